From an optimization exercise on the open Yosys and OpenROAD flow, aimed at small area, a short achievable clock period and few clock cycles per item; shortcuts taken in it are not production practice. In this exercise RTL edits were held to simulation tests only and were not proved equivalent to the original. Order is by start time. A run may have started before the one above it ended, and the first run may already hold edits. The series may have gaps, and a smaller design here may also do less where the tests do not look. No activity file was given, so power comes from the tool's default toggle rates.

==> design/flow/design.v <==
`timescale 1ns / 1ps
package trcf_pkg;
   localparam int FIELD_LEN_W = 13;
   localparam logic [1:0] CMD_SEGMENT = 2'd0;
   localparam logic [1:0] CMD_LISTEN  = 2'd1;
   localparam logic [1:0] CMD_CONSUME = 2'd2;
   localparam logic [1:0] CMD_TICK    = 2'd3;
   localparam logic [2:0] SEG_SYN  = 3'd0;
   localparam logic [2:0] SEG_FIN  = 3'd2;
   localparam logic [2:0] SEG_DATA = 3'd4;
   localparam logic [1:0] REPLY_SYNACK  = 2'd0;
   localparam logic [1:0] REPLY_FINACK  = 2'd1;
   localparam logic [1:0] REPLY_DATAACK = 2'd2;
   localparam logic [1:0] STATUS_OK      = 2'd0;
   localparam logic [1:0] STATUS_REFUSED = 2'd1;
   localparam logic [1:0] STATUS_SHORT   = 2'd2;
   localparam logic [1:0] STATUS_NO_SLOT = 2'd3;
   localparam logic [1:0] CONN_CLOSED = 2'd0;
   localparam logic [1:0] CONN_LISTEN = 2'd1;
   localparam logic [1:0] CONN_OPEN   = 2'd2;
   localparam logic [1:0] CONN_CWAIT  = 2'd3;
   localparam logic [2:0] REG_ENABLE    = 3'd0;
   localparam logic [2:0] REG_PORT0     = 3'd1;
   localparam logic [2:0] REG_CLOSEWAIT = 3'd5;
   localparam logic [15:0] CLOSEWAIT_RESET = 16'd100;
   typedef struct packed {
      logic [FIELD_LEN_W-1:0] read_length;
      logic [FIELD_LEN_W-1:0] seg_length;
      logic [31:0]            seq_num;
      logic [15:0]            to_port;
      logic [15:0]            from_port;
      logic [7:0]             src_node;
      logic [2:0]             seg_type;
      logic [1:0]             slot;
   } req_data_type;
   typedef struct packed {
      logic [FIELD_LEN_W-1:0] buffered_bytes;
      logic [1:0]             slot_state;
      logic [1:0]             status;
      logic [31:0]            reply_ack_num;
      logic [15:0]            reply_from_port;
      logic [15:0]            reply_to_port;
      logic [7:0]             reply_node;
      logic                   reply_valid;
   } rsp_data_type;
   typedef struct packed {
      logic [1:0]             conn_state;
      logic [7:0]             peer_node;
      logic [15:0]            peer_port;
      logic [31:0]            expected_seq;
      logic [FIELD_LEN_W-1:0] used_bytes;
      logic [15:0]            closewait_count;
   } slot_entry_type;
   localparam int SLOT_ENTRY_W = 2 + 8 + 16 + 32 + FIELD_LEN_W + 16;
   typedef struct packed {
      logic [31:0] a;
      logic [31:0] b;
      logic        sub;
   } alu_op_type;
   typedef struct packed {
      logic [31:0] result;
      logic        borrow;
      logic        zero;
   } alu_res_type;
endpackage
`timescale 1ns / 1ps
import trcf_pkg::*;
module transport_receiver_connection_fsm
#(
   parameter int SLOTS     = 4,
   parameter int BUF_BYTES = 4096
) (
   input  logic         clock,
   input  logic         reset,
   input  logic         req_tvalid,
   output logic         req_tready,
   input  logic [103:0] req_tdata,
   input  logic [1:0]   req_tuser,
   output logic         rsp_tvalid,
   input  logic         rsp_tready,
   output logic [95:0]  rsp_tdata,
   output logic [1:0]   rsp_tuser,
   input  logic         csr_valid,
   output logic         csr_ready,
   input  logic [2:0]   csr_index,
   input  logic [15:0]  csr_data
);
   logic [3:0]  enable_ff;
   logic [15:0] port_ff [4];
   logic [15:0] closewait_ff;
   assign csr_ready = !reset;
   always_ff @(posedge clock) begin
      if (reset) begin
         enable_ff    <= '0;
         closewait_ff <= CLOSEWAIT_RESET;
         for (int i = 0; i < 4; i++) port_ff[i] <= '0;
      end else if (csr_valid) begin
         if (csr_index == 3'd0) enable_ff <= csr_data[3:0];
         if (csr_index == 3'd5) closewait_ff <= csr_data;
         for (int i = 0; i < 4; i++) begin
            if (csr_index == 3'(i + 1)) port_ff[i] <= csr_data;
         end
      end
   end
   logic [1:0]  r_slot;
   logic [2:0]  r_type;
   logic [7:0]  r_node;
   logic [15:0] r_from;
   logic [15:0] r_to;
   logic [31:0] r_seq;
   logic [12:0] r_slen;
   logic [12:0] r_rlen;
   assign r_slot = req_tdata[1:0];
   assign r_type = req_tdata[4:2];
   assign r_node = req_tdata[12:5];
   assign r_from = req_tdata[28:13];
   assign r_to   = req_tdata[44:29];
   assign r_seq  = req_tdata[76:45];
   assign r_slen = req_tdata[89:77];
   assign r_rlen = req_tdata[102:90];
   logic is_seg, is_lis, is_con, is_tick;
   logic t_syn, t_fin, t_data;
   assign is_seg  = (req_tuser == CMD_SEGMENT);
   assign is_lis  = (req_tuser == CMD_LISTEN);
   assign is_con  = (req_tuser == CMD_CONSUME);
   assign is_tick = (req_tuser == CMD_TICK);
   assign t_syn   = (r_type == SEG_SYN);
   assign t_fin   = (r_type == SEG_FIN);
   assign t_data  = (r_type == SEG_DATA);
   logic [1:0]  st_ff   [4];
   logic [7:0]  node_ff [4];
   logic [15:0] pport_ff[4];
   logic [31:0] seq_ff  [4];    
   logic [11:0] used_ff [4];
   logic       rv_ff;
   logic [3:0] rsel_ff;         
   logic [3:0] asel_ff;         
   logic [3:0] hsel_ff;         
   logic [1:0] status_ff;
   logic [1:0] rtype_ff;
   logic acc;
   assign req_tready = !reset && (!rv_ff || rsp_tready);
   assign acc        = req_tvalid && req_tready;
   logic [3:0]  match, sel, kdec;
   logic [31:0] seq_sum;
   logic [12:0] addop;
   logic        found;
   assign seq_sum = r_seq + {19'd0, r_slen};
   assign addop   = is_con ? ~r_rlen : r_slen;
   always_comb begin
      for (int i = 0; i < 4; i++) begin
         match[i] = enable_ff[i] && (port_ff[i] == r_to);
         kdec[i]  = (r_slot == 2'(i));
      end
      sel[0] = match[0];
      sel[1] = match[1] && !match[0];
      sel[2] = match[2] && !match[1] && !match[0];
      sel[3] = match[3] && !match[2] && !match[1] && !match[0];
      found  = |match;
   end
   logic [3:0]  peer_eq, seq_eq, add_ok;
   logic [12:0] add_res [4];
   logic [3:0]  w_peer, w_seq, w_data, w_fin, w_lis, w_con;
   logic [3:0]  ok_i, reply_i, short_i;
   logic [1:0]  rt_i [4];
   logic [3:0]  tclose;
   logic [15:0] tdec [4];
   always_comb begin
      for (int i = 0; i < 4; i++) begin
         peer_eq[i] = (node_ff[i] == r_node) && (pport_ff[i] == r_from);
         seq_eq[i]  = (seq_ff[i] == r_seq);
         add_res[i] = {1'b0, used_ff[i]} + {1'b0, addop[11:0]} + {12'd0, is_con};
         add_ok[i]  = (add_res[i][12] == is_con) && (addop[12] == is_con);
         w_peer[i]  = 1'b0;
         w_seq[i]   = 1'b0;
         w_data[i]  = 1'b0;
         w_fin[i]   = 1'b0;
         w_lis[i]   = 1'b0;
         w_con[i]   = 1'b0;
         ok_i[i]    = 1'b0;
         reply_i[i] = 1'b0;
         short_i[i] = 1'b0;
         rt_i[i]    = REPLY_SYNACK;
         case (st_ff[i])
            CONN_LISTEN: begin
               if (t_syn) begin
                  w_peer[i]  = 1'b1;
                  w_seq[i]   = 1'b1;
                  ok_i[i]    = 1'b1;
                  reply_i[i] = 1'b1;
               end
            end
            CONN_OPEN: begin
               if (peer_eq[i]) begin
                  if (t_syn) begin
                     w_seq[i]   = 1'b1;
                     ok_i[i]    = 1'b1;
                     reply_i[i] = 1'b1;
                  end else if (t_data) begin
                     ok_i[i] = 1'b1;
                     rt_i[i] = REPLY_DATAACK;
                     if (!seq_eq[i]) begin
                        reply_i[i] = 1'b1;
                     end else if (add_ok[i]) begin
                        w_seq[i]   = 1'b1;
                        w_data[i]  = 1'b1;
                        reply_i[i] = 1'b1;
                     end
                  end else if (t_fin) begin
                     w_fin[i]   = 1'b1;
                     ok_i[i]    = 1'b1;
                     reply_i[i] = 1'b1;
                     rt_i[i]    = REPLY_FINACK;
                  end
               end
            end
            CONN_CWAIT: begin
               if (t_fin) begin
                  ok_i[i]    = 1'b1;
                  reply_i[i] = 1'b1;
                  rt_i[i]    = REPLY_FINACK;
               end
            end
            default: ;
         endcase
         w_lis[i]   = enable_ff[i] && (st_ff[i] == CONN_CLOSED);
         w_con[i]   = enable_ff[i] && (st_ff[i] == CONN_OPEN) && add_ok[i];
         short_i[i] = enable_ff[i] && (st_ff[i] == CONN_OPEN) && !add_ok[i];
         tclose[i] = (seq_ff[i][15:1] == 15'd0);
         tdec[i]   = seq_ff[i][15:0] - 16'd1;
      end
   end
   logic [31:0] wseq;
   assign wseq = t_data ? seq_sum : r_seq;
   always_ff @(posedge clock) begin
      for (int i = 0; i < 4; i++) begin
         if (reset) begin
            st_ff[i]   <= CONN_CLOSED;
            used_ff[i] <= '0;
         end else if (acc) begin
            if (is_seg && sel[i]) begin
               if (w_peer[i]) begin
                  node_ff[i]  <= r_node;
                  pport_ff[i] <= r_from;
                  st_ff[i]    <= CONN_OPEN;
               end
               if (w_seq[i]) seq_ff[i] <= wseq;
               if (w_data[i]) used_ff[i] <= add_res[i][11:0];
               if (w_fin[i]) begin
                  st_ff[i]         <= CONN_CWAIT;
                  seq_ff[i][15:0]  <= closewait_ff;
               end
            end
            if (is_lis && kdec[i] && w_lis[i]) st_ff[i] <= CONN_LISTEN;
            if (is_con && kdec[i] && w_con[i]) used_ff[i] <= add_res[i][11:0];
            if (is_tick && st_ff[i] == CONN_CWAIT) begin
               if (tclose[i]) begin
                  st_ff[i]   <= CONN_CLOSED;
                  used_ff[i] <= '0;
               end else begin
                  seq_ff[i][15:0] <= tdec[i];
               end
            end
         end
      end
   end
   logic [1:0] status_n, rtype_n;
   logic [3:0] rsel_n, asel_n, hsel_n;
   always_comb begin
      status_n = STATUS_OK;
      rtype_n  = REPLY_SYNACK;
      rsel_n   = '0;
      asel_n   = '0;
      hsel_n   = kdec;
      if (is_seg) begin
         hsel_n = sel;
         if (!found) begin
            status_n = STATUS_NO_SLOT;
         end else begin
            status_n = STATUS_REFUSED;
            for (int i = 0; i < 4; i++) begin
               if (sel[i]) begin
                  if (ok_i[i]) status_n = STATUS_OK;
                  if (reply_i[i]) begin
                     rtype_n   = rt_i[i];
                     rsel_n[i] = 1'b1;
                     asel_n[i] = (rt_i[i] == REPLY_DATAACK);
                  end
               end
            end
         end
      end else if (is_lis) begin
         status_n = (|(kdec & w_lis)) ? STATUS_OK : STATUS_REFUSED;
      end else if (is_con) begin
         status_n = (|(kdec & w_con))   ? STATUS_OK :
                    (|(kdec & short_i)) ? STATUS_SHORT : STATUS_REFUSED;
      end
   end
   always_ff @(posedge clock) begin
      if (reset) begin
         rv_ff <= 1'b0;
      end else if (acc) begin
         rv_ff <= 1'b1;
      end else if (rsp_tready) begin
         rv_ff <= 1'b0;
      end
   end
   always_ff @(posedge clock) begin
      if (acc) begin
         status_ff <= status_n;
         rtype_ff  <= rtype_n;
         rsel_ff   <= rsel_n;
         asel_ff   <= asel_n;
         hsel_ff   <= hsel_n;
      end
   end
   logic [7:0]  o_node;
   logic [15:0] o_to, o_from;
   logic [31:0] o_ack;
   logic [1:0]  o_state;
   logic [11:0] o_used;
   always_comb begin
      o_node  = '0;
      o_to    = '0;
      o_from  = '0;
      o_ack   = '0;
      o_state = '0;
      o_used  = '0;
      for (int i = 0; i < 4; i++) begin
         o_node  = o_node  | ({8{rsel_ff[i]}}  & node_ff[i]);
         o_to    = o_to    | ({16{rsel_ff[i]}} & pport_ff[i]);
         o_from  = o_from  | ({16{rsel_ff[i]}} & port_ff[i]);
         o_ack   = o_ack   | ({32{asel_ff[i]}} & seq_ff[i]);
         o_state = o_state | ({2{hsel_ff[i]}}  & st_ff[i]);
         o_used  = o_used  | ({12{hsel_ff[i]}} & used_ff[i]);
      end
   end
   assign rsp_tvalid = rv_ff;
   assign rsp_tuser  = rtype_ff;
   assign rsp_tdata  = {6'd0, 1'b0, o_used, o_state, status_ff, o_ack, o_from, o_to, o_node,
                        |rsel_ff};
endmodule
==> design/flow/run.sh <==
#!/bin/bash
# synth_recipe.tcl (not shown) runs the flow's synth.tcl, then flattens the netlist and writes it again
# the make line also repeats each setting of config.mk as NAME=value (left out here)
make -C /OpenROAD-flow-scripts/flow DESIGN_CONFIG=/design/flow/config.mk WORK_HOME=/design/flow/orfs CLKGATE_MAP_FILE= SYNTH_SCRIPT=/design/flow/synth_recipe.tcl finish
==> design/flow/config.mk <==
export PLATFORM = sky130hd
export DESIGN_NAME = transport_receiver_connection_fsm
export DESIGN_NICKNAME = transport_receiver_connection_fsm
export VERILOG_FILES = /design/flow/design.v
export SDC_FILE = /design/flow/constraint.sdc
export NUM_CORES = 4
export LEC_CHECK = 0
export CAP_MARGIN = 20
export CORE_MARGIN = 2
export CORE_UTILIZATION = 40
export SLEW_MARGIN = 20
==> design/flow/constraint.sdc <==
create_clock -name core_clock -period 8.0 [get_ports {clock}]
set_input_delay 1.6000 -clock core_clock [delete_from_list [all_inputs] [get_ports {clock}]]
set_output_delay 1.6000 -clock core_clock [all_outputs]
set_load 0.01 [all_outputs]
==> run notes, run 1 <==
Of all nets on the critical path, the largest fanout is 24. Once layout is done, the placed cells without fillers occupy 30000 sq um. The tools report the end-of-flow core utilization as 48.4%. At the end of routability-driven placement, the weighted congestion stood at 0.982. The logs give 0 for the number of setup buffers added after CTS and 28200 sq um for the instance area after placement. In the synthesized netlist, the number of instances is 2780. The clock net in this run drives a total of 381 sinks. The count of different cell masters after synthesis was 98; the timing-limited maximum frequency was 156 MHz. The wire length of the first global-routing pass is 147 mm, and the detailed-route wire length per cell is 26.2 microns.

No sink is reached through more buffers than the 3 on the longest clock path. In this run, post-CTS hold repair placed 0 buffers. The number of antenna violations at the first check in global routing was 8. The detailed router finished its first iteration with 2549 violations. The die covers 64900 sq um. For the worst setup path, the data arrival time is 6.76 ns. For the pin with the worst max-slew slack, the measured transition is 1.10 ns. The critical setup path kind was in2reg. The category of the worst setup path launch point is an input port. For this run the aggregate overflow at the end of global routing stands at 0. TritonCTS built the clock tree. The number of placed instances, taps included, is 3732.

During I/O placement, the number of pins put on the boundary was 231. On the worst path, the slowest cell contributes a delay of 0.75 ns. The number of CTS-inserted buffers is 48. The tools report the number of global-route vias before repair as 22700.

Setup repair after global routing left no endpoint under its margin. IR analysis of the VDD net gives a maximum drop of 0.000164 V. The total length of routed wires was 100 mm.

The post-synthesis cell area was 25200 sq um. Predominant post-synthesis flop cell: edfxtp_1. The highest-delay cell along the critical path is nor3_1.

The sum of negative setup slack was 0 ns; the register bit count reported by yosys was 381. The routed layout has 23200 vias. Row generation in the floorplan step produced 91 rows.

The number of warnings printed during yosys synthesis came out at 10. Counting instances, the worst hold path has a depth of 2. After synthesis, the share of flip-flops with an asynchronous set or reset is 0%. Measured against its own limit, the worst slew margin works out to 25.6%. The tools report the portion of the post-synthesis area used by sequential elements as 39.9%.

Counting flops with a built-in enable in the synthesized netlist gives 240. The run finished with no timing, DRC or antenna violations. For the worst flop-to-flop path, the logic depth is 11. The cell area power density was 175 nW/um^2; the number of filler cells placed in the layout was 5855.

Number of iterations in the first detailed-routing pass: 6. The H-tree generated during clock tree synthesis spans 2 levels. The final critical-path share of the clock period is 80.1%.

The critical path goes through clkdlybuf4s50_1, buf_4, nand2b_1, buf_4, o21ai_0, ha_1, a211oi_1, o21ai_0, a31oi_1, o21ai_0, mux2i_1, a21oi_1, nor3_1, mux2i_1, o21ai_0. Type of element capturing the critical path: a register. The run gives 0 as the max-cap check violation count. In the routed layout, each cell is associated on average with a via count of 6.06.

The number of gates resized after CTS was 0. The net count of the finished layout is 3163. For this run, design rule violations remaining after detail routing come to 0. In this run the clock root is driven by a clkbuf_16. The HPWL after detailed placement came out at 74.9 mm. The type of the most critical hold path is reg2reg.

By instance count, the cell type seen most on the critical path is o21ai_0. The die span in y was 255 microns. Input and output buffers added on the ports amount to 222. The logs give 0 for the total count of max-transition violations in the final report and 40.6% for the initial core utilization. Cells with a size suffix above 1 make up 6.83% of the layout. After clock tree synthesis, the clock-pin slew on the worst setup and hold paths is 0.06 ns. The critical path data required time was 8.35 ns; the remaining antenna violation count after routing was 0. The final-report hold violation count is 0, and the core outline area is 61900 sq um. The filler-free cell count of the finished design was 3826; the area added between synthesis and finish was 19.3%. For the total setup violations reported at the end of the flow, the log shows 0.

The run gives 10.7 nW as the static leakage. The clock latency on the worst-skew pair was 0.62 ns; the mean area per synthesized cell was 9.05 sq um. The die boundary width was 255 microns; the worst setup skew after layout was 0.0418 ns.

The final critical path time including I/O delays and setup was 6.41 ns. Global routing used 30.4% of the available tracks. The maximum number of pins on one net before global-route repair is 93.
[worst paths after layout]
| check | end | from | slack, ns |
|---|---|---|---|
| setup / recovery | seq_ff[1][2]$_DFFE_PP_ | req_tuser[0] | 1.59 |
| setup reg to reg | seq_ff[1][2]$_DFFE_PP_ | used_ff[1][0]$_SDFFE_PP0P_ | 3.66 |
| hold reg to reg | port_ff[2][7]$_SDFFE_PP0P_ | port_ff[2][7]$_SDFFE_PP0P_ | 0.48 |
| hold / removal | port_ff[2][7]$_SDFFE_PP0P_ | port_ff[2][7]$_SDFFE_PP0P_ | 0.48 |
[report_power, final]
| group | internal [mW] | switching, mW |
|---|---|---|
| clock network | 1.50 | 0.937 |
| logic | 0.251 | 0.384 |
| registers | 2.11 | 0.0583 |
| total | 3.87 | 1.38 |
[layer usage]
layer | routed length, microns | GRT usage [%]
met5 | 46 | 0
met4 | 4950 | 13.9
met3 | 8530 | 6.02
met2 | 46200 | 49.5
met1 | 40400 | 39.0
[layout make-up]
cell class                 instances  area, sq um  share of cell area [%]
multi-input combinational       2190        14300                    47.7
sequential                       381        10000                    33.4
timing repair buffer             284         2680                    8.94
clock buffer                      61         1410                    4.69
tap                              837         1050                    3.49
clock inverter                    28          363                    1.21
inverter                          41          154                   0.513
antenna                            4         10.0                  0.0334
[sequential cells by signal, indices dropped and copies added (netlist names), 2 cells and up]
signal and cells:
rtype_ff 2, node_ff 32, port_ff 64, seq_ff 128, used_ff 48, st_ff 8, status_ff 2, pport_ff 64
rsel_ff 4, hsel_ff 4, asel_ff 4, closewait_ff 16, enable_ff 4
[cells in the final DEF, fill, tap and decap left out, types with 22 or more instances in the layout]
master	n
nor2_1	173
clkbuf_16	53
xnor2_1	172
inv_1	40
nand2_1	406
ha_1	78
edfxtp_1	240
o22ai_1	32
nand4_1	52
nand3_1	57
dfxtp_1	141
nand2b_1	24
a22oi_1	197
xor2_1	210
clkdlybuf4s50_1	221
nor3_1	71
a21oi_1	178
buf_4	61
o21ai_0	95
mux2i_1	32
a22o_1	22
nor4_1	65
[kinds of logic after synthesis]
group / count (synthesis) / synth area share [%]
buf+inv: 215 / 3.52
fa+ha+maj: 87 / 4.60
flops: 381 / 39.9
xor+xnor: 383 / 13.4
other cells: 1 / 0.0149
compound gates: 678 / 17.9
mux: 40 / 1.63
simple gates: 995 / 19.1
[critical path, delay by kind of cell]
family | cells | cell delay, ns
AOI/OAI and AO/OA | 7 | 2.08
muxes | 2 | 0.74
adders and majority gates | 1 | 0.42
and+or+nand+nor | 2 | 1.03
buffers and inverters | 3 | 0.87
[cells in the mapped netlist, types with 5 or more instances]
library cell	count	area share [%]
a21oi_1	178	3.5
or4_1	12	0.36
a22o_1	22	0.77
a21o_1	15	0.45
buf_4	10	0.30
xor2_1	210	7.3
or2_2	7	0.17
fa_1	9	0.72
nor3_2	6	0.24
mux2_2	8	0.36
o2bb2ai_1	10	0.35
o211ai_1	11	0.33
nor2b_1	20	0.50
a22oi_1	197	5.9
clkbuf_1	144	2.1
xnor2_1	172	6.0
edfxtp_1	240	29
buf_2	7	0.14
o21bai_1	9	0.27
nand3_1	57	1.1
and3_1	19	0.47
nand2_1	406	6.1
nor4b_1	8	0.28
o21ai_0	96	1.9
inv_1	41	0.61
dfxtp_1	141	11
nor4_1	65	1.6
a31oi_1	21	0.52
or3_1	15	0.37
nand2b_1	24	0.60
nor3_1	75	1.5
mux2i_1	32	1.3
o22ai_1	32	0.80
ha_1	78	3.9
a211oi_1	18	0.54
nor2_1	175	2.6
nor3b_1	6	0.18
and2_1	11	0.27
buf_1	10	0.15
nand4_1	52	1.3
o21a_1	9	0.27
and4_1	5	0.17
[metrics by stage]
stage	setup slack (ns)	power, mW	hold slack, ns
6_report	1.59	5.25	0.481
5_1_grt	1.43	5.39	0.504
4_1_cts	1.66	5.27	0.482
3_5_place_dp	1.03	2.84	0.474
3_3_place_gp	1.05	2.83	0.470
2_1_floorplan	1.33	2.53	0.459
Testbench counts, summed over its fixed seeds: cycles 4,808, items 4,800.
==> run 2: changes to the inputs <==
==> design/flow/design.v (replaced) <==
`timescale 1ns / 1ps
package trcf_pkg;
   localparam int FIELD_LEN_W = 13;
   localparam logic [1:0] CMD_SEGMENT = 2'd0;
   localparam logic [1:0] CMD_LISTEN  = 2'd1;
   localparam logic [1:0] CMD_CONSUME = 2'd2;
   localparam logic [1:0] CMD_TICK    = 2'd3;
   localparam logic [2:0] SEG_SYN  = 3'd0;
   localparam logic [2:0] SEG_FIN  = 3'd2;
   localparam logic [2:0] SEG_DATA = 3'd4;
   localparam logic [1:0] REPLY_SYNACK  = 2'd0;
   localparam logic [1:0] REPLY_FINACK  = 2'd1;
   localparam logic [1:0] REPLY_DATAACK = 2'd2;
   localparam logic [1:0] STATUS_OK      = 2'd0;
   localparam logic [1:0] STATUS_REFUSED = 2'd1;
   localparam logic [1:0] STATUS_SHORT   = 2'd2;
   localparam logic [1:0] STATUS_NO_SLOT = 2'd3;
   localparam logic [1:0] CONN_CLOSED = 2'd0;
   localparam logic [1:0] CONN_LISTEN = 2'd1;
   localparam logic [1:0] CONN_OPEN   = 2'd2;
   localparam logic [1:0] CONN_CWAIT  = 2'd3;
   localparam logic [2:0] REG_ENABLE    = 3'd0;
   localparam logic [2:0] REG_PORT0     = 3'd1;
   localparam logic [2:0] REG_CLOSEWAIT = 3'd5;
   localparam logic [15:0] CLOSEWAIT_RESET = 16'd100;
   typedef struct packed {
      logic [FIELD_LEN_W-1:0] read_length;
      logic [FIELD_LEN_W-1:0] seg_length;
      logic [31:0]            seq_num;
      logic [15:0]            to_port;
      logic [15:0]            from_port;
      logic [7:0]             src_node;
      logic [2:0]             seg_type;
      logic [1:0]             slot;
   } req_data_type;
   typedef struct packed {
      logic [FIELD_LEN_W-1:0] buffered_bytes;
      logic [1:0]             slot_state;
      logic [1:0]             status;
      logic [31:0]            reply_ack_num;
      logic [15:0]            reply_from_port;
      logic [15:0]            reply_to_port;
      logic [7:0]             reply_node;
      logic                   reply_valid;
   } rsp_data_type;
   typedef struct packed {
      logic [1:0]             conn_state;
      logic [7:0]             peer_node;
      logic [15:0]            peer_port;
      logic [31:0]            expected_seq;
      logic [FIELD_LEN_W-1:0] used_bytes;
      logic [15:0]            closewait_count;
   } slot_entry_type;
   localparam int SLOT_ENTRY_W = 2 + 8 + 16 + 32 + FIELD_LEN_W + 16;
   typedef struct packed {
      logic [31:0] a;
      logic [31:0] b;
      logic        sub;
   } alu_op_type;
   typedef struct packed {
      logic [31:0] result;
      logic        borrow;
      logic        zero;
   } alu_res_type;
endpackage
`timescale 1ns / 1ps
import trcf_pkg::*;
module transport_receiver_connection_fsm
#(
   parameter int SLOTS     = 4,
   parameter int BUF_BYTES = 4096
) (
   input  logic         clock,
   input  logic         reset,
   input  logic         req_tvalid,
   output logic         req_tready,
   input  logic [103:0] req_tdata,
   input  logic [1:0]   req_tuser,
   output logic         rsp_tvalid,
   input  logic         rsp_tready,
   output logic [95:0]  rsp_tdata,
   output logic [1:0]   rsp_tuser,
   input  logic         csr_valid,
   output logic         csr_ready,
   input  logic [2:0]   csr_index,
   input  logic [15:0]  csr_data
);
   logic [3:0]  enable_ff;
   logic [15:0] port_ff [4];
   logic [15:0] closewait_ff;
   assign csr_ready = !reset;
   logic [15:0] csr_wdata;
   assign csr_wdata = reset ? 16'd0 : csr_data;
   always_ff @(posedge clock) begin
      if (reset || (csr_valid && csr_index == 3'd0)) enable_ff <= csr_wdata[3:0];
      if (reset || (csr_valid && csr_index == 3'd5)) begin
         closewait_ff <= reset ? CLOSEWAIT_RESET : csr_data;
      end
      for (int i = 0; i < 4; i++) begin
         if (reset || (csr_valid && csr_index == 3'(i + 1))) port_ff[i] <= csr_wdata;
      end
   end
   logic        s1v;
   logic [3:0]  s1_sel;         
   logic        s1_seg, s1_lis, s1_con, s1_tick;
   logic        s1_syn, s1_fin, s1_data;
   logic [7:0]  s1_node;
   logic [15:0] s1_from;
   logic [31:0] s1_seq;
   logic [12:0] s1_op;          
   logic        fire;
   assign req_tready = !reset && (!s1v || rsp_tready);
   assign fire       = s1v && rsp_tready;
   logic [15:0] r_to;
   logic [3:0]  match, sel_in;
   logic        in_con;
   assign r_to   = req_tdata[44:29];
   assign in_con = (req_tuser == CMD_CONSUME);
   always_comb begin
      for (int i = 0; i < 4; i++) begin
         match[i] = enable_ff[i] && (port_ff[i] == r_to);
      end
      if (req_tuser == CMD_SEGMENT) begin
         sel_in[0] = match[0];
         sel_in[1] = match[1] && !match[0];
         sel_in[2] = match[2] && !match[1] && !match[0];
         sel_in[3] = match[3] && !match[2] && !match[1] && !match[0];
      end else begin
         for (int i = 0; i < 4; i++) sel_in[i] = (req_tdata[1:0] == 2'(i));
      end
   end
   always_ff @(posedge clock) begin
      if (reset) begin
         s1v <= 1'b0;
      end else if (req_tready) begin
         s1v <= req_tvalid;
      end
   end
   always_ff @(posedge clock) begin
      if (req_tvalid && req_tready) begin
         s1_sel  <= sel_in;
         s1_seg  <= (req_tuser == CMD_SEGMENT);
         s1_lis  <= (req_tuser == CMD_LISTEN);
         s1_con  <= in_con;
         s1_tick <= (req_tuser == CMD_TICK);
         s1_syn  <= (req_tdata[4:2] == SEG_SYN);
         s1_fin  <= (req_tdata[4:2] == SEG_FIN);
         s1_data <= (req_tdata[4:2] == SEG_DATA);
         s1_node <= req_tdata[12:5];
         s1_from <= req_tdata[28:13];
         s1_seq  <= req_tdata[76:45];
         s1_op   <= in_con ? ~req_tdata[102:90] : req_tdata[89:77];
      end
   end
   logic [1:0]  st_ff   [4];
   logic [7:0]  node_ff [4];
   logic [15:0] pport_ff[4];
   logic [31:0] seq_ff  [4];    
   logic [11:0] used_ff [4];
   logic [1:0]  m_st;
   logic [7:0]  m_node;
   logic [15:0] m_pport, m_port;
   logic [31:0] m_seq;
   logic [11:0] m_used;
   logic        m_en;
   always_comb begin
      m_st    = '0;
      m_node  = '0;
      m_pport = '0;
      m_port  = '0;
      m_seq   = '0;
      m_used  = '0;
      m_en    = 1'b0;
      for (int i = 0; i < 4; i++) begin
         m_st    = m_st    | ({2{s1_sel[i]}}  & st_ff[i]);
         m_node  = m_node  | ({8{s1_sel[i]}}  & node_ff[i]);
         m_pport = m_pport | ({16{s1_sel[i]}} & pport_ff[i]);
         m_port  = m_port  | ({16{s1_sel[i]}} & port_ff[i]);
         m_seq   = m_seq   | ({32{s1_sel[i]}} & seq_ff[i]);
         m_used  = m_used  | ({12{s1_sel[i]}} & used_ff[i]);
         m_en    = m_en    | (s1_sel[i] & enable_ff[i]);
      end
   end
   logic        peer_eq, seq_eq, add_ok, cnt_le1, found;
   logic [12:0] add_res;
   logic [31:0] seq_sum;
   assign found   = |s1_sel;
   assign peer_eq = (m_node == s1_node) && (m_pport == s1_from);
   assign seq_eq  = (m_seq == s1_seq);
   assign add_res = {1'b0, m_used} + {1'b0, s1_op[11:0]} + {12'd0, s1_con};
   assign add_ok  = (add_res[12] == s1_con) && (s1_op[12] == s1_con);
   assign seq_sum = s1_seq + {19'd0, s1_op};
   assign cnt_le1 = (m_seq[15:1] == 15'd0);
   logic [1:0]  status, rtype, o_st;
   logic        reply, dack, o_zero_used, new_peer;
   logic        w_peer, w_seq, w_used, w_fin, w_lis;
   always_comb begin
      status      = STATUS_OK;
      rtype       = REPLY_SYNACK;
      reply       = 1'b0;
      dack        = 1'b0;
      o_st        = m_st;
      o_zero_used = 1'b0;
      new_peer    = 1'b0;
      w_peer      = 1'b0;
      w_seq       = 1'b0;
      w_used      = 1'b0;
      w_fin       = 1'b0;
      w_lis       = 1'b0;
      if (s1_seg) begin
         if (!found) begin
            status = STATUS_NO_SLOT;
         end else begin
            status = STATUS_REFUSED;
            case (m_st)
               CONN_LISTEN: begin
                  if (s1_syn) begin
                     w_peer   = 1'b1;
                     w_seq    = 1'b1;
                     new_peer = 1'b1;
                     o_st     = CONN_OPEN;
                     status   = STATUS_OK;
                     reply    = 1'b1;
                  end
               end
               CONN_OPEN: begin
                  if (peer_eq) begin
                     if (s1_syn) begin
                        w_seq  = 1'b1;
                        status = STATUS_OK;
                        reply  = 1'b1;
                     end else if (s1_data) begin
                        status = STATUS_OK;
                        rtype  = REPLY_DATAACK;
                        if (!seq_eq) begin
                           reply = 1'b1;
                           dack  = 1'b1;
                        end else if (add_ok) begin
                           w_seq  = 1'b1;
                           w_used = 1'b1;
                           reply  = 1'b1;
                           dack   = 1'b1;
                        end
                     end else if (s1_fin) begin
                        w_fin  = 1'b1;
                        o_st   = CONN_CWAIT;
                        status = STATUS_OK;
                        reply  = 1'b1;
                        rtype  = REPLY_FINACK;
                     end
                  end
               end
               CONN_CWAIT: begin
                  if (s1_fin) begin
                     status = STATUS_OK;
                     reply  = 1'b1;
                     rtype  = REPLY_FINACK;
                  end
               end
               default: ;
            endcase
         end
      end else if (s1_lis) begin
         if (m_en && m_st == CONN_CLOSED) begin
            w_lis = 1'b1;
            o_st  = CONN_LISTEN;
         end else begin
            status = STATUS_REFUSED;
         end
      end else if (s1_con) begin
         if (!m_en || m_st != CONN_OPEN) begin
            status = STATUS_REFUSED;
         end else if (!add_ok) begin
            status = STATUS_SHORT;
         end else begin
            w_used = 1'b1;
         end
      end else begin
         if (m_st == CONN_CWAIT && cnt_le1) begin
            o_st        = CONN_CLOSED;
            o_zero_used = 1'b1;
         end
      end
      if (!reply) rtype = REPLY_SYNACK;
   end
   logic [7:0]  o_node;
   logic [15:0] o_to, o_from;
   logic [31:0] o_ack;
   logic [11:0] o_used;
   assign o_node = !reply ? 8'd0  : new_peer ? s1_node : m_node;
   assign o_to   = !reply ? 16'd0 : new_peer ? s1_from : m_pport;
   assign o_from = !reply ? 16'd0 : m_port;
   assign o_ack  = !dack ? 32'd0 : seq_eq ? seq_sum : m_seq;
   assign o_used = o_zero_used ? 12'd0 : w_used ? add_res[11:0] : m_used;
   assign rsp_tvalid = s1v;
   assign rsp_tuser  = rtype;
   assign rsp_tdata  = {6'd0, 1'b0, o_used, o_st, status, o_ack, o_from, o_to, o_node, reply};
   logic [31:0] wseq;
   assign wseq = s1_data ? seq_sum : s1_seq;
   logic [3:0]  tick_i, close_i, w_st_i, w_used_i;
   logic [1:0]  st_n [4];
   logic [11:0] used_n [4];
   always_comb begin
      for (int i = 0; i < 4; i++) begin
         tick_i[i]   = fire && s1_tick && st_ff[i] == CONN_CWAIT;
         close_i[i]  = tick_i[i] && (seq_ff[i][15:1] == 15'd0);
         w_st_i[i]   = reset || close_i[i] || (fire && s1_sel[i] && (w_peer || w_fin || w_lis));
         w_used_i[i] = reset || close_i[i] || (fire && s1_sel[i] && w_used);
         st_n[i]     = (reset || close_i[i]) ? CONN_CLOSED : o_st;
         used_n[i]   = (reset || close_i[i]) ? 12'd0 : add_res[11:0];
      end
   end
   always_ff @(posedge clock) begin
      for (int i = 0; i < 4; i++) begin
         if (w_st_i[i]) st_ff[i] <= st_n[i];
         if (w_used_i[i]) used_ff[i] <= used_n[i];
         if (fire && s1_sel[i] && w_peer) begin
            node_ff[i]  <= s1_node;
            pport_ff[i] <= s1_from;
         end
         if (fire && s1_sel[i] && w_seq) seq_ff[i] <= wseq;
         if (fire && s1_sel[i] && w_fin) seq_ff[i][15:0] <= closewait_ff;
         if (tick_i[i] && !close_i[i]) seq_ff[i][15:0] <= seq_ff[i][15:0] - 16'd1;
      end
   end
endmodule
==> run notes, run 2 <==
The endpoint of the lowest-slack register-to-register path is used_ff[0][6]$_SDFFCE_PP0P_. The area added between synthesis and finish came out at 18.3%. For this run, the number of Yosys warnings is 9. The top cell types in the final layout, fill and taps aside, are edfxtp_1, clkdlybuf4s50_1, nor2_1, a21oi_1, nand2_1. The synthesized netlist devotes 1.97% of its cell area to adder and majority cells. The tools report the core outline area as 59200 sq um. The share of cells above drive strength 1 was 6.66%. Timing startpoint of the critical path: s1_sel[3]$_DFFE_PP_.

The worst register-to-register path begins at s1_sel[3]$_DFFE_PP_. Mean area per synthesized cell: 11.2 sq um. The tools report the category of the worst setup path launch point as a register. After clock tree synthesis, the setup repair step added 0 buffers. The number of CTS-inserted buffers was 49.

The final layout contains routed wiring with a total length of 74.5 mm. The first routing iteration left 2063 violations. The register with the most flip-flops in the layout has 128 of them.

The die boundary width was 249 microns. The final critical path time including I/O delays and setup was 7.53 ns; the remaining global-route overflow was 0. IR analysis of the VDD net gives a maximum drop of 0.000153 V. Counting flops with an async set or reset pin after synthesis yields a share of 0%. The final critical path takes up 94.2% of the cycle. The type of the most critical hold path is reg2reg. The worst register-to-register path has a depth of 13. The library cell used most frequently in the layout, excluding fill and tap cells, is edfxtp_1. By area, the combinational part of the netlist is dominated by simple AND/OR/NAND/NOR gates. The largest register by flop count was seq_ff. The post-cts sizing count is 0, and the multiplexer area fraction after synthesis is 3.47%. The critical path is of the reg2out type. After synthesis the netlist holds a flip-flop and latch count of 445.

The die span in y was 249 microns. In the final layout, the registers with the most flip-flops are seq_ff (128), port_ff (64), pport_ff (64). The worst register-to-register path has a setup slack of 2.46 ns. The pre-antenna-repair detailed-routing pass consisted of 5 iterations. In this run the worst path has a maximum fanout of 33.

The clock tree synthesis step divided the H-tree into 2 levels. Yosys attributes the largest share of cell area to edfxtp_1, a22oi_1, a21oi_1. Sequential elements use 55.5% of the synthesized area. For this design the ratio of total power to cell area is 205 nW/um^2.

The hold-critical path depth is 0, and the detailed-route wire length per cell is 23.8 microns. The post-route standard cell area excluding fillers is 28500 sq um, and the number of antenna violations at the first check in global routing is 0. The final-report hold violation count came out at 0. The end point of the worst hold path is pport_ff[3][2]$_DFFE_PP_. For this run, design rule violations remaining after detail routing come to 0. The number of core rows was 89; the initial core utilization was 40.6%.

The compound-gate portion of the synthesized area is 14.4%, and the number of vias in the routed layout is 18500. In this run the most critical hold path is launched from s1_from[2]$_DFFE_PP_. The average via count per standard cell came out at 5.91.

The flow ran to the end and the layout has no timing, DRC or antenna violations. The tool flagged a number of max-cap violations equal to 0. The type of element capturing the critical path was an output pin. The run gives 0 as the remaining antenna violation count after routing.

Most frequent cell after synthesis: edfxtp_1. The library cell occupying the most area in the post-synthesis netlist was edfxtp_1. TritonCTS built the clock tree. The logs give 0 for the total count of max-transition violations in the final report and 62100 sq um for the die outline area. The static leakage was 9.71 nW.

The first global-routing pass estimated 110 mm of wire. The sum of negative setup slack came out at 0 ns. For this design, the sink count on the clock tree is 445. For this run, the post-layout net count is 2487.

The worst setup skew after layout was 0.0189 ns; the total setup violations reported at the end of the flow was 0. The number of flops mapped to enable cells by yosys was 444. In this run the tightest slew margin relative to its limit is 27.8%. The fraction of post-synthesis cell area in the top cell type by area is 55.4%, and the instance area after placement is 27000 sq um. The run gives 231 as the I/O pin count.

The number of hold buffers added after CTS was 0. For the worst setup path, the data arrival time is 5.93 ns. In this run the clock root is driven by a clkbuf_16. The simple-gate portion of the synthesized area came out at 15.0%.

The congestion estimate from routability-driven global placement came to 0.914. The logs give 23.2% for the total track usage and 2140 for the synthesized instance count. Post-synthesis cell area: 24100 sq um. By count the netlist is led by edfxtp_1, nor2_1, a21oi_1. Setup repair after global routing left no endpoint under its margin. Clock latency on the worst-skew pair: 0.60 ns.

The logs give 3 for the worst-case clock buffer depth and 17600 for the number of global-route vias before repair. For this run, the top clock speed supported by timing is 133 MHz. Buffers placed on the I/O ports in this run total 222.

The run gives 72 as the count of different cell masters after synthesis. The tools report the HPWL after detailed placement as 52.8 mm. Entering global routing, the biggest net connects 90 pins. At the pin with the least slew margin, the transition time is 1.08 ns. The synthesized netlist devotes 6.15% of its cell area to XOR and XNOR gates. After clock tree synthesis, the clock-pin slew on the worst setup and hold paths is 0.06 ns. Critical path data required time: 6.40 ns.

The predominant post-synthesis flop cell was edfxtp_1.
-- run 2: changes by cell type after synthesis, sizes merged, moves of 45 or more --
cell | previous run | this run
ha | 78 | 33
edfxtp | 240 | 444
xor2 | 210 | 80
dfxtp | 141 | 1
nand2 | 407 | 159
and3 | 20 | 65
xnor2 | 173 | 89
a22oi | 197 | 146
clkbuf | 144 | 72
-- run 2: worst max path at each step --
stage                               to  slack [ns]  depth (start not counted)
after global placement    rsp_tuser[0]        1.19                         12
after floorplan           rsp_tuser[0]        2.27                         17
after detailed placement  rsp_tuser[0]        1.12                         12
after global routing      rsp_tuser[0]        0.25                         12
after CTS                 rsp_tuser[0]        0.45                         12
final                     rsp_tuser[0]        0.47                         12
-- run 2: final cells by class --
type / instances / area [sq um]
flip-flops and latches: 445 / 13400
clock inverters: 20 / 183
well taps: 773 / 967
fillers: 5367 / 30800
clock buffers: 67 / 1330
multi-input cells: 1529 / 9930
inverters: 35 / 131
diodes: 1 / 2.50
repair buffers: 261 / 2570
-- run 2: cell families after synthesis --
| logic type | after synthesis |
|---|---|
| DFF | 445 |
| other | 1 |
| and+or+nand+nor | 722 |
| muxes | 82 |
| adders and majority gates | 36 |
| AOI/OAI and AO/OA | 513 |
| xor gates and xnor gates | 169 |
| buffers and inverters | 172 |
-- run 2: power breakdown --
| group | total [mW] | switching, mW | internal, mW |
|---|---|---|---|
| logic | 0.849 | 0.493 | 0.355 |
| registers | 2.81 | 0.0965 | 2.71 |
| clock network | 2.17 | 0.925 | 1.25 |
-- run 2: metal layers --
layer  vias up  routed length, microns  GRT usage, %
met5         -                       0             0
met1      9112                   32300          32.6
met2       837                   33800          36.4
met4         0                    1710          6.32
li1       8470                       -             -
met3        99                    6690          4.83
-- run 2: worst max-delay path: stages, from the launching register on --
cell	delay, ns
edfxtp_1	0.74
a221oi_1	0.51
fa_1	0.32
fa_1	0.24
nor2b_1	0.08
o31ai_1	0.35
nand2_1	0.14
a221o_1	0.40
a311o_1	0.46
o2111a_1	0.19
o41a_2	0.70
nor4b_1	0.45
clkdlybuf4s50_1	0.74
-- run 2: metrics by stage --
step / std cells / worst slack, ns / hold WS, ns / util (%) / power (mW)
6_report: 3131 / 0.467 / 0.583 / 48.0 / 5.83
5_1_grt: 3130 / 0.250 / 0.607 / 48.0 / 6.05
4_1_cts: 3130 / 0.452 / 0.577 / 48.0 / 5.86
3_5_place_dp: 3043 / 1.12 / 0.569 / 45.5 / 3.70
3_3_place_gp: 3042 / 1.19 / 0.555 / 45.5 / 3.68
2_1_floorplan: 2146 / 2.27 / 0.518 / - / 3.35
Testbench counts for the RTL of run 2, summed over its fixed seeds: cycles 4,808, items 4,800.
==> run 3: changes to the inputs <==
--- a/design/flow/config.mk
+++ b/design/flow/config.mk
@@ -10,2 +10,3 @@
 export CORE_UTILIZATION = 40
+export SETUP_SLACK_MARGIN = 4
 export SLEW_MARGIN = 20
==> run notes, run 3 <==
The top cell family by delay on the critical path is compound AO/OA/AOI/OAI gates. TritonCTS built the clock tree. For the worst setup slack for register-to-register paths, the log shows 2.70 ns. Measured along the x axis, the die boundary spans 249 microns.

Once detail routing completed, the nets flagged for antenna violations numbered 0. Across the run, the number of max-cap violations was 0. The final critical-path share of the clock period came out at 77.4%. The number of vias in the routed layout was 19400. Counting flops with an async set or reset pin after synthesis yields a share of 0%.

The number of cell instances on the worst register-to-register path was 28. The die covers 62100 sq um. The tools report the root buffer cell as clkbuf_16.

The die span in y came out at 249 microns. The tools report the end-of-flow core utilization as 52.9%. Data arrives at the worst endpoint at 4.59 ns. The area added between synthesis and finish is 30.4%. Most frequent cell after synthesis: edfxtp_1.

Number of antenna violations at the first check in global routing: 1. In the layout the commonest cells are edfxtp_1, nor2_1, a21oi_1, nand2_1, clkdlybuf4s50_1. In this run the tool buffered the top-level ports with 222 buffer cells. The worst hold path passes through 0 cells. The number of global-route vias before repair is 18900. Synthesis handed over a netlist of 2140 instances.

The most frequent standard cell in the layout excluding fill and tap cells is edfxtp_1. Wires add up to 82.4 mm. In the global route stage, overall resource usage came out at 25.4%. Global routing used 4.83% of the available met3 tracks. In the final layout, the registers with the most flip-flops are seq_ff (128), port_ff (64), pport_ff (64).

The flow ran to the end and the layout has no timing, DRC or antenna violations. The tools report the reg-to-reg critical path startpoint as s1_sel[0]$_DFFE_PP_. Type of the most critical hold path: reg2reg.

The synthesized netlist contains 72 unique library cells. Setup repair after global routing could not meet its margin everywhere. Cells with a size suffix above 1 make up 21.5% of the layout. The instance area after placement was 28000 sq um. For this run, the number of Yosys warnings is 9.

The worst-case IR drop observed on VDD is 0.000147 V. Clock skew on the completed layout was measured at 0.0142 ns. TritonCTS sink count: 445.

The most used flip-flop cell after synthesis is edfxtp_1. The tools report the initial core utilization as 40.6%. The sequential cell area came out at 13400 sq um. The worst setup path is of the reg2out kind.

Sequential cells were found to cover 55.5% of the synthesized design area. Largest register by flop count: seq_ff. The critical path goes through a22o_1, a221oi_4, fa_2, fa_2, nor2b_2, o31ai_4, nand2_1, a221o_1, a311o_1, o2111a_2, o41a_4, buf_16, nor4b_4, buf_4. Among the stages of the critical path, the cell type that occurs most often is fa_2.

The register with the most flip-flops in the layout has 128 of them. The cell area power density came out at 195 nW/um^2. The post-synthesis cell area is 24100 sq um. The largest total area in the synthesized netlist belongs to edfxtp_1.

The slowest stage of the critical path belongs to the cell edfxtp_1. The number of buffers and inverters on the critical path is 2. The register bit count reported by yosys came out at 445. In this run the critical register-to-register path is captured at used_ff[1][0]$_SDFFCE_PP0P_. Clock-pin slew was measured on the worst setup and hold paths at 0.06 ns.

The largest fanout on the critical path works out to 5. The total number of nets in the final design is 2594, and the mean area per synthesized cell is 11.2 sq um. The routed design could run at a clock period as short as 6.19 ns. The headroom to the max-slew limit was 28.7%. The repair_antennas step left the layout with diodes totalling 0. Ranked by total cell area, the synthesized netlist is headed by edfxtp_1, a22oi_1, a21oi_1. Count of routing violations after the opening detailed-route iteration: 1903. The start point of the worst hold path was s1_from[15]$_DFFE_PP_. In the synthesized netlist, the cells that appear most often are edfxtp_1, nor2_1, a21oi_1.

Clock tree synthesis inserted a total of 51 buffers. In the routed design, unresolved DRC markers number 0. The logs give 0 ns for the sum of negative setup slack and 31400 sq um for the post-route standard cell area excluding fillers. The logs give 10.9 nW for the static leakage and 0 for the final-report hold violation count. STA classifies the critical path endpoint as an output pin. Setup violations remaining at the end of the flow were counted as 0. For the final RePlAce weighted congestion, the log shows 0.914.

Counting the fill cells in the layout gives 5154. The total area inside the core boundary comes to 59200 sq um. The met1 track demand over resource was 34.4%.

The I/O pin count was 231. The tools report the end point of the worst hold path as pport_ff[0][15]$_DFFE_PP_. After detailed routing, the average wire length per cell comes to 25.5 microns. The number of core rows came out at 89. The tightest hold path in the finished design has a slack of 0.581 ns. The worst setup path is launched from a register. Clock latency on the worst-skew pair: 0.61 ns. The global routing's busiest layer was met2.

The total count of max-transition violations in the final report came out at 0. The number of flops mapped to enable cells by yosys is 444. The first TritonRoute pass finished after 6 iterations.

The first global-routing pass estimated 120 mm of wire. The run gives 50 as the maximum number of pins on one net before global-route repair. In this run the deepest clock path goes through 3 buffers. The run gives 161 MHz as the timing-limited maximum frequency. For this run, global-route usage on met2 was measured as 40.8%. The H-tree was split into 2 levels. The largest incremental delay on the critical path came out at 0.47 ns. The remaining global-route overflow is 0, and the HPWL after detailed placement is 54.5 mm. After synthesis, the largest area contributor takes up 55.4% of total cell area. The design draws 6.12 mW.

The critical path data required time is 6.40 ns, and the measured slew at the worst slew-check pin is 1.07 ns. The multi-input combinational cell area is 11600 sq um, and the average via count per standard cell is 6.00.
[run 3: cell types whose count changed in the layout (fill, tap and decap cells not counted), sizes merged, moves of 3 or more]
| cell | change |
|---|---|
| clkbuf | +4 |
| buf | +170 |
| a21o | +3 |
| clkdlybuf4s15 | +13 |
| clkdlybuf4s50 | -95 |
| a41o | +4 |
| clkinv | +4 |
[run 3: metal layers]
metal | vias up | wire length [microns]
met2 | 938 | 38300
met3 | 172 | 6880
li1 | 8708 | -
met4 | 2 | 2790
met5 | - | 13
met1 | 9591 | 34500
[run 3: how the worst max path moves through the flow]
stage | depth (start not counted) | endpoint | slack (ns) | start
2_1_floorplan | 18 | rsp_tdata[0] | 2.67 | s1_sel[0]$_DFFE_PP_
3_3_place_gp | 14 | rsp_tdata[61] | 1.35 | s1_sel[2]$_DFFE_PP_
3_5_place_dp | 14 | rsp_tdata[61] | 1.27 | s1_sel[2]$_DFFE_PP_
4_1_cts | 14 | rsp_tuser[0] | 1.74 | s1_sel[0]$_DFFE_PP_
5_1_grt | 14 | rsp_tuser[0] | 1.70 | s1_sel[0]$_DFFE_PP_
6_report | 14 | rsp_tuser[0] | 1.81 | s1_sel[0]$_DFFE_PP_
[run 3: worst register-to-register path: cells and delay by family (launching register included)]
family	cells	cell delay, ns
AOI/OAI and AO/OA	7	1.92
adders and majority gates	2	0.51
buffers and inverters	16	1.90
DFF	1	0.47
and+or+nand+nor	3	0.22
[run 3: layout make-up]
cell class | instances | area share, %
Inverter | 35 | 0.431
Clock inverter | 24 | 0.730
Clock buffer | 63 | 4.21
Multi-Input combinational cell | 1537 | 37.0
Sequential cell | 445 | 42.6
Tap cell | 773 | 3.08
Timing Repair Buffer | 358 | 11.9
[run 3: power by group]
group          total (mW)  switching, mW  internal, mW  leakage (nW)
Sequential           2.81         0.0985          2.71          4.16
Clock                2.23          0.964          1.26         0.753
Combinational        1.08          0.629         0.449          5.98
[run 3: repair_timing]
| action | in CTS | in global routing |
|---|---|---|
| endpoints found under the setup margin | 357 | 323 |
| setup buffers | 68 | 17 |
| cloned | 14 | 8 |
| hold buffers | 0 | 0 |
| pin swaps | 42 | 34 |
| gates resized for setup | 484 | 85 |
[run 3: per-stage QoR]
stage	cells	setup slack [ns]
CTS	3210	1.74
detailed placement	3041	1.27
floorplan	2146	2.67
finish	3235	1.81
global placement	3039	1.35
global route	3235	1.70
[run 3: logic make-up after synthesis]
group | after synthesis | share of synthesized area (%)
adder cells (fa/ha/maj) | 36 | 1.97
flip-flops | 445 | 55.5
other | 1 | 0.0156
AO/OA/AOI/OAI | 513 | 14.4
AND/OR/NAND/NOR | 722 | 15.0
multiplexers | 82 | 3.47
XOR/XNOR | 169 | 6.15
buffers and inverters | 172 | 3.51
==> run 4: changes to the inputs <==
==> design/flow/design.v: back to that of run 1 <==
==> run notes, run 4 <==
For this block, the routed nets add up to 102 mm of wire. The end of the critical path is seq_ff[3][0]$_DFFE_PP_. The portion of the post-synthesis area used by sequential elements was 39.9%.

The tools report the endpoint of the lowest-slack register-to-register path as seq_ff[0][10]$_DFFE_PP_. The tools report the initial core utilization as 40.6%. The sum of negative setup slack was 0 ns.

The register bit count reported by yosys works out to 381. For this design the static power due to leakage is 11.9 nW. STA classifies the critical path startpoint as an input port.

For the max-cap check violation count, the log shows 0. In the global route stage, overall resource usage came out at 30.4%. The HPWL after detailed placement is 72.2 mm. By count the netlist is led by nand2_1, edfxtp_1, xor2_1. The number of cell instances on the worst register-to-register path came out at 7.

The timing startpoint of the critical path was req_tuser[0]. The most common cell in the synthesized netlist is nand2_1. Counting along the longest clock path gives a buffer depth of 3.

The average via count per standard cell was 6.06. The die is 255 microns wide. The area added between synthesis and finish is 31.0%. The critical setup path kind is in2reg.

The cell that appears most often on the critical path is buf_6. Of the cells placed in the final design, the portion with a size suffix greater than 1 is 17.7%. For this run, the share of the core covered by cells in the final layout is 53.2%. The number of core rows was 91.

At the worst endpoint, the arrival time is 5.12 ns. In the synthesized netlist the dominant register cell turns out to be edfxtp_1. Global routing finished with a remaining overflow of 0. The startpoint identified for the worst register-to-register timing path is seq_ff[0][6]$_DFFE_PP_. The worst-case IR drop observed on VDD is 0.000153 V.

Hold is met by 0.485 ns. The number of different library cells used by synthesis comes to 98. Instance area after placement: 28400 sq um. edfxtp_1 takes more of the synthesized area than any other cell. The worst setup skew after layout came out at 0.0165 ns.

The layout has 5633 filler cells. More flip-flops sit in one register than any other, and that register is seq_ff. Type of the most critical hold path: reg2reg.

The total count of max-transition violations in the final report was 0. The logs give 22700 for the number of global-route vias before repair and 0 for the final-report hold violation count. The root buffer cell was clkbuf_16. Overall power consumption after layout is estimated at 5.17 mW.

The total setup violations reported at the end of the flow came out at 0. Leaving out fill and tap cells, the most frequent cell in the layout is nand2_1. The largest individual stage delay along the critical path comes from the cell o311ai_4. The run finished with no timing, DRC or antenna violations. Yosys mapped a number of flops with a built-in enable equal to 240.

The tools report the number of iterations in the first detailed-routing pass as 6. The fraction of post-synthesis cell area in the top cell type by area is 28.6%, and the worst setup slack for register-to-register paths is 4.44 ns. The final RePlAce weighted congestion is 0.983. The tools report the number of vias in the routed layout as 23900. Leaving out fill and tap cells, the most frequent cells in the layout are nand2_1, edfxtp_1, xor2_1, clkdlybuf4s50_1, a22oi_1. The run gives 147 mm as the wire length of the first global-routing pass. The final critical path time including I/O delays and setup is 4.75 ns. The run gives 5 as the number of antenna violations at the first check in global routing.

The register clock-pin slew on the reported worst setup and hold paths came out at 0.07 ns. The signal on the critical path passes through buf_6, buf_6, nand2b_4, buf_6, buf_4, o21ai_2, ha_1, and4_4, a221o_1, and2_2, o311ai_4, a21boi_2, mux2_4, mux2_4, a21o_1. The detailed-route wire length per cell is 25.8 microns. The largest incremental delay on the critical path is 0.46 ns, and the remaining antenna violation count after routing is 0. The critical path data required time is 8.37 ns. For this run, design rule violations remaining after detail routing come to 0.

Dividing total power by cell area gives a power density of 157 nW/um^2. The worst pin sits at a relative slew slack of 23.9%. The later pin in the worst-skew pair is clocked with a latency of 0.61 ns. The core outline area is 61900 sq um. Synthesis produced a netlist whose cell count is 2780. Buffers placed on the I/O ports in this run total 222. The count of routing violations after the opening detailed-route iteration is 2712, and the flip-flop count of the largest register after layout is 128. The die covers 64900 sq um. The die span in y was 255 microns; the post-synthesis cell area was 25200 sq um. For this run, the post-layout net count is 3279. Setup repair after global routing could not meet its margin everywhere.

Of the available clock period, the critical path in the final layout requires 59.3%. The post-route standard cell area excluding fillers is 33000 sq um, and the mean area per synthesized cell is 9.05 sq um. TritonCTS built the clock tree. The H-tree was split into 2 levels. 231 I/O pins were placed. Counting flops with an async set or reset pin after synthesis yields a share of 0%. Entering global routing, the biggest net connects 90 pins. The worst setup path is captured at a register.

Of all nets on the critical path, the largest fanout is 5. The measured slew at the worst slew-check pin was 1.13 ns. Timing would allow up to 211 MHz. Clock tree synthesis inserted a total of 47 buffers. After synthesis, the cell types taking the most area are edfxtp_1, dfxtp_1, xor2_1.

The run gives 10 as the number of warnings printed during yosys synthesis. The largest registers in the layout are seq_ff (128), port_ff (64), pport_ff (64). TritonCTS sink count: 381.
-- run 4: cell count changes after synthesis, sizes merged, moves of 51 or more --
cell	change
nand2	+248
edfxtp	-204
dfxtp	+140
xor2	+130
xnor2	+84
clkbuf	+72
a22oi	+51
-- run 4: worst max-delay path: cells and delay by family --
kind | cells | cell delay (ns)
compound gates | 5 | 1.43
buf+inv | 4 | 0.47
mux | 2 | 0.60
simple gates | 3 | 0.66
fa+ha+maj | 1 | 0.37
-- run 4: repair_timing --
item                       in CTS  in global routing
setup endpoints to repair     336                351
pin swaps                      64                 73
resized for setup             246                188
gates cloned                    4                  2
hold buffers                    0                  0
setup buffers                  84                 41
-- run 4: final cells by class --
cell class / instances / area (sq um) / area share [%]
Inverter: 41 / 165 / 0.501
Multi-Input combinational cell: 2193 / 16000 / 48.6
Sequential cell: 381 / 10000 / 30.4
Timing Repair Buffer: 398 / 4050 / 12.3
Clock inverter: 21 / 264 / 0.801
Tap cell: 837 / 1050 / 3.18
Antenna cell: 2 / 5.00 / 0.0152
Clock buffer: 67 / 1370 / 4.15
-- run 4: cell families after synthesis --
group                    Yosys count  share of synthesized area (%)
AND/OR/NAND/NOR                  995                           19.1
AO/OA/AOI/OAI                    678                           17.9
XOR/XNOR                         383                           13.4
flip-flops                       381                           39.9
buffers and inverters            215                           3.52
adder cells (fa/ha/maj)           87                           4.60
multiplexers                      40                           1.63
other                              1                         0.0149
-- run 4: through the flow --
step                setup WS [ns]  instances
finish                       3.25       3940
global route                 3.20       3939
CTS                          3.26       3895
detailed placement           1.37       3719
global placement             1.45       3719
floorplan                    2.71       2786
-- run 4: per-layer routing --
layer | share of wire [%] | wire length [microns] | vias up | track usage, %
met2 | 47 | 47400 | 1173 | 49.1
li1 | - | - | 10800 | -
met1 | 40 | 40900 | 11700 | 39.8
met5 | 0.046 | 47 | - | 0
met4 | 5.1 | 5190 | 6 | 14.2
met3 | 8.0 | 8140 | 298 | 4.86
-- run 4: worst min path at each step --
stage / startpoint / end / slack (ns) / cells past startpoint
after global routing: port_ff[0][5]$_SDFFE_PP0P_ / port_ff[0][5]$_SDFFE_PP0P_ / 0.51 / 2
after global placement: port_ff[3][10]$_SDFFE_PP0P_ / port_ff[3][10]$_SDFFE_PP0P_ / 0.47 / 2
after floorplan: closewait_ff[1]$_SDFFE_PP0P_ / closewait_ff[1]$_SDFFE_PP0P_ / 0.46 / 2
final: port_ff[2][7]$_SDFFE_PP0P_ / port_ff[2][7]$_SDFFE_PP0P_ / 0.48 / 2
after CTS: port_ff[0][2]$_SDFFE_PP0P_ / port_ff[0][2]$_SDFFE_PP0P_ / 0.48 / 2
after detailed placement: port_ff[1][5]$_SDFFE_PP0P_ / port_ff[1][5]$_SDFFE_PP0P_ / 0.48 / 2
-- run 4: report_power, final --
group | internal [mW] | total, mW | leakage, nW | switching, mW
Sequential | 2.11 | 2.17 | 3.32 | 0.0542
Clock | 1.34 | 2.27 | 0.791 | 0.931
Combinational | 0.298 | 0.731 | 7.80 | 0.432
Total | 3.75 | 5.17 | 11.9 | 1.42
Testbench counts for the RTL of run 4, summed over its fixed seeds: cycles 4,808, items 4,800.
==> run 5: changes to the inputs <==
==> design/flow/design.v (replaced) <==
`timescale 1ns / 1ps
package trcf_pkg;
   localparam int FIELD_LEN_W = 13;
   localparam logic [1:0] CMD_SEGMENT = 2'd0;
   localparam logic [1:0] CMD_LISTEN  = 2'd1;
   localparam logic [1:0] CMD_CONSUME = 2'd2;
   localparam logic [1:0] CMD_TICK    = 2'd3;
   localparam logic [2:0] SEG_SYN  = 3'd0;
   localparam logic [2:0] SEG_FIN  = 3'd2;
   localparam logic [2:0] SEG_DATA = 3'd4;
   localparam logic [1:0] REPLY_SYNACK  = 2'd0;
   localparam logic [1:0] REPLY_FINACK  = 2'd1;
   localparam logic [1:0] REPLY_DATAACK = 2'd2;
   localparam logic [1:0] STATUS_OK      = 2'd0;
   localparam logic [1:0] STATUS_REFUSED = 2'd1;
   localparam logic [1:0] STATUS_SHORT   = 2'd2;
   localparam logic [1:0] STATUS_NO_SLOT = 2'd3;
   localparam logic [1:0] CONN_CLOSED = 2'd0;
   localparam logic [1:0] CONN_LISTEN = 2'd1;
   localparam logic [1:0] CONN_OPEN   = 2'd2;
   localparam logic [1:0] CONN_CWAIT  = 2'd3;
   localparam logic [2:0] REG_ENABLE    = 3'd0;
   localparam logic [2:0] REG_PORT0     = 3'd1;
   localparam logic [2:0] REG_CLOSEWAIT = 3'd5;
   localparam logic [15:0] CLOSEWAIT_RESET = 16'd100;
   typedef struct packed {
      logic [FIELD_LEN_W-1:0] read_length;
      logic [FIELD_LEN_W-1:0] seg_length;
      logic [31:0]            seq_num;
      logic [15:0]            to_port;
      logic [15:0]            from_port;
      logic [7:0]             src_node;
      logic [2:0]             seg_type;
      logic [1:0]             slot;
   } req_data_type;
   typedef struct packed {
      logic [FIELD_LEN_W-1:0] buffered_bytes;
      logic [1:0]             slot_state;
      logic [1:0]             status;
      logic [31:0]            reply_ack_num;
      logic [15:0]            reply_from_port;
      logic [15:0]            reply_to_port;
      logic [7:0]             reply_node;
      logic                   reply_valid;
   } rsp_data_type;
   typedef struct packed {
      logic [1:0]             conn_state;
      logic [7:0]             peer_node;
      logic [15:0]            peer_port;
      logic [31:0]            expected_seq;
      logic [FIELD_LEN_W-1:0] used_bytes;
      logic [15:0]            closewait_count;
   } slot_entry_type;
   localparam int SLOT_ENTRY_W = 2 + 8 + 16 + 32 + FIELD_LEN_W + 16;
   typedef struct packed {
      logic [31:0] a;
      logic [31:0] b;
      logic        sub;
   } alu_op_type;
   typedef struct packed {
      logic [31:0] result;
      logic        borrow;
      logic        zero;
   } alu_res_type;
endpackage
`timescale 1ns / 1ps
import trcf_pkg::*;
module transport_receiver_connection_fsm
#(
   parameter int SLOTS     = 4,
   parameter int BUF_BYTES = 4096
) (
   input  logic         clock,
   input  logic         reset,
   input  logic         req_tvalid,
   output logic         req_tready,
   input  logic [103:0] req_tdata,
   input  logic [1:0]   req_tuser,
   output logic         rsp_tvalid,
   input  logic         rsp_tready,
   output logic [95:0]  rsp_tdata,
   output logic [1:0]   rsp_tuser,
   input  logic         csr_valid,
   output logic         csr_ready,
   input  logic [2:0]   csr_index,
   input  logic [15:0]  csr_data
);
   logic [3:0]  enable_ff;
   logic [15:0] port_ff [4];
   logic [15:0] closewait_ff;
   assign csr_ready = !reset;
   logic [15:0] csr_wdata;
   assign csr_wdata = reset ? 16'd0 : csr_data;
   always_ff @(posedge clock) begin
      if (reset || (csr_valid && csr_index == 3'd0)) enable_ff <= csr_wdata[3:0];
      if (reset || (csr_valid && csr_index == 3'd5)) begin
         closewait_ff <= reset ? CLOSEWAIT_RESET : csr_data;
      end
      for (int i = 0; i < 4; i++) begin
         if (reset || (csr_valid && csr_index == 3'(i + 1))) port_ff[i] <= csr_wdata;
      end
   end
   logic        rv_ff;
   logic        acc;
   assign req_tready = !reset && (!rv_ff || rsp_tready);
   assign acc        = req_tvalid && req_tready;
   logic [15:0] r_to;
   logic [3:0]  match, s1_sel;
   logic        s1_seg, s1_lis, s1_con, s1_tick;
   logic        s1_syn, s1_fin, s1_data;
   logic [7:0]  s1_node;
   logic [15:0] s1_from;
   logic [31:0] s1_seq;
   logic [12:0] s1_op;          
   assign r_to    = req_tdata[44:29];
   assign s1_seg  = (req_tuser == CMD_SEGMENT);
   assign s1_lis  = (req_tuser == CMD_LISTEN);
   assign s1_con  = (req_tuser == CMD_CONSUME);
   assign s1_tick = (req_tuser == CMD_TICK);
   assign s1_syn  = (req_tdata[4:2] == SEG_SYN);
   assign s1_fin  = (req_tdata[4:2] == SEG_FIN);
   assign s1_data = (req_tdata[4:2] == SEG_DATA);
   assign s1_node = req_tdata[12:5];
   assign s1_from = req_tdata[28:13];
   assign s1_seq  = req_tdata[76:45];
   assign s1_op   = s1_con ? ~req_tdata[102:90] : req_tdata[89:77];
   always_comb begin
      for (int i = 0; i < 4; i++) begin
         match[i] = enable_ff[i] && (port_ff[i] == r_to);
      end
      if (s1_seg) begin
         s1_sel[0] = match[0];
         s1_sel[1] = match[1] && !match[0];
         s1_sel[2] = match[2] && !match[1] && !match[0];
         s1_sel[3] = match[3] && !match[2] && !match[1] && !match[0];
      end else begin
         for (int i = 0; i < 4; i++) s1_sel[i] = (req_tdata[1:0] == 2'(i));
      end
   end
   logic [1:0]  st_ff   [4];
   logic [7:0]  node_ff [4];
   logic [15:0] pport_ff[4];
   logic [31:0] seq_ff  [4];    
   logic [11:0] used_ff [4];
   logic [1:0]  m_st;
   logic [7:0]  m_node;
   logic [15:0] m_pport;
   logic [31:0] m_seq;
   logic [11:0] m_used;
   logic        m_en;
   always_comb begin
      m_st    = '0;
      m_node  = '0;
      m_pport = '0;
      m_seq   = '0;
      m_used  = '0;
      m_en    = 1'b0;
      for (int i = 0; i < 4; i++) begin
         m_st    = m_st    | ({2{s1_sel[i]}}  & st_ff[i]);
         m_node  = m_node  | ({8{s1_sel[i]}}  & node_ff[i]);
         m_pport = m_pport | ({16{s1_sel[i]}} & pport_ff[i]);
         m_seq   = m_seq   | ({32{s1_sel[i]}} & seq_ff[i]);
         m_used  = m_used  | ({12{s1_sel[i]}} & used_ff[i]);
         m_en    = m_en    | (s1_sel[i] & enable_ff[i]);
      end
   end
   function automatic logic [32:0] padd32(input logic [31:0] a, input logic [31:0] b,
                                          input logic cin);
      logic [31:0] g, p, gg, pp, gn, pn;
      logic [32:0] r;
      g  = a & b;
      p  = a ^ b;
      gg = g;
      pp = p;
      gg[0] = g[0] | (p[0] & cin);
      for (int l = 0; l < 5; l++) begin
         gn = gg;
         pn = pp;
         for (int i = 0; i < 32; i++) begin
            if (((i >> l) & 1) == 1) begin
               gn[i] = gg[i] | (pp[i] & gg[((i >> l) << l) - 1]);
               pn[i] = pp[i] & pp[((i >> l) << l) - 1];
            end
         end
         gg = gn;
         pp = pn;
      end
      r[0] = p[0] ^ cin;
      for (int i = 1; i < 32; i++) r[i] = p[i] ^ gg[i-1];
      r[32] = gg[31];
      padd32 = r;
   endfunction
   function automatic logic [12:0] padd12(input logic [11:0] a, input logic [11:0] b,
                                          input logic cin);
      logic [32:0] r;
      r = padd32({20'd0, a}, {20'd0, b}, cin);
      padd12 = r[12:0];
   endfunction
   function automatic logic [15:0] dec16(input logic [15:0] x);
      logic [15:0] r;
      logic        z;
      z = 1'b1;
      for (int j = 0; j < 16; j++) begin
         r[j] = x[j] ^ z;
         z    = z & !x[j];
      end
      dec16 = r;
   endfunction
   logic        peer_eq, seq_eq, add_ok, cnt_le1, found;
   logic [12:0] add_res;
   logic [31:0] seq_sum;
   assign found   = |s1_sel;
   assign peer_eq = (m_node == s1_node) && (m_pport == s1_from);
   assign seq_eq  = (m_seq == s1_seq);
   assign add_res = padd12(m_used, s1_op[11:0], s1_con);
   assign add_ok  = (add_res[12] == s1_con) && (s1_op[12] == s1_con);
   assign seq_sum = padd32(s1_seq, {19'd0, s1_op}, 1'b0);
   assign cnt_le1 = (m_seq[15:1] == 15'd0);
   logic [1:0]  status, rtype, o_st;
   logic        reply, dack;
   logic        w_peer, w_seq, w_used, w_fin, w_lis;
   always_comb begin
      status      = STATUS_OK;
      rtype       = REPLY_SYNACK;
      reply       = 1'b0;
      dack        = 1'b0;
      o_st        = m_st;
      w_peer      = 1'b0;
      w_seq       = 1'b0;
      w_used      = 1'b0;
      w_fin       = 1'b0;
      w_lis       = 1'b0;
      if (s1_seg) begin
         if (!found) begin
            status = STATUS_NO_SLOT;
         end else begin
            status = STATUS_REFUSED;
            case (m_st)
               CONN_LISTEN: begin
                  if (s1_syn) begin
                     w_peer   = 1'b1;
                     w_seq    = 1'b1;
                     o_st     = CONN_OPEN;
                     status   = STATUS_OK;
                     reply    = 1'b1;
                  end
               end
               CONN_OPEN: begin
                  if (peer_eq) begin
                     if (s1_syn) begin
                        w_seq  = 1'b1;
                        status = STATUS_OK;
                        reply  = 1'b1;
                     end else if (s1_data) begin
                        status = STATUS_OK;
                        rtype  = REPLY_DATAACK;
                        if (!seq_eq) begin
                           reply = 1'b1;
                           dack  = 1'b1;
                        end else if (add_ok) begin
                           w_seq  = 1'b1;
                           w_used = 1'b1;
                           reply  = 1'b1;
                           dack   = 1'b1;
                        end
                     end else if (s1_fin) begin
                        w_fin  = 1'b1;
                        o_st   = CONN_CWAIT;
                        status = STATUS_OK;
                        reply  = 1'b1;
                        rtype  = REPLY_FINACK;
                     end
                  end
               end
               CONN_CWAIT: begin
                  if (s1_fin) begin
                     status = STATUS_OK;
                     reply  = 1'b1;
                     rtype  = REPLY_FINACK;
                  end
               end
               default: ;
            endcase
         end
      end else if (s1_lis) begin
         if (m_en && m_st == CONN_CLOSED) begin
            w_lis = 1'b1;
            o_st  = CONN_LISTEN;
         end else begin
            status = STATUS_REFUSED;
         end
      end else if (s1_con) begin
         if (!m_en || m_st != CONN_OPEN) begin
            status = STATUS_REFUSED;
         end else if (!add_ok) begin
            status = STATUS_SHORT;
         end else begin
            w_used = 1'b1;
         end
      end else begin
         if (m_st == CONN_CWAIT && cnt_le1) begin
            o_st        = CONN_CLOSED;
         end
      end
      if (!reply) rtype = REPLY_SYNACK;
   end
   logic [3:0] rsel_ff;         
   logic [3:0] asel_ff;         
   logic [3:0] hsel_ff;         
   logic [1:0] status_ff;
   logic [1:0] rtype_ff;
   always_ff @(posedge clock) begin
      if (reset) begin
         rv_ff <= 1'b0;
      end else if (acc) begin
         rv_ff <= 1'b1;
      end else if (rsp_tready) begin
         rv_ff <= 1'b0;
      end
   end
   always_ff @(posedge clock) begin
      if (acc) begin
         status_ff <= status;
         rtype_ff  <= rtype;
         rsel_ff   <= reply ? s1_sel : 4'd0;
         asel_ff   <= dack ? s1_sel : 4'd0;
         hsel_ff   <= s1_sel;
      end
   end
   logic [7:0]  o_node;
   logic [15:0] o_to, o_from;
   logic [31:0] o_ack;
   logic [1:0]  o_state;
   logic [11:0] o_used;
   always_comb begin
      o_node  = '0;
      o_to    = '0;
      o_from  = '0;
      o_ack   = '0;
      o_state = '0;
      o_used  = '0;
      for (int i = 0; i < 4; i++) begin
         o_node  = o_node  | ({8{rsel_ff[i]}}  & node_ff[i]);
         o_to    = o_to    | ({16{rsel_ff[i]}} & pport_ff[i]);
         o_from  = o_from  | ({16{rsel_ff[i]}} & port_ff[i]);
         o_ack   = o_ack   | ({32{asel_ff[i]}} & seq_ff[i]);
         o_state = o_state | ({2{hsel_ff[i]}}  & st_ff[i]);
         o_used  = o_used  | ({12{hsel_ff[i]}} & used_ff[i]);
      end
   end
   assign rsp_tvalid = rv_ff;
   assign rsp_tuser  = rtype_ff;
   assign rsp_tdata  = {6'd0, 1'b0, o_used, o_state, status_ff, o_ack, o_from, o_to, o_node,
                        |rsel_ff};
   logic [31:0] wseq;
   assign wseq = s1_data ? seq_sum : s1_seq;
   logic [3:0]  tick_i, close_i, w_st_i, w_used_i;
   logic [1:0]  st_n [4];
   logic [11:0] used_n [4];
   always_comb begin
      for (int i = 0; i < 4; i++) begin
         tick_i[i]   = acc && s1_tick && st_ff[i] == CONN_CWAIT;
         close_i[i]  = tick_i[i] && (seq_ff[i][15:1] == 15'd0);
         w_st_i[i]   = reset || close_i[i] || (acc && s1_sel[i] && (w_peer || w_fin || w_lis));
         w_used_i[i] = reset || close_i[i] || (acc && s1_sel[i] && w_used);
         st_n[i]     = (reset || close_i[i]) ? CONN_CLOSED : o_st;
         used_n[i]   = (reset || close_i[i]) ? 12'd0 : add_res[11:0];
      end
   end
   always_ff @(posedge clock) begin
      for (int i = 0; i < 4; i++) begin
         if (w_st_i[i]) st_ff[i] <= st_n[i];
         if (w_used_i[i]) used_ff[i] <= used_n[i];
         if (acc && s1_sel[i] && w_peer) begin
            node_ff[i]  <= s1_node;
            pport_ff[i] <= s1_from;
         end
         if (acc && s1_sel[i] && w_seq) seq_ff[i] <= wseq;
         if (acc && s1_sel[i] && w_fin) seq_ff[i][15:0] <= closewait_ff;
         if (tick_i[i] && !close_i[i]) seq_ff[i][15:0] <= dec16(seq_ff[i][15:0]);
      end
   end
endmodule
==> run notes, run 5 <==
The run finished with no timing, DRC or antenna violations. The register bit count reported by yosys is 381, and the HPWL after detailed placement is 54.1 mm. Global routing consumed, on the met2 layer, 46.4% of the routing resources.

Setup repair after global routing could not meet its margin everywhere. The fraction of power consumed by the clock network was 37.2%; the number of vias in the routed layout was 19000. The region available for standard cell placement spans 55000 sq um.

The cell area power density is 180 nW/um^2, and the detailed-route wire length per cell is 26.1 microns. For this design the static power due to leakage is 12.2 nW. The register clock-pin slew on the reported worst setup and hold paths was 0.05 ns. In the post-route analysis, the smallest setup slack over all paths is 1.39 ns. The tools report the maximum number of pins on one net before global-route repair as 48. For the net switching power of the design, the log shows 1.49 mW. The most frequent standard cell in the layout excluding fill and tap cells is edfxtp_1.

The net count of the finished layout is 2614. The hold buffer count at CTS is 0. For this run, the number of Yosys warnings is 9. The number of iterations in the first detailed-routing pass is 8.

OpenSTA, run right after detailed placement, puts the worst setup slack at 0.0314 ns. In the synthesized netlist the async set-or-reset flop fraction comes to 0%. The routed design has 82.7 mm of wire. The top cell family by delay on the critical path was compound AO/OA/AOI/OAI gates. The largest register by flop count was seq_ff. In the final layout, the registers with the most flip-flops are seq_ff (128), port_ff (64), pport_ff (64). Counting along the longest clock path gives a buffer depth of 3.

Ranked by total cell area, the synthesized netlist is headed by edfxtp_1, a22oi_1, mux2i_1. The final critical path time including I/O delays and setup works out to 6.61 ns. The biggest area contributor in the post-synthesis netlist is edfxtp_1. The most frequent cell after synthesis was edfxtp_1. 0 antenna diodes ended up in the layout. Sequential cells burn 43.4% of the power. For this run the aggregate overflow at the end of global routing stands at 0. At the end of routability-driven placement, the weighted congestion stood at 0.902.

The category of the worst setup path launch point is an input port. For the number of global-route vias before repair, the log shows 18800. For the global routing usage on met3, the log shows 4.68%.

Static timing analysis puts the maximum clock frequency at 151 MHz. For this run, design rule violations remaining after detail routing come to 0. I/O pin count: 231. The tree built by TritonCTS fans out to 381 sinks.

The cell that appears most often on the critical path is a21o_1. In the synthesized netlist, the number of instances is 1978. Synthesis instantiated 83 different standard cells from the library.

The critical path data required time came out at 8.30 ns. Sum of negative setup slack: 0 ns. The cell sitting at the root of the clock tree is a clkbuf_16. The die covers 57300 sq um. The mean area per synthesized cell works out to 11.2 sq um. Max-cap violations in this run came to 0. For the met1 track demand over resource, the log shows 36.6%. CTS built an H-tree with a depth of 2. In this run, CTS created clock tree buffers numbering 44.

For the post-synthesis cell area, the log shows 22200 sq um. The type of element capturing the critical path is a register. For the headroom to the max-slew limit, the log shows 29.8%. Area added between synthesis and finish: 38.2%. Of all nets on the critical path, the largest fanout is 7.

The detailed router finished its first iteration with 2059 violations. On the critical path, the stage with the largest delay is an instance of or4b_4. Together, buffers and inverters on the worst path number 5.

Cell internal power was estimated by the tool at 4.03 mW. The top cell types in the final layout, fill and taps aside, are edfxtp_1, nand2_1, clkdlybuf4s50_1, a22oi_1, buf_4. The share of total power dissipated in combinational logic is 19.4%.

The worst hold path belongs to the class reg2reg. Critical setup path kind: in2reg. The run gives 0 as the remaining antenna violation count after routing. The synthesized design devotes to its leading area cell type 51.5% of total area.

Hold is met by 0.635 ns. In the global route stage, overall resource usage came out at 28.1%. The total count of max-transition violations in the final report was 0; the largest incremental delay on the critical path was 0.56 ns. The most used flip-flop cell after synthesis is edfxtp_1. The clock latency on the worst-skew pair came out at 0.59 ns. For the final database, setup skew stands at 0.0263 ns. The initialized floorplan defines 86 standard-cell rows. The share of cells above drive strength 1 was 23.1%.

The final-report hold violation count was 0; the total power was 5.52 mW. The data arrival at the endpoint of the critical path was 6.90 ns; the final critical-path share of the clock period was 82.6%. The die is 239 microns wide. The count of buffers from port buffering works out to 222.

The global routing's busiest layer is met2. The first global-routing pass estimated 120 mm of wire. Net switching is 26.9% of the power. The number of flops mapped to enable cells by yosys came out at 380. The tools report the maximum VDD drop as 0.000154 V. The number of antenna violations at the first check in global routing is 2.

For the pin with the worst max-slew slack, the measured transition is 1.05 ns. The commonest cells after synthesis are edfxtp_1, nand2_1, a22oi_1. The die span in y was 239 microns; the total setup violations reported at the end of the flow was 0. The average via count per standard cell works out to 5.99.

The portion of the post-synthesis area used by sequential elements is 51.5%. The flip-flop count of the largest register after layout works out to 128. TritonCTS built the clock tree.

Initial core utilization: 40.3%.
## run 5: power by group through the flow
stage          combinational [mW]  sequential, mW  clock, mW
2_1_floorplan               0.495            2.40          0
3_3_place_gp                0.832            2.42          0
3_5_place_dp                0.846            2.43          0
4_1_cts                     0.991            2.39       2.08
5_1_grt                      1.14            2.40       2.15
6_report                     1.07            2.39       2.05
## run 5: layout make-up
type | instances | area [sq um]
Timing Repair Buffer | 465 | 5080
Inverter | 103 | 405
Clock buffer | 50 | 1140
Sequential cell | 381 | 11400
Tap cell | 748 | 936
Clock inverter | 27 | 293
Fill cell | 4547 | 24300
Multi-Input combinational cell | 1396 | 11400
## run 5: final timing paths
kind,end,start,depth (start not counted),slack [ns]
hold / removal,rv_ff$_SDFFE_PP0P_,rv_ff$_SDFFE_PP0P_,3,0.64
setup reg to reg,seq_ff[3][14]$_DFFE_PP_,port_ff[2][9]$_DFFE_PP_,26,1.99
setup / recovery,seq_ff[3][14]$_DFFE_PP_,req_tdata[38],27,1.39
hold reg to reg,rv_ff$_SDFFE_PP0P_,rv_ff$_SDFFE_PP0P_,3,0.64
## run 5: cells by family after synthesis
family                   after synthesis  synth area share, %
multiplexers                         112                 5.06
flip-flops                           381                 51.5
buffers and inverters                209                 3.90
XOR/XNOR                             127                 5.02
adder cells (fa/ha/maj)               93                 5.55
other                                  1               0.0169
AND/OR/NAND/NOR                      613                 13.8
AO/OA/AOI/OAI                        442                 15.2
## run 5: worst reg2reg max path: stages (launching register included)
cell      delay, ns
edfxtp_1       0.47
xor2_4         0.22
or4b_4         0.56
nor3_4         0.21
a211o_1        0.20
o21a_4         0.20
inv_6          0.04
a222oi_1       0.19
a21boi_2       0.24
fa_2           0.22
inv_2          0.04
fa_2           0.38
a21o_1         0.18
a21o_1         0.17
a21o_1         0.16
a21oi_2        0.15
o21bai_2       0.12
a21o_1         0.19
a22o_1         0.24
o41ai_2        0.33
nand2_1        0.15
o21ai_4        0.12
nand4_1        0.14
buf_4          0.17
o211ai_4       0.27
a21bo_4        0.22
buf_12         0.13
## run 5: repair_timing
action,in CTS,in global routing
pin swaps,72,56
setup buffers,111,47
resized for setup,286,126
endpoints found under the setup margin,479,486
cloned,9,5
## run 5: per-stage QoR
| step | util (%) | cells | cell area, sq um |
|---|---|---|---|
| global placement | 47.2 | 2921 | 25900 |
| floorplan | - | 1984 | 22700 |
| detailed placement | 47.2 | 2921 | 25900 |
| global route | 55.8 | 3170 | 30700 |
| finish | 55.8 | 3170 | 30700 |
| CTS | 53.8 | 3118 | 29600 |
## run 5: routing by layer
layer | up-vias | wire length, microns
met5 | - | 0
met4 | 0 | 3640
met3 | 201 | 6470
met2 | 974 | 39600
met1 | 9437 | 33000
li1 | 8375 | -
Testbench counts for the RTL of run 5, summed over its fixed seeds: cycles 4,808, items 4,800.
==> run 6: changes to the inputs <==
--- a/design/flow/design.v
+++ b/design/flow/design.v
@@ -113,3 +113,3 @@
    logic [31:0] s1_seq;
-   logic [12:0] s1_op;          
+   logic [12:0] r_slen, r_rlen;
    assign r_to    = req_tdata[44:29];
@@ -125,3 +125,4 @@
    assign s1_seq  = req_tdata[76:45];
-   assign s1_op   = s1_con ? ~req_tdata[102:90] : req_tdata[89:77];
+   assign r_slen  = req_tdata[89:77];
+   assign r_rlen  = req_tdata[102:90];
    always_comb begin
@@ -145,5 +146,2 @@
    logic [1:0]  m_st;
-   logic [7:0]  m_node;
-   logic [15:0] m_pport;
-   logic [31:0] m_seq;
    logic [11:0] m_used;
@@ -152,5 +150,2 @@
       m_st    = '0;
-      m_node  = '0;
-      m_pport = '0;
-      m_seq   = '0;
       m_used  = '0;
@@ -159,5 +154,2 @@
          m_st    = m_st    | ({2{s1_sel[i]}}  & st_ff[i]);
-         m_node  = m_node  | ({8{s1_sel[i]}}  & node_ff[i]);
-         m_pport = m_pport | ({16{s1_sel[i]}} & pport_ff[i]);
-         m_seq   = m_seq   | ({32{s1_sel[i]}} & seq_ff[i]);
          m_used  = m_used  | ({12{s1_sel[i]}} & used_ff[i]);
@@ -166,54 +158,26 @@
    end
-   function automatic logic [32:0] padd32(input logic [31:0] a, input logic [31:0] b,
-                                          input logic cin);
-      logic [31:0] g, p, gg, pp, gn, pn;
-      logic [32:0] r;
-      g  = a & b;
-      p  = a ^ b;
-      gg = g;
-      pp = p;
-      gg[0] = g[0] | (p[0] & cin);
-      for (int l = 0; l < 5; l++) begin
-         gn = gg;
-         pn = pp;
-         for (int i = 0; i < 32; i++) begin
-            if (((i >> l) & 1) == 1) begin
-               gn[i] = gg[i] | (pp[i] & gg[((i >> l) << l) - 1]);
-               pn[i] = pp[i] & pp[((i >> l) << l) - 1];
-            end
-         end
-         gg = gn;
-         pp = pn;
-      end
-      r[0] = p[0] ^ cin;
-      for (int i = 1; i < 32; i++) r[i] = p[i] ^ gg[i-1];
-      r[32] = gg[31];
-      padd32 = r;
-   endfunction
-   function automatic logic [12:0] padd12(input logic [11:0] a, input logic [11:0] b,
-                                          input logic cin);
-      logic [32:0] r;
-      r = padd32({20'd0, a}, {20'd0, b}, cin);
-      padd12 = r[12:0];
-   endfunction
-   function automatic logic [15:0] dec16(input logic [15:0] x);
-      logic [15:0] r;
-      logic        z;
-      z = 1'b1;
-      for (int j = 0; j < 16; j++) begin
-         r[j] = x[j] ^ z;
-         z    = z & !x[j];
-      end
-      dec16 = r;
-   endfunction
-   logic        peer_eq, seq_eq, add_ok, cnt_le1, found;
-   logic [12:0] add_res;
+   logic        peer_eq, seq_eq, add_ok, found;
    logic [31:0] seq_sum;
    assign found   = |s1_sel;
-   assign peer_eq = (m_node == s1_node) && (m_pport == s1_from);
-   assign seq_eq  = (m_seq == s1_seq);
-   assign add_res = padd12(m_used, s1_op[11:0], s1_con);
-   assign add_ok  = (add_res[12] == s1_con) && (s1_op[12] == s1_con);
-   assign seq_sum = padd32(s1_seq, {19'd0, s1_op}, 1'b0);
-   assign cnt_le1 = (m_seq[15:1] == 15'd0);
+   logic [3:0] peq_i, seq_i;
+   always_comb begin
+      for (int i = 0; i < 4; i++) begin
+         peq_i[i] = (node_ff[i] == s1_node) && (pport_ff[i] == s1_from);
+         seq_i[i] = (seq_ff[i] == s1_seq);
+      end
+   end
+   assign peer_eq = |(s1_sel & peq_i);
+   assign seq_eq  = |(s1_sel & seq_i);
+   logic [12:0] addop;
+   logic [13:0] sum_i [4];
+   logic [3:0]  ok_i;
+   assign addop = s1_con ? {~r_rlen[11:0], 1'b1} : {r_slen[11:0], 1'b0};
+   always_comb begin
+      for (int i = 0; i < 4; i++) begin
+         sum_i[i] = {1'b0, used_ff[i], 1'b1} + {1'b0, addop};
+         ok_i[i]  = (sum_i[i][13] == s1_con) && !(s1_con ? r_rlen[12] : r_slen[12]);
+      end
+   end
+   assign add_ok = |(s1_sel & ok_i);
+   assign seq_sum = s1_seq + {19'd0, r_slen};
    logic [1:0]  status, rtype, o_st;
@@ -300,5 +264,2 @@
       end else begin
-         if (m_st == CONN_CWAIT && cnt_le1) begin
-            o_st        = CONN_CLOSED;
-         end
       end
@@ -355,5 +316,9 @@
    logic [31:0] wseq;
+   logic [1:0]  wst;
    assign wseq = s1_data ? seq_sum : s1_seq;
-   logic [3:0]  tick_i, close_i, w_st_i, w_used_i;
-   logic [1:0]  st_n [4];
+   assign wst  = (reset || s1_tick) ? CONN_CLOSED :
+                 s1_lis             ? CONN_LISTEN :
+                 s1_fin             ? CONN_CWAIT  : CONN_OPEN;
+   logic [3:0]  tick_i, close_i, w_st_i, w_used_i, w_shi_i, w_slo_i;
+   logic [15:0] slo_n [4];
    logic [11:0] used_n [4];
@@ -365,4 +330,7 @@
          w_used_i[i] = reset || close_i[i] || (acc && s1_sel[i] && w_used);
-         st_n[i]     = (reset || close_i[i]) ? CONN_CLOSED : o_st;
-         used_n[i]   = (reset || close_i[i]) ? 12'd0 : add_res[11:0];
+         w_shi_i[i]  = acc && s1_sel[i] && w_seq;
+         w_slo_i[i]  = (acc && s1_sel[i] && (w_seq || w_fin)) || (tick_i[i] && !close_i[i]);
+         used_n[i]   = (reset || s1_tick) ? 12'd0 : sum_i[i][12:1];
+         slo_n[i]    = s1_tick ? seq_ff[i][15:0] - 16'd1 :
+                       s1_fin  ? closewait_ff : wseq[15:0];
       end
@@ -371,3 +339,3 @@
       for (int i = 0; i < 4; i++) begin
-         if (w_st_i[i]) st_ff[i] <= st_n[i];
+         if (w_st_i[i]) st_ff[i] <= wst;
          if (w_used_i[i]) used_ff[i] <= used_n[i];
@@ -377,5 +345,4 @@
          end
-         if (acc && s1_sel[i] && w_seq) seq_ff[i] <= wseq;
-         if (acc && s1_sel[i] && w_fin) seq_ff[i][15:0] <= closewait_ff;
-         if (tick_i[i] && !close_i[i]) seq_ff[i][15:0] <= dec16(seq_ff[i][15:0]);
+         if (w_shi_i[i]) seq_ff[i][31:16] <= wseq[31:16];
+         if (w_slo_i[i]) seq_ff[i][15:0] <= slo_n[i];
       end
==> run notes, run 6 <==
The library cell occupying the most area in the post-synthesis netlist was edfxtp_1. During placement, the flow inserted port buffers numbering 222. The share of cells above drive strength 1 is 21.7%. The most frequent cell after synthesis was edfxtp_1. The floorplan has 88 rows.

Setup violations remaining at the end of the flow were counted as 0. The critical setup path kind is in2reg. Detailed routing placed a total of 6.27 mm of wire on met3. The register clock-pin slew on the reported worst setup and hold paths came out at 0.06 ns. The synthesized design contains 381 register bits. Power spread over the standard cell area amounts to 180 nW/um^2. After detailed routing, the number of vias per cell comes to 5.81. The static leakage is 11.4 nW. For the detailed route wirelength on metal2, the log shows 41.5 mm.

For the headroom to the max-slew limit, the log shows 37.4%. The run gives 5.13 ns as the data arrival at the endpoint of the critical path. The logs give 5.67 mW for the total power and 0 for the remaining global-route overflow. The I/O pin count came out at 231. The largest registers in the layout are seq_ff (128), port_ff (64), pport_ff (64).

For the worst-case clock buffer depth, the log shows 3. Of the synthesized area, sequential elements account for 49.5%. The highest layer used for signal routing was met5.

The logs give 5 for the number of iterations in the first detailed-routing pass and 4727 for the number of filler cells placed in the layout. STA classifies the critical path endpoint as a register. The tool flagged a number of max-cap violations equal to 0.

Entering global routing, the biggest net connects 51 pins. After synthesis, the cell types taking the most area are edfxtp_1, xnor2_1, xor2_1. TritonCTS created 46 clock buffers.

After the last flow step, the layout net total stands at 2755. Final critical path time including I/O delays and setup: 4.80 ns. The number of warnings printed during yosys synthesis was 10; the timing-limited maximum frequency was 208 MHz. The post-route worst hold slack was 0.648 ns; the number of placed instances with taps included was 3053.

After technology mapping, the gate count stands at 2158. The HPWL after detailed placement was 57.4 mm; the number of flops mapped to enable cells by yosys was 380. The category of the worst setup path launch point was an input port. At the pin with the least slew margin, the transition time is 0.933 ns. The core region is 57400 sq um. The post-route standard cell area excluding fillers is 31500 sq um, and the end-of-flow core utilization is 55.0%.

The detailed-route wire length per cell works out to 25.3 microns. The least setup slack across all paths after layout is 3.20 ns, and the area added between synthesis and finish is 36.7%. Routability-driven placement finished with a final weighted congestion of 0.920.

Clock tree synthesis selected as its root buffer the cell clkbuf_16. The fraction of post-synthesis cell area in the top cell type by area was 49.4%; the number of global-route vias before repair was 19400. The most frequent standard cell in the layout excluding fill and tap cells is edfxtp_1. The setup slack after placement is 1.10 ns. In the synthesized netlist the dominant register cell turns out to be edfxtp_1. The final-report hold violation count came out at 0. The DRC violation count after routing was 0.

The H-tree generated during clock tree synthesis spans 2 levels. The total count of max-transition violations in the final report is 0, and the count of routing violations after the opening detailed-route iteration is 1743. The final critical-path share of the clock period is 60.0%, and the die outline area is 59600 sq um. Number of antenna violations at the first check in global routing: 3.

For this run, asynchronously set or reset flops after synthesis account for 0%. Setup repair after global routing could not meet its margin everywhere. The register with the most flip-flops in the layout has 128 of them.

The TritonCTS sink count was 381; the total routed wire length on the met1 layer was 33.1 mm. For the clock latency on the worst-skew pair, the log shows 0.60 ns. The die is 244 microns tall.

seq_ff holds more flip-flops than any other register. After synthesis, the netlist uses 81 different library cells. The run gives 0 as the remaining antenna violation count after routing. Data on the critical path is required at its endpoint by 8.32 ns. Clock skew on the completed layout was measured at 0.0235 ns. Summed over all failing endpoints, the final setup total negative slack is 0 ns. The die boundary width is 244 microns, and the mean area per synthesized cell is 10.7 sq um.

TritonCTS built the clock tree. For this block, the via count after detailed routing is 19500. Global routing used 27.4% of the available tracks. For the wire length of the first global-routing pass, the log shows 122 mm. After synthesis, the most frequently instantiated cells are edfxtp_1, xnor2_1, nand2_1. The initial utilization of the core area, before any placement, comes to 40.2%. Summed over all layers, the routed wires come to 84.7 mm. The logs give 0.000178 V for the maximum VDD drop and 3350 for the filler-free cell count of the finished design. The instance area after placement is 26400 sq um. In the layout the commonest cells are edfxtp_1, xnor2_1, nand2_1, clkdlybuf4s50_1, a22oi_1. Summing every instance area after synthesis gives 23100 sq um.

Type of the most critical hold path: reg2reg. Largest fanout on the critical path: 8. The run finished with no timing, DRC or antenna violations.
==> run 6: cell types whose count changed in the layout (fill, tap and decap cells not counted), sizes merged, moves of 19 or more <==
cell | before | now
xor2 | 61 | 183
mux2i | 112 | 3
nor3 | 25 | 57
a222oi | 47 | 0
nor4 | 35 | 73
inv | 104 | 58
a21oi | 48 | 74
xnor2 | 66 | 209
clkdlybuf4s50 | 201 | 182
o21ai | 48 | 101
nand2 | 244 | 203
==> run 6: area by class of cell <==
class / count / area [sq um] / area share (%)
Antenna cell: 1 / 2.50 / 0.00793
Clock buffer: 56 / 1210 / 3.84
Clock inverter: 26 / 209 / 0.662
Inverter: 56 / 239 / 0.758
Multi-Input combinational cell: 1602 / 12500 / 39.7
Sequential cell: 381 / 11400 / 36.2
Tap cell: 765 / 957 / 3.03
Timing Repair Buffer: 461 / 4950 / 15.7
Timing Repair inverter: 2 / 31.3 / 0.0992
==> run 6: worst paths after layout <==
path                                                from                          end  slack, ns  depth (start not counted)
worst max-delay path                        req_tuser[1]  used_ff[1][0]$_SDFFCE_PN0P_       3.20                         20
worst min-delay path                  rv_ff$_SDFFE_PP0P_           rv_ff$_SDFFE_PP0P_       0.65                          3
worst min register to register        rv_ff$_SDFFE_PP0P_           rv_ff$_SDFFE_PP0P_       0.65                          3
worst max register to register  port_ff[0][12]$_DFFE_PP_  used_ff[1][0]$_SDFFCE_PN0P_       3.85                         14
==> run 6: critical path, cell delays in order <==
cell and delay, ns:
buf_6 0.07, buf_6 0.08, nor2b_4 0.14, buf_12 0.18, inv_16 0.07, o21ai_4 0.27, ha_1 0.39, a21oi_1 0.19
o21ai_1 0.13, a31o_2 0.28, a21oi_4 0.16, mux2i_1 0.20, nand2_1 0.11, o2111ai_4 0.13, and2_4 0.22, buf_4 0.12
a41oi_4 0.12, buf_12 0.17, o21ai_4 0.24, clkbuf_16 0.22
==> run 6: routing by layer <==
layer  up-vias  global-route usage [%]
met5         -                       0
met4         6                    12.0
met3       171                    4.04
li1       8752                       -
met1      9610                    34.8
met2       918                    46.3
==> run 6: logic make-up (layout without fill, tap and decap cells) <==
| family | after synthesis | count (layout) | synth area share, % |
|---|---|---|---|
| flops | 381 | 381 | 49.5 |
| compound gates | 455 | 455 | 13.4 |
| mux | 4 | 4 | 0.179 |
| other cells | 1 | 8 | 0.0162 |
| simple gates | 669 | 669 | 14.7 |
| buf+inv | 181 | 601 | 3.10 |
| xor+xnor | 392 | 392 | 14.9 |
| fa+ha+maj | 75 | 75 | 4.23 |
==> run 6: power breakdown <==
part | internal, mW | total (mW) | switching [mW]
combinational | 0.584 | 1.27 | 0.690
clock | 1.14 | 2.02 | 0.875
sequential | 2.30 | 2.37 | 0.0691
==> run 6: timing repair <==
item	CTS	global route
setup buffers	159	35
gates resized for setup	379	133
pin swaps	82	55
setup endpoints to repair	474	404
hold endpoints to repair	0	0
hold buffers	0	0
gates cloned	17	3
Testbench counts for the RTL of run 6, summed over its fixed seeds: cycles 4,808, items 4,800.
==> run 7: changes to the inputs <==
--- a/design/flow/design.v
+++ b/design/flow/design.v
@@ -173,2 +173,4 @@
    logic [3:0]  ok_i;
+   logic [12:0] fcar_i [4];
+   logic [12:0] cbor_i [4];
    assign addop = s1_con ? {~r_rlen[11:0], 1'b1} : {r_slen[11:0], 1'b0};
@@ -177,3 +179,5 @@
          sum_i[i] = {1'b0, used_ff[i], 1'b1} + {1'b0, addop};
-         ok_i[i]  = (sum_i[i][13] == s1_con) && !(s1_con ? r_rlen[12] : r_slen[12]);
+         fcar_i[i] = {1'b0, used_ff[i]} + {1'b0, r_slen[11:0]};
+         cbor_i[i] = {1'b0, used_ff[i]} - {1'b0, r_rlen[11:0]};
+         ok_i[i]  = s1_con ? (!cbor_i[i][12] && !r_rlen[12]) : (!fcar_i[i][12] && !r_slen[12]);
       end
--- a/design/flow/config.mk
+++ b/design/flow/config.mk
@@ -12 +12,2 @@
 export SLEW_MARGIN = 20
+export TNS_END_PERCENT = 5
==> run notes, run 7 <==
The most frequent cell after synthesis was edfxtp_1. In this run the power density over the cells is 182 nW/um^2. The run gives 2 as the number of H-tree levels. The synthesized design contains 380 enable-type register cells. TritonCTS built the clock tree. The sequential cell area is 11400 sq um. The number of cell instances on the worst register-to-register path is 16. In this run the critical register-to-register path is launched from port_ff[0][15]$_DFFE_PP_. The cell count after synthesis came out at 2306. Cells with a size suffix above 1 make up 11.3% of the layout. The slowest stage of the critical path is the clkdlybuf4s50_1 cell.

The tools report the type of element capturing the critical path as a register. At the pin with the least slew margin, the transition time is 0.974 ns. The critical path data required time was 8.29 ns; the final critical-path share of the clock period was 59.6%.

Most frequent standard cell in the layout excluding fill and tap cells: edfxtp_1. The root buffer cell is clkbuf_16. Walking the worst path, the cells encountered are clkdlybuf4s50_1, xnor2_1, nand4_1, nor4_1, o211ai_1, nand4_1, o2111ai_2, a211oi_2, buf_4, buf_4, and3_4, buf_12. The register bit count reported by yosys works out to 381.

Counting instances, the worst hold path has a depth of 3. The average via count per standard cell is 5.91, and the final RePlAce weighted congestion is 0.928. For this design the top-level I/O count stands at 231. The number of core rows came out at 90. The first global-routing pass estimated 122 mm of wire.

The count of buffers added on input and output ports is 222. The tools report the end point of the worst hold path as rv_ff$_SDFFE_PP0P_. For this design, the sink count on the clock tree is 381.

The fraction of post-synthesis cell area in the top cell type by area was 46.4%; the share of the synthesized netlist area taken by xor and xnor gates was 14.4%. The critical path starts at req_tdata[56]. The mean area per synthesized cell was 10.7 sq um; the post-synthesis cell area was 24600 sq um. The largest registers in the layout are seq_ff (128), port_ff (64), pport_ff (64).

The final route contains 19700 vias. Final hold analysis gives a worst-case slack of 0.604 ns. The analysis attributes to cell leakage a power of 11.0 nW. The internal power component is 3.97 mW, and the switching portion of total power is 28.3%.

The core region is 60600 sq um. The library cell occupying the most area in the post-synthesis netlist was edfxtp_1. The total track usage came out at 25.5%. The worst setup path is of the in2reg kind. STA classifies the critical path startpoint as an input port. The number of hold buffers added after CTS was 0. After synthesis, the cell types taking the most area are edfxtp_1, xnor2_1, ha_1. The run gives 40.6% as the initial core utilization.

Setup repair after global routing could not meet its margin everywhere. Number of global-route vias before repair: 19100. The main combinational cell family by area after synthesis was XOR/XNOR gates.

The die is 252 microns tall. For the net switching power of the design, the log shows 1.56 mW. Dividing the detail-routed wire length by the instance count gives 24.8 microns.

The endpoint identified for the worst register-to-register timing path is used_ff[2][7]$_SDFFCE_PN0P_. The tools report the HPWL after detailed placement as 60.2 mm. For the sum of negative setup slack, the log shows 0 ns. The logs give 0.0190 ns for the worst setup skew after layout and 0 for the final-report hold violation count. The compound-gate portion of the synthesized area came out at 14.2%. The run gives 0 as the total count of max-transition violations in the final report. The run gives 2213 as the count of routing violations after the opening detailed-route iteration. The fraction of registers with async set or reset after synthesis works out to 0%.

Ranked by flip-flop count, first place goes to seq_ff. For the total setup violations reported at the end of the flow, the log shows 0. The top cell types in the final layout, fill and taps aside, are edfxtp_1, xnor2_1, nand2_1, clkdlybuf4s50_1, a22oi_1. The data arrival at the endpoint of the critical path is 5.06 ns, and the multiplexer area fraction after synthesis is 0.173%.

The total number of nets in the final design was 2813; the total length of routed wires was 82.9 mm. The run gives 9 as the number of antenna violations at the first check in global routing. Of the total power, combinational logic draws 20.1%.

The total overflow left after global routing is 0. Of the total synthesized cell area, the portion taken by full adders, half adders and majority gates is 8.25%. Headroom to the max-slew limit: 35.1%. Summing the sequential cell areas from Yosys gives 46.5% of the chip area. In this design, the stage delay of the slowest critical-path cell is 0.78 ns. Among all flip-flop cells after synthesis, the most frequent one is edfxtp_1. The tools report the number of CTS-inserted buffers as 44.

The die boundary width is 252 microns, and the simple-gate portion of the synthesized area is 13.1%. In this run, the clock network consumes 36.5% of the power. In the routed design, unresolved DRC markers number 0.

Sequential cells burn 43.4% of the power. Timing would allow up to 210 MHz. Flip-flop count of the largest register after layout: 128. For this run, the number of Yosys warnings is 12.

The max-cap check violation count came out at 0. The multi-input combinational cell area was 13200 sq um; the area added between synthesis and finish was 23.3%. In this run, distinct cell masters in the synthesized netlist total 73. By count the netlist is led by edfxtp_1, xnor2_1, nand2_1. Start point of the worst hold path: rv_ff$_SDFFE_PP0P_. VDD sags by at most 0.000142 V. The number of filler cells placed in the layout came out at 5448. The number of iterations in the first detailed-routing pass was 5; the maximum number of pins on one net before global-route repair was 53. Type of the most critical hold path: reg2reg.

The flow ran to the end and the layout has no timing, DRC or antenna violations. Across all register-to-register paths, the minimum setup slack is 3.94 ns. The die covers 63500 sq um. The largest fanout on the critical path is 16. The logs give 0.59 ns for the clock latency on the worst-skew pair and 0 for the remaining antenna violation count after routing. Clock-pin slew was measured on the worst setup and hold paths at 0.06 ns. The worst-case clock buffer depth is 3, and the final critical path time including I/O delays and setup is 4.77 ns.
run 7: how the worst max path moves through the flow:
stage                                              end  slack, ns  depth (start not counted)
after floorplan            used_ff[0][0]$_SDFFCE_PN0P_       2.94                         16
after global placement         seq_ff[0][20]$_DFFE_PP_       1.46                         16
after detailed placement       seq_ff[0][20]$_DFFE_PP_       1.40                         16
after CTS                      seq_ff[2][22]$_DFFE_PP_       3.32                         12
after global routing      used_ff[3][11]$_SDFFCE_PN0P_       3.16                         14
final                          seq_ff[3][20]$_DFFE_PP_       3.23                         12
run 7: area by class of cell:
class	count	area share [%]
clock buffer	58	3.87
sequential	381	37.7
antenna	4	0.0330
timing repair buffer	301	10.2
multi-input combinational	1737	43.4
clock inverter	20	0.768
inverter	59	0.760
tap	782	3.23
run 7: per-layer routing:
layer | GRT usage [%] | part of all wire [%] | routed length, microns | up-vias
met3 | 5.35 | 8.5 | 7050 | 135
met2 | 40.5 | 46 | 38300 | 888
li1 | - | - | - | 9031
met4 | 7.29 | 2.8 | 2320 | 10
met5 | 0 | 0.070 | 58 | -
met1 | 35.3 | 42 | 35200 | 9672
run 7: repair_timing:
action,in CTS,in global routing
setup buffers,51,6
gates resized for setup,213,56
pin swaps,50,11
cloned,7,0
endpoints found under the setup margin,438,431
run 7: critical path, delay by kind of cell:
family,cells,cell delay (ns)
and+or+nand+nor,4,1.17
xor gates and xnor gates,1,0.40
AOI/OAI and AO/OA,3,0.64
buffers and inverters,4,1.20
run 7: cells by family (layout without fill, tap and decap cells):
family,Yosys count,after routing
and+or+nand+nor,650,654
xor gates and xnor gates,405,405
muxes,4,4
other,1,11
adders and majority gates,159,159
DFF,381,381
AOI/OAI and AO/OA,508,508
buffers and inverters,198,438
run 7: through the flow:
| stage | util, % | power, mW | instance area, sq um | setup slack [ns] | std cells |
|---|---|---|---|---|---|
| floorplan | - | 3.08 | 24900 | 2.94 | 2312 |
| global placement | 45.4 | 3.44 | 27500 | 1.46 | 3196 |
| detailed placement | 45.4 | 3.47 | 27500 | 1.40 | 3196 |
| CTS | 49.7 | 5.53 | 30100 | 3.32 | 3332 |
| global route | 50.0 | 5.75 | 30300 | 3.16 | 3339 |
| finish | 50.0 | 5.53 | 30300 | 3.23 | 3342 |
run 7: power groups by stage:
stage / Sequential (mW) / Combinational [mW] / Clock (mW)
global placement: 2.44 / 1.01 / 0
floorplan: 2.40 / 0.682 / 0
CTS: 2.40 / 1.08 / 2.05
global route: 2.41 / 1.21 / 2.13
finish: 2.40 / 1.11 / 2.02
detailed placement: 2.44 / 1.03 / 0
Testbench counts for the RTL of run 7, summed over its fixed seeds: cycles 4,808, items 4,800.
==> run 8: changes to the inputs <==
--- a/design/flow/design.v
+++ b/design/flow/design.v
@@ -172,2 +172,5 @@
    logic [13:0] sum_i [4];
+   logic [7:0]  lo_i [4];
+   logic [6:0]  hi0_i [4];
+   logic [6:0]  hi1_i [4];
    logic [3:0]  ok_i;
@@ -178,3 +181,6 @@
       for (int i = 0; i < 4; i++) begin
-         sum_i[i] = {1'b0, used_ff[i], 1'b1} + {1'b0, addop};
+         lo_i[i]  = {1'b0, used_ff[i][5:0], 1'b1} + {1'b0, addop[6:0]};
+         hi0_i[i] = {1'b0, used_ff[i][11:6]} + {1'b0, addop[12:7]};
+         hi1_i[i] = {1'b0, used_ff[i][11:6]} + {1'b0, addop[12:7]} + 7'd1;
+         sum_i[i] = {lo_i[i][7] ? hi1_i[i] : hi0_i[i], lo_i[i][6:0]};
          fcar_i[i] = {1'b0, used_ff[i]} + {1'b0, r_slen[11:0]};
@@ -185,3 +191,7 @@
    assign add_ok = |(s1_sel & ok_i);
-   assign seq_sum = s1_seq + {19'd0, r_slen};
+   logic [13:0] seq_lo;
+   logic [18:0] seq_hi1;
+   assign seq_lo  = {1'b0, s1_seq[12:0]} + {1'b0, r_slen};
+   assign seq_hi1 = s1_seq[31:13] + 19'd1;
+   assign seq_sum = {seq_lo[13] ? seq_hi1 : s1_seq[31:13], seq_lo[12:0]};
    logic [1:0]  status, rtype, o_st;
==> run notes, run 8 <==
The average via count per standard cell works out to 5.87. Critical setup path kind: in2reg. STA classifies the critical path endpoint as a register.

The simple-gate portion of the synthesized area is 13.0%, and the total track usage is 25.6%. The largest register by flop count was seq_ff. For the remaining antenna violation count after routing, the log shows 0. TritonCTS built the clock tree.

The clock passes through at most 3 buffers. Summing the areas of all xor and xnor instances in the mapped netlist gives 14.9% of the synthesized area. The tools report the total setup violations reported at the end of the flow as 0.

Summing the areas of all compound-gate instances in the mapped netlist gives 13.9% of the synthesized area. Number of global-route vias before repair: 19400. In this run the static leakage power is 11.5 nW. Summed over all layers, the routed wires come to 84.0 mm. Setup repair after global routing could not meet its margin everywhere.

The path class of the tightest hold or removal check is reg2reg. At the end of the flow the core is filled with cells to 51.5%. The number of H-tree levels was 2; the final critical path time including I/O delays and setup was 4.50 ns. The logs give 0 for the final-report hold violation count and 1927 for the count of routing violations after the opening detailed-route iteration.

For the data arrival at the endpoint of the critical path, the log shows 4.80 ns. For the maximum VDD drop, the log shows 0.000178 V. The final critical path takes up 56.2% of the cycle.

The core region is 60600 sq um. The logs give 90 for the number of core rows and 8.30 ns for the critical path data required time. After synthesis, the cell types taking the most area are edfxtp_1, xnor2_1, ha_1. From synthesis to final layout, the design area changed by 26.6%.

For the internal power component, the log shows 4.05 mW. The detailed-route wire length per cell is 24.8 microns. The share of cells above drive strength 1 works out to 13.4%. The most frequent cell after synthesis is edfxtp_1.

In this run switching power makes up 28.7% of total power. For the pin with the worst max-slew slack, the measured transition is 0.989 ns. Power spread over the standard cell area amounts to 182 nW/um^2. After synthesis, the most frequently instantiated cells are edfxtp_1, xnor2_1, nand2_1. For the total count of max-transition violations in the final report, the log shows 0. The root buffer cell was clkbuf_16. At the end of routability-driven placement, the weighted congestion stood at 0.939. Static timing analysis puts the maximum clock frequency at 222 MHz. The logs give 45 for the number of CTS-inserted buffers and 63600 sq um for the die outline area.

Fraction of power consumed by the clock network: 36.6%. Headroom to the max-slew limit came out at 34.1%. The clock reaches the later pin of the worst-skew pair after 0.61 ns. Counting flops and latches in the post-synthesis netlist gives 381. The run finished with no timing, DRC or antenna violations. Main combinational cell family by area after synthesis: XOR/XNOR gates. After global routing the overflow that remains totals 0. The net switching power of the design came out at 1.63 mW. In the layout the commonest cells are edfxtp_1, xnor2_1, nand2_1, a22oi_1, clkdlybuf4s50_1. Pin placement for this block handled 231 I/O pins. Combinational logic is responsible for 21.0% of the overall power. The number of antenna violations at the first check in global routing came out at 5. During placement, the flow inserted port buffers numbering 222. Of the post-synthesis cell area, the dominant cell type holds 46.3%. The filler-free cell count of the finished design is 3390, and the largest fanout on the critical path is 8. The wire length of the first global-routing pass was 122 mm.

For this run, the number of Yosys warnings is 15. The flip-flop count of the largest register after layout is 128, and the arithmetic-cell share of the synthesized area counting full adders, half adders and majority gates is 8.81%. The synthesized instance count was 2311; the HPWL after detailed placement was 59.9 mm. After detailed routing, the number of remaining DRC violations is 0. The TritonCTS sink count came out at 381. STA classifies the critical path startpoint as an input port. The run gives 0.0398 ns as the worst setup skew after layout. The multiplexer area fraction after synthesis works out to 0%. After synthesis, the mean cell area works out to 10.7 sq um.

The die boundary width was 252 microns. The number of placed instances with taps included is 3220. The tools report the maximum number of pins on one net before global-route repair as 48.

The fraction of registers with async set or reset after synthesis was 0%. After clock tree synthesis, the flow added hold-fix buffers numbering 0. Counting flops with a built-in enable in the synthesized netlist gives 380.

The register clock-pin slew on the reported worst setup and hold paths is 0.06 ns. The tool flagged a number of max-cap violations equal to 0. Summing the sequential cell areas from Yosys gives 46.4% of the chip area. Most frequent standard cell in the layout excluding fill and tap cells: edfxtp_1. Library cell occupying the most area in the post-synthesis netlist: edfxtp_1. In the final layout, the registers with the most flip-flops are seq_ff (128), port_ff (64), pport_ff (64).

The number of vias in the routed layout is 19900. Total number of nets in the final design: 2873. The sequential power share is 42.4%. The pre-antenna-repair detailed-routing pass consisted of 6 iterations.

Summing every instance area after synthesis gives 24600 sq um. The die is 252 microns tall. Summed over all failing endpoints, the final setup total negative slack is 0 ns.

Among all flip-flop cells after synthesis, the most frequent one is edfxtp_1. The run gives 64 as the count of different cell masters after synthesis. For this configuration, the core starts out at a cell density of 40.6%.
==> run 8: cell types whose count changed after synthesis, moves of 9 or more <==
cell	change
a21o_1	+34
a21oi_1	-17
clkbuf_1	-12
nand2_1	+15
nand4_1	+17
nor3_1	-19
o211ai_1	-9
xnor2_1	+31
xor2_1	-18
==> run 8: logic make-up after synthesis <==
kind of cell / count (synthesis)
xor gates and xnor gates: 418
adders and majority gates: 168
buffers and inverters: 190
DFF: 381
other: 1
and+or+nand+nor: 652
AOI/OAI and AO/OA: 501
==> run 8: metal layers <==
metal	part of all wire, %	up-vias	GRT usage, %
met5	0.055	-	0
met4	3.8	8	9.35
met3	7.8	177	4.43
met2	48	858	43.1
met1	40	9785	33.2
li1	-	9078	-
==> run 8: worst paths after layout <==
path                            start                endpoint  slack, ns  cells after the start
min                rv_ff$_SDFFE_PP0P_      rv_ff$_SDFFE_PP0P_       0.65                      3
min reg2reg        rv_ff$_SDFFE_PP0P_      rv_ff$_SDFFE_PP0P_       0.65                      3
max reg2reg  port_ff[2][13]$_DFFE_PP_  seq_ff[1][6]$_DFFE_PP_       4.11                     17
max                     req_tdata[38]  seq_ff[1][6]$_DFFE_PP_       3.50                     18
==> run 8: final cells by class <==
type / instances / area (sq um)
clock buffer: 56 / 1170
tap: 782 / 978
clock inverter: 23 / 292
inverter: 69 / 270
sequential: 381 / 11400
antenna: 1 / 2.50
timing repair buffer: 328 / 3410
fill: 5346 / 29400
multi-input combinational: 1750 / 13600
==> run 8: power groups by stage <==
stage	clock [mW]	combinational [mW]	sequential [mW]
after floorplan	0	0.708	2.40
after global placement	0	1.06	2.43
after detailed placement	0	1.08	2.44
after CTS	2.10	1.13	2.40
after global routing	2.18	1.30	2.41
final	2.08	1.19	2.40
==> run 8: what timing repair did <==
item                       CTS  global route
cloned                       8             1
pin swaps                   66            53
setup endpoints to repair  444           439
gates resized for setup    242           119
setup buffers               54            27
==> run 8: metrics by stage <==
step	power (mW)	cell area, sq um	hold WS (ns)	worst slack, ns
4_1_cts	5.63	30500	0.659	3.61
2_1_floorplan	3.10	24900	0.605	3.35
5_1_grt	5.89	31200	0.706	3.47
3_5_place_dp	3.51	27800	0.615	1.66
3_3_place_gp	3.49	27800	0.596	1.67
6_report	5.67	31200	0.654	3.50
==> run 8: critical path, cell delays in order <==
cell and delay (ns):
buf_8 0.12, xnor2_4 0.16, nand4_1 0.22, or4_4 0.51, o2111ai_4 0.23, o31ai_2 0.09
buf_6 0.15, nand2_2 0.05, nand4_1 0.21, buf_4 0.23, ha_4 0.25, and3_4 0.20
and2_4 0.16, a211oi_4 0.04, buf_12 0.15, o22ai_4 0.16, buf_6 0.15, buf_12 0.12
Testbench counts for the RTL of run 8, summed over its fixed seeds: cycles 4,808, items 4,800.
==> run 9: changes to the inputs <==
--- a/design/flow/design.v
+++ b/design/flow/design.v
@@ -145,16 +145,3 @@
    logic [11:0] used_ff [4];
-   logic [1:0]  m_st;
-   logic [11:0] m_used;
-   logic        m_en;
-   always_comb begin
-      m_st    = '0;
-      m_used  = '0;
-      m_en    = 1'b0;
-      for (int i = 0; i < 4; i++) begin
-         m_st    = m_st    | ({2{s1_sel[i]}}  & st_ff[i]);
-         m_used  = m_used  | ({12{s1_sel[i]}} & used_ff[i]);
-         m_en    = m_en    | (s1_sel[i] & enable_ff[i]);
-      end
-   end
-   logic        peer_eq, seq_eq, add_ok, found;
+   logic        found;
    logic [31:0] seq_sum;
@@ -168,4 +155,2 @@
    end
-   assign peer_eq = |(s1_sel & peq_i);
-   assign seq_eq  = |(s1_sel & seq_i);
    logic [12:0] addop;
@@ -190,3 +175,2 @@
    end
-   assign add_ok = |(s1_sel & ok_i);
    logic [13:0] seq_lo;
@@ -196,29 +180,26 @@
    assign seq_sum = {seq_lo[13] ? seq_hi1 : s1_seq[31:13], seq_lo[12:0]};
-   logic [1:0]  status, rtype, o_st;
-   logic        reply, dack;
-   logic        w_peer, w_seq, w_used, w_fin, w_lis;
-   always_comb begin
-      status      = STATUS_OK;
-      rtype       = REPLY_SYNACK;
-      reply       = 1'b0;
-      dack        = 1'b0;
-      o_st        = m_st;
-      w_peer      = 1'b0;
-      w_seq       = 1'b0;
-      w_used      = 1'b0;
-      w_fin       = 1'b0;
-      w_lis       = 1'b0;
-      if (s1_seg) begin
-         if (!found) begin
-            status = STATUS_NO_SLOT;
-         end else begin
-            status = STATUS_REFUSED;
-            case (m_st)
+   logic [1:0]  status_i [4];
+   logic [1:0]  rtype_i [4];
+   logic [3:0]  reply_i, dack_i;
+   logic [3:0]  w_peer_i, w_seq_i, w_used_i_, w_fin_i, w_lis_i;
+   always_comb begin
+      for (int i = 0; i < 4; i++) begin
+         status_i[i]  = STATUS_OK;
+         rtype_i[i]   = REPLY_SYNACK;
+         reply_i[i]   = 1'b0;
+         dack_i[i]    = 1'b0;
+         w_peer_i[i]  = 1'b0;
+         w_seq_i[i]   = 1'b0;
+         w_used_i_[i] = 1'b0;
+         w_fin_i[i]   = 1'b0;
+         w_lis_i[i]   = 1'b0;
+         if (s1_seg) begin
+            status_i[i] = STATUS_REFUSED;
+            case (st_ff[i])
                CONN_LISTEN: begin
                   if (s1_syn) begin
-                     w_peer   = 1'b1;
-                     w_seq    = 1'b1;
-                     o_st     = CONN_OPEN;
-                     status   = STATUS_OK;
-                     reply    = 1'b1;
+                     w_peer_i[i] = 1'b1;
+                     w_seq_i[i]  = 1'b1;
+                     status_i[i] = STATUS_OK;
+                     reply_i[i]  = 1'b1;
                   end
@@ -226,25 +207,24 @@
                CONN_OPEN: begin
-                  if (peer_eq) begin
+                  if (peq_i[i]) begin
                      if (s1_syn) begin
-                        w_seq  = 1'b1;
-                        status = STATUS_OK;
-                        reply  = 1'b1;
+                        w_seq_i[i]  = 1'b1;
+                        status_i[i] = STATUS_OK;
+                        reply_i[i]  = 1'b1;
                      end else if (s1_data) begin
-                        status = STATUS_OK;
-                        rtype  = REPLY_DATAACK;
-                        if (!seq_eq) begin
-                           reply = 1'b1;
-                           dack  = 1'b1;
-                        end else if (add_ok) begin
-                           w_seq  = 1'b1;
-                           w_used = 1'b1;
-                           reply  = 1'b1;
-                           dack   = 1'b1;
+                        status_i[i] = STATUS_OK;
+                        rtype_i[i]  = REPLY_DATAACK;
+                        if (!seq_i[i]) begin
+                           reply_i[i] = 1'b1;
+                           dack_i[i]  = 1'b1;
+                        end else if (ok_i[i]) begin
+                           w_seq_i[i]   = 1'b1;
+                           w_used_i_[i] = 1'b1;
+                           reply_i[i]   = 1'b1;
+                           dack_i[i]    = 1'b1;
                         end
                      end else if (s1_fin) begin
-                        w_fin  = 1'b1;
-                        o_st   = CONN_CWAIT;
-                        status = STATUS_OK;
-                        reply  = 1'b1;
-                        rtype  = REPLY_FINACK;
+                        w_fin_i[i]  = 1'b1;
+                        status_i[i] = STATUS_OK;
+                        reply_i[i]  = 1'b1;
+                        rtype_i[i]  = REPLY_FINACK;
                      end
@@ -254,5 +234,5 @@
                   if (s1_fin) begin
-                     status = STATUS_OK;
-                     reply  = 1'b1;
-                     rtype  = REPLY_FINACK;
+                     status_i[i] = STATUS_OK;
+                     reply_i[i]  = 1'b1;
+                     rtype_i[i]  = REPLY_FINACK;
                   end
@@ -261,21 +241,31 @@
             endcase
+         end else if (s1_lis) begin
+            if (enable_ff[i] && st_ff[i] == CONN_CLOSED) begin
+               w_lis_i[i] = 1'b1;
+            end else begin
+               status_i[i] = STATUS_REFUSED;
+            end
+         end else if (s1_con) begin
+            if (!enable_ff[i] || st_ff[i] != CONN_OPEN) begin
+               status_i[i] = STATUS_REFUSED;
+            end else if (!ok_i[i]) begin
+               status_i[i] = STATUS_SHORT;
+            end else begin
+               w_used_i_[i] = 1'b1;
+            end
          end
-      end else if (s1_lis) begin
-         if (m_en && m_st == CONN_CLOSED) begin
-            w_lis = 1'b1;
-            o_st  = CONN_LISTEN;
-         end else begin
-            status = STATUS_REFUSED;
-         end
-      end else if (s1_con) begin
-         if (!m_en || m_st != CONN_OPEN) begin
-            status = STATUS_REFUSED;
-         end else if (!add_ok) begin
-            status = STATUS_SHORT;
-         end else begin
-            w_used = 1'b1;
-         end
-      end else begin
+         if (!reply_i[i]) rtype_i[i] = REPLY_SYNACK;
+      end
+   end
+   logic [1:0]  status, rtype;
+   logic        reply, dack;
+   always_comb begin
+      status = (s1_seg && !found) ? STATUS_NO_SLOT : 2'd0;
+      rtype  = 2'd0;
+      for (int i = 0; i < 4; i++) begin
+         status = status | ({2{s1_sel[i]}} & status_i[i]);
+         rtype  = rtype  | ({2{s1_sel[i]}} & rtype_i[i]);
       end
-      if (!reply) rtype = REPLY_SYNACK;
+      reply = |(s1_sel & reply_i);
+      dack  = |(s1_sel & dack_i);
    end
@@ -299,4 +289,4 @@
          rtype_ff  <= rtype;
-         rsel_ff   <= reply ? s1_sel : 4'd0;
-         asel_ff   <= dack ? s1_sel : 4'd0;
+         rsel_ff   <= s1_sel & reply_i;
+         asel_ff   <= s1_sel & dack_i;
          hsel_ff   <= s1_sel;
@@ -342,6 +332,6 @@
          close_i[i]  = tick_i[i] && (seq_ff[i][15:1] == 15'd0);
-         w_st_i[i]   = reset || close_i[i] || (acc && s1_sel[i] && (w_peer || w_fin || w_lis));
-         w_used_i[i] = reset || close_i[i] || (acc && s1_sel[i] && w_used);
-         w_shi_i[i]  = acc && s1_sel[i] && w_seq;
-         w_slo_i[i]  = (acc && s1_sel[i] && (w_seq || w_fin)) || (tick_i[i] && !close_i[i]);
+         w_st_i[i]   = reset || close_i[i] || (acc && s1_sel[i] && (w_peer_i[i] || w_fin_i[i] || w_lis_i[i]));
+         w_used_i[i] = reset || close_i[i] || (acc && s1_sel[i] && w_used_i_[i]);
+         w_shi_i[i]  = acc && s1_sel[i] && w_seq_i[i];
+         w_slo_i[i]  = (acc && s1_sel[i] && (w_seq_i[i] || w_fin_i[i])) || (tick_i[i] && !close_i[i]);
          used_n[i]   = (reset || s1_tick) ? 12'd0 : sum_i[i][12:1];
@@ -355,3 +345,3 @@
          if (w_used_i[i]) used_ff[i] <= used_n[i];
-         if (acc && s1_sel[i] && w_peer) begin
+         if (acc && s1_sel[i] && w_peer_i[i]) begin
             node_ff[i]  <= s1_node;
==> run notes, run 9 <==
For the worst setup path, the data required time is 8.41 ns. The logs give 92 for the number of core rows and 1.86 ns for the setup slack after placement. The count of buffers from port buffering was 222. The die covers 65600 sq um.

The logs give 2957 for the total number of nets in the final design and 46 for the number of CTS-inserted buffers. Average via count per standard cell: 5.88. Of all nets on the critical path, the largest fanout is 7. The total power is 5.92 mW.

The number of iterations in the first detailed-routing pass is 6, and the number of warnings printed during yosys synthesis is 17. The worst path meets setup with 3.85 ns of slack. Setup violations remaining at the end of the flow were counted as 0. The critical path in this run is classified as in2reg. The static leakage is 11.9 nW. The run gives 0 as the DRC violation count after routing.

By area, the combinational part of the netlist is dominated by compound AO/OA/AOI/OAI gates. In this run the standard cell core region covers 63000 sq um. The timing-limited maximum frequency is 241 MHz. For the number of global-route vias before repair, the log shows 20400. In this run the number of H-tree levels came out at 2.

The sequential cell area is 11400 sq um, and the arithmetic-cell share of the synthesized area counting full adders, half adders and majority gates is 9.27%. Clock-pin slew was measured on the worst setup and hold paths at 0.06 ns. For the remaining global-route overflow, the log shows 0. The sum of negative setup slack was 0 ns; the max-cap check violation count was 0. TritonCTS built the clock tree. The measured slew at the worst slew-check pin works out to 0.957 ns. The floorplan step set the die width to 256 microns. Switching portion of total power: 29.1%.

The data arrival at the endpoint of the critical path is 4.56 ns. Of the total power, registers draw 40.5%. For the count of routing violations after the opening detailed-route iteration, the log shows 1913. The layout has 5677 filler cells. After synthesis, the cell types taking the most area are edfxtp_1, ha_1, xnor2_1. The share of the synthesized netlist area taken by xor and xnor gates is 14.3%, and the end-of-flow core utilization is 50.2%. Type of the most critical hold path: reg2reg. The run gives 45.0% as the portion of the post-synthesis area used by sequential elements.

The mean area per synthesized cell is 10.5 sq um, and the final critical-path share of the clock period is 51.8%. The tools report the total length of routed wires as 90.8 mm. The post-route worst hold slack came out at 0.617 ns. Library cell occupying the most area in the post-synthesis netlist: edfxtp_1. The synthesized netlist devotes 13.2% of its cell area to simple gates. The type of element capturing the critical path was a register. VDD sags by at most 0.000148 V. The commonest cells after synthesis are edfxtp_1, xnor2_1, nand2_1.

The run finished with no timing, DRC or antenna violations. The run gives 4.20 mW as the internal power component. Predominant post-synthesis flop cell: edfxtp_1. The run gives 0 as the total count of max-transition violations in the final report.

The net switching power of the design came out at 1.72 mW. Synthesis instantiated 76 different standard cells from the library. The run gives 0.0160 ns as the worst setup skew after layout. For the post-synthesis cell area, the log shows 25400 sq um. From synthesis to final layout, the design area changed by 24.2%.

The register bit count reported by yosys is 381, and the number of antenna violations at the first check in global routing is 6. The largest registers in the layout are seq_ff (128), port_ff (64), pport_ff (64). The tree built by TritonCTS fans out to 381 sinks. Counting every instance in the synthesized netlist gives 2422. The tools report the initial core utilization as 40.4%.

The register with the most flip-flops in the final layout is seq_ff. The library cell used most frequently in the layout, excluding fill and tap cells, is edfxtp_1. The clock reaches the later pin of the worst-skew pair after 0.60 ns.

In the synthesized netlist the async set-or-reset flop fraction comes to 0%. In this run the deepest clock path goes through 3 buffers. During I/O placement, the number of pins put on the boundary was 231. Leaving out fill and tap cells, the most frequent cells in the layout are edfxtp_1, xnor2_1, nand2_1, xor2_1, a22oi_1. At the end of routability-driven placement, the weighted congestion stood at 0.959. The worst path in the final design needs a cycle of 4.15 ns, including I/O delays and setup.

The wire length of the first global-routing pass is 132 mm, and the compound-gate portion of the synthesized area is 14.4%. The tools report the fraction of power consumed by the clock network as 38.2%. The number of flops mapped to enable cells by yosys works out to 380. For the combinational share of power, the log shows 21.3%.

Of the post-synthesis cell area, the dominant cell type holds 44.9%. The cell area power density came out at 188 nW/um^2. The number of vias in the routed layout is 20800, and the detailed-route wire length per cell is 25.7 microns. Across every metal layer, demand over resource in global routing totals 26.7%. Headroom to the max-slew limit: 36.0%.

The multi-input combinational cells in the finished layout cover a total of 14100 sq um. The final-report hold violation count is 0, and the flip-flop count of the largest register after layout is 128. The maximum number of pins on one net before global-route repair came out at 46. Yosys instantiated no cell more often than edfxtp_1. Root buffer cell: clkbuf_16. In this run, post-CTS hold repair placed 0 buffers. Setup repair after global routing could not meet its margin everywhere. The multiplexer area fraction after synthesis was 0.404%. The wire-length estimate of the detail-placed layout is 65.1 mm. The die span in y was 256 microns.

The post-route netlist has 13.4% of its cells at a drive strength greater than 1. The detail route stage leaves a number of antenna-violating nets equal to 0. The category of the worst setup path launch point is an input port.
## run 9: cell types whose count changed after synthesis, sizes merged, moves of 12 or more
cell,previous run,this run
nand3,28,47
ha,159,174
nor4,47,59
a21o,58,39
a21oi,61,92
xor2,105,181
xnor2,313,233
clkbuf,107,123
nand4,80,49
## run 9: area by class of cell
class | instances | share of cell area [%]
Multi-Input combinational cell | 1833 | 44.6
Sequential cell | 381 | 36.2
Timing Repair Buffer | 306 | 9.72
Clock buffer | 50 | 3.69
Tap cell | 846 | 3.35
Clock inverter | 35 | 1.46
Inverter | 75 | 0.935
Antenna cell | 4 | 0.0317
Timing Repair inverter | 1 | 0.0158
## run 9: power by group through the flow
stage | Clock, mW | Combinational (mW) | Sequential, mW
2_1_floorplan | 0 | 0.726 | 2.40
3_5_place_dp | 0 | 1.12 | 2.44
3_3_place_gp | 0 | 1.10 | 2.43
6_report | 2.26 | 1.26 | 2.40
5_1_grt | 2.36 | 1.37 | 2.41
4_1_cts | 2.29 | 1.20 | 2.40
## run 9: critical path, stage by stage
cell and delay [ns]:
clkdlybuf4s50_1 0.59, ha_1 0.48, and3_1 0.18, nand4_1 0.14, a311o_2 0.50, or4_4 0.60, nor3_4 0.20, xor2_2 0.24
## run 9: worst paths after layout
path                                        startpoint                 endpoint  slack [ns]  cells after the start
worst max-delay path                     req_tdata[89]  seq_ff[0][31]$_DFFE_PP_        3.85                      8
worst min-delay path                rv_ff$_SDFFE_PP0P_       rv_ff$_SDFFE_PP0P_        0.62                      3
worst max register to register  seq_ff[1][9]$_DFFE_PP_   seq_ff[1][5]$_DFFE_PP_        4.84                      9
worst min register to register      rv_ff$_SDFFE_PP0P_       rv_ff$_SDFFE_PP0P_        0.62                      3
## run 9: logic make-up after synthesis
logic type	count (synthesis)
compound gates	543
xor+xnor	414
fa+ha+maj	183
buf+inv	216
flops	381
mux	9
other cells	1
simple gates	675
## run 9: timing repair
| item | in CTS | in global routing |
|---|---|---|
| setup buffers | 25 | 26 |
| cloned | 7 | 0 |
| resized for setup | 195 | 145 |
| endpoints found under the setup margin | 435 | 379 |
| pin swaps | 23 | 32 |
## run 9: metrics by stage
step                instance area [sq um]  cells
finish                              31600   3531
global route                        31600   3529
CTS                                 31000   3501
detailed placement                  28500   3384
global placement                    28500   3384
floorplan                           25600   2428
## run 9: per-layer routing
| metal | vias up | wire length [microns] | track usage, % |
|---|---|---|---|
| met5 | - | 33 | 0 |
| met4 | 6 | 4250 | 11.3 |
| met3 | 197 | 6750 | 4.03 |
| met2 | 968 | 43000 | 44.5 |
| met1 | 10200 | 36700 | 34.5 |
| li1 | 9417 | - | - |
Testbench counts for the RTL of run 9, summed over its fixed seeds: cycles 4,808, items 4,800.
==> run 10: changes to the inputs <==
==> design/flow/flow/run.sh (new file) <==
#!/bin/bash
# The standard layout (standard.sh, unchanged synthesis and steps), except that the
# ports are buffered with the smallest buffer cell instead of the one buffer_ports picks.
# Every port still gets its own buffer. ORFS writes each step's log under orfs/logs; the
# make output of the whole run goes to standard.log here.
set -euo pipefail
export BUFFER_PORTS_ARGS="-buffer_cell sky130_fd_sc_hd__buf_1"
bash standard.sh > standard.log 2>&1
==> design/flow/standard.sh (new file) <==
#!/bin/bash
# synth_recipe.tcl (not shown) runs the flow's synth.tcl, then flattens the netlist and writes it again
# the make line also repeats each setting of config.mk as NAME=value (left out here)
make -C /OpenROAD-flow-scripts/flow DESIGN_CONFIG=/design/flow/config.mk WORK_HOME=/design/flow/orfs CLKGATE_MAP_FILE= SYNTH_SCRIPT=/design/flow/synth_recipe.tcl "${@:-finish}"
removed: design/flow/run.sh
==> run notes, run 10 <==
The number of filler cells placed in the layout is 5925, and the number of core rows is 92. For this run, design rule violations remaining after detail routing come to 0. Setup repair after global routing could not meet its margin everywhere.

Yosys printed 17 warnings. Total count of max-transition violations in the final report: 0. Largest register by flop count: seq_ff. The area added between synthesis and finish is 14.8%.

Power spread over the standard cell area amounts to 192 nW/um^2. In the final timing run, aggregate negative setup slack is 0 ns. Internal power comes to 3.96 mW. The top cell type by area accounts for 44.9% of the synthesized area.

Dividing the detail-routed wire length by the instance count gives 24.8 microns. The type of element capturing the critical path was a register. In this run, synthesis produced a sequential element count of 381. Sequential cells account for 42.7% of the total power.

In the synthesized netlist the dominant register cell turns out to be edfxtp_1. Post-synthesis cell area: 25400 sq um. For this run, the register share of the synthesized area comes to 45.0%. The logs give 86.8 mm for the total length of routed wires and 25.7% for the total track usage.

Counting every instance in the synthesized netlist gives 2422. Before antenna repair, the detailed router went through 5 iterations. The critical path data required time was 8.29 ns. TritonCTS built the clock tree.

The final critical path time including I/O delays and setup came out at 4.04 ns. Mean area per synthesized cell: 10.5 sq um. The flow ran to the end and the layout has no timing, DRC or antenna violations. The category of the worst setup path launch point was an input port. The worst-case IR drop observed on VDD is 0.000181 V. The wire length of the first global-routing pass is 128 mm. During I/O placement, the number of pins put on the boundary was 231. The congestion estimate from routability-driven global placement came to 0.968.

For the remaining antenna violation count after routing, the log shows 0. Flip-flop count of the largest register after layout: 128. The signal on the critical path passes through buf_1, inv_1, ha_1, nand2_1, o21ai_1, a211oi_1, nor4_4, a211oi_1, buf_4, nor4_4, a32oi_1, o31ai_4, buf_4, buf_4. The final-report hold violation count is 0, and the count of routing violations after the opening detailed-route iteration is 2100. The endpoint identified for the worst register-to-register timing path is used_ff[3][9]$_SDFFCE_PN0P_. The worst-case clock buffer depth was 3; the largest fanout on the critical path was 6. For this run, the slowest stage of the critical path takes 0.32 ns.

The number of global-route vias before repair is 20400, and the measured slew at the worst slew-check pin is 0.954 ns. The most frequent cell after synthesis is edfxtp_1. Global routing finished with a remaining overflow of 0. The average via count per standard cell is 5.80, and the number of CTS-inserted buffers is 47. For hold timing, the worst endpoint is rv_ff$_SDFFE_PP0P_. The post-route worst hold slack is 0.610 ns. The start point of the worst hold path is rv_ff$_SDFFE_PP0P_. The logs give 2 for the number of H-tree levels and 0 for the max-cap check violation count. The TritonCTS sink count was 381; the initial core utilization was 40.4%.

By count the netlist is led by edfxtp_1, xnor2_1, nand2_1. Register clock-pin slew on the reported worst setup and hold paths: 0.06 ns. Headroom to the max-slew limit came out at 36.0%.

For the final database, setup skew stands at 0.0225 ns. The clock network accounts for 37.5% of the total power. The share of cells above drive strength 1 is 8.77%. The die boundary width was 256 microns; the die outline area was 65600 sq um. Net switching is 29.5% of the power. The total number of nets in the final design was 2931; the end-of-flow core utilization was 46.4%. The hold buffer count at CTS was 0; the number of flops mapped to enable cells by yosys was 380. The tools report the reg-to-reg critical path startpoint as used_ff[3][9]$_SDFFCE_PN0P_. Summing all placed instances gives a cell area of 27100 sq um.

In this run the clock root is driven by a clkbuf_16. The worst hold path was traced through 3 stages. By startpoint and endpoint, the worst setup path is classified as in2reg. Of the available clock period, the critical path in the final layout requires 50.4%.

The run gives 64.6 mm as the HPWL after detailed placement. Setup violations remaining at the end of the flow were counted as 0. Per report_power, the combinational group accounts for 19.7% of the total.

By instance count, the cell type seen most on the critical path is buf_4. The tools report the number of vias in the routed layout as 20400. Once layout is done, the placed cells without fillers occupy 29200 sq um. The number of cell instances on the worst register-to-register path is 12, and the count of different cell masters after synthesis is 76. The die span in y works out to 256 microns. For this design the static power due to leakage is 10.6 nW.

Derived from the worst setup path, the maximum achievable clock frequency is 248 MHz. After floorplanning, the core was sized to cover 63000 sq um. In the final layout, the multi-input gates occupy 13500 sq um.

The data arrival at the endpoint of the critical path is 4.33 ns, and the maximum number of pins on one net before global-route repair is 46. The tightest min-delay check is of the reg2reg type. The net switching power of the design was 1.65 mW; the fraction of registers with async set or reset after synthesis was 0%.

Leaving out fill and tap cells, the most frequent cells in the layout are edfxtp_1, xnor2_1, nand2_1, buf_1, xor2_1. In the final layout, the registers with the most flip-flops are seq_ff (128), port_ff (64), pport_ff (64). Leaving out fill and tap cells, the most frequent cell in the layout is edfxtp_1.

The count of buffers from port buffering works out to 222. At the later pin of the worst-skew pair, clock insertion delay measures 0.59 ns. The number of antenna violations at the first check in global routing was 10. By area the synthesized netlist is led by edfxtp_1, ha_1, xnor2_1. Sequential cell area: 11400 sq um. Library cell occupying the most area in the post-synthesis netlist: edfxtp_1.

The tools report the worst setup slack for register-to-register paths as 4.68 ns. The slowest stage of the critical path is the ha_1 cell.
==> run 10: cell types whose count changed in the layout (fill, tap and decap cells not counted), sizes merged, moves of 6 or more <==
| cell | previous run | this run |
|---|---|---|
| clkbuf | 66 | 77 |
| clkinvlp | 9 | 3 |
| dlygate4sd2 | 28 | 0 |
| dlymetal6s2s | 35 | 0 |
| clkdlybuf4s50 | 137 | 0 |
| buf | 82 | 262 |
==> run 10: worst max-delay path by stage <==
stage	start	cells after the start	to
after global placement	req_tdata[99]	12	seq_ff[3][29]$_DFFE_PP_
after floorplan	req_tuser[0]	13	used_ff[2][11]$_SDFFCE_PN0P_
after detailed placement	req_tdata[101]	12	seq_ff[3][27]$_DFFE_PP_
after CTS	req_tdata[83]	10	seq_ff[0][31]$_DFFE_PP_
after global routing	req_tdata[16]	11	used_ff[3][11]$_SDFFCE_PN0P_
final	req_tdata[100]	14	used_ff[3][9]$_SDFFCE_PN0P_
==> run 10: logic make-up after synthesis <==
group | synth area share [%]
buf+inv | 3.44
xor+xnor | 14.3
compound gates | 14.4
flops | 45.0
mux | 0.404
other cells | 0.0147
simple gates | 13.2
fa+ha+maj | 9.27
==> run 10: repair_timing <==
action                     CTS  global route
pin swaps                   10             6
setup endpoints to repair  284           302
gates resized for setup     46            50
gates cloned                 1             1
setup buffers               11            12
==> run 10: critical path, delay by kind of cell <==
kind | cells | cell delay (ns)
adders and majority gates | 1 | 0.32
and+or+nand+nor | 3 | 0.63
AOI/OAI and AO/OA | 5 | 0.95
buffers and inverters | 5 | 0.83
==> run 10: layout make-up <==
cell class	instances	share of cell area, %
antenna	4	0.0343
multi-input combinational	1832	46.3
tap	846	3.63
clock buffer	58	4.17
sequential	381	39.1
inverter	75	0.998
timing repair buffer	281	4.79
clock inverter	29	0.960
==> run 10: power groups by stage <==
stage / sequential, mW / combinational [mW] / clock [mW]
finish: 2.40 / 1.11 / 2.11
global route: 2.40 / 1.22 / 2.22
CTS: 2.40 / 1.06 / 2.14
detailed placement: 2.44 / 1.04 / 0
global placement: 2.43 / 1.02 / 0
floorplan: 2.40 / 0.726 / 0
==> run 10: metal layers <==
layer	global-route usage (%)	wire length (microns)	vias to the layer above
met2	43.3	41400	882
met3	3.76	6150	189
met4	10.9	3910	12
li1	-	-	9362
met1	32.9	35300	9905
met5	0	75	-
==> run 10: through the flow <==
stage / worst slack [ns] / cells / power (mW)
after CTS: 3.87 / 3489 / 5.60
after floorplan: 3.83 / 2428 / 3.12
after detailed placement: 2.20 / 3390 / 3.48
final: 3.96 / 3506 / 5.61
after global placement: 2.21 / 3390 / 3.45
after global routing: 3.88 / 3504 / 5.84
==> run 11: changes to the inputs <==
--- a/design/flow/config.mk
+++ b/design/flow/config.mk
@@ -10,2 +10,5 @@
 export CORE_UTILIZATION = 40
+export CTS_BUF_LIST = sky130_fd_sc_hd__clkbuf_16
+export CTS_CLUSTER_DIAMETER = 100
+export CTS_CLUSTER_SIZE = 24
 export SETUP_SLACK_MARGIN = 4
==> run notes, run 11 <==
In this run, CTS created clock tree buffers numbering 23. The top cell types in the final layout, fill and taps aside, are edfxtp_1, xnor2_1, nand2_1, buf_1, xor2_1. In this run the power spent charging and discharging nets is 1.52 mW. The routed design has 86.2 mm of wire. The most critical setup path has its startpoint at req_tdata[6].

The initial core utilization is 40.4%, and the register clock-pin slew on the reported worst setup and hold paths is 0.09 ns. Number of iterations in the first detailed-routing pass: 7. Yosys attributes the largest share of cell area to edfxtp_1, ha_1, xnor2_1. The area added between synthesis and finish was 12.0%; the die outline area was 65600 sq um. Setup repair after global routing could not meet its margin everywhere.

The register with the most flip-flops in the layout has 128 of them. The total setup violations reported at the end of the flow was 0. The tools report the endpoint of the lowest-slack register-to-register path as used_ff[3][7]$_SDFFCE_PN0P_. Sequential cells account for 49.1% of the total power.

Clock skew on the completed layout was measured at 0.0430 ns. The most frequent standard cell in the layout excluding fill and tap cells was edfxtp_1. For this design, the sink count on the clock tree is 381. Summing the sequential cell areas from Yosys gives 45.0% of the chip area. The count of buffers from port buffering came out at 222. The run gives 0 as the max-cap check violation count.

Summed over all instances, the cell type with the most area after synthesis is edfxtp_1. The internal power component was 3.35 mW; the count of different cell masters after synthesis was 76. For the total count of max-transition violations in the final report, the log shows 0.

The total track usage was 25.4%. The reg-to-reg critical path startpoint is used_ff[3][9]$_SDFFCE_PN0P_. The most critical setup path has its endpoint at seq_ff[1][1]$_DFFE_PP_. In this run the worst path has a maximum fanout of 16. The clock latency on the worst-skew pair is 0.60 ns, and the maximum number of pins on one net before global-route repair is 46. In this run the tightest slew margin relative to its limit is 33.3%. Counting flops per register, the top entry is seq_ff.

The detailed-route wire length per cell was 24.9 microns. Yosys instantiated no cell more often than edfxtp_1. The run gives 63000 sq um as the core outline area.

For the remaining antenna violation count after routing, the log shows 0. The die is 256 microns wide. The routed layout has 20100 vias.

The largest individual stage delay along the critical path comes from the cell nor4_1. The average via count per standard cell is 5.81. Among all flip-flop cells after synthesis, the most frequent one is edfxtp_1. The average instance in the mapped netlist occupies 10.5 sq um. The fraction of registers with async set or reset after synthesis is 0%, and the DRC violation count after routing is 0. The run finished with no timing, DRC or antenna violations.

Of the cells placed in the final design, the portion with a size suffix greater than 1 is 7.86%. Cell area power density: 171 nW/um^2. The final critical path time including I/O delays and setup is 4.03 ns.

The total number of nets in the final design is 2904, and the setup slack after placement is 2.20 ns. The post-route worst hold slack is 0.611 ns, and the final critical-path share of the clock period is 50.3%. The layout has 6003 filler cells. 231 I/O pins were placed. The end-of-flow core utilization was 45.2%; the worst-case clock buffer depth was 3. The synthesized design contains 380 enable-type register cells.

The number of hold buffers added after CTS was 0. Summing all multi-input logic gate instances after layout gives 13500 sq um. Yosys printed 17 warnings.

For the worst setup path, the data arrival time is 4.30 ns. Remaining global-route overflow: 0. At the end of routability-driven placement, the weighted congestion stood at 0.968. The critical setup path kind was in2reg. The synthesized instance count was 2422; the critical path data required time was 8.28 ns.

The run gives 0.000140 V as the maximum VDD drop. The root buffer cell was clkbuf_16. Counting instances, the worst hold path has a depth of 3.

The number of cell instances on the worst register-to-register path came out at 11. The run gives 20000 as the number of global-route vias before repair. The worst setup path is launched from an input port.

For the HPWL after detailed placement, the log shows 64.6 mm. The logs give 9 for the number of antenna violations at the first check in global routing and 92 for the number of core rows. Based on the critical path, the design can be clocked at up to 248 MHz. For the pin with the worst max-slew slack, the measured transition is 1.00 ns.

TritonCTS built the clock tree. In the final layout, the registers with the most flip-flops are seq_ff (128), port_ff (64), pport_ff (64). The type of the most critical hold path is reg2reg.

Walking the worst path, the cells encountered are buf_1, xor2_1, nor4_1, nand4_1, nor3_2, nand2_1, nor2_1, a31oi_4, o21ai_4, buf_12. The first global-routing pass estimated 127 mm of wire. The switching portion of total power works out to 31.2%.

Type of element capturing the critical path: a register. The number of H-tree levels was 1; the count of routing violations after the opening detailed-route iteration was 2155. The sum of negative setup slack came out at 0 ns.

The largest single stage delay on the critical path is 0.54 ns. Setup slack on the critical path of the routed design comes to 3.97 ns. In the final layout, flip-flops and latches occupy 11400 sq um. The fraction of post-synthesis cell area in the top cell type by area was 44.9%. The post-synthesis cell area was 25400 sq um; the final-report hold violation count was 0. The logs give 4.73 ns for the worst setup slack for register-to-register paths and 22.6% for the combinational share of power.

The commonest cells after synthesis are edfxtp_1, xnor2_1, nand2_1. For the static leakage, the log shows 10.3 nW. The die span in y was 256 microns; the fraction of power consumed by the clock network was 28.2%.

Counting flops and latches in the post-synthesis netlist gives 381.
==> run 11: cell counts after synthesis <==
No cell type changed its count.
==> run 11: worst min-delay path by stage <==
stage                                    endpoint                            from
after floorplan           seq_ff[0][13]$_DFFE_PP_  closewait_ff[13]$_SDFFCE_PP0P_
after global placement         rv_ff$_SDFFE_PP0P_              rv_ff$_SDFFE_PP0P_
after detailed placement       rv_ff$_SDFFE_PP0P_              rv_ff$_SDFFE_PP0P_
after CTS                      rv_ff$_SDFFE_PP0P_              rv_ff$_SDFFE_PP0P_
after global routing           rv_ff$_SDFFE_PP0P_              rv_ff$_SDFFE_PP0P_
final                          rv_ff$_SDFFE_PP0P_              rv_ff$_SDFFE_PP0P_
==> run 11: metrics by stage <==
| step | instance area (sq um) | instances | power, mW |
|---|---|---|---|
| 3_3_place_gp | 27100 | 3390 | 3.45 |
| 4_1_cts | 28200 | 3443 | 4.85 |
| 5_1_grt | 28500 | 3455 | 5.07 |
| 3_5_place_dp | 27100 | 3390 | 3.48 |
| 6_report | 28500 | 3457 | 4.87 |
| 2_1_floorplan | 25600 | 2428 | 3.12 |
==> run 11: final cells by class <==
| cell class | count | area share [%] |
|---|---|---|
| Multi-Input combinational cell | 1832 | 47.4 |
| Sequential cell | 381 | 40.1 |
| Timing Repair Buffer | 278 | 4.95 |
| Tap cell | 846 | 3.72 |
| Clock buffer | 23 | 2.02 |
| Inverter | 75 | 1.01 |
| Clock inverter | 18 | 0.711 |
| Antenna cell | 4 | 0.0351 |
==> run 11: power by group through the flow <==
stage               combinational (mW)  sequential [mW]  clock, mW
finish                            1.10             2.39       1.38
global route                      1.21             2.40       1.46
CTS                               1.07             2.39       1.39
detailed placement                1.04             2.44          0
global placement                  1.02             2.43          0
floorplan                        0.726             2.40          0
==> run 11: per-layer routing <==
metal / vias to the layer above / global-route usage, % / share of wire (%)
met4: 12 / 9.47 / 4.0
met2: 828 / 43.3 / 48
met3: 162 / 3.50 / 6.8
li1: 9289 / - / -
met1: 9803 / 33.0 / 41
met5: - / 0 / 0.089
==> run 11: timing repair <==
action	4_1_cts	5_1_grt
endpoints found under the hold margin	0	0
resized for setup	48	54
endpoints found under the setup margin	289	288
cloned	1	2
pin swaps	10	6
setup buffers	11	8
==> run 11: cells by family (layout without fill, tap and decap cells) <==
family | count (synthesis) | in the layout | share of synthesized area (%)
compound gates | 543 | 544 | 14.4
xor+xnor | 414 | 414 | 14.3
fa+ha+maj | 183 | 183 | 9.27
buf+inv | 216 | 394 | 3.44
flops | 381 | 381 | 45.0
mux | 9 | 9 | 0.404
other cells | 1 | 11 | 0.0147
simple gates | 675 | 675 | 13.2
==> run 11: critical path: cells and delay by family <==
kind / cells / cell delay (ns)
buf+inv: 2 / 0.50
simple gates: 5 / 1.66
compound gates: 2 / 0.34
xor+xnor: 1 / 0.18
==> run 12: changes to the inputs <==
--- a/design/flow/config.mk
+++ b/design/flow/config.mk
@@ -10,6 +10,3 @@
 export CORE_UTILIZATION = 40
-export CTS_BUF_LIST = sky130_fd_sc_hd__clkbuf_16
-export CTS_CLUSTER_DIAMETER = 100
-export CTS_CLUSTER_SIZE = 24
-export SETUP_SLACK_MARGIN = 4
+export SETUP_SLACK_MARGIN = 4.4
 export SLEW_MARGIN = 20
==> run notes, run 12 <==
The flow ran to the end and the layout has no timing, DRC or antenna violations. Among all cell types in the netlist, the one instantiated most often is edfxtp_1. The worst setup skew after layout is 0.0195 ns, and the number of flops mapped to enable cells by yosys is 380.

The start point of the worst hold path was rv_ff$_SDFFE_PP0P_. The biggest area contributor in the post-synthesis netlist is edfxtp_1. The cell area power density is 184 nW/um^2. The critical path is of the in2reg type.

The compound-gate portion of the synthesized area works out to 14.4%. Measured in cells, the most critical reg-to-reg path has a length of 9. The logs give 21100 for the number of vias in the routed layout and 0 for the total setup violations reported at the end of the flow. The tools report the final RePlAce weighted congestion as 0.955.

The predominant post-synthesis flop cell is edfxtp_1. The worst register-to-register path ends at used_ff[2][7]$_SDFFCE_PN0P_. Once detailed placement completed, the half-perimeter wirelength came to 65.4 mm. The register with the most flip-flops in the layout has 128 of them. Total length of routed wires: 92.4 mm.

The worst register-to-register path has a setup slack of 4.87 ns. The die covers 65600 sq um. The TritonCTS sink count came out at 381. TritonCTS built the clock tree.

The detailed-route wire length per cell was 26.1 microns. For this run, the post-layout net count is 2965. The combinational share of power was 21.8%. Yosys attributes the largest share of cell area to edfxtp_1, ha_1, xnor2_1. Summed over all layers, the global routing overflow is 0. Total track usage: 27.0%. In the layout the commonest cells are edfxtp_1, xnor2_1, nand2_1, xor2_1, a22oi_1. The share of the synthesized netlist area taken by xor and xnor gates works out to 14.3%. The register clock-pin slew on the reported worst setup and hold paths was 0.06 ns; the number of H-tree levels was 2. The logs give 11 for the number of antenna violations at the first check in global routing and 35.6% for the fraction of power consumed by the clock network. The largest registers in the layout are seq_ff (128), port_ff (64), pport_ff (64). The net switching power of the design is 1.71 mW. Synthesis produced a netlist whose cell count is 2422. STA puts the critical path data arrival time at 4.11 ns. The library cell used most frequently in the layout, excluding fill and tap cells, is edfxtp_1.

The count of nets left with antenna violations once routing finished came out at 0. Summing the areas of all fa, ha and maj instances in the mapped netlist gives 9.27% of the synthesized area. The path class of the tightest hold or removal check is reg2reg.

The wire length of the first global-routing pass is 134 mm, and the portion of the post-synthesis area used by sequential elements is 45.0%. The measured slew at the worst slew-check pin was 0.926 ns; the switching portion of total power was 30.4%. The I/O pin count was 231; the critical path data required time was 8.28 ns. After synthesis, the largest family of logic cells by area is compound AO/OA/AOI/OAI gates. In the final timing run, aggregate negative setup slack is 0 ns. The static leakage is 11.2 nW. The final critical-path share of the clock period is 47.9%. The initial core utilization was 40.4%; the number of core rows was 92. For this run, design rule violations remaining after detail routing come to 0. The largest register by flop count is seq_ff.

Setup repair after global routing could not meet its margin everywhere. The final-report hold violation count was 0; the hold-critical path depth was 3. From synthesis to final layout, the design area changed by 20.3%. Derived from the worst setup path, the maximum achievable clock frequency is 261 MHz. The run gives 5819 as the number of filler cells placed in the layout.

The worst-case clock buffer depth was 3. Fraction of registers with async set or reset after synthesis: 0%. By count the netlist is led by edfxtp_1, xnor2_1, nand2_1. The logs give 42.6% for the sequential power share and 20600 for the number of global-route vias before repair.

For this run, the number of Yosys warnings is 17. Hold repair after CTS inserted 0 buffers. The tools report the total count of max-transition violations in the final report as 0. STA classifies the critical path endpoint as a register.

The number of iterations in the first detailed-routing pass is 8. The core outline area is 63000 sq um. Internal power comes to 3.92 mW. The share of cells above drive strength 1 is 16.0%. The maximum number of pins on one net before global-route repair was 46; the count of buffers from port buffering was 222. The root buffer cell was clkbuf_16. The startpoint identified for the worst register-to-register timing path is seq_ff[2][5]$_DFFE_PP_.

The count of different cell masters after synthesis was 76; the die span in y was 256 microns. End point of the worst hold path: rv_ff$_SDFFE_PP0P_. Average via count per standard cell: 5.96. At the later pin of the worst-skew pair, clock insertion delay measures 0.59 ns.

Measured along the x axis, the die boundary spans 256 microns. For this block, the initial DRC count from the detailed router was 2106. The largest fanout on the critical path is 16.

The run gives 30600 sq um as the post-route standard cell area excluding fillers. Clock tree synthesis inserted a total of 45 buffers. Multiplexer area fraction after synthesis: 0.404%. The worst path in the final design needs a cycle of 3.83 ns, including I/O delays and setup. In this run the cell area of the synthesized design comes to 25400 sq um. The placed instances occupy a cell area of 27200 sq um. The synthesized design contains 381 register bits. Across the run, the number of max-cap violations was 0. Of the post-synthesis cell area, the dominant cell type holds 44.9%. The mean area per synthesized cell is 10.5 sq um, and the headroom to the max-slew limit is 38.1%.

Category of the worst setup path launch point: an input port. The run gives 0.000150 V as the maximum VDD drop. The synthesized netlist devotes 13.2% of its cell area to simple gates.
## run 12: cell counts after synthesis
Identical to the previous run, type by type.
## run 12: layout make-up
| type | count | area (sq um) | share of cell area [%] |
|---|---|---|---|
| inverters | 75 | 298 | 0.974 |
| repair buffers | 310 | 2030 | 6.63 |
| flip-flops and latches | 381 | 11400 | 37.4 |
| clock buffers | 55 | 1180 | 3.87 |
| diodes | 3 | 7.51 | 0.0245 |
| multi-input cells | 1839 | 14400 | 47.0 |
| clock inverters | 28 | 215 | 0.704 |
| well taps | 846 | 1060 | 3.46 |
## run 12: power groups by stage
stage | registers [mW] | clock network, mW | logic (mW)
5_1_grt | 2.41 | 2.11 | 1.33
2_1_floorplan | 2.40 | 0 | 0.749
4_1_cts | 2.40 | 2.03 | 1.17
6_report | 2.40 | 2.00 | 1.23
3_5_place_dp | 2.44 | 0 | 1.07
3_3_place_gp | 2.44 | 0 | 1.04
## run 12: logic make-up (layout without fill, tap and decap cells)
kind of cell / count (synthesis) / in the layout
flops: 381 / 381
fa+ha+maj: 183 / 183
compound gates: 543 / 545
mux: 9 / 9
other cells: 1 / 10
buf+inv: 216 / 468
xor+xnor: 414 / 414
simple gates: 675 / 681
## run 12: routing by layer
layer / vias up / GRT usage, % / wire length [microns]
met2: 1015 / 44.9 / 43900
met4: 12 / 10.6 / 3640
met1: 10400 / 35.7 / 37800
li1: 9449 / - / -
met3: 187 / 3.59 / 6910
met5: - / 0 / 73
## run 12: worst max-delay path by stage
| stage | start | end | slack [ns] | depth (start not counted) |
|---|---|---|---|---|
| 6_report | req_tdata[54] | seq_ff[1][9]$_DFFE_PP_ | 4.17 | 10 |
| 5_1_grt | req_tdata[77] | seq_ff[0][12]$_DFFE_PP_ | 4.17 | 12 |
| 4_1_cts | req_tdata[49] | seq_ff[1][31]$_DFFE_PP_ | 4.23 | 9 |
| 3_5_place_dp | req_tdata[91] | used_ff[3][2]$_SDFFCE_PN0P_ | 2.24 | 11 |
| 3_3_place_gp | req_tuser[1] | seq_ff[3][25]$_DFFE_PP_ | 2.28 | 11 |
| 2_1_floorplan | req_tdata[101] | seq_ff[3][0]$_DFFE_PP_ | 4.04 | 10 |
## run 12: worst max-delay path: stages
cell and delay [ns]:
buf_2 0.18, xnor2_1 0.51, nand4_1 0.26, nor4_1 0.35
nand2_1 0.28, o21bai_1 0.27, nand2_1 0.15, a31oi_4 0.13
o21ai_4 0.17, buf_12 0.19
## run 12: metrics by stage
stage | hold WS (ns) | power (mW) | std cells | worst slack, ns | utilization, %
finish | 0.624 | 5.63 | 3537 | 4.17 | 48.6
detailed placement | 0.612 | 3.51 | 3375 | 2.24 | 43.3
global placement | 0.583 | 3.48 | 3375 | 2.28 | 43.3
global route | 0.704 | 5.85 | 3536 | 4.17 | 48.6
floorplan | 0.608 | 3.15 | 2428 | 4.04 | -
CTS | 0.635 | 5.60 | 3508 | 4.23 | 47.8
## run 12: what timing repair did
item	CTS	global route
gates cloned	8	4
setup buffers	42	22
pin swaps	27	32
endpoints found under the setup margin	493	417
gates resized for setup	218	73
==> run 13: changes to the inputs <==
--- a/design/flow/config.mk
+++ b/design/flow/config.mk
@@ -10,3 +10,7 @@
 export CORE_UTILIZATION = 40
-export SETUP_SLACK_MARGIN = 4.4
+export CTS_BUF_LIST = sky130_fd_sc_hd__clkbuf_16
+export CTS_CLUSTER_DIAMETER = 100
+export CTS_CLUSTER_SIZE = 24
+export PLACE_DENSITY = 0.7
+export SETUP_SLACK_MARGIN = 4
 export SLEW_MARGIN = 20
==> run notes, run 13 <==
The run finished with no timing, DRC or antenna violations. The library cell used most frequently in the layout, excluding fill and tap cells, is edfxtp_1. Highest-delay cell along the critical path: or3_1.

After routing the design area is 28200 sq um. The synthesized netlist occupies a cell area of 25400 sq um. The measured slew at the worst slew-check pin came out at 0.899 ns.

By area the synthesized netlist is led by edfxtp_1, ha_1, xnor2_1. For the final database, setup skew stands at 0.0259 ns. The filler-free cell count of the finished design is 3438, and the cell area power density is 170 nW/um^2. In this run the tightest slew margin relative to its limit is 39.5%. The count of routing violations after the opening detailed-route iteration was 2428. The detailed-route wire length per cell came out at 24.4 microns.

Summed over all failing endpoints, the final setup total negative slack is 0 ns. Pin placement for this block handled 231 I/O pins. The tools report the final RePlAce weighted congestion as 0.964. TritonCTS built the clock tree. The end-of-flow core utilization was 44.8%; the critical path data required time was 8.36 ns. The synthesized design devotes to its leading area cell type 44.9% of total area. For the worst-skew pair, the clock arrives at the later sink with an insertion delay of 0.58 ns.

The synthesized instance count came out at 2422. In the layout the commonest cells are edfxtp_1, xnor2_1, nand2_1, buf_1, xor2_1. Dividing the detail-routed via count by the number of cells gives 5.89. During synthesis, Yosys emitted a total of 17 warnings.

After synthesis, the most frequently instantiated cells are edfxtp_1, xnor2_1, nand2_1. The count of buffers from port buffering is 222. Walking the worst path, the cells encountered are buf_1, ha_1, nor2_1, o21ai_1, nand4_1, a311o_1, or3_1, nor3_2, xor2_1. STA classifies the critical path startpoint as an input port. Type of the most critical hold path: reg2reg. The routed design has 83.8 mm of wire. The worst setup slack for register-to-register paths is 4.65 ns. The share of cells above drive strength 1 was 6.61%; the data arrival at the endpoint of the critical path was 4.58 ns. In this run the static leakage power is 10.1 nW. Endpoint of the lowest-slack register-to-register path: used_ff[0][11]$_SDFFCE_PN0P_.

The tools report the remaining global-route overflow as 0. For this run, the post-layout net count is 2888. The DRC violation count after routing came out at 0. The largest registers in the layout are seq_ff (128), port_ff (64), pport_ff (64). The total count of max-transition violations in the final report came out at 0. For the total setup violations reported at the end of the flow, the log shows 0. The register clock-pin slew on the reported worst setup and hold paths is 0.10 ns, and the TritonCTS sink count is 381.

The end point of the worst hold path was rv_ff$_SDFFE_PP0P_. Including well taps, the total number of placed cells is 3384. In this run the vertical extent of the chip is 256 microns. The remaining antenna violation count after routing was 0. Dividing the final minimum period by the clock period gives 52.7%.

The placed instances occupy a cell area of 27100 sq um. Number of antenna violations at the first check in global routing: 11. In this run the core area contains 92 standard-cell rows.

The clock passes through at most 3 buffers. seq_ff holds more flip-flops than any other register. In this run, distinct cell masters in the synthesized netlist total 76.

The final route contains 20200 vias. The cell sitting at the root of the clock tree is a clkbuf_16. Based on the critical path, the design can be clocked at up to 237 MHz.

The area added between synthesis and finish works out to 11.0%. Among all flip-flop cells after synthesis, the most frequent one is edfxtp_1. The die boundary width works out to 256 microns. For the number of iterations in the first detailed-routing pass, the log shows 5. Of all flip-flops after synthesis, the portion carrying an async set or reset was 0%.

The logs give 24.6% for the total track usage and 4.78 mW for the total power. The worst hold path was traced through 3 stages. The setup path with the least slack is of type in2reg. For the initial core utilization, the log shows 40.4%.

For this design, the CTS-stage hold fixing added 0 buffers. The number of CTS-inserted buffers is 23. For this run, the slowest stage of the critical path takes 0.54 ns. The final-report hold violation count is 0, and the HPWL after detailed placement is 62.7 mm. A synthesized cell averages 10.5 sq um.

Counting I/O delays and the setup requirement, the final critical path takes 4.22 ns. The run gives 65600 sq um as the die outline area. For the core outline area, the log shows 63000 sq um.

For the worst flop-to-flop path, the logic depth is 9. The number of H-tree levels was 1; the largest fanout on the critical path was 7. The worst hold path begins at rv_ff$_SDFFE_PP0P_.

Sequential cells were found to cover 45.0% of the synthesized design area. Setup repair after global routing could not meet its margin everywhere. Max-cap violations in this run came to 0.

The maximum number of pins on one net before global-route repair came out at 46. The tools report the reg-to-reg critical path startpoint as used_ff[0][2]$_SDFFCE_PN0P_. The tools report the type of element capturing the critical path as a register. The register with the most flip-flops in the layout has 128 of them.

VDD sags by at most 0.000205 V. Yosys mapped a number of flops with a built-in enable equal to 380. The library cell occupying the most area in the post-synthesis netlist was edfxtp_1. The number of global-route vias before repair came out at 19800. The most common cell in the synthesized netlist is edfxtp_1. The first global-routing pass estimated 124 mm of wire.

Counting flops and latches in the post-synthesis netlist gives 381.
## run 13: logic make-up (layout without fill, tap and decap cells)
family	Yosys count	count (layout)	share of synthesized area, %
muxes	9	9	0.404
other	1	11	0.0147
DFF	381	381	45.0
buffers and inverters	216	375	3.44
adders and majority gates	183	183	9.27
and+or+nand+nor	675	675	13.2
AOI/OAI and AO/OA	543	544	14.4
xor gates and xnor gates	414	414	14.3
## run 13: how the worst max path moves through the flow
stage | startpoint | endpoint | slack [ns]
3_5_place_dp | req_tuser[0] | seq_ff[0][9]$_DFFE_PP_ | 2.08
6_report | req_tdata[49] | seq_ff[0][28]$_DFFE_PP_ | 3.78
4_1_cts | req_tuser[0] | used_ff[3][11]$_SDFFCE_PN0P_ | 3.84
3_3_place_gp | req_tuser[0] | seq_ff[3][27]$_DFFE_PP_ | 2.18
5_1_grt | req_tuser[0] | used_ff[2][11]$_SDFFCE_PN0P_ | 3.74
2_1_floorplan | req_tuser[0] | used_ff[2][11]$_SDFFCE_PN0P_ | 3.83
## run 13: through the flow
| step | hold slack, ns | setup slack (ns) |
|---|---|---|
| CTS | 0.606 | 3.84 |
| global placement | 0.579 | 2.18 |
| global route | 0.637 | 3.74 |
| finish | 0.611 | 3.78 |
| detailed placement | 0.586 | 2.08 |
| floorplan | 0.608 | 3.83 |
## run 13: area by class of cell
class                      count  area, sq um
fill                        5972        34700
multi-input combinational   1832        13500
sequential                   381        11400
timing repair buffer         262         1260
tap                          846         1060
clock buffer                  23          576
inverter                      75          285
clock inverter                15          140
antenna                        4         10.0
## run 13: repair_timing
item                                    in CTS  in global routing
setup buffers                                8                  3
endpoints found under the setup margin     274                324
endpoints found under the hold margin        0                  0
resized for setup                           34                 40
cloned                                       1                  0
pin swaps                                    5                  2
## run 13: critical path: cells and delay by family
family          cells  cell delay [ns]
simple gates        4             1.05
compound gates      2             0.71
buf+inv             1             0.52
fa+ha+maj           1             0.37
xor+xnor            1             0.34
## run 13: where the power goes
| group | total [mW] | internal [mW] | switching (mW) | leakage, nW |
|---|---|---|---|---|
| sequential | 2.39 | 2.30 | 0.0914 | 3.56 |
| clock | 1.31 | 0.554 | 0.754 | 0.364 |
| combinational | 1.09 | 0.420 | 0.666 | 6.15 |
| total | 4.78 | 3.27 | 1.51 | 10.1 |
## run 13: layer usage
metal  share of wire (%)  vias to the layer above  track usage (%)
li1                    -                     9243                -
met1                  40                     9892             32.1
met2                  47                      923             40.2
met3                 8.2                      168             4.47
met4                 4.5                       14             10.3
met5               0.092                        -                0
==> run 14: changes to the inputs <==
--- a/design/flow/config.mk
+++ b/design/flow/config.mk
@@ -9,3 +9,3 @@
 export CORE_MARGIN = 2
-export CORE_UTILIZATION = 40
+export CORE_UTILIZATION = 50
 export CTS_BUF_LIST = sky130_fd_sc_hd__clkbuf_16
@@ -13,3 +13,2 @@
 export CTS_CLUSTER_SIZE = 24
-export PLACE_DENSITY = 0.7
 export SETUP_SLACK_MARGIN = 4
==> run notes, run 14 <==
The sequential power share was 50.9%; the wire length of the first global-routing pass was 126 mm. The net count of the finished layout is 2891. The maximum number of pins on one net before global-route repair is 46. The TritonCTS sink count is 381. Summing all flip-flop and latch instances after layout gives 11400 sq um.

Counting instances in the post-synthesis netlist gives the leading cell types as edfxtp_1, xnor2_1, nand2_1. The clock network is responsible for 26.0% of the overall power. The total count of max-transition violations in the final report came out at 0. In this run, placement finished with an instance count of 3210. Type of element capturing the critical path: an output pin.

The internal portion of the total power is 3.25 mW. The first detailed-routing pass took 5 iterations. In the post-synthesis netlist, the cell with the most instances is edfxtp_1.

The register with the most flip-flops in the layout has 128 of them. The congestion estimate from routability-driven global placement came to 0.972. In this run the cell area of the synthesized design comes to 25400 sq um. The post-route netlist has 7.41% of its cells at a drive strength greater than 1. The top cell types in the final layout, fill and taps aside, are edfxtp_1, xnor2_1, nand2_1, buf_1, xor2_1.

The total overflow left after global routing is 0. The largest single stage delay on the critical path is 0.32 ns. The maximum VDD drop was 0.000167 V; the combinational share of power was 23.1%. The largest registers in the layout are seq_ff (128), port_ff (64), pport_ff (64). seq_ff holds more flip-flops than any other register. The logs give 7 for the number of antenna violations at the first check in global routing and 246 MHz for the timing-limited maximum frequency. The worst pin sits at a relative slew slack of 37.8%. Synthesized instance count: 2422. Dividing the detail-routed wire length by the instance count gives 26.3 microns. From left edge to right edge, the die measures 230 microns. Counting distinct cell types in the post-synthesis netlist gives 76. After detailed routing, the number of remaining DRC violations is 0.

Setup repair after global routing could not meet its margin everywhere. The biggest area contributor in the post-synthesis netlist is edfxtp_1. For this design the top-level I/O count stands at 231.

At the worst endpoint, the arrival time is 2.47 ns. The tools report the number of global-route vias before repair as 19900. The setup path with the least slack is of type in2out. The count of nets left with antenna violations once routing finished came out at 0.

The logs give 85.9 mm for the total length of routed wires and 13600 sq um for the multi-input combinational cell area. Broken down by cell family, the worst path's largest delay share belongs to buffers and inverters. The initial core utilization is 50.7%, and the filler-free cell count of the finished design is 3270. After layout, the minimum clock period comes to 4.07 ns. TritonCTS built the clock tree. The floorplan has 82 rows. The cell area power density was 168 nW/um^2; the critical path data required time was 6.40 ns. At the pin with the least slew margin, the transition time is 0.931 ns.

The flow ran to the end and the layout has no timing, DRC or antenna violations. The library cell used most frequently in the layout, excluding fill and tap cells, is edfxtp_1. The largest individual stage delay along the critical path comes from the cell clkbuf_8.

The worst setup path is launched from an input port. In this run the mean area of a mapped cell was 10.5 sq um. Setup violations remaining at the end of the flow were counted as 0.

The run gives 56.0% as the end-of-flow core utilization. Together, buffers and inverters on the worst path number 4. Net switching is 31.2% of the power. The fraction of post-synthesis cell area in the top cell type by area was 44.9%; the final-report hold violation count was 0.

Average via count per standard cell: 6.19. The layout has 4442 filler cells. Compared with the post-synthesis result, the final layout area differs by 10.6%. The analysis attributes to cell leakage a power of 10.2 nW. The die span in y was 230 microns. The detailed router placed 20200 vias in this run.

The number of CTS-inserted buffers was 21. The Yosys step of the flow raised 17 warnings. Synthesis inferred 381 register bits. The count of routing violations after the opening detailed-route iteration is 1983, and the HPWL after detailed placement is 65.0 mm. Input and output buffers added on the ports amount to 222.

The portion of the post-synthesis area used by sequential elements is 45.0%. Across every metal layer, demand over resource in global routing totals 31.7%. Max-cap check violation count: 0. No sink is reached through more buffers than the 3 on the longest clock path. Clock skew on the completed layout was measured at 0.0413 ns. Yosys attributes the largest share of cell area to edfxtp_1, ha_1, xnor2_1. In the synthesized netlist the async set-or-reset flop fraction comes to 0%. The number of flops mapped to enable cells by yosys is 380. The most used flip-flop cell after synthesis is edfxtp_1. The core outline area is 50200 sq um.

In the finished design, the share of the clock period the worst path needs comes to 50.9%. After clock tree synthesis, the clock-pin slew on the worst setup and hold paths is 0.10 ns. The worst hold path belongs to the class reg2reg. The clock latency on the worst-skew pair is 0.58 ns, and the sum of negative setup slack is 0 ns. The floorplan step defined a die boundary enclosing 52700 sq um. The largest fanout on the critical path was 40; the net switching power of the design was 1.48 mW. For the number of H-tree levels, the log shows 1. The cell sitting at the root of the clock tree is a clkbuf_16.

The critical path goes through clkbuf_2, clkbuf_8, clkinvlp_4, buf_1.
-- run 14: cell types whose count changed in the layout (fill, tap and decap cells not counted), moves of 2 or more --
| cell | before | now |
|---|---|---|
| diode_2 | 4 | 7 |
| buf_2 | 0 | 5 |
| o21ai_1 | 26 | 23 |
| inv_1 | 76 | 79 |
| inv_12 | 2 | 0 |
| clkbuf_2 | 21 | 25 |
| nor4_1 | 51 | 49 |
| o21ai_2 | 3 | 8 |
| buf_1 | 200 | 194 |
-- run 14: repair_timing --
action	4_1_cts	5_1_grt
hold buffers	0	0
pin swaps	7	5
gates resized for setup	24	82
endpoints found under the setup margin	299	349
cloned	1	3
setup buffers	7	6
-- run 14: final timing paths --
kind	startpoint	endpoint	slack (ns)	depth (start not counted)
worst max register to register	seq_ff[1][9]$_DFFE_PP_	rtype_ff[0]$_DFFE_PP_	4.74	8
worst min register to register	rv_ff$_SDFFE_PP0P_	rv_ff$_SDFFE_PP0P_	0.61	3
worst max-delay path	reset	csr_ready	3.93	4
worst min-delay path	rv_ff$_SDFFE_PP0P_	rv_ff$_SDFFE_PP0P_	0.61	3
-- run 14: worst min-delay path, delay by kind of cell, from the launching register on --
kind	cells	cell delay (ns)
flip-flops	1	0.32
AND/OR/NAND/NOR	3	0.26
-- run 14: layout make-up --
type | count | share of cell area (%)
repair buffers | 267 | 4.66
clock inverters | 15 | 0.463
well taps | 672 | 2.99
diodes | 7 | 0.0623
clock buffers | 21 | 1.87
flip-flops and latches | 381 | 40.7
multi-input cells | 1832 | 48.3
inverters | 75 | 1.02
-- run 14: routing by layer --
metal / vias up / part of all wire [%] / track usage, %
met5: - / 0.014 / 0
met4: 2 / 5.1 / 14.6
met3: 166 / 6.5 / 3.17
met2: 819 / 47 / 51.3
met1: 9986 / 42 / 43.1
li1: 9262 / - / -
-- run 14: power by group through the flow --
stage | clock [mW] | sequential (mW) | combinational (mW)
2_1_floorplan | 0 | 2.40 | 0.726
3_3_place_gp | 0 | 2.45 | 1.00
3_5_place_dp | 0 | 2.45 | 1.03
4_1_cts | 1.25 | 2.41 | 1.05
5_1_grt | 1.31 | 2.42 | 1.20
6_report | 1.23 | 2.41 | 1.09
-- run 14: through the flow --
step                      setup slack (ns)  power [mW]  hold slack (ns)  instance area [sq um]
after floorplan                       3.83        3.12            0.608                  25600
after global placement                2.29        3.45            0.587                  26900
after detailed placement              2.31        3.49            0.598                  26900
after CTS                             3.80        4.71            0.614                  27700
after global routing                  3.88        4.92            0.646                  28100
final                                 3.93        4.73            0.614                  28100
-- run 14: cells by family (layout without fill, tap and decap cells) --
logic type      Yosys count  after routing  share of synthesized area [%]
flops                   381            381                           45.0
simple gates            675            675                           13.2
fa+ha+maj               183            183                           9.27
buf+inv                 216            378                           3.44
other cells               1             14                         0.0147
xor+xnor                414            414                           14.3
mux                       9              9                          0.404
compound gates          543            544                           14.4
==> run 15: changes to the inputs <==
--- a/design/flow/config.mk
+++ b/design/flow/config.mk
@@ -9,3 +9,3 @@
 export CORE_MARGIN = 2
-export CORE_UTILIZATION = 50
+export CORE_UTILIZATION = 40
 export CTS_BUF_LIST = sky130_fd_sc_hd__clkbuf_16
@@ -13,4 +13,4 @@
 export CTS_CLUSTER_SIZE = 24
-export SETUP_SLACK_MARGIN = 4
+export SETUP_SLACK_MARGIN = 4.2
 export SLEW_MARGIN = 20
-export TNS_END_PERCENT = 5
+export TNS_END_PERCENT = 0
==> run notes, run 15 <==
The flow ran to the end and the layout has no timing, DRC or antenna violations. The layout has 5907 filler cells. The number of antenna violations at the first check in global routing is 8, and the maximum VDD drop is 0.000125 V. In the post-synthesis netlist, the biggest area contributors are edfxtp_1, ha_1, xnor2_1. Including well taps, the total number of placed cells is 3375. The clock reaches the later pin of the worst-skew pair after 0.58 ns. The share of the Yosys chip area taken by registers is 45.0%.

The tools report the instance area after placement as 27200 sq um. The worst setup path is launched from an input port. The type of the most critical hold path is reg2reg. Root buffer cell: clkbuf_16.

The share of the synthesized netlist area taken by xor and xnor gates is 14.3%. For the final-report hold violation count, the log shows 0. Filler-free cell count of the finished design: 3466. Summed over all nets, the switching power comes to 1.54 mW. For this run, the leading register cell type out of synthesis is edfxtp_1.

Switching portion of total power: 31.7%. Between clock sinks in the finished design, the worst skew comes to 0.0224 ns. The core region is 63000 sq um.

In this run, flip-flops and latches consume 49.3% of the power. The synthesized netlist devotes 13.2% of its cell area to simple gates. The register bit count reported by yosys was 381; the fraction of post-synthesis cell area in the top cell type by area was 44.9%. Synthesis produced 2422 cells. The logs give 64.8 mm for the HPWL after detailed placement and 25400 sq um for the post-synthesis cell area.

The detailed route wirelength on metal2 is 41.6 mm. The mean area per synthesized cell works out to 10.5 sq um. The worst path needs 3.90 ns of the cycle, external delays included. For this run the aggregate overflow at the end of global routing stands at 0. The total length of routed wires came out at 88.1 mm. Largest register by flop count: seq_ff. In the layout the commonest cells are edfxtp_1, xnor2_1, nand2_1, xor2_1, a22oi_1. In this run, the number of DRC markers left after iteration 0 of detailed routing was 2065.

The compound-gate portion of the synthesized area was 14.4%. The logs give 3.32 mW for the internal power component and 46 for the maximum number of pins on one net before global-route repair. The floorplan has 92 rows. Yosys instantiated no cell more often than edfxtp_1. The critical path in this run is classified as in2out. The tools report the total number of nets in the final design as 2917.

Detailed-route wire length per cell: 25.4 microns. The total setup violations reported at the end of the flow was 0; the number of warnings printed during yosys synthesis was 17. The number of vias in the routed layout was 20600; the share of cells above drive strength 1 was 12.1%.

The die span in y was 256 microns. At the worst endpoint, the arrival time is 2.30 ns. The multi-input combinational cells in the finished layout cover a total of 14100 sq um. The die covers 65600 sq um. The run gives 22 as the number of CTS-inserted buffers. The remaining antenna violation count after routing is 0.

Combinational cells account for 24.5% of the total power. STA classifies the critical path endpoint as an output pin. Of all cell types, the one taking the most synthesized area is edfxtp_1.

In this run the worst path has a maximum fanout of 10. The number of iterations in the first detailed-routing pass is 8. Setup repair after global routing could not meet its margin everywhere. The register clock-pin slew on the reported worst setup and hold paths works out to 0.09 ns.

The flip-flop count of the largest register after layout was 128. The first global-routing pass estimated 127 mm of wire. In the finished design, the share of the clock period the worst path needs comes to 48.7%. After detailed routing, the wire length on met1 is 36.2 mm.

The total count of max-transition violations in the final report was 0. Most frequent standard cell in the layout excluding fill and tap cells: edfxtp_1. Counting flops with a built-in enable in the synthesized netlist gives 380. The post-route worst hold slack was 0.605 ns; the number of global-route vias before repair was 20100. The highest layer used for signal routing was met5. The tools report the headroom to the max-slew limit as 38.7%.

The hold buffer count at CTS came out at 0. Dividing the detail-routed via count by the number of cells gives 5.96. Number of H-tree levels: 1. The tools report the count of different cell masters after synthesis as 76.

The total track usage was 25.4%. The count of buffers from port buffering was 222; the measured slew at the worst slew-check pin was 0.911 ns. The cell area power density came out at 166 nW/um^2.

For this run, asynchronously set or reset flops after synthesis account for 0%. During I/O placement, the number of pins put on the boundary was 231. For the setup slack after placement, the log shows 2.04 ns.

The multiplexer area fraction after synthesis is 0.404%. In the final layout, the registers with the most flip-flops are seq_ff (128), port_ff (64), pport_ff (64). Across the run, the number of max-cap violations was 0. Static timing analysis puts the maximum clock frequency at 257 MHz.

The critical path data required time came out at 6.40 ns. Of the total synthesized cell area, the portion taken by full adders, half adders and majority gates is 9.27%. The die is 256 microns wide.

The initial utilization of the core area, before any placement, comes to 40.4%. For this run, design rule violations remaining after detail routing come to 0. Adding up every negative setup slack in the final design gives 0 ns. The commonest cells after synthesis are edfxtp_1, xnor2_1, nand2_1.

TritonCTS built the clock tree. Summing all non-filler instances in the final layout gives an area of 29300 sq um. The TritonCTS sink count is 381, and the fraction of power consumed by the clock network is 26.2%. The clock passes through at most 3 buffers.

The area added between synthesis and finish was 15.1%. Routability-driven placement finished with a final weighted congestion of 0.942. Summed over all nets, wire length on met3 after detailed routing comes to 6.51 mm. The sequential cell area was 11400 sq um; the least setup slack across all paths after layout was 4.10 ns. In this run the static leakage power is 10.5 nW. Main combinational cell family by area after synthesis: compound AO/OA/AOI/OAI gates.
-- run 15: cell counts after synthesis --
No cell type changed its count.
-- run 15: path summary, 6_finish.rpt --
path / start / cells after the start / slack, ns / endpoint
setup / recovery: reset / 4 / 4.10 / req_tready
hold / removal: rv_ff$_SDFFE_PP0P_ / 3 / 0.60 / rv_ff$_SDFFE_PP0P_
setup reg to reg: used_ff[1][10]$_SDFFCE_PN0P_ / 10 / 4.85 / seq_ff[1][5]$_DFFE_PP_
hold reg to reg: rv_ff$_SDFFE_PP0P_ / 3 / 0.60 / rv_ff$_SDFFE_PP0P_
-- run 15: area by class of cell --
cell class,instances,area share [%]
timing repair buffer,290,5.65
inverter,75,0.996
sequential,381,39.1
multi-input combinational,1834,48.3
tap,846,3.62
clock buffer,23,1.97
clock inverter,13,0.419
antenna,4,0.0342
-- run 15: metrics by stage --
step | utilization [%] | total power, mW
6_report | 46.5 | 4.86
3_3_place_gp | 43.2 | 3.46
4_1_cts | 44.9 | 4.77
2_1_floorplan | - | 3.14
5_1_grt | 46.5 | 5.06
3_5_place_dp | 43.2 | 3.49
-- run 15: routing by layer --
layer,global-route usage (%),vias to the layer above
li1,-,9299
met1,33.7,10200
met2,42.5,953
met3,3.48,193
met4,8.64,10
met5,0,-
-- run 15: cell families (layout without fill, tap and decap cells) --
family | count (synthesis) | count (layout)
and+or+nand+nor | 675 | 677
AOI/OAI and AO/OA | 543 | 544
xor gates and xnor gates | 414 | 414
DFF | 381 | 381
buffers and inverters | 216 | 401
adders and majority gates | 183 | 183
muxes | 9 | 9
other | 1 | 11
-- run 15: what timing repair did --
action                     4_1_cts  5_1_grt
gates cloned                     1        5
gates resized for setup         40      172
setup endpoints to repair      403      414
pin swaps                       12       41
setup buffers                   16       29
-- run 15: power groups by stage --
| stage | Combinational [mW] | Sequential [mW] | Clock [mW] |
|---|---|---|---|
| 3_5_place_dp | 1.05 | 2.44 | 0 |
| 4_1_cts | 1.08 | 2.39 | 1.29 |
| 3_3_place_gp | 1.03 | 2.44 | 0 |
| 6_report | 1.19 | 2.40 | 1.28 |
| 5_1_grt | 1.30 | 2.40 | 1.36 |
| 2_1_floorplan | 0.744 | 2.40 | 0 |
-- run 15: critical path, stage by stage --
cell,delay (ns)
clkbuf_4,0.18
buf_12,0.18
nor2_1,0.17
clkbuf_2,0.16
==> run 16: changes to the inputs <==
--- a/design/flow/config.mk
+++ b/design/flow/config.mk
@@ -13,3 +13,3 @@
 export CTS_CLUSTER_SIZE = 24
-export SETUP_SLACK_MARGIN = 4.2
+export SETUP_SLACK_MARGIN = 4.35
 export SLEW_MARGIN = 20
==> run notes, run 16 <==
Of all nets on the critical path, the largest fanout is 10. Once placement finished, the instance area stood at 27200 sq um. The number of clock buffers added by TritonCTS is 22. For the pin with the worst max-slew slack, the measured transition is 0.951 ns. In the final layout, the registers with the most flip-flops are seq_ff (128), port_ff (64), pport_ff (64). The first global-routing pass estimated 128 mm of wire.

The logs give 0 for the remaining global-route overflow and 0 for the total count of max-transition violations in the final report. For the number of H-tree levels, the log shows 1. The type of element capturing the critical path is a register. The top cell type by area accounts for 44.9% of the synthesized area.

Leaving out fill and tap cells, the most frequent cell in the layout is edfxtp_1. The number of warnings printed during yosys synthesis was 17. After detailed routing, the average wire length per cell comes to 25.3 microns.

Setup repair after global routing could not meet its margin everywhere. In the final timing run, aggregate negative setup slack is 0 ns. Most frequent cell after synthesis: edfxtp_1.

The net count of the finished layout is 2913. The cell area power density works out to 167 nW/um^2. In the synthesized netlist the dominant register cell turns out to be edfxtp_1.

In this run, the combinational gates consume 24.2% of the power. The die span in y was 256 microns. The tools report the total track usage as 25.6%.

edfxtp_1 takes more of the synthesized area than any other cell. The number of vias in the routed layout is 20600, and the maximum VDD drop is 0.000126 V. After routing the design area is 29000 sq um. The net switching power of the design is 1.53 mW. After technology mapping, the gate count stands at 2422. The portion of the post-synthesis area used by sequential elements is 45.0%, and the count of buffers from port buffering is 222. The highest-delay cell along the critical path is o21ai_0.

The register bit count reported by yosys was 381. TritonCTS built the clock tree. STA puts the critical path data arrival time at 4.24 ns.

The category of the worst setup path launch point was an input port. The DRC violation count after routing was 0; the critical path data required time was 8.32 ns. In the finished design, the share of the clock period the worst path needs comes to 49.1%. The share of total power dissipated in sequential elements is 49.5%. After floorplanning, the core was sized to cover 63000 sq um.

Sorting the synthesized cells by how often they occur yields edfxtp_1, xnor2_1, nand2_1. The critical path goes through buf_2, buf_8, nand2b_4, buf_4, buf_4, o21ai_0, ha_1, xnor2_1, nand2_1, nor2_2, xnor2_1, nor2_1. The register clock-pin slew on the reported worst setup and hold paths was 0.10 ns; the flip-flop count of the largest register after layout was 128. The first TritonRoute pass finished after 6 iterations.

Ranked by flip-flop count, first place goes to seq_ff. In the layout the commonest cells are edfxtp_1, xnor2_1, nand2_1, xor2_1, a22oi_1. The type of the most critical hold path is reg2reg. The run finished with no timing, DRC or antenna violations. The logs give 0.942 for the final RePlAce weighted congestion and 231 for the I/O pin count. The clock arrives with 0.0206 ns of skew.

The tools report the internal power component as 3.31 mW. Maximum number of pins on one net before global-route repair: 46. The end-of-flow core utilization was 46.1%; the total power was 4.84 mW. The fraction of registers with async set or reset after synthesis was 0%; the remaining antenna violation count after routing was 0.

The tools report the number of antenna violations at the first check in global routing as 8. The logs give 381 for the TritonCTS sink count and 10.4 nW for the static leakage. The routed design could run at a clock period as short as 3.93 ns. The share of cells above drive strength 1 is 11.1%, and the fraction of power consumed by the clock network is 26.3%. For the max-cap check violation count, the log shows 0. Dividing the detail-routed via count by the number of cells gives 5.94. The total buffers and inverters traversed by the critical path was 4; the hold buffer count at CTS was 0. No sink is reached through more buffers than the 3 on the longest clock path.

The worst setup path is of the in2reg kind. Sorting the synthesized cells by area gives the leading types as edfxtp_1, ha_1, xnor2_1. The die outline area is 65600 sq um. The clock latency on the worst-skew pair is 0.58 ns, and the mean area per synthesized cell is 10.5 sq um.

After legalization and detailed placement, the total HPWL measured 64.8 mm. For this block, the initial DRC count from the detailed router was 2045. The worst setup slack for register-to-register paths came out at 4.88 ns. On the worst path, the slowest cell contributes a delay of 0.75 ns. In this run the tightest slew margin relative to its limit is 35.9%. The die boundary width was 256 microns. After synthesis, the netlist uses 76 different library cells. The number of core rows is 92, and the total setup violations reported at the end of the flow is 0.

The switching portion of total power is 31.5%, and the post-route worst hold slack is 0.605 ns. The timing-limited maximum frequency was 255 MHz. Counting flops with a built-in enable in the synthesized netlist gives 380.

The area added between synthesis and finish works out to 14.1%. The synthesized netlist occupies a cell area of 25400 sq um. For the final-report hold violation count, the log shows 0.

The run gives 87.6 mm as the total length of routed wires. The kind of cell with the highest combined delay along the critical path is compound AO/OA/AOI/OAI gates. For this configuration, the core starts out at a cell density of 40.4%.

CTS placed an instance of clkbuf_16 at the clock tree root. The number of global-route vias before repair is 20300.
==> run 16: cell count changes in the layout (fill, tap and decap cells not counted), sizes merged <==
cell,delta
buf,+31
bufbuf,+2
clkbuf,-37
==> run 16: routing by layer <==
layer | track usage (%) | vias to the layer above | routed length, microns
met4 | 8.41 | 10 | 3370
li1 | - | 9287 | -
met1 | 34.1 | 10200 | 36100
met3 | 3.42 | 179 | 6370
met5 | 0 | - | 60
met2 | 43.1 | 939 | 41700
==> run 16: per-stage QoR <==
step                cells  setup WS, ns
floorplan            2428          4.04
global route         3461          4.04
global placement     3375          2.13
finish               3462          4.07
CTS                  3445          4.12
detailed placement   3375          2.04
==> run 16: power by group through the flow <==
stage	combinational, mW	sequential (mW)	clock, mW
after floorplan	0.744	2.40	0
after global placement	1.03	2.44	0
after detailed placement	1.05	2.44	0
after CTS	1.11	2.39	1.29
after global routing	1.28	2.40	1.36
final	1.17	2.40	1.27
==> run 16: cell type report <==
class | count | area [sq um]
Clock buffer | 23 | 576
Inverter | 75 | 292
Clock inverter | 13 | 123
Antenna cell | 4 | 10.0
Sequential cell | 381 | 11400
Tap cell | 846 | 1060
Multi-Input combinational cell | 1834 | 13900
Timing Repair Buffer | 286 | 1580
Fill cell | 5915 | 34000
==> run 16: path summary, 6_finish.rpt <==
check | startpoint | to | depth (start not counted)
worst max-delay path | req_tuser[0] | used_ff[2][11]$_SDFFCE_PN0P_ | 12
worst min-delay path | rv_ff$_SDFFE_PP0P_ | rv_ff$_SDFFE_PP0P_ | 3
worst max register to register | seq_ff[2][8]$_DFFE_PP_ | used_ff[2][6]$_SDFFCE_PN0P_ | 8
worst min register to register | rv_ff$_SDFFE_PP0P_ | rv_ff$_SDFFE_PP0P_ | 3
==> run 16: repair_timing <==
action / 4_1_cts / 5_1_grt
resized for setup: 95 / 62
pin swaps: 20 / 19
cloned: 4 / 2
setup buffers: 30 / 11
endpoints found under the setup margin: 434 / 421
==> run 16: cell families (layout without fill, tap and decap cells) <==
logic type | Yosys count | after routing | synth area share (%)
buf+inv | 216 | 397 | 3.44
xor+xnor | 414 | 414 | 14.3
fa+ha+maj | 183 | 183 | 9.27
flops | 381 | 381 | 45.0
compound gates | 543 | 544 | 14.4
simple gates | 675 | 677 | 13.2
mux | 9 | 9 | 0.404
other cells | 1 | 11 | 0.0147
==> run 16: tightest hold or removal path, stage by stage, from the launching register on <==
cell,delay [ns]
dfxtp_1,0.32
nor2b_1,0.13
nor2_1,0.08
nor2_1,0.04
==> run 17: changes to the inputs <==
--- a/design/flow/config.mk
+++ b/design/flow/config.mk
@@ -13,3 +13,4 @@
 export CTS_CLUSTER_SIZE = 24
-export SETUP_SLACK_MARGIN = 4.35
+export GPL_ROUTABILITY_DRIVEN = 0
+export SETUP_SLACK_MARGIN = 4.2
 export SLEW_MARGIN = 20
==> run notes, run 17 <==
The most common cell in the synthesized netlist is edfxtp_1. The Yosys step of the flow raised 17 warnings. The worst setup path is captured at a register. The final critical path time including I/O delays and setup is 3.94 ns, and the post-synthesis cell area is 25400 sq um. The run gives 48.5% as the sequential power share.

Setup repair after global routing could not meet its margin everywhere. For this run, design rule violations remaining after detail routing come to 0. The run finished with no timing, DRC or antenna violations.

The share of cells above drive strength 1 was 10.1%. The first global-routing pass estimated 124 mm of wire. At the worst endpoint, the required time is 8.29 ns.

Leaving out fill and tap cells, the most frequent cell in the layout is edfxtp_1. The number of global-route vias before repair came out at 19900. Setup violations remaining at the end of the flow were counted as 0. The tools report the remaining global-route overflow as 0. By area the synthesized netlist is led by edfxtp_1, ha_1, xnor2_1.

The completed layout was analyzed and its total power is 4.94 mW. For this run, the detailed router's first-pass iteration total came to 7. After legalization and detailed placement, the total HPWL measured 64.1 mm. After detailed routing, the total wire length is 85.7 mm. The internal power of the cells totals 3.38 mW. Counting flops with an async set or reset pin after synthesis yields a share of 0%.

In this run the mean area of a mapped cell was 10.5 sq um. The critical path in this run is classified as in2reg. The count of buffers from port buffering was 222; the switching portion of total power was 31.5%.

The run gives 0 as the final-report hold violation count. After detailed routing, the average wire length per cell comes to 24.8 microns. For this run, the share of the core covered by cells in the final layout is 45.9%. The type of the most critical hold path is reg2reg.

The logs give 0 for the total count of max-transition violations in the final report and 0.60 ns for the clock latency on the worst-skew pair. In the final layout, the registers with the most flip-flops are seq_ff (128), port_ff (64), pport_ff (64). Counting every sink on the clock net gives 381. The floorplan step defined a core boundary enclosing 63000 sq um.

After filler insertion, the fill cell instance count of the layout stands at 5922. For this design the ratio of total power to cell area is 171 nW/um^2. The die is 256 microns tall. The die boundary width came out at 256 microns.

The logs give 23.0% for the combinational share of power and 0 for the max-cap check violation count. The number of H-tree levels is 1, and the area added between synthesis and finish is 13.7%. By count the netlist is led by edfxtp_1, xnor2_1, nand2_1. IR analysis of the VDD net gives a maximum drop of 0.000153 V.

The largest register by flop count was seq_ff. The tools report the count of routing violations after the opening detailed-route iteration as 2074. The category of the worst setup path launch point is an input port. The register bit count reported by yosys is 381.

The final critical-path share of the clock period works out to 49.2%. The synthesized design contains 380 enable-type register cells. The number of clock buffers added by TritonCTS is 24.

The share of total power dissipated in the clock network is 28.4%. For the total number of nets in the final design, the log shows 2896. The clock arrives with 0.0272 ns of skew.

Entering global routing, the biggest net connects 46 pins. In the layout the commonest cells are edfxtp_1, xnor2_1, nand2_1, buf_1, xor2_1. The synthesized instance count is 2422. The critical path goes through clkbuf_2, xnor2_1, nand4_1, nor4_2, nand2_1, nor3_4, a21oi_1, o31ai_4, buf_12. The root buffer cell is clkbuf_16. In this run the power spent charging and discharging nets is 1.55 mW. Clock-pin slew was measured on the worst setup and hold paths at 0.09 ns.

The average via count per standard cell is 5.91. The portion of the post-synthesis area used by sequential elements is 45.0%. The tools report the worst-case clock buffer depth as 3. The run gives 40.4% as the initial core utilization. After routing, the total negative slack on setup checks comes to 0 ns.

231 I/O pins were placed. The measured slew at the worst slew-check pin was 0.947 ns. Global routing consumed, over all layers together, 24.8% of the routing resources.

The run gives 10.3 nW as the static leakage. The register with the most flip-flops in the layout has 128 of them. Along the worst path, the maximum fanout reaches 12. The number of antenna violations at the first check in global routing was 11; the fraction of post-synthesis cell area in the top cell type by area was 44.9%.

The run gives 0 as the remaining antenna violation count after routing. Timing-limited maximum frequency: 254 MHz. The data arrival at the endpoint of the critical path came out at 4.23 ns.

Detailed routing inserted a total of 20400 vias. The die outline area is 65600 sq um. TritonCTS built the clock tree. The worst pin sits at a relative slew slack of 36.7%. Among all flip-flop cells after synthesis, the most frequent one is edfxtp_1. The synthesized design spends more area on one cell type than any other, namely edfxtp_1. Highest-delay cell along the critical path: nor4_2. The number of core rows came out at 92.

The largest incremental delay on the critical path came out at 0.52 ns. The count of different cell masters after synthesis came out at 76.
run 17: cell types whose count changed in the layout (fill, tap and decap cells not counted), sizes merged, moves of 2 or more:
cell,change
buf,-45
bufbuf,-2
clkbuf,+32
clkinv,-3
inv,+4
run 17: what timing repair did:
action | in CTS | in global routing
endpoints found under the hold margin | 0 | 0
setup endpoints to repair | 360 | 401
hold buffers | 0 | 0
gates cloned | 0 | 5
pin swaps | 8 | 12
setup buffers | 11 | 10
resized for setup | 21 | 125
run 17: cell type report:
| type | count | area (sq um) | share of cell area (%) |
|---|---|---|---|
| Clock inverter | 16 | 189 | 0.653 |
| Tap cell | 846 | 1060 | 3.66 |
| Inverter | 75 | 292 | 1.01 |
| Clock buffer | 25 | 626 | 2.16 |
| Antenna cell | 5 | 12.5 | 0.0433 |
| Sequential cell | 381 | 11400 | 39.5 |
| Multi-Input combinational cell | 1832 | 13900 | 48.0 |
| Timing Repair Buffer | 269 | 1430 | 4.96 |
run 17: metrics by stage:
stage / setup WS [ns] / cells / hold slack, ns / area, sq um
floorplan: 4.04 / 2428 / 0.608 / 25700
global placement: 2.39 / 3377 / 0.584 / 27200
detailed placement: 2.39 / 3377 / 0.598 / 27200
CTS: 3.89 / 3429 / 0.613 / 28300
global route: 4.05 / 3447 / 0.646 / 28900
finish: 4.06 / 3449 / 0.609 / 28900
run 17: cells by family (layout without fill, tap and decap cells):
kind of cell    count (synthesis)  count (layout)  share of synthesized area (%)
fa+ha+maj                     183             183                           9.27
other cells                     1              12                         0.0147
simple gates                  675             676                           13.2
buf+inv                       216             385                           3.44
compound gates                543             543                           14.4
flops                         381             381                           45.0
mux                             9               9                          0.404
xor+xnor                      414             414                           14.3
run 17: final timing paths:
kind	end	depth (start not counted)	slack [ns]	startpoint
setup / recovery	used_ff[2][4]$_SDFFCE_PN0P_	9	4.06	req_tdata[53]
hold / removal	rv_ff$_SDFFE_PP0P_	3	0.61	rv_ff$_SDFFE_PP0P_
setup reg to reg	used_ff[2][4]$_SDFFCE_PN0P_	8	4.80	seq_ff[2][8]$_DFFE_PP_
hold reg to reg	rv_ff$_SDFFE_PP0P_	3	0.61	rv_ff$_SDFFE_PP0P_
run 17: per-layer routing:
layer | GRT usage (%) | wire length [microns]
met5 | 0 | 67
met4 | 8.82 | 3630
met3 | 3.84 | 6610
met2 | 41.8 | 40900
met1 | 32.3 | 34500
run 17: power groups by stage:
| stage | registers, mW | clock network [mW] | logic (mW) |
|---|---|---|---|
| global placement | 2.44 | 0 | 1.02 |
| floorplan | 2.40 | 0 | 0.744 |
| finish | 2.40 | 1.40 | 1.14 |
| detailed placement | 2.44 | 0 | 1.05 |
| CTS | 2.39 | 1.43 | 1.07 |
| global route | 2.40 | 1.49 | 1.24 |
run 17: worst max-delay path, delay by kind of cell:
family | cells | cell delay, ns
xor gates and xnor gates | 1 | 0.47
and+or+nand+nor | 4 | 1.30
buffers and inverters | 2 | 0.39
AOI/OAI and AO/OA | 2 | 0.45

[afterwards: timing with drivers on the ports]
In the flow no input, the clock included, has a driving cell. The finished layouts below were timed again as built, in two steps.
Step 1, drivers: a clkbuf_16 drives clock and a buf_2 each remaining input, both assumed.
Step 2 times the ports against the registers' clock, not the clock port: input delays grow and output delays shrink by t, the midpoint of the rising clock arrivals with the driver on.
Slacks: ideal ports / drivers / drivers and shift; pairs: ideal ports / drivers.
run | shift t [ns] | slack for setup (ns) | latest minus earliest clock arrival (ns) | worst register clock-pin slew, ns | worst slew at a driven data input, ns
run 1 | 0.663 | 1.590 / 1.549 / 0.886 | 0.042 / 0.042 | 0.07 / 0.07 | 0.12
run 2 | 0.649 | 0.467 / 0.407 / 1.056 | 0.019 / 0.019 | 0.06 / 0.06 | 0.07
run 3 | 0.665 | 1.807 / 1.743 / 2.408 | 0.014 / 0.014 | 0.06 / 0.06 | 0.08
run 4 | 0.665 | 3.252 / 3.246 / 2.580 | 0.017 / 0.017 | 0.07 / 0.07 | 0.13
run 5 | 0.644 | 1.394 / 1.410 / 0.766 | 0.027 / 0.026 | 0.06 / 0.06 | 0.08
run 6 | 0.655 | 3.196 / 3.166 / 2.512 | 0.023 / 0.023 | 0.06 / 0.06 | 0.10
run 7 | 0.645 | 3.231 / 3.263 / 2.617 | 0.019 / 0.019 | 0.07 / 0.07 | 0.16
run 8 | 0.658 | 3.504 / 3.520 / 2.862 | 0.039 / 0.040 | 0.06 / 0.06 | 0.12
run 9 | 0.653 | 3.852 / 3.839 / 3.241 | 0.016 / 0.016 | 0.06 / 0.06 | 0.12
run 10 | 0.641 | 3.964 / 3.950 / 3.342 | 0.023 / 0.023 | 0.06 / 0.06 | 0.12
run 11 | 0.643 | 3.974 / 3.968 / 3.335 | 0.043 / 0.043 | 0.10 / 0.10 | 0.12
run 12 | 0.650 | 4.167 / 4.187 / 3.549 | 0.020 / 0.020 | 0.06 / 0.06 | 0.12
run 13 | 0.636 | 3.784 / 3.815 / 3.179 | 0.026 / 0.026 | 0.10 / 0.10 | 0.14
run 14 | 0.623 | 3.929 / 3.901 / 3.346 | 0.042 / 0.041 | 0.11 / 0.11 | 0.10
run 15 | 0.635 | 4.104 / 4.056 / 3.519 | 0.023 / 0.022 | 0.10 / 0.10 | 0.13
run 16 | 0.635 | 4.074 / 4.092 / 3.457 | 0.021 / 0.021 | 0.10 / 0.10 | 0.12
run 17 | 0.655 | 4.064 / 4.067 / 3.413 | 0.027 / 0.027 | 0.10 / 0.10 | 0.12
After both steps setup and hold are still met in every run listed. The setup slack of run 1, which loses most, moves by -0.041 ns with the drivers and by -0.704 ns with both steps.
